Source: an optimization exercise on an open RTL-to-GDS flow (aim: small area, a short achievable clock period and few clock cycles per item). Production flows keep margins and buffers that such runs may drop.
The RTL was checked by simulation tests, not by an equivalence proof against the original design.
Order is by start time. A run may have started before the one above it ended, and the first run may already hold edits.
Some runs may be left out. An edit can pass the tests and still lose a function that they never use.

$ cat flow/run.sh
#!/bin/bash
# synth_recipe.tcl (not shown) runs the flow's synth.tcl, then flattens the netlist and writes it again
# the make line also repeats each setting of config.mk as NAME=value (left out here)
make -C /OpenROAD-flow-scripts/flow DESIGN_CONFIG=/design/flow/config.mk WORK_HOME=/design/flow/orfs CLKGATE_MAP_FILE= SYNTH_SCRIPT=/design/flow/synth_recipe.tcl finish
$ cat flow/config.mk
export PLATFORM = sky130hd
export DESIGN_NAME = aes256_ctr_mode
export DESIGN_NICKNAME = aes256_ctr_mode
export VERILOG_FILES = /design/flow/design.v
export SDC_FILE = /design/flow/constraint.sdc
export NUM_CORES = 4
export LEC_CHECK = 0
export CAP_MARGIN = 20
export CELL_PAD_IN_SITES_DETAIL_PLACEMENT = 2
export CELL_PAD_IN_SITES_GLOBAL_PLACEMENT = 2
export CORE_MARGIN = 2
export CORE_UTILIZATION = 25
export PLACE_DENSITY = 0.45
export SLEW_MARGIN = 20
$ cat flow/constraint.sdc
create_clock -name core_clock -period 11.0 [get_ports {clk}]
set_input_delay 2.2000 -clock core_clock [delete_from_list [all_inputs] [get_ports {clk}]]
set_output_delay 2.2000 -clock core_clock [all_outputs]
set_load 0.01 [all_outputs]
$ cat flow/design.v
module aes256_ctr_mode (
  input  logic         clk,
  input  logic         rst,
  input  logic [31:0]  config_register,
  output logic [31:0]  status_register,
  input  logic [255:0] input_key,
  input  logic [127:0] input_iv,
  output logic         s_axis_tready,
  input  logic         s_axis_tvalid,
  input  logic         s_axis_tlast,
  input  logic [127:0] s_axis_tdata,
  input  logic         m_axis_tready,
  output logic         m_axis_tvalid,
  output logic         m_axis_tlast,
  output logic [127:0] m_axis_tdata
);
  function automatic logic [7:0] sbox(input logic [7:0] x);
    logic U0, U1, U2, U3, U4, U5, U6, U7;
    logic T1, T2, T3, T4, T5, T6, T7, T8, T9, T10, T11, T12, T13, T14, T15, T16, T17, T18;
    logic T19, T20, T21, T22, T23, T24, T25, T26, T27;
    logic M1, M2, M3, M4, M5, M6, M7, M8, M9, M10, M11, M12, M13, M14, M15, M16, M17, M18;
    logic M19, M20, M21, M22, M23, M24, M25, M26, M27, M28, M29, M30, M31, M32, M33, M34;
    logic M35, M36, M37, M38, M39, M40, M41, M42, M43, M44, M45, M46, M47, M48, M49, M50;
    logic M51, M52, M53, M54, M55, M56, M57, M58, M59, M60, M61, M62, M63;
    logic L0, L1, L2, L3, L4, L5, L6, L7, L8, L9, L10, L11, L12, L13, L14, L15, L16, L17;
    logic L18, L19, L20, L21, L22, L23, L24, L25, L26, L27, L28, L29;
    {U0, U1, U2, U3, U4, U5, U6, U7} = x;
    T1 = U0 ^ U3;   T2 = U0 ^ U5;   T3 = U0 ^ U6;   T4 = U3 ^ U5;
    T5 = U4 ^ U6;   T6 = T1 ^ T5;   T7 = U1 ^ U2;   T8 = U7 ^ T6;
    T9 = U7 ^ T7;   T10 = T6 ^ T7;  T11 = U1 ^ U5;  T12 = U2 ^ U5;
    T13 = T3 ^ T4;  T14 = T6 ^ T11; T15 = T5 ^ T11; T16 = T5 ^ T12;
    T17 = T9 ^ T16; T18 = U3 ^ U7;  T19 = T7 ^ T18; T20 = T1 ^ T19;
    T21 = U6 ^ U7;  T22 = T7 ^ T21; T23 = T2 ^ T22; T24 = T2 ^ T10;
    T25 = T20 ^ T17; T26 = T3 ^ T16; T27 = T1 ^ T12;
    M1 = T13 & T6;  M2 = T23 & T8;  M3 = T14 ^ M1;  M4 = T19 & U7;
    M5 = M4 ^ M1;   M6 = T3 & T16;  M7 = T22 & T9;  M8 = T26 ^ M6;
    M9 = T20 & T17; M10 = M9 ^ M6;  M11 = T1 & T15; M12 = T4 & T27;
    M13 = M12 ^ M11; M14 = T2 & T10; M15 = M14 ^ M11; M16 = M3 ^ M2;
    M17 = M5 ^ T24; M18 = M8 ^ M7;  M19 = M10 ^ M15; M20 = M16 ^ M13;
    M21 = M17 ^ M15; M22 = M18 ^ M13; M23 = M19 ^ T25; M24 = M22 ^ M23;
    M25 = M22 & M20; M26 = M21 ^ M25; M27 = M20 ^ M21; M28 = M23 ^ M25;
    M29 = M28 & M27; M30 = M26 & M24; M31 = M20 & M23; M32 = M27 & M31;
    M33 = M27 ^ M25; M34 = M21 & M22; M35 = M24 & M34; M36 = M24 ^ M25;
    M37 = M21 ^ M29; M38 = M32 ^ M33; M39 = M23 ^ M30; M40 = M35 ^ M36;
    M41 = M38 ^ M40; M42 = M37 ^ M39; M43 = M37 ^ M38; M44 = M39 ^ M40;
    M45 = M42 ^ M41; M46 = M44 & T6;  M47 = M40 & T8;  M48 = M39 & U7;
    M49 = M43 & T16; M50 = M38 & T9;  M51 = M37 & T17; M52 = M42 & T15;
    M53 = M45 & T27; M54 = M41 & T10; M55 = M44 & T13; M56 = M40 & T23;
    M57 = M39 & T19; M58 = M43 & T3;  M59 = M38 & T22; M60 = M37 & T20;
    M61 = M42 & T1;  M62 = M45 & T4;  M63 = M41 & T2;
    L0 = M61 ^ M62; L1 = M50 ^ M56; L2 = M46 ^ M48; L3 = M47 ^ M55;
    L4 = M54 ^ M58; L5 = M49 ^ M61; L6 = M62 ^ L5;  L7 = M46 ^ L3;
    L8 = M51 ^ M59; L9 = M52 ^ M53; L10 = M53 ^ L4; L11 = M60 ^ L2;
    L12 = M48 ^ M51; L13 = M50 ^ L0; L14 = M52 ^ M61; L15 = M55 ^ L1;
    L16 = M56 ^ L0; L17 = M57 ^ L1; L18 = M58 ^ L8; L19 = M63 ^ L4;
    L20 = L0 ^ L1;  L21 = L1 ^ L7;  L22 = L3 ^ L12; L23 = L18 ^ L2;
    L24 = L15 ^ L9; L25 = L6 ^ L10; L26 = L7 ^ L9;  L27 = L8 ^ L10;
    L28 = L11 ^ L14; L29 = L11 ^ L17;
    sbox = {L6 ^ L24, ~(L16 ^ L26), ~(L19 ^ L28), L6 ^ L21,
            L20 ^ L22, L25 ^ L29, ~(L13 ^ L27), ~(L6 ^ L23)};
  endfunction
  function automatic logic [31:0] sub_word(input logic [31:0] w);
    sub_word = {sbox(w[31:24]), sbox(w[23:16]), sbox(w[15:8]), sbox(w[7:0])};
  endfunction
  function automatic logic [7:0] xtime(input logic [7:0] b);
    xtime = {b[6:0], 1'b0} ^ (b[7] ? 8'h1b : 8'h00);
  endfunction
  function automatic logic [31:0] mix_col(input logic [31:0] col);
    logic [7:0] a0, a1, a2, a3;
    {a0, a1, a2, a3} = col;
    mix_col = {xtime(a0) ^ xtime(a1) ^ a1 ^ a2 ^ a3,
               a0 ^ xtime(a1) ^ xtime(a2) ^ a2 ^ a3,
               a0 ^ a1 ^ xtime(a2) ^ xtime(a3) ^ a3,
               xtime(a0) ^ a0 ^ a1 ^ a2 ^ xtime(a3)};
  endfunction
  function automatic logic [127:0] sub_shift(input logic [127:0] st);
    logic [127:0] res;
    for (int c = 0; c < 4; c++)
      for (int r = 0; r < 4; r++)
        res[127-8*(4*c+r) -: 8] = sbox(st[127-8*(4*((c+r)%4)+r) -: 8]);
    sub_shift = res;
  endfunction
  function automatic logic [127:0] mix_columns(input logic [127:0] st);
    mix_columns = {mix_col(st[127:96]), mix_col(st[95:64]), mix_col(st[63:32]),
                   mix_col(st[31:0])};
  endfunction
  function automatic logic [127:0] next_key(input logic [127:0] old, input logic [31:0] g);
    logic [31:0] w0, w1, w2, w3;
    w0 = old[127:96] ^ g;
    w1 = old[95:64] ^ w0;
    w2 = old[63:32] ^ w1;
    w3 = old[31:0] ^ w2;
    next_key = {w0, w1, w2, w3};
  endfunction
  logic         load;
  logic         unused_cfg;
  assign load       = config_register[0];
  assign unused_cfg = ^config_register[31:1];
  logic [4:0]   ph;
  logic         fin;
  logic         fin_next;
  logic [4:0]   ph_next;
  assign ph_next  = (ph == 5'd27) ? 5'd0 : ph + 5'd1;
  assign fin      = (ph == 5'd27) || (ph <= 5'd2);
  assign fin_next = (ph >= 5'd26) || (ph <= 5'd1);
  logic [255:0] key_q;      
  logic [127:0] ka;         
  logic [127:0] kb;         
  logic [31:0]  g_q;        
  logic [31:0]  g_in;
  logic [7:0]   rcon;
  assign rcon = 8'h01 << ph[4:2];
  assign g_in = ph[1] ? sub_word(kb[31:0])
                      : (sub_word({ka[23:0], ka[31:24]}) ^ {rcon, 24'h0});
  always_ff @(posedge clk) begin
    if (load)
      key_q <= input_key;
    g_q <= g_in;
    if (ph[1:0] == 2'd0)
      ka <= (ph == 5'd0) ? key_q[127:0] : next_key(ka, g_q);
    if (ph[1:0] == 2'd2)
      kb <= next_key((ph == 5'd2) ? key_q[255:128] : kb, g_q);
  end
  logic [127:0] ra1, ra2, rb1, rb2;
  logic         va1, va2, vb1, vb2;
  logic [127:0] ctr;        
  logic [2:0]   nfl;        
  logic [127:0] ks;
  logic         ready;
  logic         emerge;     
  logic         take;       
  logic         miss;       
  logic         issue_ok;
  assign ks       = rb1 ^ kb;
  assign emerge   = fin && vb1;
  assign take     = s_axis_tready && s_axis_tvalid;
  assign miss     = emerge && !take;
  assign issue_ok = fin && ready && !miss;
  always_ff @(posedge clk) begin
    ra1 <= sub_shift(rb2);
    ra2 <= mix_columns(ra1) ^ ka;
    rb1 <= sub_shift(ra2);
    rb2 <= fin ? (ctr ^ key_q[255:128]) : (mix_columns(rb1) ^ kb);
  end
  always_ff @(posedge clk) begin
    if (load)
      ctr <= input_iv;
    else if (miss)
      ctr <= ctr - 128'(nfl);
    else if (issue_ok)
      ctr <= ctr + 128'd1;
  end
  always_ff @(posedge clk or posedge rst) begin
    if (rst) begin
      ph    <= '0;
      ready <= 1'b0;
      nfl   <= '0;
      va1   <= 1'b0;
      va2   <= 1'b0;
      vb1   <= 1'b0;
      vb2   <= 1'b0;
    end else if (load) begin
      ph    <= 5'd27;
      ready <= 1'b1;
      nfl   <= '0;
      va1   <= 1'b0;
      va2   <= 1'b0;
      vb1   <= 1'b0;
      vb2   <= 1'b0;
    end else begin
      ph  <= ph_next;
      va1 <= vb2 && !miss;
      va2 <= va1 && !miss;
      vb1 <= va2 && !miss;
      vb2 <= fin ? issue_ok : (vb1 && !miss);
      if (miss)
        nfl <= '0;
      else
        nfl <= nfl + 3'(issue_ok) - 3'(take);
    end
  end
  logic         o_free;
  logic         s_valid;
  logic         s_last;
  logic [127:0] s_data;
  logic         s_valid_next;
  logic         o_valid_next;
  assign o_free = !m_axis_tvalid || m_axis_tready;
  always_comb begin
    if (o_free) begin
      o_valid_next = s_valid || take;
      s_valid_next = 1'b0;
    end else begin
      o_valid_next = 1'b1;
      s_valid_next = s_valid || take;
    end
  end
  always_ff @(posedge clk) begin
    if (o_free) begin
      m_axis_tdata <= s_valid ? s_data : (s_axis_tdata ^ ks);
      m_axis_tlast <= s_valid ? s_last : s_axis_tlast;
    end
    if (!s_valid) begin
      s_data <= s_axis_tdata ^ ks;
      s_last <= s_axis_tlast;
    end
  end
  always_ff @(posedge clk or posedge rst) begin
    if (rst) begin
      m_axis_tvalid <= 1'b0;
      s_valid       <= 1'b0;
      s_axis_tready <= 1'b0;
    end else if (load) begin
      m_axis_tvalid <= 1'b0;
      s_valid       <= 1'b0;
      s_axis_tready <= 1'b0;
    end else begin
      m_axis_tvalid <= o_valid_next;
      s_valid       <= s_valid_next;
      s_axis_tready <= fin_next && va2 && !miss && !s_valid_next;
    end
  end
  assign status_register = {26'd0, 5'd0, ready};
endmodule
==> run summary, run 1 <==
WP data arrival: 9240 ps
CTS root buffer: clkbuf_16
slowest CP cell: o32ai_1
Post-synth ARST share: 1.10%
CP bufs+invs: 1
RSZ-0062 raised after global routing: false
postcts setup bufs: 0
CTS Hold Bufs: 0
post-CTS sizing: 0
via count: 115000
first-pass GRT wire length: 979 mm
DIE HEIGHT: 729 um
Worst Clk Skew: 98.2 ps
CTS tree: done
dominant synthesized flop cell: edfxtp_1
clk buf depth: 4
core region area: 524000 um^2
largest net degree at the start of global routing: 132
initial antenna violation count: 114
Final TNS setup: 0 ps
cell family with most CP delay: compound AO/OA/AOI/OAI gates
area delta synth->final: 16.1%
vias in the first global route: 121000
Hold Violations, Final: 0
Fmax: 117 MHz
fin nets: 15900
vias per inst: 5.11
Port Buf Inserts: 649
Total Wirelength: 710 mm
Clock transition at path regs: 70 ps
status: finished clean
Clock Sinks: 1458
num rows: 266
Slew @ Worst Pin: 1290 ps
Fill cells: 58700
worst skew pair latency: 970 ps
drt first-iter violations: 7698
Total GRT Usage: 25.8%
post-route minimum period: 8570 ps
post-route clock period utilization: 77.9%
Worst EP required: 11670 ps
H-tree Lvls: 4
crit path capture type: flop
gr ovfl total: 0
Crit Path Max Fanout: 44
CP Cell Sequence: clkdlybuf4s50_1 > a21bo_2 > nor2_2 > nand2_8 > nor2_1 > ha_1 > nor2b_1 > o21ai_0 > a21boi_0 > nor2_1 > o32ai_1 > nand4b_1 > a211oi_1 > nor2b_1 > a21oi_1 > o41ai_1 > o211ai_1 > nand2_1 > xor2_1 > mux2_2
# setup viols final: 0
Final GP Congestion: 0.908
DRT antenna net count: 0
layout cell share with drive strength beyond 1: 7.38%
Die X-Extent: 729 um
CP Launch Type: input port
yosys warns: 1
Avg Inst Size Synth: 8.73 um^2
fin. max-slew vios: 0
initial core utilization: 25.1%
CTS Buf Count: 201
drt wl/cell: 31.6 um
critical path type: in -> reg
Slew HR: 13.3%
instance count of the mapped netlist: 15000
Max-Cap Viols: 0
Synth cell types: 126
type of the most critical hold path: reg -> reg
FF+latch count, synth: 1458
drt pass-1 iters: 6
die area: 531000 um^2
dpl hpwl: 587 mm
drc violations: 0
synthesized cell area: 131000 um^2
sequential area share after synthesis: 28.2%
EDFF count, synth: 769
Crit path largest cell delay: 740 ps
Ports: 712
worst register-to-register path, delay by kind of cell, from the launching register on:
kind                     cells  cell delay (ps)
AO/OA/AOI/OAI                8             3960
XOR/XNOR                     1               80
adder cells (fa/ha/maj)      2              730
buffers and inverters        1              200
flip-flops                   1              440
multiplexers                 1              260
AND/OR/NAND/NOR              8             2000
kinds of logic (layout without fill, tap and decap cells):
logic type | count (synthesis) | count (layout) | synth area share (%)
other | 1 | 146 | 0.00286
muxes | 358 | 358 | 2.81
xor gates and xnor gates | 4698 | 4698 | 34.6
and+or+nand+nor | 3832 | 3832 | 13.0
AOI/OAI and AO/OA | 3353 | 3353 | 16.4
buffers and inverters | 1220 | 1560 | 3.88
DFF | 1458 | 1458 | 28.2
adders and majority gates | 126 | 126 | 1.16
Yosys cell counts (79+ instances only):
cell | instances | area [um^2]
and2_1 | 95 | 594
a211oi_1 | 103 | 773
ha_1 | 96 | 1200
o22ai_1 | 228 | 1430
xnor3_1 | 147 | 3310
mux2i_1 | 288 | 2880
o221ai_1 | 82 | 718
o211ai_1 | 101 | 758
xnor2_2 | 105 | 1710
a22oi_1 | 87 | 653
o21ai_0 | 855 | 4280
buf_2 | 219 | 1100
nand3_1 | 247 | 1240
nor3_1 | 203 | 1020
edfxtp_1 | 769 | 23100
nand2_1 | 1335 | 5010
nor4_1 | 85 | 532
nor2_1 | 1289 | 4840
xor2_1 | 1111 | 9730
clkbuf_1 | 631 | 2370
and3_1 | 82 | 513
xnor2_1 | 3228 | 28300
dfxtp_1 | 673 | 13500
nand4_1 | 95 | 594
a21oi_1 | 947 | 4740
a31oi_1 | 133 | 832
inv_1 | 232 | 871
nor2b_1 | 79 | 494
state kept, by name, indices dropped and copies added (netlist names):
| register | cells |
|---|---|
| g_q | 32 |
| m_axis_tdata | 128 |
| rb2 | 128 |
| ready | 1 |
| va1 | 1 |
| ka | 128 |
| ctr | 128 |
| vb1 | 1 |
| s_axis_tready | 1 |
| va2 | 1 |
| ph | 5 |
| ra2 | 128 |
| m_axis_tvalid | 1 |
| vb2 | 1 |
| s_data | 128 |
| ra1 | 128 |
| nfl | 3 |
| s_valid | 1 |
| key_q | 256 |
| s_last | 1 |
| rb1 | 128 |
| kb | 128 |
| m_axis_tlast | 1 |
routing by layer:
metal,up-vias,track usage (%),routed length (um)
met2,2318,42.2,327000
met4,16,8.98,27600
li1,52700,-,-
met1,59300,35.0,328000
met3,636,2.89,27500
met5,-,0,94
final cells by class:
class                           count  area, um^2  area share (%)
Multi-Input combinational cell  12400       89900            59.0
Sequential cell                  1458       37000            24.3
Timing Repair Buffer              948        8770            5.76
Tap cell                         6968        8720            5.72
Clock buffer                      266        5590            3.67
Clock inverter                    109        1200           0.788
Inverter                          237         897           0.589
Antenna cell                      115         288           0.189
worst paths after layout:
check	from	to	slack, ps	depth (start not counted)
worst min register to register	vb2	va1	460	1
max in group asynchronous	rst	s_valid	8560	2
worst max register to register	ph[0]	ctr[113]	3100	21
min in group asynchronous	rst	m_axis_tvalid	1790	2
worst min-delay path	vb2	va1	460	1
worst max-delay path	s_axis_tvalid	ctr[113]	2430	20
per-stage QoR:
step / hold WS (ps) / instance area (um^2) / setup WS (ps) / instances / util [%]
finish: 459 / 152000 / 2430 / 22500 / 29.1
global placement: 446 / 145000 / 1330 / 22000 / 27.7
global route: 483 / 152000 / 2020 / 22500 / 29.1
CTS: 448 / 152000 / 2370 / 22400 / 29.0
floorplan: 427 / 131000 / 1160 / 15100 / -
detailed placement: 445 / 145000 / 1360 / 22000 / 27.7
cells in the final DEF, fill, tap and decap left out, types with 85 or more instances in the layout:
cell type,netlist,layout
a22oi_1,87,87
o22ai_1,228,228
and2_1,95,93
clkbuf_16,0,205
a211oi_1,103,103
nor2_1,1289,1286
a31oi_1,133,133
mux2i_1,288,288
buf_4,57,292
nor4_1,85,85
nand4_1,95,95
xnor2_2,105,129
xnor3_1,147,147
a21oi_1,947,947
ha_1,96,94
o21ai_0,855,853
inv_1,232,231
xnor2_1,3228,3204
dfxtp_1,673,673
edfxtp_1,769,769
clkdlybuf4s50_1,0,648
nor3_1,203,203
nand2_1,1335,1333
xor2_1,1111,1075
diode_2,0,115
nand3_1,247,247
o211ai_1,101,101
Testbench counts, summed over its fixed seeds: cycles 18,975, items 2,583.
Power of run 1 is left out: the tool's default activity adds up to more than one toggle a clock period on the data nets, which glitch-free logic cannot reach.
==> inputs of run 2 (changes only) <==
--- a/flow/design.v
+++ b/flow/design.v
@@ -16,3 +16,3 @@
 );
-  function automatic logic [7:0] sbox(input logic [7:0] x);
+  function automatic logic [3:0] sbox_a(input logic [7:0] x);
     logic U0, U1, U2, U3, U4, U5, U6, U7;
@@ -21,7 +21,3 @@
     logic M1, M2, M3, M4, M5, M6, M7, M8, M9, M10, M11, M12, M13, M14, M15, M16, M17, M18;
-    logic M19, M20, M21, M22, M23, M24, M25, M26, M27, M28, M29, M30, M31, M32, M33, M34;
-    logic M35, M36, M37, M38, M39, M40, M41, M42, M43, M44, M45, M46, M47, M48, M49, M50;
-    logic M51, M52, M53, M54, M55, M56, M57, M58, M59, M60, M61, M62, M63;
-    logic L0, L1, L2, L3, L4, L5, L6, L7, L8, L9, L10, L11, L12, L13, L14, L15, L16, L17;
-    logic L18, L19, L20, L21, L22, L23, L24, L25, L26, L27, L28, L29;
+    logic M19, M20, M21, M22, M23;
     {U0, U1, U2, U3, U4, U5, U6, U7} = x;
@@ -39,3 +35,23 @@
     M17 = M5 ^ T24; M18 = M8 ^ M7;  M19 = M10 ^ M15; M20 = M16 ^ M13;
-    M21 = M17 ^ M15; M22 = M18 ^ M13; M23 = M19 ^ T25; M24 = M22 ^ M23;
+    M21 = M17 ^ M15; M22 = M18 ^ M13; M23 = M19 ^ T25;
+    sbox_a = {M20, M21, M22, M23};
+  endfunction
+  function automatic logic [7:0] sbox_b(input logic [7:0] x, input logic [3:0] d);
+    logic U0, U1, U2, U3, U4, U5, U6, U7;
+    logic T1, T2, T3, T4, T5, T6, T7, T8, T9, T10, T11, T12, T13, T15, T16, T17, T18;
+    logic T19, T20, T21, T22, T23, T27;
+    logic M20, M21, M22, M23, M24, M25, M26, M27, M28, M29, M30, M31, M32, M33, M34;
+    logic M35, M36, M37, M38, M39, M40, M41, M42, M43, M44, M45, M46, M47, M48, M49, M50;
+    logic M51, M52, M53, M54, M55, M56, M57, M58, M59, M60, M61, M62, M63;
+    logic L0, L1, L2, L3, L4, L5, L6, L7, L8, L9, L10, L11, L12, L13, L14, L15, L16, L17;
+    logic L18, L19, L20, L21, L22, L23, L24, L25, L26, L27, L28, L29;
+    {U0, U1, U2, U3, U4, U5, U6, U7} = x;
+    {M20, M21, M22, M23} = d;
+    T1 = U0 ^ U3;   T2 = U0 ^ U5;   T3 = U0 ^ U6;   T4 = U3 ^ U5;
+    T5 = U4 ^ U6;   T6 = T1 ^ T5;   T7 = U1 ^ U2;   T8 = U7 ^ T6;
+    T9 = U7 ^ T7;   T10 = T6 ^ T7;  T11 = U1 ^ U5;  T12 = U2 ^ U5;
+    T13 = T3 ^ T4;  T15 = T5 ^ T11; T16 = T5 ^ T12;
+    T17 = T9 ^ T16; T18 = U3 ^ U7;  T19 = T7 ^ T18; T20 = T1 ^ T19;
+    T21 = U6 ^ U7;  T22 = T7 ^ T21; T23 = T2 ^ T22; T27 = T1 ^ T12;
+    M24 = M22 ^ M23;
     M25 = M22 & M20; M26 = M21 ^ M25; M27 = M20 ^ M21; M28 = M23 ^ M25;
@@ -58,7 +74,20 @@
     L28 = L11 ^ L14; L29 = L11 ^ L17;
-    sbox = {L6 ^ L24, ~(L16 ^ L26), ~(L19 ^ L28), L6 ^ L21,
-            L20 ^ L22, L25 ^ L29, ~(L13 ^ L27), ~(L6 ^ L23)};
-  endfunction
-  function automatic logic [31:0] sub_word(input logic [31:0] w);
-    sub_word = {sbox(w[31:24]), sbox(w[23:16]), sbox(w[15:8]), sbox(w[7:0])};
+    sbox_b = {L6 ^ L24, ~(L16 ^ L26), ~(L19 ^ L28), L6 ^ L21,
+              L20 ^ L22, L25 ^ L29, ~(L13 ^ L27), ~(L6 ^ L23)};
+  endfunction
+  function automatic logic [63:0] sub_a(input logic [127:0] st);
+    logic [63:0] res;
+    for (int i = 0; i < 16; i++)
+      res[63-4*i -: 4] = sbox_a(st[127-8*i -: 8]);
+    sub_a = res;
+  endfunction
+  function automatic logic [127:0] sub_b_shift(input logic [127:0] st, input logic [63:0] d);
+    logic [127:0] res;
+    int           i;
+    for (int c = 0; c < 4; c++)
+      for (int r = 0; r < 4; r++) begin
+        i = 4*((c+r)%4) + r;
+        res[127-8*(4*c+r) -: 8] = sbox_b(st[127-8*i -: 8], d[63-4*i -: 4]);
+      end
+    sub_b_shift = res;
   endfunction
@@ -75,9 +104,2 @@
   endfunction
-  function automatic logic [127:0] sub_shift(input logic [127:0] st);
-    logic [127:0] res;
-    for (int c = 0; c < 4; c++)
-      for (int r = 0; r < 4; r++)
-        res[127-8*(4*c+r) -: 8] = sbox(st[127-8*(4*((c+r)%4)+r) -: 8]);
-    sub_shift = res;
-  endfunction
   function automatic logic [127:0] mix_columns(input logic [127:0] st);
@@ -94,2 +116,15 @@
   endfunction
+  function automatic logic [127:0] step(input logic [127:0] c, input logic dn);
+    logic [127:0] p;
+    logic [127:0] q;
+    p = c ^ {128{dn}};
+    for (int k = 0; k < 7; k++) begin
+      q = p;
+      for (int i = 0; i < 128; i++)
+        if (((i >> k) & 1) == 1)
+          q[i] = p[i] & p[((i >> k) << k) - 1];
+      p = q;
+    end
+    step = c ^ {p[126:0], 1'b1};
+  endfunction
   logic         load;
@@ -98,9 +133,10 @@
   assign unused_cfg = ^config_register[31:1];
-  logic [4:0]   ph;
-  logic         fin;
-  logic         fin_next;
-  logic [4:0]   ph_next;
-  assign ph_next  = (ph == 5'd27) ? 5'd0 : ph + 5'd1;
-  assign fin      = (ph == 5'd27) || (ph <= 5'd2);
-  assign fin_next = (ph >= 5'd26) || (ph <= 5'd1);
+  logic [3:0]   rnd;
+  logic [1:0]   sub;
+  logic         fin;        
+  logic         fin_d;      
+  logic         last_ph;    
+  assign last_ph = (rnd == 4'd13) && (sub == 2'd2);
+  assign fin_d   = (rnd == 4'd13 && sub == 2'd1) || last_ph ||
+                   (rnd == 4'd0) || (rnd == 4'd1 && sub == 2'd0);
   logic [255:0] key_q;      
@@ -108,8 +144,14 @@
   logic [127:0] kb;         
+  logic [31:0]  gw_q;       
+  logic [15:0]  gd_q;       
   logic [31:0]  g_q;        
+  logic [31:0]  gw_in;
   logic [31:0]  g_in;
   logic [7:0]   rcon;
-  assign rcon = 8'h01 << ph[4:2];
-  assign g_in = ph[1] ? sub_word(kb[31:0])
-                      : (sub_word({ka[23:0], ka[31:24]}) ^ {rcon, 24'h0});
+  logic         g_rot_q;    
+  assign gw_in = rnd[0] ? kb[31:0] : {ka[23:0], ka[31:24]};
+  assign rcon  = 8'h01 << ((rnd - 4'd1) >> 1);
+  assign g_in  = {sbox_b(gw_q[31:24], gd_q[15:12]), sbox_b(gw_q[23:16], gd_q[11:8]),
+                  sbox_b(gw_q[15:8], gd_q[7:4]), sbox_b(gw_q[7:0], gd_q[3:0])}
+                 ^ {(rnd[0] ? rcon : 8'h00), 24'h0};
   always_ff @(posedge clk) begin
@@ -117,12 +159,17 @@
       key_q <= input_key;
-    g_q <= g_in;
-    if (ph[1:0] == 2'd0)
-      ka <= (ph == 5'd0) ? key_q[127:0] : next_key(ka, g_q);
-    if (ph[1:0] == 2'd2)
-      kb <= next_key((ph == 5'd2) ? key_q[255:128] : kb, g_q);
-  end
-  logic [127:0] ra1, ra2, rb1, rb2;
-  logic         va1, va2, vb1, vb2;
+    gw_q <= gw_in;
+    gd_q <= {sbox_a(gw_in[31:24]), sbox_a(gw_in[23:16]), sbox_a(gw_in[15:8]),
+             sbox_a(gw_in[7:0])};
+    g_q  <= g_in;
+    if (sub == 2'd1 && !rnd[0])
+      ka <= (rnd == 4'd0) ? key_q[127:0] : next_key(ka, g_q);
+    if (sub == 2'd1 && rnd[0])
+      kb <= next_key((rnd == 4'd1) ? key_q[255:128] : kb, g_q);
+  end
+  logic [127:0] aa, ab, ac, ba, bb, bc;    
+  logic [63:0]  aad, bad;                  
+  logic         vaa, vab, vac, vba, vbb, vbc;
   logic [127:0] ctr;        
   logic [2:0]   nfl;        
+  logic [2:0]   rw;         
   logic [127:0] ks;
@@ -132,13 +179,19 @@
   logic         miss;       
-  logic         issue_ok;
-  assign ks       = rb1 ^ kb;
-  assign emerge   = fin && vb1;
+  logic         issue;      
+  logic         issue_ok;   
+  assign ks       = bb ^ kb;
+  assign emerge   = fin && vbb;
   assign take     = s_axis_tready && s_axis_tvalid;
   assign miss     = emerge && !take;
-  assign issue_ok = fin && ready && !miss;
-  always_ff @(posedge clk) begin
-    ra1 <= sub_shift(rb2);
-    ra2 <= mix_columns(ra1) ^ ka;
-    rb1 <= sub_shift(ra2);
-    rb2 <= fin ? (ctr ^ key_q[255:128]) : (mix_columns(rb1) ^ kb);
+  assign issue    = fin && ready && (rw == 3'd0);
+  assign issue_ok = issue && !miss;
+  always_ff @(posedge clk) begin
+    aa  <= bc;
+    aad <= sub_a(bc);
+    ab  <= sub_b_shift(aa, aad);
+    ac  <= mix_columns(ab) ^ ka;
+    ba  <= ac;
+    bad <= sub_a(ac);
+    bb  <= sub_b_shift(ba, bad);
+    bc  <= fin ? (ctr ^ key_q[255:128]) : (mix_columns(bb) ^ kb);
   end
@@ -147,6 +200,4 @@
       ctr <= input_iv;
-    else if (miss)
-      ctr <= ctr - 128'(nfl);
-    else if (issue_ok)
-      ctr <= ctr + 128'd1;
+    else if (issue || rw != 3'd0)
+      ctr <= step(ctr, rw != 3'd0);
   end
@@ -154,27 +205,49 @@
     if (rst) begin
-      ph    <= '0;
+      rnd   <= '0;
+      sub   <= '0;
+      fin   <= 1'b0;
       ready <= 1'b0;
       nfl   <= '0;
-      va1   <= 1'b0;
-      va2   <= 1'b0;
-      vb1   <= 1'b0;
-      vb2   <= 1'b0;
+      rw    <= '0;
+      vaa   <= 1'b0;
+      vab   <= 1'b0;
+      vac   <= 1'b0;
+      vba   <= 1'b0;
+      vbb   <= 1'b0;
+      vbc   <= 1'b0;
     end else if (load) begin
-      ph    <= 5'd27;
+      rnd   <= 4'd13;
+      sub   <= 2'd2;
+      fin   <= 1'b1;
       ready <= 1'b1;
       nfl   <= '0;
-      va1   <= 1'b0;
-      va2   <= 1'b0;
-      vb1   <= 1'b0;
-      vb2   <= 1'b0;
+      rw    <= '0;
+      vaa   <= 1'b0;
+      vab   <= 1'b0;
+      vac   <= 1'b0;
+      vba   <= 1'b0;
+      vbb   <= 1'b0;
+      vbc   <= 1'b0;
     end else begin
-      ph  <= ph_next;
-      va1 <= vb2 && !miss;
-      va2 <= va1 && !miss;
-      vb1 <= va2 && !miss;
-      vb2 <= fin ? issue_ok : (vb1 && !miss);
-      if (miss)
+      if (sub == 2'd2) begin
+        sub <= 2'd0;
+        rnd <= last_ph ? 4'd0 : rnd + 4'd1;
+      end else begin
+        sub <= sub + 2'd1;
+      end
+      fin <= fin_d;
+      vaa <= vbc && !miss;
+      vab <= vaa && !miss;
+      vac <= vab && !miss;
+      vba <= vac && !miss;
+      vbb <= vba && !miss;
+      vbc <= fin ? issue_ok : (vbb && !miss);
+      if (miss) begin
         nfl <= '0;
-      else
+        rw  <= nfl + 3'd1;
+      end else begin
         nfl <= nfl + 3'(issue_ok) - 3'(take);
+        if (rw != 3'd0)
+          rw <= rw - 3'd1;
+      end
     end
@@ -219,3 +292,3 @@
       s_valid       <= s_valid_next;
-      s_axis_tready <= fin_next && va2 && !miss && !s_valid_next;
+      s_axis_tready <= fin_d && vba && !miss && !s_valid_next;
     end
--- a/flow/config.mk
+++ b/flow/config.mk
@@ -8,7 +8,7 @@
 export CAP_MARGIN = 20
-export CELL_PAD_IN_SITES_DETAIL_PLACEMENT = 2
-export CELL_PAD_IN_SITES_GLOBAL_PLACEMENT = 2
+export CELL_PAD_IN_SITES_DETAIL_PLACEMENT = 1
+export CELL_PAD_IN_SITES_GLOBAL_PLACEMENT = 1
 export CORE_MARGIN = 2
-export CORE_UTILIZATION = 25
-export PLACE_DENSITY = 0.45
+export CORE_UTILIZATION = 35
+export PLACE_DENSITY = 0.6
 export SLEW_MARGIN = 20
==> run summary, run 2 <==
instance count of the mapped netlist: 13500
most flop-heavy register: key_q
most frequent cells in the layout: xnor2_1 (3548), xor2_1 (1176), nor2_1 (1112)
top post-synthesis cells by count: xnor2_1 (3557), xor2_1 (1176), nor2_1 (1114)
drc violations: 0
sequential area share after synthesis: 36.5%
EDFF count, synth: 769
CTS Buf Count: 227
CTS tree: done
largest net degree at the start of global routing: 158
CTS Hold Bufs: 0
synthesized cell area: 125000 um^2
r2r setup slk: 5630 ps
Total GRT Usage: 26.8%
post-route clock period utilization: 48.8%
cell taking the most area after synthesis: xnor2_1
min-delay src: bc[83]
met1 usage: 34.2%
status: finished clean
worst skew pair latency: 990 ps
Total Wirelength: 502 mm
initial core utilization: 35.2%
gr ovfl total: 0
Port Buf Inserts: 649
Worst Hold Depth: 0
Hold Violations, Final: 0
Hold EP: aa[83]
DRT antenna net count: 0
clk buf depth: 4
CTS root buffer: clkbuf_16
vias in the first global route: 94600
Most common cell on crit path: buf_4
Fmax: 186 MHz
vias per inst: 5.15
type of the most critical hold path: reg -> reg
first-pass GRT wire length: 704 mm
fin. max-slew vios: 0
Die X-Extent: 603 um
Synth cell types: 95
met3 global-route usage: 3.08%
Slew @ Worst Pin: 1400 ps
Synth area leaders: xnor2_1 (25%), edfxtp_1 (18%), dfxtp_1 (18%)
crit path capture type: flop
DIE HEIGHT: 603 um
critical path type: reg -> reg
RSZ-0062 raised after global routing: false
Post-synth ARST share: 1.21%
Top Usage Layer GRT: met2
Final GP Congestion: 0.948
Max-Cap Viols: 0
layout cell share with drive strength beyond 1: 4.60%
CP Cell Sequence: buf_4 > nand2b_2 > buf_4 > nand3b_1 > a222oi_1 > buf_4 > nand4_1 > nor4_1 > nand2_1 > xnor2_1 > mux2_2
num rows: 219
dpl hpwl: 409 mm
Ports: 712
count leader, synth: xnor2_1
Crit path largest cell delay: 1110 ps
post-CTS sizing: 0
Final TNS setup: 0 ps
# placed instances: 18200
# setup viols final: 0
slowest CP cell: nor4_1
end of the worst register-to-register path: ctr[98]
postcts setup bufs: 0
WP data arrival: 6070 ps
initial antenna violation count: 31
area delta synth->final: 14.4%
die area: 363000 um^2
Worst EP required: 11700 ps
Clock transition at path regs: 60 ps
Crit Path Max Fanout: 32
met2 Track Usage GR: 44.0%
yosys warns: 1
reg2reg path depth: 11
core region area: 356000 um^2
drt wl/cell: 26.9 um
Worst Clk Skew: 92.6 ps
worst reg2reg path startpoint: rw[2]
dominant synthesized flop cell: dfxtp_1
commonest non-fill, non-tap cell in the layout: xnor2_1
fin nets: 14300
Slew HR: 5.95%
Avg Inst Size Synth: 9.27 um^2
Fill cells: 40500
Synth top area share: 24.8%
post-route minimum period: 5370 ps
drt pass-1 iters: 6
Clock Sinks: 1897
drt first-iter violations: 7730
CP Launch Type: flop
FF+latch count, synth: 1897
max reg flops: 256
non-filler cells, final: 18700
H-tree Lvls: 4
via count: 96200
-- run 2: cell types whose count changed after synthesis, moves of 107 or more --
cell,change
a21oi_1,-304
buf_2,-198
dfxtp_1,+432
nand2_1,-388
nor2_1,-175
nor2b_1,+107
xnor2_1,+329
-- run 2: cell type report --
type | count | area (um^2) | area share, %
Timing Repair Buffer | 729 | 7140 | 4.98
Clock inverter | 134 | 1560 | 1.08
Sequential cell | 1897 | 45800 | 31.9
Antenna cell | 31 | 77.6 | 0.0541
Inverter | 225 | 845 | 0.589
Clock buffer | 294 | 6300 | 4.39
Tap cell | 4751 | 5940 | 4.14
Multi-Input combinational cell | 10600 | 75800 | 52.8
-- run 2: how the worst max path moves through the flow --
stage                       from       to  slack, ps  cells past startpoint
after floorplan           rnd[0]    kb[0]       3540                      6
after global placement     rw[2]  ctr[93]       5850                     11
after detailed placement   rw[2]  ctr[93]       5850                     11
after CTS                  rw[2]  ctr[93]       5840                     11
after global routing       rw[2]  ctr[99]       5600                     11
final                      rw[2]  ctr[98]       5630                     11
-- run 2: metrics by stage --
step,setup WS (ps),instance area (um^2),hold slack [ps],util [%]
after floorplan,3540,126000,329,-
after global placement,5850,135000,357,38.0
after detailed placement,5850,135000,357,38.0
after CTS,5840,143000,365,40.2
after global routing,5600,143000,377,40.3
final,5630,143000,365,40.3
-- run 2: kinds of logic (layout without fill, tap and decap cells) --
logic type / after synthesis / count (layout) / synth area share (%)
xor+xnor: 4813 / 4813 / 34.5
simple gates: 3180 / 3180 / 11.7
compound gates: 2197 / 2197 / 10.6
flops: 1897 / 1897 / 36.5
buf+inv: 1046 / 1382 / 3.25
mux: 317 / 317 / 2.61
fa+ha+maj: 85 / 85 / 0.848
other cells: 1 / 62 / 0.00299
-- run 2: critical path: cells and delay by family, from the launching register on --
family	cells	cell delay (ps)
and+or+nand+nor	5	2230
buffers and inverters	3	1150
DFF	1	850
AOI/OAI and AO/OA	1	400
muxes	1	270
xor gates and xnor gates	1	170
-- run 2: per-layer routing --
layer | vias up | routed length (um)
met5 | - | 39
met4 | 6 | 31800
met3 | 681 | 23800
met2 | 2407 | 234000
met1 | 47500 | 213000
li1 | 45600 | -
Testbench counts for the RTL of run 2, summed over its fixed seeds: cycles 19,511, items 2,583.
Power of run 2 is left out for the same reason.
==> inputs of run 3 (changes only) <==
--- a/flow/design.v
+++ b/flow/design.v
@@ -116,9 +116,9 @@
   endfunction
-  function automatic logic [127:0] step(input logic [127:0] c, input logic dn);
-    logic [127:0] p;
-    logic [127:0] q;
-    p = c ^ {128{dn}};
+  function automatic logic [124:0] ones_prefix(input logic [124:0] w);
+    logic [124:0] p;
+    logic [124:0] q;
+    p = w;
     for (int k = 0; k < 7; k++) begin
       q = p;
-      for (int i = 0; i < 128; i++)
+      for (int i = 0; i < 125; i++)
         if (((i >> k) & 1) == 1)
@@ -127,3 +127,3 @@
     end
-    step = c ^ {p[126:0], 1'b1};
+    ones_prefix = p;
   endfunction
@@ -173,3 +173,7 @@
   logic [2:0]   nfl;        
-  logic [2:0]   rw;         
+  logic [124:0] hi_ones;    
+  logic [3:0]   lo_inc;     
+  logic [3:0]   lo_nxt;     
+  logic [127:0] ctr_inc;    
+  logic [127:0] ctr_nxt;    
   logic [127:0] ks;
@@ -185,4 +189,9 @@
   assign miss     = emerge && !take;
-  assign issue    = fin && ready && (rw == 3'd0);
+  assign issue    = fin && ready;
   assign issue_ok = issue && !miss;
+  assign hi_ones = ones_prefix(ctr[127:3]);
+  assign lo_inc  = {1'b0, ctr[2:0]} + 4'd1;
+  assign lo_nxt  = {1'b0, ctr[2:0]} + {1'b0, nfl};
+  assign ctr_inc = {ctr[127:3] ^ ({hi_ones[123:0], 1'b1} & {125{lo_inc[3]}}), lo_inc[2:0]};
+  assign ctr_nxt = {ctr[127:3] ^ ({hi_ones[123:0], 1'b1} & {125{lo_nxt[3]}}), lo_nxt[2:0]};
   always_ff @(posedge clk) begin
@@ -195,3 +204,3 @@
     bb  <= sub_b_shift(ba, bad);
-    bc  <= fin ? (ctr ^ key_q[255:128]) : (mix_columns(bb) ^ kb);
+    bc  <= fin ? (ctr_nxt ^ key_q[255:128]) : (mix_columns(bb) ^ kb);
   end
@@ -200,4 +209,4 @@
       ctr <= input_iv;
-    else if (issue || rw != 3'd0)
-      ctr <= step(ctr, rw != 3'd0);
+    else if (take)
+      ctr <= ctr_inc;
   end
@@ -210,3 +219,2 @@
       nfl   <= '0;
-      rw    <= '0;
       vaa   <= 1'b0;
@@ -223,3 +231,2 @@
       nfl   <= '0;
-      rw    <= '0;
       vaa   <= 1'b0;
@@ -244,10 +251,6 @@
       vbc <= fin ? issue_ok : (vbb && !miss);
-      if (miss) begin
+      if (miss)
         nfl <= '0;
-        rw  <= nfl + 3'd1;
-      end else begin
+      else
         nfl <= nfl + 3'(issue_ok) - 3'(take);
-        if (rw != 3'd0)
-          rw <= rw - 3'd1;
-      end
     end
==> run summary, run 3 <==
num rows: 222
met3 global-route usage: 2.87%
Slew @ Worst Pin: 1330 ps
Post-synth ARST share: 1.06%
area delta synth->final: 14.0%
Max-Cap Viols: 0
most frequent cells in the layout: xnor2_1 (3636), xor2_1 (1233), nor2_1 (1182)
met1 usage: 35.6%
Die X-Extent: 609 um
Clock Sinks: 1894
fin. max-slew vios: 0
EDFF count, synth: 769
postcts setup bufs: 0
Final TNS setup: 0 ps
FF+latch count, synth: 1894
sequential area share after synthesis: 35.7%
Clock transition at path regs: 70 ps
Synth cell types: 109
status: finished clean
Fill cells: 41600
dpl hpwl: 424 mm
Final GP Congestion: 1.01
utilization after layout: 40.0%
largest net degree at the start of global routing: 157
yosys warns: 1
vias per inst: 5.21
most flop-heavy register: key_q
count leader, synth: xnor2_1
CTS Buf Count: 226
Hold EP: aa[101]
Worst Clk Skew: 95.5 ps
WP data arrival: 5320 ps
drt first-iter violations: 8832
via count: 99800
CTS tree: done
Fmax: 217 MHz
synthesized cell area: 128000 um^2
Top Usage Layer GRT: met2
dominant synthesized flop cell: dfxtp_1
gr ovfl total: 0
die area: 371000 um^2
drt wl/cell: 27.1 um
CTS Hold Bufs: 0
H-tree Lvls: 4
Total Wirelength: 518 mm
Port Buf Inserts: 649
core region area: 365000 um^2
post-CTS sizing: 0
min-delay src: bc[101]
layout cell share with drive strength beyond 1: 5.04%
clk buf depth: 4
Hold Violations, Final: 0
end of the worst register-to-register path: bc[119]
fin nets: 14700
commonest non-fill, non-tap cell in the layout: xnor2_1
DIE HEIGHT: 609 um
crit path capture type: flop
post-route clock period utilization: 41.9%
post-route minimum period: 4610 ps
initial core utilization: 35.1%
Worst EP required: 11710 ps
worst reg2reg path startpoint: ctr[27]
worst skew pair latency: 970 ps
Ports: 712
type of the most critical hold path: reg -> reg
# setup viols final: 0
DRT antenna net count: 0
RSZ-0062 raised after global routing: false
CP Launch Type: flop
Crit Path Max Fanout: 9
initial antenna violation count: 69
Synth area leaders: xnor2_1 (25%), edfxtp_1 (18%), dfxtp_1 (17%)
drc violations: 0
CTS root buffer: clkbuf_16
Avg Inst Size Synth: 9.20 um^2
cell taking the most area after synthesis: xnor2_1
critical path type: reg -> reg
Total GRT Usage: 27.0%
top post-synthesis cells by count: xnor2_1 (3641), xor2_1 (1233), nor2_1 (1185)
Slew HR: 10.7%
max reg flops: 256
r2r setup slk: 6390 ps
Worst Hold Depth: 0
instance count of the mapped netlist: 13900
met2 Track Usage GR: 43.5%
drt pass-1 iters: 6
reg2reg path depth: 8
Synth top area share: 24.9%
vias in the first global route: 97900
first-pass GRT wire length: 725 mm
-- run 3: changes by cell type in the layout (fill, tap and decap cells not counted), moves of 33 or more --
cell,change
a21oi_1,+113
xor2_1,+57
xnor2_1,+88
nand2_1,+127
nor2_1,+70
nand3b_1,-33
-- run 3: logic make-up (layout without fill, tap and decap cells) --
family | after synthesis | count (layout) | share of synthesized area (%)
buffers and inverters | 1017 | 1362 | 3.20
AO/OA/AOI/OAI | 2212 | 2212 | 10.5
AND/OR/NAND/NOR | 3434 | 3434 | 12.3
flip-flops | 1894 | 1894 | 35.7
XOR/XNOR | 4965 | 4965 | 34.8
multiplexers | 319 | 319 | 2.61
other | 1 | 64 | 0.00293
adder cells (fa/ha/maj) | 88 | 88 | 0.867
-- run 3: worst max path at each step --
| stage | startpoint | end | depth (start not counted) |
|---|---|---|---|
| floorplan | rnd[0] | ka[0] | 6 |
| global placement | s_axis_tvalid | ctr[6] | 5 |
| detailed placement | s_axis_tvalid | ctr[6] | 5 |
| CTS | m_axis_tdata[36] | m_axis_tdata[36] | 1 |
| global route | ctr[27] | ctr[113] | 8 |
| finish | ctr[27] | bc[119] | 8 |
-- run 3: critical path, stage by stage, from the launching register on --
cell and delay (ps):
edfxtp_1 500, nand3_1 210, nor4_1 990, and3_1 750, nand2_1 500, nor4_1 870
nand2_1 150, xnor2_1 200, mux2i_1 140
-- run 3: per-layer routing --
layer,up-vias,share of wire [%]
met3,730,5.1
met1,49500,43
met4,10,6.1
met2,2765,45
met5,-,0.014
li1,46800,-
-- run 3: metrics by stage --
stage | cells | instance area, um^2 | hold WS (ps) | setup slack, ps
2_1_floorplan | 14000 | 128000 | 329 | 3860
3_3_place_gp | 18700 | 138000 | 389 | 5650
3_5_place_dp | 18700 | 138000 | 391 | 5650
4_1_cts | 19100 | 146000 | 383 | 6390
5_1_grt | 19100 | 146000 | 388 | 6300
6_report | 19200 | 146000 | 379 | 6390
-- run 3: area by class of cell --
cell class	instances	area [um^2]	area share, %
multi-input cells	11000	78500	53.8
flip-flops and latches	1894	45700	31.3
repair buffers	719	7040	4.82
clock buffers	309	6630	4.54
well taps	4816	6030	4.13
clock inverters	117	1190	0.812
inverters	217	815	0.558
diodes	33	82.6	0.0566
Testbench counts for the RTL of run 3, summed over its fixed seeds: cycles 19,511, items 2,583.
Power of run 3 is left out for the same reason.
==> inputs of run 4 (changes only) <==
--- a/flow/design.v
+++ b/flow/design.v
@@ -108,9 +108,9 @@
   endfunction
-  function automatic logic [127:0] next_key(input logic [127:0] old, input logic [31:0] g);
+  function automatic logic [127:0] key_prefix(input logic [127:0] k);
     logic [31:0] w0, w1, w2, w3;
-    w0 = old[127:96] ^ g;
-    w1 = old[95:64] ^ w0;
-    w2 = old[63:32] ^ w1;
-    w3 = old[31:0] ^ w2;
-    next_key = {w0, w1, w2, w3};
+    w0 = k[127:96];
+    w1 = k[95:64] ^ w0;
+    w2 = k[63:32] ^ w1;
+    w3 = k[31:0] ^ w2;
+    key_prefix = {w0, w1, w2, w3};
   endfunction
@@ -150,4 +150,7 @@
   logic [7:0]   rcon;
-  logic         g_rot_q;    
-  assign gw_in = rnd[0] ? kb[31:0] : {ka[23:0], ka[31:24]};
+  logic         gsel_q;     
+  logic         ka_rs_q;    
+  logic         kb_rs_q;    
+  logic [127:0] kb_old;     
+  assign gw_in = gsel_q ? kb[31:0] : {ka[23:0], ka[31:24]};
   assign rcon  = 8'h01 << ((rnd - 4'd1) >> 1);
@@ -164,6 +167,11 @@
     if (sub == 2'd1 && !rnd[0])
-      ka <= (rnd == 4'd0) ? key_q[127:0] : next_key(ka, g_q);
+      ka <= ka_rs_q ? key_q[127:0] : (key_prefix(ka) ^ {4{g_q}});
     if (sub == 2'd1 && rnd[0])
-      kb <= next_key((rnd == 4'd1) ? key_q[255:128] : kb, g_q);
+      kb <= kb_old ^ {4{g_q}};
+    if (sub == 2'd1)
+      gsel_q <= rnd[0];
+    ka_rs_q <= (rnd == 4'd0) && (sub == 2'd0);
+    kb_rs_q <= (rnd == 4'd1) && (sub == 2'd0);
   end
+  assign kb_old = kb_rs_q ? key_prefix(key_q[255:128]) : key_prefix(kb);
   logic [127:0] aa, ab, ac, ba, bb, bc;    
==> flow/flow/run.sh (new file) <==
#!/bin/bash
# The standard layout (standard synthesis and ORFS steps, the standard flow's config.mk and SDC), with
# one change: the port buffers that ORFS puts on every input and output are buf_4 cells
# instead of the resizer's default choice (a slow delay buffer). The make output goes to
# standard_flow.log; ORFS's per-step logs are under orfs/logs/.
set -euo pipefail
here=$(pwd)
bash standard.sh finish "BUFFER_PORTS_ARGS=-buffer_cell sky130_fd_sc_hd__buf_4" \
  > "$here/standard_flow.log" 2>&1
==> flow/standard.sh (new file) <==
#!/bin/bash
# synth_recipe.tcl (not shown) runs the flow's synth.tcl, then flattens the netlist and writes it again
# the make line also repeats each setting of config.mk as NAME=value (left out here)
make -C /OpenROAD-flow-scripts/flow DESIGN_CONFIG=/design/flow/config.mk WORK_HOME=/design/flow/orfs CLKGATE_MAP_FILE= SYNTH_SCRIPT=/design/flow/synth_recipe.tcl "${@:-finish}"
removed: flow/run.sh
==> run summary, run 4 <==
die area: 374000 um^2
H-tree Lvls: 4
yosys warns: 1
critical path type: reg -> reg
Final TNS setup: 0 ps
Total Wirelength: 517 mm
CTS tree: done
initial antenna violation count: 47
status: finished clean
Max-Cap Viols: 0
max reg flops: 256
commonest non-fill, non-tap cell in the layout: xnor2_1
Post-synth ARST share: 1.05%
worst slack, placed: 5730 ps
post-CTS sizing: 0
CTS Hold Bufs: 0
post-route clock period utilization: 39.9%
dominant synthesized flop cell: dfxtp_1
PnR worst setup slack: 6620 ps
cell taking the most area after synthesis: xnor2_1
vias per inst: 5.14
crit path capture type: flop
Synth top area share: 25.7%
CTS root buffer: clkbuf_16
area delta synth->final: 12.5%
Fill cells: 41700
Crit path largest cell delay: 710 ps
CTS Buf Count: 229
dpl hpwl: 423 mm
sequential area share after synthesis: 35.5%
post-route minimum period: 4380 ps
most frequent cells in the layout: xnor2_1 (3784), xor2_1 (1321), nor2_1 (1209)
Slew HR: 8.89%
RSZ-0062 raised after global routing: false
num rows: 222
Clock transition at path regs: 60 ps
Slew @ Worst Pin: 1360 ps
Synth area leaders: xnor2_1 (26%), edfxtp_1 (18%), dfxtp_1 (17%)
DIE HEIGHT: 611 um
Crit Path Max Fanout: 9
slowest CP cell: xnor2_1
clk buf depth: 4
worst skew pair latency: 1010 ps
WP data arrival: 5200 ps
# setup viols final: 0
Ports: 712
most flop-heavy register: key_q
layout cell share with drive strength beyond 1: 9.53%
synthesized cell area: 129000 um^2
cell family with most CP delay: simple AND/OR/NAND/NOR gates
initial core utilization: 35.2%
CP Launch Type: flop
drt first-iter violations: 7440
Worst Clk Skew: 159 ps
Clock Sinks: 1897
via count: 98500
Final GP Congestion: 0.976
drt pass-1 iters: 5
CP bufs+invs: 1
FF+latch count, synth: 1897
Fmax: 228 MHz
gr ovfl total: 0
vias in the first global route: 96600
multi-input logic area: 79100 um^2
type of the most critical hold path: reg -> reg
CP Cell Sequence: and3_1 > nand3_1 > nor4_4 > buf_4 > nand4_2 > nor3_1 > nand2_1 > xnor2_1 > a21oi_1
fin nets: 14800
postcts setup bufs: 0
instance count of the mapped netlist: 14000
Die X-Extent: 611 um
drc violations: 0
drt wl/cell: 26.9 um
EDFF count, synth: 770
register area: 45800 um^2
count leader, synth: xnor2_1
fin. max-slew vios: 0
Worst EP required: 11810 ps
Avg Inst Size Synth: 9.23 um^2
Hold Violations, Final: 0
core region area: 366000 um^2
Port Buf Inserts: 649
largest net degree at the start of global routing: 168
Synth cell types: 103
DRT antenna net count: 0
top post-synthesis cells by count: xnor2_1 (3786), xor2_1 (1321), nor2_1 (1209)
Total GRT Usage: 26.7%
first-pass GRT wire length: 716 mm
[run 4: layout make-up]
cell class / instances / share of cell area (%)
antenna: 36 / 0.0621
timing repair buffer: 731 / 3.80
multi-input combinational: 11100 / 54.5
sequential: 1897 / 31.6
clock inverter: 95 / 0.767
inverter: 171 / 0.442
tap: 4816 / 4.15
clock buffer: 335 / 4.70
[run 4: kinds of logic after synthesis]
group                    count (synthesis)  synth area share, %
adder cells (fa/ha/maj)                 85                0.836
AO/OA/AOI/OAI                         2115                 10.1
flip-flops                            1897                 35.5
buffers and inverters                 1029                 3.33
AND/OR/NAND/NOR                       3358                 11.7
XOR/XNOR                              5198                 36.1
other                                    1              0.00291
multiplexers                           304                 2.47
[run 4: worst register-to-register path, delay by kind of cell (launching register included)]
family,cells,cell delay [ps]
AOI/OAI and AO/OA,1,160
xor gates and xnor gates,1,710
DFF,1,490
buffers and inverters,1,300
and+or+nand+nor,6,2550
[run 4: metrics by stage]
stage	area (um^2)	instances	util [%]	hold slack (ps)
finish	145000	19200	39.6	355
global route	145000	19200	39.6	381
CTS	145000	19100	39.6	361
detailed placement	137000	18700	37.4	388
global placement	137000	18700	37.4	387
floorplan	129000	14000	-	329
[run 4: layer usage]
layer | share of wire, % | global-route usage, %
met2 | 46 | 43.6
met5 | 0.022 | 0
met3 | 4.3 | 2.59
met4 | 6.4 | 14.9
met1 | 43 | 34.6
[run 4: final timing paths]
check	startpoint	to	slack, ps	cells past startpoint
max reg2reg	ctr[11]	bc[121]	6620	9
max in group asynchronous	rst	fin	8940	2
max	ctr[11]	bc[121]	6620	9
min	ac[20]	ba[20]	360	0
min in group asynchronous	rst	rnd[0]	1410	2
min reg2reg	ac[20]	ba[20]	360	0
Testbench counts for the RTL of run 4, summed over its fixed seeds: cycles 19,511, items 2,583.
Power of run 4 is left out for the same reason.
==> inputs of run 5 (changes only) <==
--- a/flow/design.v
+++ b/flow/design.v
@@ -16,3 +16,3 @@
 );
-  function automatic logic [3:0] sbox_a(input logic [7:0] x);
+  function automatic logic [11:0] sbox_a(input logic [7:0] x);
     logic U0, U1, U2, U3, U4, U5, U6, U7;
@@ -36,8 +36,7 @@
     M21 = M17 ^ M15; M22 = M18 ^ M13; M23 = M19 ^ T25;
-    sbox_a = {M20, M21, M22, M23};
+    sbox_a = {T1, T2, T3, T6, T8, T9, T15, T19, M20, M21, M22, M23};
   endfunction
-  function automatic logic [7:0] sbox_b(input logic [7:0] x, input logic [3:0] d);
-    logic U0, U1, U2, U3, U4, U5, U6, U7;
-    logic T1, T2, T3, T4, T5, T6, T7, T8, T9, T10, T11, T12, T13, T15, T16, T17, T18;
-    logic T19, T20, T21, T22, T23, T27;
+  function automatic logic [7:0] sbox_b(input logic [11:0] h);
+    logic U7;
+    logic T1, T2, T3, T4, T6, T8, T9, T10, T13, T15, T16, T17, T19, T20, T22, T23, T27;
     logic M20, M21, M22, M23, M24, M25, M26, M27, M28, M29, M30, M31, M32, M33, M34;
@@ -47,10 +46,6 @@
     logic L18, L19, L20, L21, L22, L23, L24, L25, L26, L27, L28, L29;
-    {U0, U1, U2, U3, U4, U5, U6, U7} = x;
-    {M20, M21, M22, M23} = d;
-    T1 = U0 ^ U3;   T2 = U0 ^ U5;   T3 = U0 ^ U6;   T4 = U3 ^ U5;
-    T5 = U4 ^ U6;   T6 = T1 ^ T5;   T7 = U1 ^ U2;   T8 = U7 ^ T6;
-    T9 = U7 ^ T7;   T10 = T6 ^ T7;  T11 = U1 ^ U5;  T12 = U2 ^ U5;
-    T13 = T3 ^ T4;  T15 = T5 ^ T11; T16 = T5 ^ T12;
-    T17 = T9 ^ T16; T18 = U3 ^ U7;  T19 = T7 ^ T18; T20 = T1 ^ T19;
-    T21 = U6 ^ U7;  T22 = T7 ^ T21; T23 = T2 ^ T22; T27 = T1 ^ T12;
+    {T1, T2, T3, T6, T8, T9, T15, T19, M20, M21, M22, M23} = h;
+    T4 = T1 ^ T2;   T10 = T8 ^ T9;  T13 = T3 ^ T4;  T20 = T1 ^ T19;
+    T22 = T3 ^ T20; T23 = T2 ^ T22; T27 = T15 ^ T10; U7 = T6 ^ T8;
+    T16 = T6 ^ T27; T17 = T9 ^ T16;
     M24 = M22 ^ M23;
@@ -77,9 +72,9 @@
   endfunction
-  function automatic logic [63:0] sub_a(input logic [127:0] st);
-    logic [63:0] res;
+  function automatic logic [191:0] sub_a(input logic [127:0] st);
+    logic [191:0] res;
     for (int i = 0; i < 16; i++)
-      res[63-4*i -: 4] = sbox_a(st[127-8*i -: 8]);
+      res[191-12*i -: 12] = sbox_a(st[127-8*i -: 8]);
     sub_a = res;
   endfunction
-  function automatic logic [127:0] sub_b_shift(input logic [127:0] st, input logic [63:0] d);
+  function automatic logic [127:0] sub_b_shift(input logic [191:0] h);
     logic [127:0] res;
@@ -89,3 +84,3 @@
         i = 4*((c+r)%4) + r;
-        res[127-8*(4*c+r) -: 8] = sbox_b(st[127-8*i -: 8], d[63-4*i -: 4]);
+        res[127-8*(4*c+r) -: 8] = sbox_b(h[191-12*i -: 12]);
       end
@@ -144,4 +139,3 @@
   logic [127:0] kb;         
-  logic [31:0]  gw_q;       
-  logic [15:0]  gd_q;       
+  logic [47:0]  gh_q;       
   logic [31:0]  g_q;        
@@ -156,4 +150,4 @@
   assign rcon  = 8'h01 << ((rnd - 4'd1) >> 1);
-  assign g_in  = {sbox_b(gw_q[31:24], gd_q[15:12]), sbox_b(gw_q[23:16], gd_q[11:8]),
-                  sbox_b(gw_q[15:8], gd_q[7:4]), sbox_b(gw_q[7:0], gd_q[3:0])}
+  assign g_in  = {sbox_b(gh_q[47:36]), sbox_b(gh_q[35:24]), sbox_b(gh_q[23:12]),
+                  sbox_b(gh_q[11:0])}
                  ^ {(rnd[0] ? rcon : 8'h00), 24'h0};
@@ -162,4 +156,3 @@
       key_q <= input_key;
-    gw_q <= gw_in;
-    gd_q <= {sbox_a(gw_in[31:24]), sbox_a(gw_in[23:16]), sbox_a(gw_in[15:8]),
+    gh_q <= {sbox_a(gw_in[31:24]), sbox_a(gw_in[23:16]), sbox_a(gw_in[15:8]),
              sbox_a(gw_in[7:0])};
@@ -176,4 +169,4 @@
   assign kb_old = kb_rs_q ? key_prefix(key_q[255:128]) : key_prefix(kb);
-  logic [127:0] aa, ab, ac, ba, bb, bc;    
-  logic [63:0]  aad, bad;                  
+  logic [191:0] aa, ba;                    
+  logic [127:0] ab, ac, bb, bc;            
   logic         vaa, vab, vac, vba, vbb, vbc;
@@ -205,9 +198,7 @@
   always_ff @(posedge clk) begin
-    aa  <= bc;
-    aad <= sub_a(bc);
-    ab  <= sub_b_shift(aa, aad);
+    aa  <= sub_a(bc);
+    ab  <= sub_b_shift(aa);
     ac  <= mix_columns(ab) ^ ka;
-    ba  <= ac;
-    bad <= sub_a(ac);
-    bb  <= sub_b_shift(ba, bad);
+    ba  <= sub_a(ac);
+    bb  <= sub_b_shift(ba);
     bc  <= fin ? (ctr_nxt ^ key_q[255:128]) : (mix_columns(bb) ^ kb);
==> flow/flow/run.sh (replaced) <==
#!/bin/bash
# The standard layout (the standard flow's config.mk and SDC, ORFS's steps and scripts), with two changes:
#  - synthesis maps the logic with flow/abc.script, a shorter ABC script than ORFS's speed
#    script (one choice computation and one mapping pass, then ORFS's usual buffering and
#    sizing). Everything else in synthesis, including the flip-flop mapping, is unchanged.
#  - the port buffers that ORFS puts on every input and output are buf_4 cells instead of the
#    resizer's default choice (a slow delay buffer).
# The make output goes to standard_flow.log; ORFS's per-step logs are under orfs/logs/.
set -euo pipefail
here=$(pwd)
rm -rf "$here/scripts"
cp -r "$FLOW_HOME/scripts" "$here/scripts"
cp "$here/flow/abc.script" "$here/scripts/abc_speed.script"
bash standard.sh finish SCRIPTS_DIR="$here/scripts" \
  "BUFFER_PORTS_ARGS=-buffer_cell sky130_fd_sc_hd__buf_4" \
  > "$here/standard_flow.log" 2>&1
==> flow/flow/abc.script (new file) <==
&get -n
&st
&dch
&nf
&put
buffer -c
topo
stime -c
upsize -c
dnsize -c
==> run summary, run 5 <==
status: finished clean
Slew HR: 11.5%
postcts setup bufs: 0
met1 usage: 36.6%
FF+latch count, synth: 1897
r2r setup slk: 6490 ps
Fmax: 222 MHz
yosys warns: 1
Final TNS setup: 0 ps
CP Launch Type: flop
Max-Cap Viols: 0
H-tree Lvls: 4
worst reg2reg path startpoint: ctr[2]
Total GRT Usage: 27.1%
most frequent cells in the layout: xnor2_1 (3742), xor2_1 (1666), nand2_1 (1116)
vias per inst: 4.84
type of the most critical hold path: reg -> reg
dpl hpwl: 376 mm
Clock transition at path regs: 60 ps
Slew @ Worst Pin: 1320 ps
post-route minimum period: 4510 ps
WP data arrival: 5280 ps
reg2reg path depth: 12
crit path capture type: flop
min-delay src: vaa
commonest non-fill, non-tap cell in the layout: xnor2_1
critical path type: reg -> reg
Total Wirelength: 452 mm
layout cell share with drive strength beyond 1: 9.89%
CTS Buf Count: 221
area delta synth->final: 15.3%
fin. max-slew vios: 0
end of the worst register-to-register path: bc[61]
largest net degree at the start of global routing: 179
sequential area share after synthesis: 40.6%
instance count of the mapped netlist: 11100
first-pass GRT wire length: 625 mm
RSZ-0062 raised after global routing: false
Synth top area share: 29.1%
# setup viols final: 0
slowest CP cell: and3_1
Top Usage Layer GRT: met2
drt wl/cell: 27.9 um
Die X-Extent: 571 um
synthesized cell area: 113000 um^2
Synth area leaders: xnor2_1 (29%), edfxtp_1 (21%), dfxtp_1 (20%)
via count: 78400
Hold EP: vab
Crit Path Max Fanout: 43
most flop-heavy register: key_q
max reg flops: 256
met3 global-route usage: 2.83%
num rows: 208
core region area: 321000 um^2
CTS tree: done
drc violations: 0
clk buf depth: 4
Avg Inst Size Synth: 10.2 um^2
CTS Hold Bufs: 0
initial antenna violation count: 51
dominant synthesized flop cell: dfxtp_1
worst skew pair latency: 930 ps
fin nets: 12300
Clock Sinks: 1897
Synth cell types: 69
Regs by FF count: key_q x256, aa x192, ba x192
EDFF count, synth: 770
die area: 326000 um^2
CTS root buffer: clkbuf_16
Final GP Congestion: 0.954
Worst Clk Skew: 64.3 ps
Ports: 712
vias in the first global route: 81900
count leader, synth: xnor2_1
DIE HEIGHT: 571 um
DRT antenna net count: 0
initial core utilization: 35.1%
CP Cell Sequence: ha_1 > nand3_1 > and2_2 > buf_4 > inv_1 > buf_4 > and3_1 > nand4_1 > nor2_1 > nand4_1 > xnor2_1 > mux2i_1
Crit path largest cell delay: 630 ps
Worst Hold Depth: 1
Post-synth ARST share: 1.05%
post-route clock period utilization: 41.0%
cell taking the most area after synthesis: xnor2_1
met2 Track Usage GR: 43.2%
Port Buf Inserts: 649
drt pass-1 iters: 6
Worst EP required: 11770 ps
Hold Violations, Final: 0
drt first-iter violations: 5719
gr ovfl total: 0
worst hold slack: 461 ps
top post-synthesis cells by count: xnor2_1 (3744), xor2_1 (1666), nand2_1 (1116)
post-CTS sizing: 0
run 5: metal layers:
layer	routed length, um	share of wire (%)
met5	0	0
met4	25200	5.6
met3	21000	4.6
met2	203000	45
met1	203000	45
run 5: worst max-delay path: cells and delay by family (launching register included):
family	cells	cell delay [ps]
xor+xnor	1	580
mux	1	160
simple gates	6	1930
buf+inv	3	780
fa+ha+maj	1	370
flops	1	450
run 5: worst max-delay path by stage:
stage / start / end / slack [ps] / cells after the start
after floorplan: config_register[0] / ctr[0] / 4360 / 4
after global placement: config_register[0] / key_q[1] / 5890 / 4
after detailed placement: config_register[0] / key_q[3] / 5810 / 4
after CTS: ctr[2] / bc[61] / 6510 / 12
after global routing: ctr[2] / bc[61] / 6250 / 12
final: ctr[2] / bc[61] / 6490 / 12
run 5: stage by stage:
stage,utilization [%],setup WS (ps),area [um^2],std cells
after floorplan,-,4360,113000,11100
after CTS,40.5,6510,130000,16200
after detailed placement,38.1,5810,122000,15700
after global routing,40.5,6250,130000,16200
final,40.5,6490,130000,16200
after global placement,38.1,5890,122000,15700
run 5: layout make-up:
cell class / count / area (um^2)
sequential: 1897 / 45800
antenna: 39 / 97.6
multi-input combinational: 8660 / 64800
inverter: 151 / 567
tap: 4305 / 5390
timing repair buffer: 727 / 5500
fill: 35700 / 191000
clock buffer: 274 / 6070
clock inverter: 140 / 1660
run 5: logic make-up (layout without fill, tap and decap cells):
group	count (synthesis)	count (layout)	synth area share, %
XOR/XNOR	5449	5449	42.8
AND/OR/NAND/NOR	2169	2169	8.76
flip-flops	1897	1897	40.6
other	1	70	0.00333
adder cells (fa/ha/maj)	85	85	0.957
buffers and inverters	548	1292	1.98
multiplexers	115	115	1.03
AO/OA/AOI/OAI	811	811	3.86
Testbench counts for the RTL of run 5, summed over its fixed seeds: cycles 19,511, items 2,583.
Power of run 5 is left out for the same reason.
==> inputs of run 6 (changes only) <==
--- a/flow/flow/run.sh
+++ b/flow/flow/run.sh
@@ -1,3 +1,3 @@
 #!/bin/bash
-# The standard layout (the standard flow's config.mk and SDC, ORFS's steps and scripts), with two changes:
+# The standard layout (the standard flow's config.mk and SDC, ORFS's steps and scripts), with three changes:
 #  - synthesis maps the logic with flow/abc.script, a shorter ABC script than ORFS's speed
@@ -7,2 +7,4 @@
 #    resizer's default choice (a slow delay buffer).
+#  - ORFS's repair_timing steps aim for 6.7 ns of setup slack (SETUP_SLACK_MARGIN) instead of
+#    0, so they size and buffer the paths longer than 4.3 ns. The SDC is the standard flow's, unchanged.
 # The make output goes to standard_flow.log; ORFS's per-step logs are under orfs/logs/.
@@ -14,3 +16,3 @@
 bash standard.sh finish SCRIPTS_DIR="$here/scripts" \
-  "BUFFER_PORTS_ARGS=-buffer_cell sky130_fd_sc_hd__buf_4" \
+  "BUFFER_PORTS_ARGS=-buffer_cell sky130_fd_sc_hd__buf_4" SETUP_SLACK_MARGIN=6.7 \
   > "$here/standard_flow.log" 2>&1
==> run summary, run 6 <==
# setup viols final: 0
CTS tree: done
reg2reg path depth: 9
fin. max-slew vios: 0
type of the most critical hold path: reg -> reg
critical path type: reg -> reg
DIE HEIGHT: 571 um
Max-Cap Viols: 0
H-tree Lvls: 4
vias per inst: 4.85
drt wl/cell: 27.8 um
Post-synth ARST share: 1.05%
Synth cell types: 69
first-pass GRT wire length: 621 mm
count leader, synth: xnor2_1
status: finished clean
most frequent cells in the layout: xnor2_1 (3740), xor2_1 (1666), nand2_1 (1116)
Total GRT Usage: 26.9%
fin nets: 12300
drt first-iter violations: 6211
core region area: 321000 um^2
top post-synthesis cells by count: xnor2_1 (3744), xor2_1 (1666), nand2_1 (1116)
Worst EP required: 11700 ps
postcts setup bufs: 0
DRT antenna net count: 0
num rows: 208
post-route clock period utilization: 37.5%
max reg flops: 256
FF+latch count, synth: 1897
area delta synth->final: 15.3%
instance count of the mapped netlist: 11100
CTS Buf Count: 222
drt pass-1 iters: 5
Fmax: 243 MHz
Area after DPL: 122000 um^2
WP data arrival: 4820 ps
RSZ-0062 raised after global routing: false
Total Wirelength: 450 mm
Port Buf Inserts: 649
yosys warns: 1
most flop-heavy register: key_q
largest net degree at the start of global routing: 205
Synth area leaders: xnor2_1 (29%), edfxtp_1 (21%), dfxtp_1 (20%)
multi-input logic area: 64800 um^2
Clock Sinks: 1897
gr ovfl total: 0
initial antenna violation count: 42
CP Cell Sequence: and4_1 > and3_1 > nand3_2 > nor3_1 > buf_4 > nand3_1 > nor4_1 > xnor2_1 > mux2i_1
initial core utilization: 35.1%
Worst Hold Depth: 1
drc violations: 0
CTS root buffer: clkbuf_16
clk buf depth: 4
CTS Hold Bufs: 0
EDFF count, synth: 770
Avg Inst Size Synth: 10.2 um^2
Die X-Extent: 571 um
vias in the first global route: 81800
synthesized cell area: 113000 um^2
Worst Clk Skew: 49.1 ps
Synth top area share: 29.1%
worst skew pair latency: 920 ps
Slew @ Worst Pin: 1340 ps
Regs by FF count: key_q x256, aa x192, ba x192
commonest non-fill, non-tap cell in the layout: xnor2_1
Fill cells: 35800
register area: 45800 um^2
non-filler cells, final: 16200
crit path capture type: flop
Ports: 712
slowest CP cell: edfxtp_1
Clock transition at path regs: 60 ps
Final GP Congestion: 0.963
dpl hpwl: 375 mm
via count: 78400
Hold Violations, Final: 0
Crit path largest cell delay: 640 ps
layout cell share with drive strength beyond 1: 9.76%
CP Launch Type: flop
post-route cell area: 130000 um^2
cell taking the most area after synthesis: xnor2_1
Final TNS setup: 0 ps
die area: 326000 um^2
Slew HR: 10.3%
post-route minimum period: 4120 ps
dominant synthesized flop cell: dfxtp_1
# placed instances: 15700
sequential area share after synthesis: 40.6%
Crit Path Max Fanout: 16
run 6: cell counts after synthesis:
No cell type changed its count.
run 6: per-layer routing:
metal  vias up  track usage [%]  wire length, um
met4         2             12.4            23000
met1     39200             36.6           204000
met3       571             2.51            19900
met5         -                0               17
li1      36600                -                -
met2      2064             43.0           204000
run 6: worst paths after layout:
kind                               from  endpoint  slack, ps
worst max-delay path            ctr[67]   bc[121]       6880
worst min-delay path                vaa       vab        460
worst max register to register  ctr[67]   bc[121]       6880
worst min register to register      vaa       vab        460
max in group asynchronous           rst   s_valid       8800
min in group asynchronous           rst    rnd[1]       1510
run 6: critical path, delay by kind of cell, from the launching register on:
family        cells  cell delay (ps)
flops             1              640
simple gates      6             2200
buf+inv           1              240
mux               1              340
xor+xnor          1              460
run 6: kinds of logic (layout without fill, tap and decap cells):
group	Yosys count	in the layout	share of synthesized area [%]
XOR/XNOR	5449	5449	42.8
AND/OR/NAND/NOR	2169	2169	8.76
flip-flops	1897	1897	40.6
AO/OA/AOI/OAI	811	811	3.86
buffers and inverters	548	1284	1.98
multiplexers	115	115	1.03
adder cells (fa/ha/maj)	85	85	0.957
other	1	62	0.00333
run 6: what timing repair did:
item,CTS,global route
endpoints found under the setup margin,0,4
endpoints found under the hold margin,0,0
gates resized for setup,0,3
run 6: area by class of cell:
| type | count | area share [%] |
|---|---|---|
| repair buffers | 718 | 4.21 |
| inverters | 151 | 0.436 |
| multi-input cells | 8660 | 49.9 |
| flip-flops and latches | 1897 | 35.3 |
| clock buffers | 305 | 4.90 |
| clock inverters | 110 | 1.05 |
| diodes | 31 | 0.0597 |
| well taps | 4305 | 4.15 |
run 6: stage by stage:
| stage | utilization, % | setup WS, ps | hold WS (ps) |
|---|---|---|---|
| 3_3_place_gp | 38.1 | 6130 | 435 |
| 4_1_cts | 40.5 | 6770 | 462 |
| 5_1_grt | 40.5 | 6740 | 476 |
| 6_report | 40.5 | 6880 | 459 |
| 3_5_place_dp | 38.1 | 6070 | 443 |
| 2_1_floorplan | - | 6760 | 427 |
Power of run 6 is left out for the same reason.
==> inputs of run 7 (changes only) <==
--- a/flow/design.v
+++ b/flow/design.v
@@ -175,6 +175,7 @@
   logic [124:0] hi_ones;    
+  logic [124:0] hi_zeros;   
   logic [3:0]   lo_inc;     
-  logic [3:0]   lo_nxt;     
+  logic [3:0]   lo_back;    
   logic [127:0] ctr_inc;    
-  logic [127:0] ctr_nxt;    
+  logic [127:0] ctr_back;   
   logic [127:0] ks;
@@ -192,7 +193,9 @@
   assign issue_ok = issue && !miss;
-  assign hi_ones = ones_prefix(ctr[127:3]);
-  assign lo_inc  = {1'b0, ctr[2:0]} + 4'd1;
-  assign lo_nxt  = {1'b0, ctr[2:0]} + {1'b0, nfl};
-  assign ctr_inc = {ctr[127:3] ^ ({hi_ones[123:0], 1'b1} & {125{lo_inc[3]}}), lo_inc[2:0]};
-  assign ctr_nxt = {ctr[127:3] ^ ({hi_ones[123:0], 1'b1} & {125{lo_nxt[3]}}), lo_nxt[2:0]};
+  assign hi_ones  = ones_prefix(ctr[127:3]);
+  assign hi_zeros = ones_prefix(~ctr[127:3]);
+  assign lo_inc   = {1'b0, ctr[2:0]} + 4'd1;
+  assign lo_back  = {1'b0, ctr[2:0]} - {1'b0, nfl};
+  assign ctr_inc  = {ctr[127:3] ^ ({hi_ones[123:0], 1'b1} & {125{lo_inc[3]}}), lo_inc[2:0]};
+  assign ctr_back = {ctr[127:3] ^ ({hi_zeros[123:0], 1'b1} & {125{lo_back[3]}}),
+                     lo_back[2:0]};
   always_ff @(posedge clk) begin
@@ -203,3 +206,3 @@
     bb  <= sub_b_shift(ba);
-    bc  <= fin ? (ctr_nxt ^ key_q[255:128]) : (mix_columns(bb) ^ kb);
+    bc  <= fin ? (ctr ^ key_q[255:128]) : (mix_columns(bb) ^ kb);
   end
@@ -208,3 +211,5 @@
       ctr <= input_iv;
-    else if (take)
+    else if (miss)
+      ctr <= ctr_back;
+    else if (issue_ok)
       ctr <= ctr_inc;
==> flow/flow/run.sh (replaced) <==
#!/bin/bash
# The standard layout (the standard flow's config.mk and SDC, ORFS's steps and scripts), with two changes:
#  - synthesis maps the logic with flow/abc.script, a shorter ABC script than ORFS's speed
#    script (one choice computation and one mapping pass, then ORFS's usual buffering and
#    sizing). Everything else in synthesis, including the flip-flop mapping, is unchanged.
#  - the port buffers that ORFS puts on every input and output are buf_2 cells instead of the
#    resizer's default choice (a slow delay buffer).
# The make output goes to standard_flow.log; ORFS's per-step logs are under orfs/logs/.
set -euo pipefail
here=$(pwd)
rm -rf "$here/scripts"
cp -r "$FLOW_HOME/scripts" "$here/scripts"
cp "$here/flow/abc.script" "$here/scripts/abc_speed.script"
bash standard.sh finish SCRIPTS_DIR="$here/scripts" \
  "BUFFER_PORTS_ARGS=-buffer_cell sky130_fd_sc_hd__buf_2" \
  > "$here/standard_flow.log" 2>&1
--- a/flow/config.mk
+++ b/flow/config.mk
@@ -12,2 +12,4 @@
 export CORE_UTILIZATION = 35
+export CTS_CLUSTER_DIAMETER = 100
+export CTS_CLUSTER_SIZE = 30
 export PLACE_DENSITY = 0.6
==> run summary, run 7 <==
post-route clock period utilization: 42.6%
Slew @ Worst Pin: 1210 ps
CTS tree: done
Synth area leaders: xnor2_1 (28%), edfxtp_1 (21%), dfxtp_1 (20%)
most frequent cells in the layout: xnor2_1 (3610), xor2_1 (1728), nand2_1 (1191)
crit path capture type: flop
drt pass-1 iters: 5
register area: 45800 um^2
postcts setup bufs: 0
cell taking the most area after synthesis: xnor2_1
core region area: 319000 um^2
layout cell share with drive strength beyond 1: 8.27%
fraction of the mapped netlist area in adder cells: 0.939%
num rows: 207
dpl hpwl: 363 mm
Ports: 712
via count: 78000
commonest non-fill, non-tap cell in the layout: xnor2_1
Port Buf Inserts: 649
instance count of the mapped netlist: 11100
Clock transition at path regs: 100 ps
area delta synth->final: 10.4%
CTS root buffer: clkbuf_16
most flop-heavy register: key_q
initial core utilization: 35.2%
Total GRT Usage: 25.9%
Worst Clk Skew: 95.6 ps
CTS Buf Count: 111
WP data arrival: 5290 ps
die area: 325000 um^2
max reg flops: 256
non-filler cells, final: 15800
worst skew pair latency: 940 ps
Fmax: 214 MHz
Synth cell types: 68
vias in the first global route: 81000
DIE HEIGHT: 570 um
Max-Cap Viols: 0
# placed instances: 15600
clk buf depth: 4
Total Wirelength: 433 mm
drt first-iter violations: 5855
DRT antenna net count: 0
Clock Sinks: 1897
count leader, synth: xnor2_1
Fill cells: 35700
vias per inst: 4.92
post-synthesis mux area share: 0.672%
Die X-Extent: 570 um
drc violations: 0
worst hold slack: 468 ps
largest family of logic cells by synthesized area: XOR/XNOR gates
post-synthesis compound-gate area fraction: 4.69%
multi-input logic area: 64300 um^2
CTS Hold Bufs: 0
met2 Track Usage GR: 41.2%
fin nets: 12200
Worst EP required: 11610 ps
RSZ-0062 raised after global routing: false
synthesized cell area: 112000 um^2
Top Usage Layer GRT: met2
initial antenna violation count: 62
Post-synth ARST share: 1.05%
type of the most critical hold path: reg -> reg
Avg Inst Size Synth: 10.1 um^2
CP Launch Type: input port
EDFF count, synth: 770
simple-gate share of the synthesized area: 8.77%
sequential area share after synthesis: 40.8%
Regs by FF count: key_q x256, aa x192, ba x192
post-route minimum period: 4680 ps
status: finished clean
Hold Violations, Final: 0
Crit Path Max Fanout: 43
met1 usage: 34.8%
critical path type: in -> reg
Slew HR: 18.2%
Final GP Congestion: 0.962
XOR/XNOR Fraction of Synth Area: 42.1%
FF+latch count, synth: 1897
fin. max-slew vios: 0
worst slack, placed: 5470 ps
yosys warns: 1
dominant synthesized flop cell: dfxtp_1
first-pass GRT wire length: 602 mm
Synth top area share: 28.2%
largest net degree at the start of global routing: 128
gr ovfl total: 0
top post-synthesis cells by count: xnor2_1 (3611), xor2_1 (1728), nand2_1 (1192)
Final TNS setup: 0 ps
met3 global-route usage: 2.59%
post-CTS sizing: 0
drt wl/cell: 27.3 um
# setup viols final: 0
PnR worst setup slack: 6320 ps
H-tree Lvls: 3
==> run 7: cell types whose count changed in the layout (fill, tap and decap cells not counted), sizes merged, moves of 26 or more <==
cell,before,now
o32ai,0,31
xor2,1674,1728
nand3,69,41
o21ai,510,582
nand4,71,34
nor2,364,338
nand2,1116,1192
nor4,64,30
xnor2,3755,3611
clkbuf,305,124
mux2i,110,72
==> run 7: worst paths after layout <==
| kind | to | from | cells after the start | slack [ps] |
|---|---|---|---|---|
| worst max-delay path | ctr[7] | s_axis_tvalid | 9 | 6320 |
| worst min-delay path | vaa | vbc | 1 | 470 |
| worst max register to register | ctr[65] | ctr[5] | 8 | 6590 |
| worst min register to register | vaa | vbc | 1 | 470 |
| max in group asynchronous | fin | rst | 2 | 8860 |
| min in group asynchronous | m_axis_tvalid | rst | 2 | 1470 |
==> run 7: layout make-up <==
class / count / share of cell area [%]
timing repair buffer: 726 / 3.12
clock inverter: 79 / 0.965
sequential: 1897 / 37.0
inverter: 148 / 0.448
clock buffer: 124 / 2.32
multi-input combinational: 8653 / 51.9
tap: 4180 / 4.22
antenna: 33 / 0.0666
==> run 7: through the flow <==
step / area, um^2 / utilization, %
2_1_floorplan: 112000 / -
3_3_place_gp: 120000 / 37.6
3_5_place_dp: 120000 / 37.6
4_1_cts: 124000 / 38.9
5_1_grt: 124000 / 38.9
6_report: 124000 / 38.9
==> run 7: metal layers <==
metal / up-vias / part of all wire (%)
met5: - / 0.0053
met4: 4 / 6.0
met3: 544 / 4.8
met2: 2180 / 45
met1: 38800 / 44
li1: 36400 / -
==> run 7: worst max-delay path, cell delays in order <==
cell and delay [ps]:
buf_2 110, nand2_1 160, nand3_2 580, buf_4 550, nor2_1 820, nor2_1 250, a211oi_1 350, xnor2_1 160
o21ai_0 80
==> run 7: logic make-up (layout without fill, tap and decap cells) <==
family,count (synthesis),after routing
buffers and inverters,568,1077
adders and majority gates,83,83
AOI/OAI and AO/OA,935,935
and+or+nand+nor,2169,2169
other,1,64
DFF,1897,1897
muxes,75,75
xor gates and xnor gates,5360,5360
Testbench counts for the RTL of run 7, summed over its fixed seeds: cycles 19,511, items 2,583.
Power of run 7 is left out for the same reason.
==> inputs of run 8 (changes only) <==
--- a/flow/design.v
+++ b/flow/design.v
@@ -16,3 +16,3 @@
 );
-  function automatic logic [11:0] sbox_a(input logic [7:0] x);
+  function automatic logic [11:0] sbox_p(input logic [7:0] x);
     logic U0, U1, U2, U3, U4, U5, U6, U7;
@@ -21,3 +21,4 @@
     logic M1, M2, M3, M4, M5, M6, M7, M8, M9, M10, M11, M12, M13, M14, M15, M16, M17, M18;
-    logic M19, M20, M21, M22, M23;
+    logic M19, M20, M21, M22, M23, M24, M25, M26, M27, M28, M29, M30, M31, M32, M33, M34;
+    logic M35, M36, M37, M38, M39, M40;
     {U0, U1, U2, U3, U4, U5, U6, U7} = x;
@@ -36,16 +37,2 @@
     M21 = M17 ^ M15; M22 = M18 ^ M13; M23 = M19 ^ T25;
-    sbox_a = {T1, T2, T3, T6, T8, T9, T15, T19, M20, M21, M22, M23};
-  endfunction
-  function automatic logic [7:0] sbox_b(input logic [11:0] h);
-    logic U7;
-    logic T1, T2, T3, T4, T6, T8, T9, T10, T13, T15, T16, T17, T19, T20, T22, T23, T27;
-    logic M20, M21, M22, M23, M24, M25, M26, M27, M28, M29, M30, M31, M32, M33, M34;
-    logic M35, M36, M37, M38, M39, M40, M41, M42, M43, M44, M45, M46, M47, M48, M49, M50;
-    logic M51, M52, M53, M54, M55, M56, M57, M58, M59, M60, M61, M62, M63;
-    logic L0, L1, L2, L3, L4, L5, L6, L7, L8, L9, L10, L11, L12, L13, L14, L15, L16, L17;
-    logic L18, L19, L20, L21, L22, L23, L24, L25, L26, L27, L28, L29;
-    {T1, T2, T3, T6, T8, T9, T15, T19, M20, M21, M22, M23} = h;
-    T4 = T1 ^ T2;   T10 = T8 ^ T9;  T13 = T3 ^ T4;  T20 = T1 ^ T19;
-    T22 = T3 ^ T20; T23 = T2 ^ T22; T27 = T15 ^ T10; U7 = T6 ^ T8;
-    T16 = T6 ^ T27; T17 = T9 ^ T16;
     M24 = M22 ^ M23;
@@ -55,2 +42,15 @@
     M37 = M21 ^ M29; M38 = M32 ^ M33; M39 = M23 ^ M30; M40 = M35 ^ M36;
+    sbox_p = {T1, T2, T3, T6, T8, T9, T15, T19, M37, M38, M39, M40};
+  endfunction
+  function automatic logic [7:0] sbox_q(input logic [11:0] h);
+    logic U7;
+    logic T1, T2, T3, T4, T6, T8, T9, T10, T13, T15, T16, T17, T19, T20, T22, T23, T27;
+    logic M37, M38, M39, M40, M41, M42, M43, M44, M45, M46, M47, M48, M49, M50;
+    logic M51, M52, M53, M54, M55, M56, M57, M58, M59, M60, M61, M62, M63;
+    logic L0, L1, L2, L3, L4, L5, L6, L7, L8, L9, L10, L11, L12, L13, L14, L15, L16, L17;
+    logic L18, L19, L20, L21, L22, L23, L24, L25, L26, L27, L28, L29;
+    {T1, T2, T3, T6, T8, T9, T15, T19, M37, M38, M39, M40} = h;
+    T4 = T1 ^ T2;   T10 = T8 ^ T9;  T13 = T3 ^ T4;  T20 = T1 ^ T19;
+    T22 = T3 ^ T20; T23 = T2 ^ T22; T27 = T15 ^ T10; U7 = T6 ^ T8;
+    T16 = T6 ^ T27; T17 = T9 ^ T16;
     M41 = M38 ^ M40; M42 = M37 ^ M39; M43 = M37 ^ M38; M44 = M39 ^ M40;
@@ -69,12 +69,12 @@
     L28 = L11 ^ L14; L29 = L11 ^ L17;
-    sbox_b = {L6 ^ L24, ~(L16 ^ L26), ~(L19 ^ L28), L6 ^ L21,
+    sbox_q = {L6 ^ L24, ~(L16 ^ L26), ~(L19 ^ L28), L6 ^ L21,
               L20 ^ L22, L25 ^ L29, ~(L13 ^ L27), ~(L6 ^ L23)};
   endfunction
-  function automatic logic [191:0] sub_a(input logic [127:0] st);
+  function automatic logic [191:0] sub_p(input logic [127:0] st);
     logic [191:0] res;
     for (int i = 0; i < 16; i++)
-      res[191-12*i -: 12] = sbox_a(st[127-8*i -: 8]);
-    sub_a = res;
-  endfunction
-  function automatic logic [127:0] sub_b_shift(input logic [191:0] h);
+      res[191-12*i -: 12] = sbox_p(st[127-8*i -: 8]);
+    sub_p = res;
+  endfunction
+  function automatic logic [127:0] sub_q_shift(input logic [191:0] h);
     logic [127:0] res;
@@ -84,5 +84,5 @@
         i = 4*((c+r)%4) + r;
-        res[127-8*(4*c+r) -: 8] = sbox_b(h[191-12*i -: 12]);
+        res[127-8*(4*c+r) -: 8] = sbox_q(h[191-12*i -: 12]);
       end
-    sub_b_shift = res;
+    sub_q_shift = res;
   endfunction
@@ -128,10 +128,6 @@
   assign unused_cfg = ^config_register[31:1];
-  logic [3:0]   rnd;
-  logic [1:0]   sub;
+  logic [4:0]   ph;
   logic         fin;        
   logic         fin_d;      
-  logic         last_ph;    
-  assign last_ph = (rnd == 4'd13) && (sub == 2'd2);
-  assign fin_d   = (rnd == 4'd13 && sub == 2'd1) || last_ph ||
-                   (rnd == 4'd0) || (rnd == 4'd1 && sub == 2'd0);
+  assign fin_d = (ph >= 5'd26) || (ph <= 5'd1);
   logic [255:0] key_q;      
@@ -140,5 +136,4 @@
   logic [47:0]  gh_q;       
-  logic [31:0]  g_q;        
   logic [31:0]  gw_in;
-  logic [31:0]  g_in;
+  logic [31:0]  g;
   logic [7:0]   rcon;
@@ -149,6 +144,6 @@
   assign gw_in = gsel_q ? kb[31:0] : {ka[23:0], ka[31:24]};
-  assign rcon  = 8'h01 << ((rnd - 4'd1) >> 1);
-  assign g_in  = {sbox_b(gh_q[47:36]), sbox_b(gh_q[35:24]), sbox_b(gh_q[23:12]),
-                  sbox_b(gh_q[11:0])}
-                 ^ {(rnd[0] ? rcon : 8'h00), 24'h0};
+  assign rcon  = 8'h01 << ph[4:2];
+  assign g     = {sbox_q(gh_q[47:36]), sbox_q(gh_q[35:24]), sbox_q(gh_q[23:12]),
+                  sbox_q(gh_q[11:0])} ^ {(ph[1] ? rcon : 8'h00), 24'h0};
+  assign kb_old = kb_rs_q ? key_prefix(key_q[255:128]) : key_prefix(kb);
   always_ff @(posedge clk) begin
@@ -156,18 +151,15 @@
       key_q <= input_key;
-    gh_q <= {sbox_a(gw_in[31:24]), sbox_a(gw_in[23:16]), sbox_a(gw_in[15:8]),
-             sbox_a(gw_in[7:0])};
-    g_q  <= g_in;
-    if (sub == 2'd1 && !rnd[0])
-      ka <= ka_rs_q ? key_q[127:0] : (key_prefix(ka) ^ {4{g_q}});
-    if (sub == 2'd1 && rnd[0])
-      kb <= kb_old ^ {4{g_q}};
-    if (sub == 2'd1)
-      gsel_q <= rnd[0];
-    ka_rs_q <= (rnd == 4'd0) && (sub == 2'd0);
-    kb_rs_q <= (rnd == 4'd1) && (sub == 2'd0);
-  end
-  assign kb_old = kb_rs_q ? key_prefix(key_q[255:128]) : key_prefix(kb);
-  logic [191:0] aa, ba;                    
-  logic [127:0] ab, ac, bb, bc;            
-  logic         vaa, vab, vac, vba, vbb, vbc;
+    gh_q <= {sbox_p(gw_in[31:24]), sbox_p(gw_in[23:16]), sbox_p(gw_in[15:8]),
+             sbox_p(gw_in[7:0])};
+    if (ph[1:0] == 2'd0)
+      ka <= ka_rs_q ? key_q[127:0] : (key_prefix(ka) ^ {4{g}});
+    if (ph[1:0] == 2'd2)
+      kb <= kb_old ^ {4{g}};
+    gsel_q  <= (ph[1:0] == 2'd2);
+    ka_rs_q <= (ph == 5'd27);
+    kb_rs_q <= (ph == 5'd1);
+  end
+  logic [191:0] pa, pb;     
+  logic [127:0] qa, qb;     
+  logic         vpa, vqa, vpb, vqb;
   logic [127:0] ctr;        
@@ -180,2 +172,3 @@
   logic [127:0] ctr_back;   
+  logic [127:0] sb;         
   logic [127:0] ks;
@@ -187,4 +180,5 @@
   logic         issue_ok;   
-  assign ks       = bb ^ kb;
-  assign emerge   = fin && vbb;
+  assign sb       = sub_q_shift(pb);
+  assign ks       = sb ^ kb;
+  assign emerge   = fin && vpb;
   assign take     = s_axis_tready && s_axis_tvalid;
@@ -201,8 +195,6 @@
   always_ff @(posedge clk) begin
-    aa  <= sub_a(bc);
-    ab  <= sub_b_shift(aa);
-    ac  <= mix_columns(ab) ^ ka;
-    ba  <= sub_a(ac);
-    bb  <= sub_b_shift(ba);
-    bc  <= fin ? (ctr ^ key_q[255:128]) : (mix_columns(bb) ^ kb);
+    pa <= sub_p(qb);
+    qa <= mix_columns(sub_q_shift(pa)) ^ ka;
+    pb <= sub_p(qa);
+    qb <= fin ? (ctr ^ key_q[255:128]) : (mix_columns(sb) ^ kb);
   end
@@ -218,4 +210,3 @@
     if (rst) begin
-      rnd   <= '0;
-      sub   <= '0;
+      ph    <= '0;
       fin   <= 1'b0;
@@ -223,11 +214,8 @@
       nfl   <= '0;
-      vaa   <= 1'b0;
-      vab   <= 1'b0;
-      vac   <= 1'b0;
-      vba   <= 1'b0;
-      vbb   <= 1'b0;
-      vbc   <= 1'b0;
+      vpa   <= 1'b0;
+      vqa   <= 1'b0;
+      vpb   <= 1'b0;
+      vqb   <= 1'b0;
     end else if (load) begin
-      rnd   <= 4'd13;
-      sub   <= 2'd2;
+      ph    <= 5'd27;
       fin   <= 1'b1;
@@ -235,22 +223,13 @@
       nfl   <= '0;
-      vaa   <= 1'b0;
-      vab   <= 1'b0;
-      vac   <= 1'b0;
-      vba   <= 1'b0;
-      vbb   <= 1'b0;
-      vbc   <= 1'b0;
+      vpa   <= 1'b0;
+      vqa   <= 1'b0;
+      vpb   <= 1'b0;
+      vqb   <= 1'b0;
     end else begin
-      if (sub == 2'd2) begin
-        sub <= 2'd0;
-        rnd <= last_ph ? 4'd0 : rnd + 4'd1;
-      end else begin
-        sub <= sub + 2'd1;
-      end
+      ph  <= (ph == 5'd27) ? 5'd0 : ph + 5'd1;
       fin <= fin_d;
-      vaa <= vbc && !miss;
-      vab <= vaa && !miss;
-      vac <= vab && !miss;
-      vba <= vac && !miss;
-      vbb <= vba && !miss;
-      vbc <= fin ? issue_ok : (vbb && !miss);
+      vpa <= vqb && !miss;
+      vqa <= vpa && !miss;
+      vpb <= vqa && !miss;
+      vqb <= fin ? issue_ok : (vpb && !miss);
       if (miss)
@@ -299,3 +278,3 @@
       s_valid       <= s_valid_next;
-      s_axis_tready <= fin_d && vba && !miss && !s_valid_next;
+      s_axis_tready <= fin_d && vqa && !miss && !s_valid_next;
     end
--- a/flow/flow/run.sh
+++ b/flow/flow/run.sh
@@ -1,3 +1,3 @@
 #!/bin/bash
-# The standard layout (the standard flow's config.mk and SDC, ORFS's steps and scripts), with two changes:
+# The standard layout (the standard flow's config.mk and SDC, ORFS's steps and scripts), with three changes:
 #  - synthesis maps the logic with flow/abc.script, a shorter ABC script than ORFS's speed
@@ -7,2 +7,4 @@
 #    resizer's default choice (a slow delay buffer).
+#  - ORFS's repair_timing steps aim for 7.0 ns of setup slack (SETUP_SLACK_MARGIN) instead of
+#    0, so they size and buffer the paths longer than 4.0 ns. The SDC is the standard flow's, unchanged.
 # The make output goes to standard_flow.log; ORFS's per-step logs are under orfs/logs/.
@@ -14,3 +16,3 @@
 bash standard.sh finish SCRIPTS_DIR="$here/scripts" \
-  "BUFFER_PORTS_ARGS=-buffer_cell sky130_fd_sc_hd__buf_2" \
+  "BUFFER_PORTS_ARGS=-buffer_cell sky130_fd_sc_hd__buf_2" SETUP_SLACK_MARGIN=7.0 \
   > "$here/standard_flow.log" 2>&1
--- a/flow/config.mk
+++ b/flow/config.mk
@@ -11,5 +11,5 @@
 export CORE_MARGIN = 2
-export CORE_UTILIZATION = 35
-export CTS_CLUSTER_DIAMETER = 100
-export CTS_CLUSTER_SIZE = 30
+export CORE_UTILIZATION = 40
+export CTS_CLUSTER_DIAMETER = 80
+export CTS_CLUSTER_SIZE = 20
 export PLACE_DENSITY = 0.6
==> run summary, run 8 <==
CTS root buffer: clkbuf_16
post-route cell area: 125000 um^2
Final TNS setup: 0 ps
Fmax: 244 MHz
clk buf depth: 4
sequential area share after synthesis: 36.3%
Clock Sinks: 1606
fin nets: 12000
die area: 279000 um^2
Max-Cap Viols: 0
initial antenna violation count: 55
layout cell share with drive strength beyond 1: 12.4%
Die X-Extent: 528 um
Clock transition at path regs: 90 ps
Worst EP required: 11720 ps
status: finished clean
Final GP Congestion: 0.972
instance count of the mapped netlist: 10800
CTS Hold Bufs: 0
gr ovfl total: 0
Avg Inst Size Synth: 10.2 um^2
worst skew pair latency: 900 ps
FF+latch count, synth: 1606
Synth top area share: 24.1%
yosys warns: 1
# setup viols final: 0
crit path capture type: flop
CP Launch Type: flop
Total Wirelength: 448 mm
count leader, synth: xnor2_1
RSZ-0062 raised after global routing: true
post-route minimum period: 4090 ps
H-tree Lvls: 4
dominant synthesized flop cell: dfxtp_1
Crit Path Max Fanout: 5
Slew @ Worst Pin: 1190 ps
Worst Clk Skew: 74.1 ps
vias in the first global route: 81300
Synth cell types: 79
utilization after layout: 45.6%
Slew HR: 20.3%
EDFF count, synth: 769
max reg flops: 256
cell taking the most area after synthesis: xnor2_1
drt wl/cell: 29.6 um
top post-synthesis cells by count: xnor2_1 (3027), xor2_1 (1708), nand2_1 (1182)
Post-synth ARST share: 1.06%
Port Buf Inserts: 649
type of the most critical hold path: reg -> reg
drt first-iter violations: 7346
most flop-heavy register: key_q
largest net degree at the start of global routing: 185
initial core utilization: 40.2%
drt pass-1 iters: 6
CTS tree: done
fin. max-slew vios: 0
Area after DPL: 118000 um^2
area delta synth->final: 13.4%
Regs by FF count: key_q x256, pa x192, pb x192
num rows: 192
via count: 79300
synthesized cell area: 110000 um^2
dpl hpwl: 371 mm
DIE HEIGHT: 528 um
post-route clock period utilization: 37.2%
Synth area leaders: xnor2_1 (24%), edfxtp_1 (21%), dfxtp_1 (15%)
drc violations: 0
commonest non-fill, non-tap cell in the layout: xnor2_1
WP data arrival: 4820 ps
DRT antenna net count: 0
Total GRT Usage: 31.3%
vias per inst: 5.23
Hold Violations, Final: 0
core region area: 274000 um^2
CTS Buf Count: 141
most frequent cells in the layout: xnor2_1 (2940), xor2_1 (1675), nand2_1 (1180)
critical path type: reg -> reg
Ports: 712
first-pass GRT wire length: 617 mm
==> run 8: cell families after synthesis <==
| group | count (synthesis) | synth area share, % |
|---|---|---|
| XOR/XNOR | 5131 | 45.5 |
| AND/OR/NAND/NOR | 2222 | 9.01 |
| flip-flops | 1606 | 36.3 |
| AO/OA/AOI/OAI | 1073 | 5.37 |
| buffers and inverters | 559 | 2.08 |
| adder cells (fa/ha/maj) | 84 | 0.970 |
| multiplexers | 82 | 0.761 |
| other | 1 | 0.00341 |
==> run 8: area by class of cell <==
type	count	area, um^2
Antenna cell	37	92.6
Clock buffer	171	3850
Clock inverter	84	1060
Fill cell	30100	149000
Inverter	174	653
Multi-Input combinational cell	8624	69500
Sequential cell	1606	40000
Tap cell	3589	4490
Timing Repair Buffer	866	5130
==> run 8: critical path, stage by stage (launching register included) <==
cell and delay [ps]:
dfxtp_1 430, xor2_1 290, xor2_1 140, nor2_1 310, xnor3_1 450, xnor2_2 250, xnor2_2 650, xor2_1 350
xor2_1 250, xnor2_1 180, o21ai_1 620
==> run 8: what timing repair did <==
action                     in CTS  in global routing
setup buffers                  27                 36
gates resized for setup       129                 87
pin swaps                      13                 13
cloned                          1                  0
setup endpoints to repair     190                167
==> run 8: per-stage QoR <==
| stage | setup slack (ps) | hold WS [ps] | cells |
|---|---|---|---|
| final | 6910 | 469 | 15200 |
| after global placement | 5480 | 435 | 14800 |
| after detailed placement | 5450 | 453 | 14800 |
| after CTS | 6930 | 475 | 15100 |
| after floorplan | 7010 | 423 | 10800 |
| after global routing | 6820 | 484 | 15100 |
==> run 8: path summary, 6_finish.rpt <==
check,start,endpoint,slack [ps],cells after the start
worst max-delay path,pb[169],qb[12],6910,10
worst max register to register,pb[169],qb[12],6910,10
max in group asynchronous,rst,fin,8840,2
min in group asynchronous,rst,vqb,1520,2
worst min-delay path,vpa,vqa,470,1
worst min register to register,vpa,vqa,470,1
==> run 8: per-layer routing <==
layer	track usage, %	wire length, um
met1	42.0	194000
met2	50.0	204000
met3	3.77	25800
met4	14.9	24400
met5	0	103
Testbench counts for the RTL of run 8, summed over its fixed seeds: cycles 18,975, items 2,583.
Power of run 8 is left out for the same reason.
==> inputs of run 9 (changes only) <==
==> flow/design.v: back to that of run 7 <==
--- a/flow/config.mk
+++ b/flow/config.mk
@@ -11,6 +11,6 @@
 export CORE_MARGIN = 2
-export CORE_UTILIZATION = 40
-export CTS_CLUSTER_DIAMETER = 80
+export CORE_UTILIZATION = 45
+export CTS_CLUSTER_DIAMETER = 60
 export CTS_CLUSTER_SIZE = 20
-export PLACE_DENSITY = 0.6
+export PLACE_DENSITY = 0.62
 export SLEW_MARGIN = 20
==> run summary, run 9 <==
H-tree Lvls: 4
most flop-heavy register: key_q
Total GRT Usage: 32.9%
critical path type: in -> reg
Ports: 712
Final GP Congestion: 0.990
commonest non-fill, non-tap cell in the layout: xnor2_1
cell taking the most area after synthesis: xnor2_1
Synth cell types: 68
area delta synth->final: 12.0%
crit path capture type: flop
sequential area share after synthesis: 40.8%
RSZ-0062 raised after global routing: true
post-route minimum period: 3970 ps
initial core utilization: 45.2%
Regs by FF count: key_q x256, aa x192, ba x192
CTS root buffer: clkbuf_16
Max-Cap Viols: 0
Area after DPL: 119000 um^2
CTS Buf Count: 179
Fill cells: 27400
slowest CP cell: or4_4
Final TNS setup: 0 ps
worst reg2reg path startpoint: ctr[37]
Slew HR: 2.77%
Hold Violations, Final: 0
first-pass GRT wire length: 591 mm
core region area: 248000 um^2
# setup viols final: 0
yosys warns: 1
top post-synthesis cells by count: xnor2_1 (3611), xor2_1 (1728), nand2_1 (1192)
DIE HEIGHT: 503 um
Worst Hold Depth: 2
dominant synthesized flop cell: dfxtp_1
vias in the first global route: 81600
multi-input logic area: 64500 um^2
Worst Clk Skew: 45.1 ps
via count: 79300
FF+latch count, synth: 1897
count leader, synth: xnor2_1
utilization after layout: 50.6%
num rows: 183
instance count of the mapped netlist: 11100
post-route clock period utilization: 36.1%
status: finished clean
Worst EP required: 11580 ps
EDFF count, synth: 770
max reg flops: 256
largest net degree at the start of global routing: 211
Crit path largest cell delay: 640 ps
most frequent cells in the layout: xnor2_1 (3609), xor2_1 (1728), nand2_1 (1189)
Total Wirelength: 427 mm
Clock transition at path regs: 70 ps
Synth top area share: 28.2%
Avg Inst Size Synth: 10.1 um^2
Clock Sinks: 1897
reg2reg path depth: 9
end of the worst register-to-register path: ctr[106]
post-route cell area: 126000 um^2
die area: 253000 um^2
synthesized cell area: 112000 um^2
Slew @ Worst Pin: 1450 ps
drt pass-1 iters: 5
drt first-iter violations: 7195
Post-synth ARST share: 1.05%
Port Buf Inserts: 649
CP Launch Type: input port
WP data arrival: 4560 ps
PnR worst setup slack: 7030 ps
register area: 45800 um^2
worst slack, placed: 5910 ps
min-delay src: s_data[57]
dpl hpwl: 354 mm
CTS tree: done
Hold EP: s_data[57]
Synth area leaders: xnor2_1 (28%), edfxtp_1 (21%), dfxtp_1 (20%)
initial antenna violation count: 58
fin nets: 12200
drt wl/cell: 28.2 um
r2r setup slk: 7090 ps
gr ovfl total: 0
Die X-Extent: 503 um
drc violations: 0
worst skew pair latency: 860 ps
CP Cell Sequence: buf_2 > nand2_8 > and3_1 > buf_6 > nand2_4 > or4_4 > buf_12 > o32ai_2 > xnor2_1 > o21ai_1
clk buf depth: 3
CTS Hold Bufs: 0
Crit Path Max Fanout: 33
DRT antenna net count: 0
vias per inst: 5.23
Fmax: 252 MHz
type of the most critical hold path: reg -> reg
fin. max-slew vios: 0
layout cell share with drive strength beyond 1: 9.52%
run 9: cell types whose count changed in the layout (fill, tap and decap cells not counted), sizes merged, moves of 36 or more:
cell / delta
xor3: -101
xnor2: +502
nor2b: +109
buf: -136
dfxtp: +287
clkbuf: +36
o21ai: -94
a31oi: +46
xnor3: -166
nor2: -82
a22oi: -38
nor4: -40
a21oi: -61
run 9: per-stage QoR:
stage,std cells,hold WS (ps)
2_1_floorplan,11100,427
3_3_place_gp,14700,444
3_5_place_dp,14700,448
4_1_cts,15100,471
5_1_grt,15100,495
6_report,15100,471
run 9: per-layer routing:
| layer | routed length (um) | global-route usage (%) | vias to the layer above |
|---|---|---|---|
| li1 | - | - | 36700 |
| met5 | 16 | 0 | - |
| met4 | 25600 | 17.5 | 4 |
| met2 | 195000 | 52.4 | 2480 |
| met3 | 23000 | 3.52 | 687 |
| met1 | 183000 | 44.0 | 39400 |
run 9: area by class of cell:
cell class | count | share of cell area, %
antenna | 53 | 0.106
clock buffer | 208 | 3.83
clock inverter | 130 | 1.37
inverter | 148 | 0.442
multi-input combinational | 8654 | 51.3
sequential | 1897 | 36.5
tap | 3330 | 3.32
timing repair buffer | 729 | 3.14
run 9: logic make-up (layout without fill, tap and decap cells):
family / after synthesis / after routing / share of synthesized area (%)
adders and majority gates: 83 / 83 / 0.939
buffers and inverters: 568 / 1215 / 2.03
xor gates and xnor gates: 5360 / 5360 / 42.1
AOI/OAI and AO/OA: 935 / 935 / 4.69
other: 1 / 84 / 0.00334
DFF: 1897 / 1897 / 40.8
and+or+nand+nor: 2169 / 2170 / 8.77
muxes: 75 / 75 / 0.672
run 9: how the worst max path moves through the flow:
stage / startpoint / endpoint / cells after the start
CTS: config_register[0] / ctr[41] / 4
global route: s_axis_tvalid / ctr[42] / 9
global placement: s_axis_tvalid / ctr[7] / 9
finish: s_axis_tvalid / ctr[106] / 10
detailed placement: s_axis_tvalid / ctr[29] / 9
floorplan: s_axis_tvalid / nfl[2] / 14
run 9: timing repair:
action	CTS	global route
gates cloned	1	0
endpoints found under the setup margin	76	62
setup buffers	5	8
resized for setup	11	8
pin swaps	3	2
run 9: critical path: cells and delay by family:
kind                   cells  cell delay (ps)
AND/OR/NAND/NOR            4             1130
XOR/XNOR                   1              160
buffers and inverters      3              680
AO/OA/AOI/OAI              2              330
Testbench counts for the RTL of run 9, summed over its fixed seeds: cycles 19,511, items 2,583.
Power of run 9 is left out for the same reason.
==> inputs of run 10 (changes only) <==
--- a/flow/design.v
+++ b/flow/design.v
@@ -16,3 +16,3 @@
 );
-  function automatic logic [11:0] sbox_a(input logic [7:0] x);
+  function automatic logic [11:0] sbox_p(input logic [7:0] x);
     logic U0, U1, U2, U3, U4, U5, U6, U7;
@@ -21,3 +21,4 @@
     logic M1, M2, M3, M4, M5, M6, M7, M8, M9, M10, M11, M12, M13, M14, M15, M16, M17, M18;
-    logic M19, M20, M21, M22, M23;
+    logic M19, M20, M21, M22, M23, M24, M25, M26, M27, M28, M29, M30, M31, M32, M33, M34;
+    logic M35, M36, M37, M38, M39, M40;
     {U0, U1, U2, U3, U4, U5, U6, U7} = x;
@@ -36,16 +37,2 @@
     M21 = M17 ^ M15; M22 = M18 ^ M13; M23 = M19 ^ T25;
-    sbox_a = {T1, T2, T3, T6, T8, T9, T15, T19, M20, M21, M22, M23};
-  endfunction
-  function automatic logic [7:0] sbox_b(input logic [11:0] h);
-    logic U7;
-    logic T1, T2, T3, T4, T6, T8, T9, T10, T13, T15, T16, T17, T19, T20, T22, T23, T27;
-    logic M20, M21, M22, M23, M24, M25, M26, M27, M28, M29, M30, M31, M32, M33, M34;
-    logic M35, M36, M37, M38, M39, M40, M41, M42, M43, M44, M45, M46, M47, M48, M49, M50;
-    logic M51, M52, M53, M54, M55, M56, M57, M58, M59, M60, M61, M62, M63;
-    logic L0, L1, L2, L3, L4, L5, L6, L7, L8, L9, L10, L11, L12, L13, L14, L15, L16, L17;
-    logic L18, L19, L20, L21, L22, L23, L24, L25, L26, L27, L28, L29;
-    {T1, T2, T3, T6, T8, T9, T15, T19, M20, M21, M22, M23} = h;
-    T4 = T1 ^ T2;   T10 = T8 ^ T9;  T13 = T3 ^ T4;  T20 = T1 ^ T19;
-    T22 = T3 ^ T20; T23 = T2 ^ T22; T27 = T15 ^ T10; U7 = T6 ^ T8;
-    T16 = T6 ^ T27; T17 = T9 ^ T16;
     M24 = M22 ^ M23;
@@ -55,2 +42,15 @@
     M37 = M21 ^ M29; M38 = M32 ^ M33; M39 = M23 ^ M30; M40 = M35 ^ M36;
+    sbox_p = {T1, T2, T3, T6, T8, T9, T15, T19, M37, M38, M39, M40};
+  endfunction
+  function automatic logic [7:0] sbox_q(input logic [11:0] h);
+    logic U7;
+    logic T1, T2, T3, T4, T6, T8, T9, T10, T13, T15, T16, T17, T19, T20, T22, T23, T27;
+    logic M37, M38, M39, M40, M41, M42, M43, M44, M45, M46, M47, M48, M49, M50;
+    logic M51, M52, M53, M54, M55, M56, M57, M58, M59, M60, M61, M62, M63;
+    logic L0, L1, L2, L3, L4, L5, L6, L7, L8, L9, L10, L11, L12, L13, L14, L15, L16, L17;
+    logic L18, L19, L20, L21, L22, L23, L24, L25, L26, L27, L28, L29;
+    {T1, T2, T3, T6, T8, T9, T15, T19, M37, M38, M39, M40} = h;
+    T4 = T1 ^ T2;   T10 = T8 ^ T9;  T13 = T3 ^ T4;  T20 = T1 ^ T19;
+    T22 = T3 ^ T20; T23 = T2 ^ T22; T27 = T15 ^ T10; U7 = T6 ^ T8;
+    T16 = T6 ^ T27; T17 = T9 ^ T16;
     M41 = M38 ^ M40; M42 = M37 ^ M39; M43 = M37 ^ M38; M44 = M39 ^ M40;
@@ -69,12 +69,12 @@
     L28 = L11 ^ L14; L29 = L11 ^ L17;
-    sbox_b = {L6 ^ L24, ~(L16 ^ L26), ~(L19 ^ L28), L6 ^ L21,
+    sbox_q = {L6 ^ L24, ~(L16 ^ L26), ~(L19 ^ L28), L6 ^ L21,
               L20 ^ L22, L25 ^ L29, ~(L13 ^ L27), ~(L6 ^ L23)};
   endfunction
-  function automatic logic [191:0] sub_a(input logic [127:0] st);
+  function automatic logic [191:0] sub_p(input logic [127:0] st);
     logic [191:0] res;
     for (int i = 0; i < 16; i++)
-      res[191-12*i -: 12] = sbox_a(st[127-8*i -: 8]);
-    sub_a = res;
-  endfunction
-  function automatic logic [127:0] sub_b_shift(input logic [191:0] h);
+      res[191-12*i -: 12] = sbox_p(st[127-8*i -: 8]);
+    sub_p = res;
+  endfunction
+  function automatic logic [127:0] sub_q_shift(input logic [191:0] h);
     logic [127:0] res;
@@ -84,5 +84,5 @@
         i = 4*((c+r)%4) + r;
-        res[127-8*(4*c+r) -: 8] = sbox_b(h[191-12*i -: 12]);
+        res[127-8*(4*c+r) -: 8] = sbox_q(h[191-12*i -: 12]);
       end
-    sub_b_shift = res;
+    sub_q_shift = res;
   endfunction
@@ -128,10 +128,6 @@
   assign unused_cfg = ^config_register[31:1];
-  logic [3:0]   rnd;
-  logic [1:0]   sub;
+  logic [4:0]   ph;
   logic         fin;        
   logic         fin_d;      
-  logic         last_ph;    
-  assign last_ph = (rnd == 4'd13) && (sub == 2'd2);
-  assign fin_d   = (rnd == 4'd13 && sub == 2'd1) || last_ph ||
-                   (rnd == 4'd0) || (rnd == 4'd1 && sub == 2'd0);
+  assign fin_d = (ph >= 5'd26) || (ph <= 5'd1);
   logic [255:0] key_q;      
@@ -140,5 +136,4 @@
   logic [47:0]  gh_q;       
-  logic [31:0]  g_q;        
   logic [31:0]  gw_in;
-  logic [31:0]  g_in;
+  logic [31:0]  g;
   logic [7:0]   rcon;
@@ -149,6 +144,6 @@
   assign gw_in = gsel_q ? kb[31:0] : {ka[23:0], ka[31:24]};
-  assign rcon  = 8'h01 << ((rnd - 4'd1) >> 1);
-  assign g_in  = {sbox_b(gh_q[47:36]), sbox_b(gh_q[35:24]), sbox_b(gh_q[23:12]),
-                  sbox_b(gh_q[11:0])}
-                 ^ {(rnd[0] ? rcon : 8'h00), 24'h0};
+  assign rcon  = 8'h01 << ph[4:2];
+  assign g     = {sbox_q(gh_q[47:36]), sbox_q(gh_q[35:24]), sbox_q(gh_q[23:12]),
+                  sbox_q(gh_q[11:0])} ^ {(ph[1] ? rcon : 8'h00), 24'h0};
+  assign kb_old = kb_rs_q ? key_prefix(key_q[255:128]) : key_prefix(kb);
   always_ff @(posedge clk) begin
@@ -156,18 +151,15 @@
       key_q <= input_key;
-    gh_q <= {sbox_a(gw_in[31:24]), sbox_a(gw_in[23:16]), sbox_a(gw_in[15:8]),
-             sbox_a(gw_in[7:0])};
-    g_q  <= g_in;
-    if (sub == 2'd1 && !rnd[0])
-      ka <= ka_rs_q ? key_q[127:0] : (key_prefix(ka) ^ {4{g_q}});
-    if (sub == 2'd1 && rnd[0])
-      kb <= kb_old ^ {4{g_q}};
-    if (sub == 2'd1)
-      gsel_q <= rnd[0];
-    ka_rs_q <= (rnd == 4'd0) && (sub == 2'd0);
-    kb_rs_q <= (rnd == 4'd1) && (sub == 2'd0);
-  end
-  assign kb_old = kb_rs_q ? key_prefix(key_q[255:128]) : key_prefix(kb);
-  logic [191:0] aa, ba;                    
-  logic [127:0] ab, ac, bb, bc;            
-  logic         vaa, vab, vac, vba, vbb, vbc;
+    gh_q <= {sbox_p(gw_in[31:24]), sbox_p(gw_in[23:16]), sbox_p(gw_in[15:8]),
+             sbox_p(gw_in[7:0])};
+    if (ph[1:0] == 2'd0)
+      ka <= ka_rs_q ? key_q[127:0] : (key_prefix(ka) ^ {4{g}});
+    if (ph[1:0] == 2'd2)
+      kb <= kb_old ^ {4{g}};
+    gsel_q  <= (ph[1:0] == 2'd2);
+    ka_rs_q <= (ph == 5'd27);
+    kb_rs_q <= (ph == 5'd1);
+  end
+  logic [191:0] pa, pb;     
+  logic [127:0] qa, qb;     
+  logic         vpa, vqa, vpb, vqb;
   logic [127:0] ctr;        
@@ -178,4 +170,7 @@
   logic [3:0]   lo_back;    
+  logic         miss_q;     
+  logic [2:0]   rw_q;       
   logic [127:0] ctr_inc;    
   logic [127:0] ctr_back;   
+  logic [127:0] sb;         
   logic [127:0] ks;
@@ -187,7 +182,8 @@
   logic         issue_ok;   
-  assign ks       = bb ^ kb;
-  assign emerge   = fin && vbb;
+  assign sb       = sub_q_shift(pb);
+  assign ks       = sb ^ kb;
+  assign emerge   = fin && vpb;
   assign take     = s_axis_tready && s_axis_tvalid;
   assign miss     = emerge && !take;
-  assign issue    = fin && ready;
+  assign issue    = fin && ready && !miss_q;
   assign issue_ok = issue && !miss;
@@ -196,3 +192,3 @@
   assign lo_inc   = {1'b0, ctr[2:0]} + 4'd1;
-  assign lo_back  = {1'b0, ctr[2:0]} - {1'b0, nfl};
+  assign lo_back  = {1'b0, ctr[2:0]} - {1'b0, rw_q};
   assign ctr_inc  = {ctr[127:3] ^ ({hi_ones[123:0], 1'b1} & {125{lo_inc[3]}}), lo_inc[2:0]};
@@ -201,8 +197,6 @@
   always_ff @(posedge clk) begin
-    aa  <= sub_a(bc);
-    ab  <= sub_b_shift(aa);
-    ac  <= mix_columns(ab) ^ ka;
-    ba  <= sub_a(ac);
-    bb  <= sub_b_shift(ba);
-    bc  <= fin ? (ctr ^ key_q[255:128]) : (mix_columns(bb) ^ kb);
+    pa <= sub_p(qb);
+    qa <= mix_columns(sub_q_shift(pa)) ^ ka;
+    pb <= sub_p(qa);
+    qb <= fin ? (ctr ^ key_q[255:128]) : (mix_columns(sb) ^ kb);
   end
@@ -211,6 +205,9 @@
       ctr <= input_iv;
-    else if (miss)
+    else if (miss_q)
       ctr <= ctr_back;
-    else if (issue_ok)
+    else if (issue)
       ctr <= ctr_inc;
+  end
+  always_ff @(posedge clk) begin
+    rw_q <= nfl + 3'd1;
   end
@@ -218,4 +215,3 @@
     if (rst) begin
-      rnd   <= '0;
-      sub   <= '0;
+      ph    <= '0;
       fin   <= 1'b0;
@@ -223,11 +219,9 @@
       nfl   <= '0;
-      vaa   <= 1'b0;
-      vab   <= 1'b0;
-      vac   <= 1'b0;
-      vba   <= 1'b0;
-      vbb   <= 1'b0;
-      vbc   <= 1'b0;
+      miss_q <= 1'b0;
+      vpa   <= 1'b0;
+      vqa   <= 1'b0;
+      vpb   <= 1'b0;
+      vqb   <= 1'b0;
     end else if (load) begin
-      rnd   <= 4'd13;
-      sub   <= 2'd2;
+      ph    <= 5'd27;
       fin   <= 1'b1;
@@ -235,22 +229,15 @@
       nfl   <= '0;
-      vaa   <= 1'b0;
-      vab   <= 1'b0;
-      vac   <= 1'b0;
-      vba   <= 1'b0;
-      vbb   <= 1'b0;
-      vbc   <= 1'b0;
+      miss_q <= 1'b0;
+      vpa   <= 1'b0;
+      vqa   <= 1'b0;
+      vpb   <= 1'b0;
+      vqb   <= 1'b0;
     end else begin
-      if (sub == 2'd2) begin
-        sub <= 2'd0;
-        rnd <= last_ph ? 4'd0 : rnd + 4'd1;
-      end else begin
-        sub <= sub + 2'd1;
-      end
+      ph  <= (ph == 5'd27) ? 5'd0 : ph + 5'd1;
       fin <= fin_d;
-      vaa <= vbc && !miss;
-      vab <= vaa && !miss;
-      vac <= vab && !miss;
-      vba <= vac && !miss;
-      vbb <= vba && !miss;
-      vbc <= fin ? issue_ok : (vbb && !miss);
+      vpa <= vqb && !miss;
+      vqa <= vpa && !miss;
+      vpb <= vqa && !miss;
+      vqb <= fin ? issue_ok : (vpb && !miss);
+      miss_q <= miss;
       if (miss)
@@ -299,3 +286,3 @@
       s_valid       <= s_valid_next;
-      s_axis_tready <= fin_d && vba && !miss && !s_valid_next;
+      s_axis_tready <= fin_d && vqa && !miss && !s_valid_next;
     end
--- a/flow/flow/run.sh
+++ b/flow/flow/run.sh
@@ -7,4 +7,4 @@
 #    resizer's default choice (a slow delay buffer).
-#  - ORFS's repair_timing steps aim for 7.0 ns of setup slack (SETUP_SLACK_MARGIN) instead of
-#    0, so they size and buffer the paths longer than 4.0 ns. The SDC is the standard flow's, unchanged.
+#  - ORFS's repair_timing steps aim for 7.3 ns of setup slack (SETUP_SLACK_MARGIN) instead of
+#    0, so they size and buffer the paths longer than 3.7 ns. The SDC is the standard flow's, unchanged.
 # The make output goes to standard_flow.log; ORFS's per-step logs are under orfs/logs/.
@@ -16,3 +16,3 @@
 bash standard.sh finish SCRIPTS_DIR="$here/scripts" \
-  "BUFFER_PORTS_ARGS=-buffer_cell sky130_fd_sc_hd__buf_2" SETUP_SLACK_MARGIN=7.0 \
+  "BUFFER_PORTS_ARGS=-buffer_cell sky130_fd_sc_hd__buf_2" SETUP_SLACK_MARGIN=7.3 \
   > "$here/standard_flow.log" 2>&1
==> run summary, run 10 <==
fraction of the mapped netlist area in adder cells: 0.990%
most frequent cells in the layout: xnor2_1 (2873), xor2_1 (1623), nand2_1 (1194)
DRT antenna net count: 0
most flop-heavy register: key_q
largest family of logic cells by synthesized area: XOR/XNOR gates
end of the worst register-to-register path: qb[119]
# setup viols final: 0
Worst Clk Skew: 67.4 ps
Slew HR: 20.7%
CTS tree: done
CP Launch Type: flop
Fmax: 264 MHz
status: finished clean
dominant synthesized flop cell: dfxtp_1
Die X-Extent: 496 um
number of stages on the worst setup path: 1
initial core utilization: 45.3%
CTS Hold Bufs: 0
PnR worst setup slack: 7210 ps
max reg flops: 256
dpl hpwl: 355 mm
drc violations: 0
count leader, synth: xnor2_1
cell family with most CP delay: flip-flops
register area: 40100 um^2
DIE HEIGHT: 496 um
H-tree Lvls: 4
Post-synth ARST share: 1.12%
Total Wirelength: 434 mm
initial antenna violation count: 39
vias per inst: 5.36
utilization after layout: 53.0%
Worst EP required: 8800 ps
synthesized cell area: 109000 um^2
fin nets: 12100
Avg Inst Size Synth: 10.2 um^2
layout cell share with drive strength beyond 1: 15.5%
Regs by FF count: key_q x256, pa x192, pb x192
Crit path largest cell delay: 550 ps
die area: 246000 um^2
EDFF count, synth: 769
FF+latch count, synth: 1610
min-delay src: vpa
Max-Cap Viols: 0
Total GRT Usage: 34.2%
Synth cell types: 76
drt first-iter violations: 6997
sequential area share after synthesis: 36.7%
Clock Sinks: 1610
critical path type: reg -> out
drt pass-1 iters: 6
worst slack, placed: 6100 ps
CP bufs+invs: 1
via count: 79700
core region area: 241000 um^2
clk buf depth: 3
vias in the first global route: 81100
Final TNS setup: 0 ps
post-synthesis compound-gate area fraction: 5.11%
r2r setup slk: 7250 ps
Fill cells: 26100
CTS root buffer: clkbuf_16
WP data arrival: 1590 ps
gr ovfl total: 0
largest net degree at the start of global routing: 205
Hold Violations, Final: 0
simple-gate share of the synthesized area: 8.83%
area delta synth->final: 17.0%
reg2reg path depth: 11
first-pass GRT wire length: 597 mm
worst skew pair latency: 870 ps
Synth top area share: 24.8%
instance count of the mapped netlist: 10700
Synth area leaders: xnor2_1 (25%), edfxtp_1 (21%), dfxtp_1 (15%)
slowest CP cell: edfxtp_1
commonest non-fill, non-tap cell in the layout: xnor2_1
fin. max-slew vios: 0
post-route clock period utilization: 34.4%
multi-input logic area: 70600 um^2
num rows: 180
CP Cell Sequence: buf_6
top post-synthesis cells by count: xnor2_1 (3081), xor2_1 (1718), nand2_1 (1195)
post-route minimum period: 3790 ps
Crit Path Max Fanout: 1
post-synthesis mux area share: 0.912%
drt wl/cell: 29.2 um
Ports: 712
CTS Buf Count: 163
Clock transition at path regs: 80 ps
Port Buf Inserts: 649
RSZ-0062 raised after global routing: true
crit path capture type: output port
yosys warns: 1
cell taking the most area after synthesis: xnor2_1
Final GP Congestion: 1.00
CP startpoint: m_axis_tdata[127]
CP endpoint: m_axis_tdata[127]
XOR/XNOR Fraction of Synth Area: 45.4%
Slew @ Worst Pin: 1180 ps
worst reg2reg path startpoint: pb[180]
type of the most critical hold path: reg -> reg
## run 10: per-stage QoR
stage	std cells	hold slack, ps	area [um^2]
global placement	14300	434	116000
CTS	14700	460	125000
global route	14800	474	127000
finish	14900	459	128000
floorplan	10700	427	109000
detailed placement	14300	438	116000
## run 10: logic make-up (layout without fill, tap and decap cells)
family	count (synthesis)	count (layout)
compound gates	1020	1021
xor+xnor	5134	5134
fa+ha+maj	85	85
buf+inv	547	1467
flops	1610	1610
mux	97	97
other cells	1	58
simple gates	2193	2193
## run 10: repair_timing
item                       in CTS  in global routing
pin swaps                      38                 57
gates cloned                    0                  2
setup endpoints to repair     446                369
setup buffers                  85                107
gates resized for setup       331                235
## run 10: worst min path at each step
stage,endpoint,slack (ps),depth (start not counted)
finish,vqa,460,1
global route,vpa,470,1
CTS,vqa,460,1
detailed placement,vqa,440,1
global placement,vpa,430,1
floorplan,s_data[126],430,2
## run 10: routing by layer
| layer | vias to the layer above | track usage [%] | part of all wire [%] |
|---|---|---|---|
| met4 | 10 | 18.5 | 6.3 |
| met3 | 724 | 4.43 | 5.8 |
| met5 | - | 0 | 0.015 |
| met1 | 40000 | 45.6 | 43 |
| met2 | 2647 | 54.0 | 45 |
| li1 | 36200 | - | - |
## run 10: cell type report
cell class	count	share of cell area [%]
multi-input cells	8561	55.4
flip-flops and latches	1610	31.4
repair buffers	986	4.87
clock buffers	186	3.43
well taps	3185	3.13
clock inverters	120	1.22
inverters	175	0.515
diodes	27	0.0530
Testbench counts for the RTL of run 10, summed over its fixed seeds: cycles 18,975, items 2,583.
Power of run 10 is left out for the same reason.
==> inputs of run 11 (changes only) <==
--- a/flow/design.v
+++ b/flow/design.v
@@ -16,3 +16,3 @@
 );
-  function automatic logic [11:0] sbox_p(input logic [7:0] x);
+  function automatic logic [11:0] sbox_a(input logic [7:0] x);
     logic U0, U1, U2, U3, U4, U5, U6, U7;
@@ -21,4 +21,3 @@
     logic M1, M2, M3, M4, M5, M6, M7, M8, M9, M10, M11, M12, M13, M14, M15, M16, M17, M18;
-    logic M19, M20, M21, M22, M23, M24, M25, M26, M27, M28, M29, M30, M31, M32, M33, M34;
-    logic M35, M36, M37, M38, M39, M40;
+    logic M19, M20, M21, M22, M23;
     {U0, U1, U2, U3, U4, U5, U6, U7} = x;
@@ -37,13 +36,9 @@
     M21 = M17 ^ M15; M22 = M18 ^ M13; M23 = M19 ^ T25;
-    M24 = M22 ^ M23;
-    M25 = M22 & M20; M26 = M21 ^ M25; M27 = M20 ^ M21; M28 = M23 ^ M25;
-    M29 = M28 & M27; M30 = M26 & M24; M31 = M20 & M23; M32 = M27 & M31;
-    M33 = M27 ^ M25; M34 = M21 & M22; M35 = M24 & M34; M36 = M24 ^ M25;
-    M37 = M21 ^ M29; M38 = M32 ^ M33; M39 = M23 ^ M30; M40 = M35 ^ M36;
-    sbox_p = {T1, T2, T3, T6, T8, T9, T15, T19, M37, M38, M39, M40};
+    sbox_a = {T1, T2, T3, T6, T8, T9, T15, T19, M20, M21, M22, M23};
   endfunction
-  function automatic logic [7:0] sbox_q(input logic [11:0] h);
+  function automatic logic [7:0] sbox_b(input logic [11:0] h);
     logic U7;
     logic T1, T2, T3, T4, T6, T8, T9, T10, T13, T15, T16, T17, T19, T20, T22, T23, T27;
-    logic M37, M38, M39, M40, M41, M42, M43, M44, M45, M46, M47, M48, M49, M50;
+    logic M20, M21, M22, M23, M24, M25, M26, M27, M28, M29, M30, M31, M32, M33, M34;
+    logic M35, M36, M37, M38, M39, M40, M41, M42, M43, M44, M45, M46, M47, M48, M49, M50;
     logic M51, M52, M53, M54, M55, M56, M57, M58, M59, M60, M61, M62, M63;
@@ -51,3 +46,3 @@
     logic L18, L19, L20, L21, L22, L23, L24, L25, L26, L27, L28, L29;
-    {T1, T2, T3, T6, T8, T9, T15, T19, M37, M38, M39, M40} = h;
+    {T1, T2, T3, T6, T8, T9, T15, T19, M20, M21, M22, M23} = h;
     T4 = T1 ^ T2;   T10 = T8 ^ T9;  T13 = T3 ^ T4;  T20 = T1 ^ T19;
@@ -55,2 +50,7 @@
     T16 = T6 ^ T27; T17 = T9 ^ T16;
+    M24 = M22 ^ M23;
+    M25 = M22 & M20; M26 = M21 ^ M25; M27 = M20 ^ M21; M28 = M23 ^ M25;
+    M29 = M28 & M27; M30 = M26 & M24; M31 = M20 & M23; M32 = M27 & M31;
+    M33 = M27 ^ M25; M34 = M21 & M22; M35 = M24 & M34; M36 = M24 ^ M25;
+    M37 = M21 ^ M29; M38 = M32 ^ M33; M39 = M23 ^ M30; M40 = M35 ^ M36;
     M41 = M38 ^ M40; M42 = M37 ^ M39; M43 = M37 ^ M38; M44 = M39 ^ M40;
@@ -69,12 +69,12 @@
     L28 = L11 ^ L14; L29 = L11 ^ L17;
-    sbox_q = {L6 ^ L24, ~(L16 ^ L26), ~(L19 ^ L28), L6 ^ L21,
+    sbox_b = {L6 ^ L24, ~(L16 ^ L26), ~(L19 ^ L28), L6 ^ L21,
               L20 ^ L22, L25 ^ L29, ~(L13 ^ L27), ~(L6 ^ L23)};
   endfunction
-  function automatic logic [191:0] sub_p(input logic [127:0] st);
+  function automatic logic [191:0] sub_a(input logic [127:0] st);
     logic [191:0] res;
     for (int i = 0; i < 16; i++)
-      res[191-12*i -: 12] = sbox_p(st[127-8*i -: 8]);
-    sub_p = res;
+      res[191-12*i -: 12] = sbox_a(st[127-8*i -: 8]);
+    sub_a = res;
   endfunction
-  function automatic logic [127:0] sub_q_shift(input logic [191:0] h);
+  function automatic logic [127:0] sub_b_shift(input logic [191:0] h);
     logic [127:0] res;
@@ -84,5 +84,5 @@
         i = 4*((c+r)%4) + r;
-        res[127-8*(4*c+r) -: 8] = sbox_q(h[191-12*i -: 12]);
+        res[127-8*(4*c+r) -: 8] = sbox_b(h[191-12*i -: 12]);
       end
-    sub_q_shift = res;
+    sub_b_shift = res;
   endfunction
@@ -128,6 +128,10 @@
   assign unused_cfg = ^config_register[31:1];
-  logic [4:0]   ph;
+  logic [3:0]   rnd;
+  logic [1:0]   sub;
   logic         fin;        
   logic         fin_d;      
-  assign fin_d = (ph >= 5'd26) || (ph <= 5'd1);
+  logic         last_ph;    
+  assign last_ph = (rnd == 4'd13) && (sub == 2'd2);
+  assign fin_d   = (rnd == 4'd13 && sub == 2'd1) || last_ph ||
+                   (rnd == 4'd0) || (rnd == 4'd1 && sub == 2'd0);
   logic [255:0] key_q;      
@@ -136,4 +140,5 @@
   logic [47:0]  gh_q;       
+  logic [31:0]  g_q;        
   logic [31:0]  gw_in;
-  logic [31:0]  g;
+  logic [31:0]  g_in;
   logic [7:0]   rcon;
@@ -144,6 +149,6 @@
   assign gw_in = gsel_q ? kb[31:0] : {ka[23:0], ka[31:24]};
-  assign rcon  = 8'h01 << ph[4:2];
-  assign g     = {sbox_q(gh_q[47:36]), sbox_q(gh_q[35:24]), sbox_q(gh_q[23:12]),
-                  sbox_q(gh_q[11:0])} ^ {(ph[1] ? rcon : 8'h00), 24'h0};
-  assign kb_old = kb_rs_q ? key_prefix(key_q[255:128]) : key_prefix(kb);
+  assign rcon  = 8'h01 << ((rnd - 4'd1) >> 1);
+  assign g_in  = {sbox_b(gh_q[47:36]), sbox_b(gh_q[35:24]), sbox_b(gh_q[23:12]),
+                  sbox_b(gh_q[11:0])}
+                 ^ {(rnd[0] ? rcon : 8'h00), 24'h0};
   always_ff @(posedge clk) begin
@@ -151,15 +156,18 @@
       key_q <= input_key;
-    gh_q <= {sbox_p(gw_in[31:24]), sbox_p(gw_in[23:16]), sbox_p(gw_in[15:8]),
-             sbox_p(gw_in[7:0])};
-    if (ph[1:0] == 2'd0)
-      ka <= ka_rs_q ? key_q[127:0] : (key_prefix(ka) ^ {4{g}});
-    if (ph[1:0] == 2'd2)
-      kb <= kb_old ^ {4{g}};
-    gsel_q  <= (ph[1:0] == 2'd2);
-    ka_rs_q <= (ph == 5'd27);
-    kb_rs_q <= (ph == 5'd1);
+    gh_q <= {sbox_a(gw_in[31:24]), sbox_a(gw_in[23:16]), sbox_a(gw_in[15:8]),
+             sbox_a(gw_in[7:0])};
+    g_q  <= g_in;
+    if (sub == 2'd1 && !rnd[0])
+      ka <= ka_rs_q ? key_q[127:0] : (key_prefix(ka) ^ {4{g_q}});
+    if (sub == 2'd1 && rnd[0])
+      kb <= kb_old ^ {4{g_q}};
+    if (sub == 2'd1)
+      gsel_q <= rnd[0];
+    ka_rs_q <= (rnd == 4'd0) && (sub == 2'd0);
+    kb_rs_q <= (rnd == 4'd1) && (sub == 2'd0);
   end
-  logic [191:0] pa, pb;     
-  logic [127:0] qa, qb;     
-  logic         vpa, vqa, vpb, vqb;
+  assign kb_old = kb_rs_q ? key_prefix(key_q[255:128]) : key_prefix(kb);
+  logic [191:0] aa, ba;                    
+  logic [127:0] ab, ac, bb, bc;            
+  logic         vaa, vab, vac, vba, vbb, vbc;
   logic [127:0] ctr;        
@@ -174,3 +182,2 @@
   logic [127:0] ctr_back;   
-  logic [127:0] sb;         
   logic [127:0] ks;
@@ -182,5 +189,4 @@
   logic         issue_ok;   
-  assign sb       = sub_q_shift(pb);
-  assign ks       = sb ^ kb;
-  assign emerge   = fin && vpb;
+  assign ks       = bb ^ kb;
+  assign emerge   = fin && vbb;
   assign take     = s_axis_tready && s_axis_tvalid;
@@ -197,6 +203,8 @@
   always_ff @(posedge clk) begin
-    pa <= sub_p(qb);
-    qa <= mix_columns(sub_q_shift(pa)) ^ ka;
-    pb <= sub_p(qa);
-    qb <= fin ? (ctr ^ key_q[255:128]) : (mix_columns(sb) ^ kb);
+    aa  <= sub_a(bc);
+    ab  <= sub_b_shift(aa);
+    ac  <= mix_columns(ab) ^ ka;
+    ba  <= sub_a(ac);
+    bb  <= sub_b_shift(ba);
+    bc  <= fin ? (ctr ^ key_q[255:128]) : (mix_columns(bb) ^ kb);
   end
@@ -215,3 +223,4 @@
     if (rst) begin
-      ph    <= '0;
+      rnd   <= '0;
+      sub   <= '0;
       fin   <= 1'b0;
@@ -220,8 +229,11 @@
       miss_q <= 1'b0;
-      vpa   <= 1'b0;
-      vqa   <= 1'b0;
-      vpb   <= 1'b0;
-      vqb   <= 1'b0;
+      vaa   <= 1'b0;
+      vab   <= 1'b0;
+      vac   <= 1'b0;
+      vba   <= 1'b0;
+      vbb   <= 1'b0;
+      vbc   <= 1'b0;
     end else if (load) begin
-      ph    <= 5'd27;
+      rnd   <= 4'd13;
+      sub   <= 2'd2;
       fin   <= 1'b1;
@@ -230,13 +242,22 @@
       miss_q <= 1'b0;
-      vpa   <= 1'b0;
-      vqa   <= 1'b0;
-      vpb   <= 1'b0;
-      vqb   <= 1'b0;
+      vaa   <= 1'b0;
+      vab   <= 1'b0;
+      vac   <= 1'b0;
+      vba   <= 1'b0;
+      vbb   <= 1'b0;
+      vbc   <= 1'b0;
     end else begin
-      ph  <= (ph == 5'd27) ? 5'd0 : ph + 5'd1;
+      if (sub == 2'd2) begin
+        sub <= 2'd0;
+        rnd <= last_ph ? 4'd0 : rnd + 4'd1;
+      end else begin
+        sub <= sub + 2'd1;
+      end
       fin <= fin_d;
-      vpa <= vqb && !miss;
-      vqa <= vpa && !miss;
-      vpb <= vqa && !miss;
-      vqb <= fin ? issue_ok : (vpb && !miss);
+      vaa <= vbc && !miss;
+      vab <= vaa && !miss;
+      vac <= vab && !miss;
+      vba <= vac && !miss;
+      vbb <= vba && !miss;
+      vbc <= fin ? issue_ok : (vbb && !miss);
       miss_q <= miss;
@@ -286,3 +307,3 @@
       s_valid       <= s_valid_next;
-      s_axis_tready <= fin_d && vqa && !miss && !s_valid_next;
+      s_axis_tready <= fin_d && vba && !miss && !s_valid_next;
     end
==> run summary, run 11 <==
status: finished clean
yosys warns: 1
Slew HR: 13.9%
worst reg2reg path startpoint: ctr[22]
instance count of the mapped netlist: 11100
CP startpoint: m_axis_tdata[82]
Regs by FF count: key_q x256, aa x192, ba x192
Die X-Extent: 504 um
Synth area leaders: xnor2_1 (28%), edfxtp_1 (21%), dfxtp_1 (20%)
commonest non-fill, non-tap cell in the layout: xnor2_1
min-delay src: s_data[42]
top post-synthesis cells by count: xnor2_1 (3546), xor2_1 (1796), nand2_1 (1209)
post-route minimum period: 3830 ps
dominant synthesized flop cell: dfxtp_1
Max-Cap Viols: 0
via count: 79600
Synth top area share: 27.6%
Post-synth ARST share: 1.10%
drc violations: 0
DRT antenna net count: 0
largest net degree at the start of global routing: 196
drt wl/cell: 28.1 um
count leader, synth: xnor2_1
Worst EP required: 8800 ps
vias per inst: 5.23
fin nets: 12300
dpl hpwl: 356 mm
critical path type: reg -> out
register area: 45900 um^2
# setup viols final: 0
slowest CP cell: edfxtp_1
Fill cells: 27500
post-route clock period utilization: 34.8%
vias in the first global route: 82100
gr ovfl total: 0
first-pass GRT wire length: 598 mm
initial antenna violation count: 58
Crit path largest cell delay: 560 ps
utilization after layout: 50.7%
area delta synth->final: 12.0%
CP Launch Type: flop
Final TNS setup: 0 ps
Synth cell types: 76
Ports: 712
Port Buf Inserts: 649
CTS tree: done
clk buf depth: 3
Final GP Congestion: 0.985
Avg Inst Size Synth: 10.1 um^2
FF+latch count, synth: 1901
num rows: 183
RSZ-0062 raised after global routing: true
sequential area share after synthesis: 40.8%
max reg flops: 256
core region area: 248000 um^2
drt first-iter violations: 6829
multi-input logic area: 64400 um^2
fin. max-slew vios: 0
cell family with most CP delay: flip-flops
Slew @ Worst Pin: 1280 ps
Worst Clk Skew: 43.8 ps
WP data arrival: 1630 ps
die area: 254000 um^2
initial core utilization: 45.2%
Fmax: 261 MHz
worst skew pair latency: 850 ps
Hold Violations, Final: 0
layout cell share with drive strength beyond 1: 9.76%
CP bufs+invs: 1
most frequent cells in the layout: xnor2_1 (3545), xor2_1 (1796), nand2_1 (1208)
Total GRT Usage: 32.8%
crit path capture type: output port
CP Cell Sequence: buf_2
CTS Buf Count: 175
most flop-heavy register: key_q
Clock transition at path regs: 80 ps
H-tree Lvls: 4
type of the most critical hold path: reg -> reg
Crit Path Max Fanout: 1
CTS Hold Bufs: 0
synthesized cell area: 112000 um^2
EDFF count, synth: 770
Total Wirelength: 428 mm
drt pass-1 iters: 5
Clock Sinks: 1901
DIE HEIGHT: 504 um
CTS root buffer: clkbuf_16
cell taking the most area after synthesis: xnor2_1
==> run 11: changes by cell type after synthesis, moves of 63 or more <==
cell	delta
xnor3_1	-171
o21ai_0	-71
xor3_1	-99
nor2_1	-88
a31oi_1	+63
xor2_1	+78
dfxtp_1	+287
xnor2_1	+465
nor2b_1	+100
==> run 11: area by class of cell <==
type / instances / area share, %
antenna: 28 / 0.0557
inverter: 157 / 0.468
timing repair buffer: 787 / 3.51
multi-input combinational: 8689 / 51.2
clock buffer: 208 / 3.80
sequential: 1901 / 36.5
clock inverter: 122 / 1.21
tap: 3330 / 3.31
==> run 11: final timing paths <==
kind	endpoint	slack, ps	cells after the start
worst max-delay path	m_axis_tdata[82]	7170	1
worst min-delay path	s_data[42]	470	2
worst max register to register	ctr[105]	7420	10
worst min register to register	s_data[42]	470	2
max in group asynchronous	rnd[3]	9280	3
min in group asynchronous	s_axis_tready	1250	2
==> run 11: cells by family (layout without fill, tap and decap cells) <==
logic type	after synthesis	after routing	share of synthesized area, %
AO/OA/AOI/OAI	914	914	4.40
XOR/XNOR	5364	5364	42.1
flip-flops	1901	1901	40.8
adder cells (fa/ha/maj)	84	84	0.949
multiplexers	80	80	0.715
buffers and inverters	589	1274	2.10
AND/OR/NAND/NOR	2216	2216	8.95
other	1	59	0.00334
==> run 11: repair_timing <==
action	4_1_cts	5_1_grt
gates resized for setup	17	11
setup buffers	8	40
hold endpoints to repair	0	0
setup endpoints to repair	68	53
pin swaps	2	0
cloned	0	1
==> run 11: metrics by stage <==
stage | instances | hold WS (ps) | worst slack, ps | instance area [um^2]
2_1_floorplan | 11200 | 427 | 7120 | 113000
3_3_place_gp | 14800 | 444 | 6370 | 119000
3_5_place_dp | 14800 | 453 | 6300 | 119000
4_1_cts | 15100 | 471 | 7090 | 125000
5_1_grt | 15200 | 493 | 7100 | 126000
6_report | 15200 | 474 | 7170 | 126000
==> run 11: routing by layer <==
metal / GRT usage [%] / share of wire, % / vias to the layer above
met4: 17.5 / 6.1 / 2
met1: 42.9 / 42 / 39400
met3: 4.51 / 5.9 / 642
li1: - / - / 36900
met2: 52.5 / 46 / 2587
met5: 0 / 0.0030 / -
Testbench counts for the RTL of run 11, summed over its fixed seeds: cycles 19,511, items 2,583.
Power of run 11 is left out for the same reason.
==> inputs of run 12 (changes only) <==
--- a/flow/design.v
+++ b/flow/design.v
@@ -16,3 +16,3 @@
 );
-  function automatic logic [11:0] sbox_a(input logic [7:0] x);
+  function automatic logic [11:0] sbox_p(input logic [7:0] x);
     logic U0, U1, U2, U3, U4, U5, U6, U7;
@@ -21,3 +21,4 @@
     logic M1, M2, M3, M4, M5, M6, M7, M8, M9, M10, M11, M12, M13, M14, M15, M16, M17, M18;
-    logic M19, M20, M21, M22, M23;
+    logic M19, M20, M21, M22, M23, M24, M25, M26, M27, M28, M29, M30, M31, M32, M33, M34;
+    logic M35, M36, M37, M38, M39, M40;
     {U0, U1, U2, U3, U4, U5, U6, U7} = x;
@@ -36,9 +37,13 @@
     M21 = M17 ^ M15; M22 = M18 ^ M13; M23 = M19 ^ T25;
-    sbox_a = {T1, T2, T3, T6, T8, T9, T15, T19, M20, M21, M22, M23};
+    M24 = M22 ^ M23;
+    M25 = M22 & M20; M26 = M21 ^ M25; M27 = M20 ^ M21; M28 = M23 ^ M25;
+    M29 = M28 & M27; M30 = M26 & M24; M31 = M20 & M23; M32 = M27 & M31;
+    M33 = M27 ^ M25; M34 = M21 & M22; M35 = M24 & M34; M36 = M24 ^ M25;
+    M37 = M21 ^ M29; M38 = M32 ^ M33; M39 = M23 ^ M30; M40 = M35 ^ M36;
+    sbox_p = {T1, T2, T3, T6, T8, T9, T15, T19, M37, M38, M39, M40};
   endfunction
-  function automatic logic [7:0] sbox_b(input logic [11:0] h);
+  function automatic logic [7:0] sbox_q(input logic [11:0] h);
     logic U7;
     logic T1, T2, T3, T4, T6, T8, T9, T10, T13, T15, T16, T17, T19, T20, T22, T23, T27;
-    logic M20, M21, M22, M23, M24, M25, M26, M27, M28, M29, M30, M31, M32, M33, M34;
-    logic M35, M36, M37, M38, M39, M40, M41, M42, M43, M44, M45, M46, M47, M48, M49, M50;
+    logic M37, M38, M39, M40, M41, M42, M43, M44, M45, M46, M47, M48, M49, M50;
     logic M51, M52, M53, M54, M55, M56, M57, M58, M59, M60, M61, M62, M63;
@@ -46,3 +51,3 @@
     logic L18, L19, L20, L21, L22, L23, L24, L25, L26, L27, L28, L29;
-    {T1, T2, T3, T6, T8, T9, T15, T19, M20, M21, M22, M23} = h;
+    {T1, T2, T3, T6, T8, T9, T15, T19, M37, M38, M39, M40} = h;
     T4 = T1 ^ T2;   T10 = T8 ^ T9;  T13 = T3 ^ T4;  T20 = T1 ^ T19;
@@ -50,7 +55,2 @@
     T16 = T6 ^ T27; T17 = T9 ^ T16;
-    M24 = M22 ^ M23;
-    M25 = M22 & M20; M26 = M21 ^ M25; M27 = M20 ^ M21; M28 = M23 ^ M25;
-    M29 = M28 & M27; M30 = M26 & M24; M31 = M20 & M23; M32 = M27 & M31;
-    M33 = M27 ^ M25; M34 = M21 & M22; M35 = M24 & M34; M36 = M24 ^ M25;
-    M37 = M21 ^ M29; M38 = M32 ^ M33; M39 = M23 ^ M30; M40 = M35 ^ M36;
     M41 = M38 ^ M40; M42 = M37 ^ M39; M43 = M37 ^ M38; M44 = M39 ^ M40;
@@ -69,12 +69,12 @@
     L28 = L11 ^ L14; L29 = L11 ^ L17;
-    sbox_b = {L6 ^ L24, ~(L16 ^ L26), ~(L19 ^ L28), L6 ^ L21,
+    sbox_q = {L6 ^ L24, ~(L16 ^ L26), ~(L19 ^ L28), L6 ^ L21,
               L20 ^ L22, L25 ^ L29, ~(L13 ^ L27), ~(L6 ^ L23)};
   endfunction
-  function automatic logic [191:0] sub_a(input logic [127:0] st);
+  function automatic logic [191:0] sub_p(input logic [127:0] st);
     logic [191:0] res;
     for (int i = 0; i < 16; i++)
-      res[191-12*i -: 12] = sbox_a(st[127-8*i -: 8]);
-    sub_a = res;
+      res[191-12*i -: 12] = sbox_p(st[127-8*i -: 8]);
+    sub_p = res;
   endfunction
-  function automatic logic [127:0] sub_b_shift(input logic [191:0] h);
+  function automatic logic [127:0] sub_q_shift(input logic [191:0] h);
     logic [127:0] res;
@@ -84,5 +84,5 @@
         i = 4*((c+r)%4) + r;
-        res[127-8*(4*c+r) -: 8] = sbox_b(h[191-12*i -: 12]);
+        res[127-8*(4*c+r) -: 8] = sbox_q(h[191-12*i -: 12]);
       end
-    sub_b_shift = res;
+    sub_q_shift = res;
   endfunction
@@ -128,10 +128,6 @@
   assign unused_cfg = ^config_register[31:1];
-  logic [3:0]   rnd;
-  logic [1:0]   sub;
+  logic [4:0]   ph;
   logic         fin;        
   logic         fin_d;      
-  logic         last_ph;    
-  assign last_ph = (rnd == 4'd13) && (sub == 2'd2);
-  assign fin_d   = (rnd == 4'd13 && sub == 2'd1) || last_ph ||
-                   (rnd == 4'd0) || (rnd == 4'd1 && sub == 2'd0);
+  assign fin_d = (ph >= 5'd26) || (ph <= 5'd1);
   logic [255:0] key_q;      
@@ -140,5 +136,4 @@
   logic [47:0]  gh_q;       
-  logic [31:0]  g_q;        
   logic [31:0]  gw_in;
-  logic [31:0]  g_in;
+  logic [31:0]  g;
   logic [7:0]   rcon;
@@ -149,6 +144,6 @@
   assign gw_in = gsel_q ? kb[31:0] : {ka[23:0], ka[31:24]};
-  assign rcon  = 8'h01 << ((rnd - 4'd1) >> 1);
-  assign g_in  = {sbox_b(gh_q[47:36]), sbox_b(gh_q[35:24]), sbox_b(gh_q[23:12]),
-                  sbox_b(gh_q[11:0])}
-                 ^ {(rnd[0] ? rcon : 8'h00), 24'h0};
+  assign rcon  = 8'h01 << ph[4:2];
+  assign g     = {sbox_q(gh_q[47:36]), sbox_q(gh_q[35:24]), sbox_q(gh_q[23:12]),
+                  sbox_q(gh_q[11:0])} ^ {(ph[1] ? rcon : 8'h00), 24'h0};
+  assign kb_old = kb_rs_q ? key_prefix(key_q[255:128]) : key_prefix(kb);
   always_ff @(posedge clk) begin
@@ -156,18 +151,15 @@
       key_q <= input_key;
-    gh_q <= {sbox_a(gw_in[31:24]), sbox_a(gw_in[23:16]), sbox_a(gw_in[15:8]),
-             sbox_a(gw_in[7:0])};
-    g_q  <= g_in;
-    if (sub == 2'd1 && !rnd[0])
-      ka <= ka_rs_q ? key_q[127:0] : (key_prefix(ka) ^ {4{g_q}});
-    if (sub == 2'd1 && rnd[0])
-      kb <= kb_old ^ {4{g_q}};
-    if (sub == 2'd1)
-      gsel_q <= rnd[0];
-    ka_rs_q <= (rnd == 4'd0) && (sub == 2'd0);
-    kb_rs_q <= (rnd == 4'd1) && (sub == 2'd0);
+    gh_q <= {sbox_p(gw_in[31:24]), sbox_p(gw_in[23:16]), sbox_p(gw_in[15:8]),
+             sbox_p(gw_in[7:0])};
+    if (ph[1:0] == 2'd0)
+      ka <= ka_rs_q ? key_q[127:0] : (key_prefix(ka) ^ {4{g}});
+    if (ph[1:0] == 2'd2)
+      kb <= kb_old ^ {4{g}};
+    gsel_q  <= (ph[1:0] == 2'd2);
+    ka_rs_q <= (ph == 5'd27);
+    kb_rs_q <= (ph == 5'd1);
   end
-  assign kb_old = kb_rs_q ? key_prefix(key_q[255:128]) : key_prefix(kb);
-  logic [191:0] aa, ba;                    
-  logic [127:0] ab, ac, bb, bc;            
-  logic         vaa, vab, vac, vba, vbb, vbc;
+  logic [191:0] pa, pb;     
+  logic [127:0] qa, qb;     
+  logic         vpa, vqa, vpb, vqb;
   logic [127:0] ctr;        
@@ -182,2 +174,4 @@
   logic [127:0] ctr_back;   
+  logic [127:0] sb;         
+  logic [127:0] kx;         
   logic [127:0] ks;
@@ -189,4 +183,6 @@
   logic         issue_ok;   
-  assign ks       = bb ^ kb;
-  assign emerge   = fin && vbb;
+  assign sb       = sub_q_shift(pb);
+  assign kx       = fin ? (ctr ^ key_q[255:128]) : kb;
+  assign ks       = sb ^ kb;
+  assign emerge   = fin && vpb;
   assign take     = s_axis_tready && s_axis_tvalid;
@@ -203,8 +199,6 @@
   always_ff @(posedge clk) begin
-    aa  <= sub_a(bc);
-    ab  <= sub_b_shift(aa);
-    ac  <= mix_columns(ab) ^ ka;
-    ba  <= sub_a(ac);
-    bb  <= sub_b_shift(ba);
-    bc  <= fin ? (ctr ^ key_q[255:128]) : (mix_columns(bb) ^ kb);
+    pa <= sub_p(qb);
+    qa <= mix_columns(sub_q_shift(pa)) ^ ka;
+    pb <= sub_p(qa);
+    qb <= (mix_columns(sb) & {128{!fin}}) ^ kx;
   end
@@ -223,4 +217,3 @@
     if (rst) begin
-      rnd   <= '0;
-      sub   <= '0;
+      ph    <= '0;
       fin   <= 1'b0;
@@ -229,11 +222,8 @@
       miss_q <= 1'b0;
-      vaa   <= 1'b0;
-      vab   <= 1'b0;
-      vac   <= 1'b0;
-      vba   <= 1'b0;
-      vbb   <= 1'b0;
-      vbc   <= 1'b0;
+      vpa   <= 1'b0;
+      vqa   <= 1'b0;
+      vpb   <= 1'b0;
+      vqb   <= 1'b0;
     end else if (load) begin
-      rnd   <= 4'd13;
-      sub   <= 2'd2;
+      ph    <= 5'd27;
       fin   <= 1'b1;
@@ -242,22 +232,13 @@
       miss_q <= 1'b0;
-      vaa   <= 1'b0;
-      vab   <= 1'b0;
-      vac   <= 1'b0;
-      vba   <= 1'b0;
-      vbb   <= 1'b0;
-      vbc   <= 1'b0;
+      vpa   <= 1'b0;
+      vqa   <= 1'b0;
+      vpb   <= 1'b0;
+      vqb   <= 1'b0;
     end else begin
-      if (sub == 2'd2) begin
-        sub <= 2'd0;
-        rnd <= last_ph ? 4'd0 : rnd + 4'd1;
-      end else begin
-        sub <= sub + 2'd1;
-      end
+      ph  <= (ph == 5'd27) ? 5'd0 : ph + 5'd1;
       fin <= fin_d;
-      vaa <= vbc && !miss;
-      vab <= vaa && !miss;
-      vac <= vab && !miss;
-      vba <= vac && !miss;
-      vbb <= vba && !miss;
-      vbc <= fin ? issue_ok : (vbb && !miss);
+      vpa <= vqb && !miss;
+      vqa <= vpa && !miss;
+      vpb <= vqa && !miss;
+      vqb <= fin ? issue_ok : (vpb && !miss);
       miss_q <= miss;
@@ -307,3 +288,3 @@
       s_valid       <= s_valid_next;
-      s_axis_tready <= fin_d && vba && !miss && !s_valid_next;
+      s_axis_tready <= fin_d && vqa && !miss && !s_valid_next;
     end
--- a/flow/config.mk
+++ b/flow/config.mk
@@ -11,6 +11,6 @@
 export CORE_MARGIN = 2
-export CORE_UTILIZATION = 45
+export CORE_UTILIZATION = 55
 export CTS_CLUSTER_DIAMETER = 60
 export CTS_CLUSTER_SIZE = 20
-export PLACE_DENSITY = 0.62
+export PLACE_DENSITY = 0.7
 export SLEW_MARGIN = 20
==> run summary, run 12 <==
Max Used Layer: met5
CP Launch Type: flop
sequential area share after synthesis: 37.5%
Final GP Congestion: 1.02
num rows: 161
gr ovfl total: 0
most frequent cells in the layout: xnor2_1 (3021), xor2_1 (1572), nand2_1 (1148)
crit path capture type: flop
Synth area leaders: xnor2_1 (27%), edfxtp_1 (22%), dfxtp_1 (15%)
worst reg2reg path startpoint: ctr[21]
count leader, synth: xnor2_1
Synth top area share: 26.8%
drc violations: 0
Synth cell types: 70
Slew @ Worst Pin: 1340 ps
EDFF count, synth: 769
end of the worst register-to-register path: ctr[79]
initial antenna violation count: 42
yosys warns: 1
synthesized cell area: 107000 um^2
via count: 85400
Fmax: 235 MHz
met2 wire len: 205 mm
Total Wirelength: 464 mm
most flop-heavy register: key_q
vias per inst: 5.97
Die X-Extent: 445 um
fin. max-slew vios: 0
post-route minimum period: 4250 ps
FF+latch count, synth: 1610
Final TNS setup: 0 ps
drt pass-1 iters: 6
RSZ-0062 raised after global routing: true
CTS Buf Count: 153
Crit Path Max Fanout: 5
# setup viols final: 0
WP data arrival: 4850 ps
type of the most critical hold path: reg -> reg
Worst Hold Depth: 2
fin nets: 12300
H-tree Lvls: 4
reg2reg path depth: 12
Area after DPL: 114000 um^2
Max-Cap Viols: 0
status: finished clean
critical path type: reg -> reg
DRT antenna net count: 0
largest net degree at the start of global routing: 208
DR WL met3: 47.5 mm
first-pass GRT wire length: 615 mm
top post-synthesis cells by count: xnor2_1 (3274), xor2_1 (1709), nand2_1 (1152)
Regs by FF count: key_q x256, pa x192, pb x192
post-route clock period utilization: 38.7%
CTS tree: done
Hold Violations, Final: 0
vias in the first global route: 87600
Total GRT Usage: 43.2%
commonest non-fill, non-tap cell in the layout: xnor2_1
dpl hpwl: 340 mm
utilization after layout: 65.5%
worst skew pair latency: 870 ps
clk buf depth: 3
Ports: 712
dominant synthesized flop cell: dfxtp_1
min-delay src: s_data[89]
CTS Hold Bufs: 0
drt wl/cell: 32.5 um
instance count of the mapped netlist: 10700
Slew HR: 10.1%
CTS root buffer: clkbuf_16
met1 WL: 161 mm
DIE HEIGHT: 445 um
cell taking the most area after synthesis: xnor2_1
post-route cell area: 126000 um^2
die area: 198000 um^2
r2r setup slk: 6750 ps
area delta synth->final: 18.3%
Post-synth ARST share: 1.12%
Clock transition at path regs: 80 ps
Port Buf Inserts: 649
Worst EP required: 11600 ps
drt first-iter violations: 9818
initial core utilization: 55.4%
Worst Clk Skew: 56.1 ps
Fill cells: 20400
Clock Sinks: 1610
Avg Inst Size Synth: 9.94 um^2
layout cell share with drive strength beyond 1: 16.5%
core region area: 193000 um^2
Hold EP: s_data[89]
max reg flops: 256
==> run 12: worst max-delay path, stage by stage (launching register included) <==
cell and delay, ps:
edfxtp_1 550, nor3_1 400, nor4bb_1 420, and4_2 450, nand4_2 180, or4_4 460
or4_4 480, buf_4 190, nor4_4 220, nor3b_4 240, nand2b_1 150, xnor2_1 160
o21ai_1 100
==> run 12: worst max-delay path by stage <==
stage	startpoint	to	slack, ps	cells after the start
after global placement	config_register[0]	ctr[50]	6120	5
after global routing	ctr[21]	ctr[79]	6630	12
final	ctr[21]	ctr[79]	6750	12
after CTS	ctr[4]	ctr[121]	6810	12
after floorplan	ctr[6]	ctr[124]	6940	12
after detailed placement	config_register[0]	ctr[88]	5980	4
==> run 12: cell families (layout without fill, tap and decap cells) <==
kind of cell / after synthesis / in the layout / synth area share, %
adder cells (fa/ha/maj): 85 / 85 / 1.01
XOR/XNOR: 5140 / 5140 / 44.2
flip-flops: 1610 / 1610 / 37.5
multiplexers: 99 / 99 / 0.944
buffers and inverters: 542 / 1530 / 2.03
other: 1 / 45 / 0.00351
AO/OA/AOI/OAI: 1098 / 1099 / 5.52
AND/OR/NAND/NOR: 2170 / 2170 / 8.84
==> run 12: per-stage QoR <==
| step | hold WS (ps) | std cells | worst slack (ps) |
|---|---|---|---|
| floorplan | 427 | 10800 | 6940 |
| finish | 483 | 14300 | 6750 |
| detailed placement | 458 | 13800 | 5980 |
| CTS | 477 | 14100 | 6810 |
| global route | 500 | 14300 | 6630 |
| global placement | 440 | 13800 | 6120 |
==> run 12: layer usage <==
| metal | global-route usage (%) | vias up |
|---|---|---|
| met5 | 0 | - |
| met4 | 39.1 | 30 |
| met3 | 10.1 | 1717 |
| met2 | 66.2 | 4933 |
| met1 | 50.5 | 42300 |
| li1 | - | 36500 |
==> run 12: layout make-up <==
| type | instances | area, um^2 | share of cell area, % |
|---|---|---|---|
| antenna | 14 | 35.0 | 0.0277 |
| clock buffer | 182 | 4240 | 3.36 |
| clock inverter | 102 | 1260 | 0.999 |
| inverter | 204 | 766 | 0.606 |
| multi-input combinational | 8624 | 69900 | 55.3 |
| sequential | 1610 | 40100 | 31.7 |
| tap | 2526 | 3160 | 2.50 |
| timing repair buffer | 1042 | 6900 | 5.46 |
==> run 12: repair_timing <==
action                                  4_1_cts  5_1_grt
pin swaps                                    46      102
setup buffers                                97      150
gates resized for setup                     375      388
cloned                                        0        2
endpoints found under the setup margin      497      451
Testbench counts for the RTL of run 12, summed over its fixed seeds: cycles 18,975, items 2,583.
Power of run 12 is left out for the same reason.
==> inputs of run 13 (changes only) <==
--- a/flow/design.v
+++ b/flow/design.v
@@ -175,3 +175,2 @@
   logic [127:0] sb;         
-  logic [127:0] kx;         
   logic [127:0] ks;
@@ -184,3 +183,2 @@
   assign sb       = sub_q_shift(pb);
-  assign kx       = fin ? (ctr ^ key_q[255:128]) : kb;
   assign ks       = sb ^ kb;
@@ -202,3 +200,3 @@
     pb <= sub_p(qa);
-    qb <= (mix_columns(sb) & {128{!fin}}) ^ kx;
+    qb <= fin ? (ctr ^ key_q[255:128]) : (mix_columns(sb) ^ kb);
   end
==> run summary, run 13 <==
RSZ-0062 raised after global routing: true
Die X-Extent: 449 um
CTS Buf Count: 157
H-tree Lvls: 4
clk buf depth: 3
Max-Cap Viols: 0
EDFF count, synth: 769
FF+latch count, synth: 1610
Slew HR: 8.43%
cell taking the most area after synthesis: xnor2_1
Crit Path Max Fanout: 5
fin nets: 12200
Post-synth ARST share: 1.12%
Synth cell types: 76
# setup viols final: 0
Regs by FF count: key_q x256, pa x192, pb x192
DIE HEIGHT: 449 um
Final GP Congestion: 1.07
count leader, synth: xnor2_1
initial antenna violation count: 35
die area: 202000 um^2
Clock transition at path regs: 90 ps
utilization after layout: 64.8%
Worst EP required: 11700 ps
Total Wirelength: 459 mm
DRT antenna net count: 0
Worst Clk Skew: 50.5 ps
Slew @ Worst Pin: 1360 ps
Synth area leaders: xnor2_1 (25%), edfxtp_1 (21%), dfxtp_1 (15%)
layout cell share with drive strength beyond 1: 16.4%
core region area: 197000 um^2
initial core utilization: 55.3%
vias in the first global route: 87200
Area after DPL: 115000 um^2
Clock Sinks: 1610
yosys warns: 1
drt pass-1 iters: 8
Synth top area share: 24.8%
CTS tree: done
# placed instances: 13800
most flop-heavy register: key_q
Port Buf Inserts: 649
worst skew pair latency: 870 ps
Hold Violations, Final: 0
vias per inst: 5.90
WP data arrival: 4530 ps
critical path type: reg -> reg
fin. max-slew vios: 0
Final TNS setup: 0 ps
num rows: 163
most frequent cells in the layout: xnor2_1 (2842), xor2_1 (1608), nand2_1 (1193)
Avg Inst Size Synth: 10.2 um^2
status: finished clean
crit path capture type: flop
drc violations: 0
top post-synthesis cells by count: xnor2_1 (3081), xor2_1 (1718), nand2_1 (1195)
instance count of the mapped netlist: 10700
Fmax: 261 MHz
CTS root buffer: clkbuf_16
drt wl/cell: 32.1 um
via count: 84400
first-pass GRT wire length: 621 mm
sequential area share after synthesis: 36.7%
drt first-iter violations: 9946
CP Launch Type: flop
synthesized cell area: 109000 um^2
post-route clock period utilization: 34.8%
type of the most critical hold path: reg -> reg
commonest non-fill, non-tap cell in the layout: xnor2_1
largest net degree at the start of global routing: 143
Total GRT Usage: 42.8%
non-filler cells, final: 14300
dominant synthesized flop cell: dfxtp_1
post-route minimum period: 3830 ps
max reg flops: 256
Ports: 712
area delta synth->final: 17.2%
gr ovfl total: 0
post-route cell area: 128000 um^2
dpl hpwl: 349 mm
run 13: changes by cell type after synthesis, sizes merged, moves of 43 or more:
cell and change:
nand2 +43, nor2 -90, xnor3 +82, xnor2 -160, a21oi -82, xor3 +56
run 13: layer usage:
layer	global-route usage [%]	vias to the layer above	share of wire [%]
met5	0	-	0.019
met4	35.0	12	9.9
met3	8.08	1476	9.2
met2	66.9	4563	45
met1	51.5	42100	36
li1	-	36300	-
run 13: critical path, cell delays in order (launching register included):
cell	delay (ps)
dfxtp_1	480
xor3_1	550
o21ai_0	270
a21oi_2	110
xnor2_2	310
buf_4	200
xnor2_1	130
xnor2_1	160
buf_4	280
xor2_1	340
xnor3_1	360
xnor2_4	350
o21ai_0	120
run 13: worst paths after layout:
path                        start  endpoint  slack [ps]  cells after the start
max in group asynchronous     rst    miss_q        9020                      2
hold reg to reg               vqb       vpa         470                      1
min in group asynchronous     rst       vpa        1440                      2
hold / removal                vqb       vpa         470                      1
setup reg to reg           pb[71]   qb[116]        7170                     12
setup / recovery           pb[71]   qb[116]        7170                     12
run 13: kinds of logic after synthesis:
kind of cell / synth area share (%)
buffers and inverters: 2.03
XOR/XNOR: 45.4
AND/OR/NAND/NOR: 8.83
adder cells (fa/ha/maj): 0.990
AO/OA/AOI/OAI: 5.11
multiplexers: 0.912
other: 0.00344
flip-flops: 36.7
run 13: through the flow:
step	setup WS, ps	hold slack (ps)
6_report	7170	467
3_5_place_dp	6160	453
4_1_cts	7080	471
5_1_grt	7110	485
2_1_floorplan	7120	427
3_3_place_gp	6280	435
run 13: final cells by class:
type	instances	area, um^2
clock buffer	177	4210
inverter	175	657
sequential	1610	40100
timing repair buffer	1015	6580
multi-input combinational	8560	71300
clock inverter	116	1520
tap	2640	3300
antenna	22	55.1
fill	20900	69300
run 13: what timing repair did:
| action | in CTS | in global routing |
|---|---|---|
| gates cloned | 1 | 0 |
| setup buffers | 81 | 161 |
| resized for setup | 355 | 326 |
| pin swaps | 35 | 71 |
| setup endpoints to repair | 380 | 261 |
| hold buffers | 0 | 0 |
Testbench counts for the RTL of run 13, summed over its fixed seeds: cycles 18,975, items 2,583.
Power of run 13 is left out for the same reason.
==> inputs of run 14 (changes only) <==
--- a/flow/flow/run.sh
+++ b/flow/flow/run.sh
@@ -3,3 +3,3 @@
 #  - synthesis maps the logic with flow/abc.script, a shorter ABC script than ORFS's speed
-#    script (one choice computation and one mapping pass, then ORFS's usual buffering and
+#    script (one choice computation and one mapping pass with extra area recovery, then ORFS's usual buffering and
 #    sizing). Everything else in synthesis, including the flip-flop mapping, is unchanged.
==> flow/flow/abc.script (replaced) <==
&get -n
&st
&dch
&nf -R 1000
&put
buffer -c
topo
stime -c
upsize -c
dnsize -c
--- a/flow/config.mk
+++ b/flow/config.mk
@@ -11,6 +11,6 @@
 export CORE_MARGIN = 2
-export CORE_UTILIZATION = 55
+export CORE_UTILIZATION = 45
 export CTS_CLUSTER_DIAMETER = 60
 export CTS_CLUSTER_SIZE = 20
-export PLACE_DENSITY = 0.7
+export PLACE_DENSITY = 0.62
 export SLEW_MARGIN = 20
==> run summary, run 14 <==
Fmax: 187 MHz
post-route cell area: 124000 um^2
post-route clock period utilization: 48.7%
Post-synth ARST share: 1.12%
drt wl/cell: 28.4 um
status: finished clean
sequential area share after synthesis: 38.3%
type of the most critical hold path: reg -> reg
commonest non-fill, non-tap cell in the layout: xnor2_1
count leader, synth: xnor2_1
# setup viols final: 0
CTS Buf Count: 159
Avg Inst Size Synth: 9.78 um^2
Ports: 712
Max-Cap Viols: 0
Crit Path Max Fanout: 4
FF+latch count, synth: 1610
Clock transition at path regs: 80 ps
dominant synthesized flop cell: dfxtp_1
initial core utilization: 45.3%
Die X-Extent: 486 um
non-filler cells, final: 14700
initial antenna violation count: 50
CP Launch Type: flop
Worst Clk Skew: 46.9 ps
Area after DPL: 112000 um^2
Slew @ Worst Pin: 1220 ps
H-tree Lvls: 4
area delta synth->final: 19.0%
CTS root buffer: clkbuf_16
Synth top area share: 27.6%
Total Wirelength: 419 mm
Synth area leaders: xnor2_1 (28%), edfxtp_1 (22%), xor2_1 (16%)
RSZ-0062 raised after global routing: true
drc violations: 0
Final TNS setup: 0 ps
instance count of the mapped netlist: 10700
via count: 77800
EDFF count, synth: 769
die area: 236000 um^2
Regs by FF count: key_q x256, pa x192, pb x192
vias per inst: 5.28
max reg flops: 256
first-pass GRT wire length: 580 mm
synthesized cell area: 104000 um^2
Fill cells: 25300
drt first-iter violations: 6358
Port Buf Inserts: 649
fin nets: 12200
cell taking the most area after synthesis: xnor2_1
DRT antenna net count: 0
gr ovfl total: 0
CTS tree: done
num rows: 176
core region area: 230000 um^2
clk buf depth: 3
vias in the first global route: 81000
Total GRT Usage: 34.4%
Clock Sinks: 1610
critical path type: reg -> reg
drt pass-1 iters: 5
Hold Violations, Final: 0
worst skew pair latency: 860 ps
layout cell share with drive strength beyond 1: 16.2%
crit path capture type: flop
fin. max-slew vios: 0
# placed instances: 14200
largest net degree at the start of global routing: 209
yosys warns: 1
Slew HR: 18.1%
WP data arrival: 5930 ps
most flop-heavy register: key_q
top post-synthesis cells by count: xnor2_1 (3284), xor2_1 (1932), nand2_1 (1200)
most frequent cells in the layout: xnor2_1 (3007), xor2_1 (1770), nand2_1 (1188)
DIE HEIGHT: 486 um
post-route minimum period: 5350 ps
dpl hpwl: 345 mm
Worst EP required: 11570 ps
Synth cell types: 67
Final GP Congestion: 1.01
==> run 14: cell types whose count changed after synthesis, sizes merged, moves of 30 or more <==
| cell | delta |
|---|---|
| nand2b | +53 |
| xnor3 | -190 |
| o21ai | +46 |
| xor3 | -101 |
| a21oi | +34 |
| nand4 | -45 |
| clkbuf | -63 |
| nor3 | -30 |
| and2 | -70 |
| xor2 | +207 |
| inv | +33 |
| xnor2 | +167 |
==> run 14: path summary, 6_finish.rpt <==
| path | start | end | slack (ps) | cells after the start |
|---|---|---|---|---|
| setup / recovery | ctr[3] | ctr[119] | 5650 | 21 |
| hold / removal | vqb | vpa | 460 | 1 |
| setup reg to reg | ctr[3] | ctr[119] | 5650 | 21 |
| hold reg to reg | vqb | vpa | 460 | 1 |
| max in group asynchronous | rst | fin | 8730 | 2 |
| min in group asynchronous | rst | ph[0] | 1560 | 2 |
==> run 14: metal layers <==
| layer | global-route usage [%] | wire, um | share of wire, % |
|---|---|---|---|
| met2 | 55.4 | 191000 | 46 |
| met3 | 5.13 | 26100 | 6.2 |
| met5 | 0 | 62 | 0.015 |
| met1 | 44.4 | 174000 | 42 |
| met4 | 18.5 | 27400 | 6.5 |
==> run 14: final cells by class <==
type                            instances  area, um^2  share of cell area [%]
Clock inverter                        118        1630                    1.31
Timing Repair Buffer                  990        6180                    4.97
Antenna cell                           24        60.1                  0.0483
Multi-Input combinational cell       8582       67500                    54.3
Tap cell                             3026        3790                    3.05
Inverter                              208         781                   0.629
Sequential cell                      1610       40100                    32.3
Clock buffer                          181        4220                    3.40
==> run 14: stage by stage <==
step,hold slack [ps],utilization (%),worst slack [ps]
floorplan,427,-,6170
global placement,443,48.6,5040
detailed placement,445,48.6,4830
CTS,464,52.7,5700
global route,495,53.9,5580
finish,462,53.9,5650
==> run 14: timing repair <==
action / 4_1_cts / 5_1_grt
setup buffers: 98 / 83
setup endpoints to repair: 425 / 405
hold buffers: 0 / 0
pin swaps: 64 / 103
gates cloned: 0 / 1
gates resized for setup: 384 / 341
==> run 14: cell families (layout without fill, tap and decap cells) <==
group | count (synthesis) | in the layout | share of synthesized area [%]
buf+inv | 510 | 1497 | 1.97
mux | 83 | 83 | 0.806
compound gates | 1076 | 1077 | 5.50
xor+xnor | 5217 | 5217 | 43.8
fa+ha+maj | 85 | 85 | 1.03
flops | 1610 | 1610 | 38.3
other cells | 1 | 55 | 0.00359
simple gates | 2089 | 2089 | 8.56
==> run 14: worst max-delay path, cell delays in order, from the launching register on <==
cell and delay (ps):
edfxtp_1 450, nor2_4 150, nand2_2 80, or4_4 520, nor2_4 110, nand2_2 80, or4_4 510, nor2_4 130
nand4b_1 170, or3_4 440, or2_4 250, or4_4 430, nor4_4 150, buf_6 180, nand2_8 50, or4_4 460
nor2_4 150, nand2_4 90, o21ai_4 200, o211ai_1 140, xor2_1 240, o21ai_1 80
Power of run 14 is left out for the same reason.
==> inputs of run 15 (changes only) <==
--- a/flow/flow/run.sh
+++ b/flow/flow/run.sh
@@ -3,3 +3,3 @@
 #  - synthesis maps the logic with flow/abc.script, a shorter ABC script than ORFS's speed
-#    script (one choice computation and one mapping pass with extra area recovery, then ORFS's usual buffering and
+#    script (one choice computation and one mapping pass, then ORFS's usual buffering and
 #    sizing). Everything else in synthesis, including the flip-flop mapping, is unchanged.
==> flow/flow/abc.script (replaced) <==
&get -n
&st
&dch
&nf
&put
buffer -c
topo
stime -c
upsize -c
dnsize -c
--- a/flow/config.mk
+++ b/flow/config.mk
@@ -12,4 +12,4 @@
 export CORE_UTILIZATION = 45
-export CTS_CLUSTER_DIAMETER = 60
-export CTS_CLUSTER_SIZE = 20
+export CTS_CLUSTER_DIAMETER = 70
+export CTS_CLUSTER_SIZE = 25
 export PLACE_DENSITY = 0.62
==> run summary, run 15 <==
status: finished clean
FF+latch count, synth: 1610
commonest non-fill, non-tap cell in the layout: xnor2_1
Fill cells: 26100
Regs by FF count: key_q x256, pa x192, pb x192
CP Launch Type: flop
Worst EP required: 8800 ps
top post-synthesis cells by count: xnor2_1 (3081), xor2_1 (1718), nand2_1 (1195)
Clock transition at path regs: 90 ps
post-route cell area: 127000 um^2
area delta synth->final: 16.6%
initial core utilization: 45.3%
first-pass GRT wire length: 596 mm
Hold Violations, Final: 0
Slew @ Worst Pin: 1170 ps
via count: 79300
Port Buf Inserts: 649
Max-Cap Viols: 0
drt wl/cell: 29.2 um
num rows: 180
max reg flops: 256
gr ovfl total: 0
fin nets: 12100
vias in the first global route: 80800
RSZ-0062 raised after global routing: true
worst skew pair latency: 840 ps
Fmax: 265 MHz
instance count of the mapped netlist: 10700
Synth area leaders: xnor2_1 (25%), edfxtp_1 (21%), dfxtp_1 (15%)
Area after DPL: 116000 um^2
Synth top area share: 24.8%
most flop-heavy register: key_q
vias per inst: 5.35
post-route minimum period: 3770 ps
core region area: 241000 um^2
Total GRT Usage: 34.2%
Slew HR: 22.0%
WP data arrival: 1570 ps
Crit path largest cell delay: 560 ps
CTS root buffer: clkbuf_16
Die X-Extent: 496 um
dominant synthesized flop cell: dfxtp_1
DIE HEIGHT: 496 um
drt first-iter violations: 6813
Avg Inst Size Synth: 10.2 um^2
CTS Buf Count: 141
EDFF count, synth: 769
post-route clock period utilization: 34.3%
Worst Clk Skew: 52.3 ps
Synth cell types: 76
fin. max-slew vios: 0
Ports: 712
H-tree Lvls: 4
crit path capture type: output port
clk buf depth: 3
Crit Path Max Fanout: 1
sequential area share after synthesis: 36.7%
cell taking the most area after synthesis: xnor2_1
Clock Sinks: 1610
most frequent cells in the layout: xnor2_1 (2859), xor2_1 (1616), nand2_1 (1193)
type of the most critical hold path: reg -> reg
die area: 246000 um^2
cell family with most CP delay: flip-flops
Total Wirelength: 433 mm
drt pass-1 iters: 5
Post-synth ARST share: 1.12%
count leader, synth: xnor2_1
CP Cell Sequence: buf_6
DRT antenna net count: 0
drc violations: 0
yosys warns: 1
largest net degree at the start of global routing: 205
synthesized cell area: 109000 um^2
dpl hpwl: 355 mm
slowest CP cell: edfxtp_1
Final TNS setup: 0 ps
CTS tree: done
critical path type: reg -> out
# setup viols final: 0
CTS Hold Bufs: 0
initial antenna violation count: 37
layout cell share with drive strength beyond 1: 15.6%
CP bufs+invs: 1
Final GP Congestion: 1.00
-- run 15: cell families (layout without fill, tap and decap cells) --
family	count (synthesis)	count (layout)	share of synthesized area, %
compound gates	1020	1021	5.11
xor+xnor	5134	5134	45.4
fa+ha+maj	85	85	0.990
buf+inv	547	1434	2.03
flops	1610	1610	36.7
mux	97	97	0.912
other cells	1	55	0.00344
simple gates	2193	2193	8.83
-- run 15: path summary, 6_finish.rpt --
kind                              startpoint                 to  slack, ps  depth (start not counted)
max                        m_axis_tdata[126]  m_axis_tdata[126]       7230                          1
min                                      vqb                vpa        460                          1
max reg2reg                           pa[79]             qa[88]       7310                         10
min reg2reg                              vqb                vpa        460                          1
max in group asynchronous                rst                fin       8650                          2
min in group asynchronous                rst      m_axis_tvalid       1600                          2
-- run 15: final cells by class --
class	count	area (um^2)	share of cell area (%)
timing repair buffer	999	6340	4.99
antenna	24	60.1	0.0473
clock buffer	158	3810	3.00
tap	3185	3990	3.14
inverter	175	657	0.517
clock inverter	102	1370	1.08
sequential	1610	40100	31.5
multi-input combinational	8561	70800	55.7
-- run 15: timing repair --
item,CTS,global route
setup buffers,81,124
pin swaps,36,80
cloned,0,2
endpoints found under the setup margin,448,376
resized for setup,334,264
-- run 15: metrics by stage --
stage                     hold WS [ps]  utilization [%]  setup WS [ps]  cells
after floorplan                    427                -           7120  10700
after global placement             434             48.2           6180  14300
after detailed placement           438             48.2           6100  14300
after CTS                          463             51.6           7080  14700
after global routing               475             52.8           7170  14800
final                              462             52.8           7230  14800
-- run 15: routing by layer --
layer,vias to the layer above,part of all wire (%),global-route usage (%)
met5,-,0.019,0
met4,12,6.8,19.2
met3,753,6.0,3.97
met2,2717,45,53.8
met1,39600,42,45.8
li1,36200,-,-
Power of run 15 is left out for the same reason.
==> inputs of run 16 (changes only) <==
--- a/flow/config.mk
+++ b/flow/config.mk
@@ -12,4 +12,4 @@
 export CORE_UTILIZATION = 45
-export CTS_CLUSTER_DIAMETER = 70
-export CTS_CLUSTER_SIZE = 25
+export CTS_CLUSTER_DIAMETER = 80
+export CTS_CLUSTER_SIZE = 30
 export PLACE_DENSITY = 0.62
==> run summary, run 16 <==
status: finished clean
yosys warns: 1
Crit Path Max Fanout: 1
type of the most critical hold path: reg -> reg
drc violations: 0
Final GP Congestion: 1.00
Area after DPL: 116000 um^2
num rows: 180
reg2reg path depth: 10
RSZ-0062 raised after global routing: true
Crit path largest cell delay: 550 ps
CP Cell Sequence: buf_6
Regs by FF count: key_q x256, pa x192, pb x192
Synth cell types: 76
CTS Buf Count: 117
vias in the first global route: 80600
drt pass-1 iters: 6
most frequent cells in the layout: xnor2_1 (2869), xor2_1 (1618), nand2_1 (1194)
dpl hpwl: 355 mm
Die X-Extent: 496 um
number of stages on the worst setup path: 1
simple-gate share of the synthesized area: 8.83%
XOR/XNOR Fraction of Synth Area: 45.4%
DRT antenna net count: 0
Final TNS setup: 0 ps
top post-synthesis cells by count: xnor2_1 (3081), xor2_1 (1718), nand2_1 (1195)
synthesized cell area: 109000 um^2
fin nets: 12100
first-pass GRT wire length: 595 mm
# setup viols final: 0
CP Launch Type: flop
worst skew pair latency: 870 ps
cell taking the most area after synthesis: xnor2_1
Ports: 712
most flop-heavy register: key_q
EDFF count, synth: 769
largest family of logic cells by synthesized area: XOR/XNOR gates
Worst Hold Depth: 1
vias per inst: 5.34
CTS root buffer: clkbuf_16
slowest CP cell: edfxtp_1
Port Buf Inserts: 649
instance count of the mapped netlist: 10700
initial core utilization: 45.3%
layout cell share with drive strength beyond 1: 15.2%
initial antenna violation count: 48
FF+latch count, synth: 1610
H-tree Lvls: 3
commonest non-fill, non-tap cell in the layout: xnor2_1
Clock transition at path regs: 100 ps
Total Wirelength: 431 mm
Clock Sinks: 1610
gr ovfl total: 0
clk buf depth: 3
post-synthesis mux area share: 0.912%
Slew HR: 17.2%
Avg Inst Size Synth: 10.2 um^2
DIE HEIGHT: 496 um
max reg flops: 256
Post-synth ARST share: 1.12%
post-route clock period utilization: 34.3%
CP bufs+invs: 1
cell family with most CP delay: flip-flops
WP data arrival: 1570 ps
Hold Violations, Final: 0
worst hold slack: 466 ps
CTS tree: done
drt wl/cell: 29.2 um
dominant synthesized flop cell: dfxtp_1
count leader, synth: xnor2_1
Slew @ Worst Pin: 1240 ps
via count: 78800
area delta synth->final: 15.9%
post-synthesis compound-gate area fraction: 5.11%
critical path type: reg -> out
Synth top area share: 24.8%
crit path capture type: output port
fraction of the mapped netlist area in adder cells: 0.990%
Total GRT Usage: 34.1%
post-route cell area: 126000 um^2
Synth area leaders: xnor2_1 (25%), edfxtp_1 (21%), dfxtp_1 (15%)
sequential area share after synthesis: 36.7%
Worst Clk Skew: 62.3 ps
fin. max-slew vios: 0
largest net degree at the start of global routing: 205
core region area: 241000 um^2
die area: 246000 um^2
Max-Cap Viols: 0
post-route minimum period: 3770 ps
drt first-iter violations: 6791
Fmax: 265 MHz
Worst EP required: 8800 ps
[run 16: cell count changes in the layout (fill, tap and decap cells not counted), moves of 7 or more]
| cell | before | now |
|---|---|---|
| xnor2_1 | 2859 | 2869 |
| clkbuf_16 | 151 | 118 |
| inv_16 | 11 | 18 |
| buf_4 | 309 | 299 |
| clkinv_16 | 1 | 10 |
| xnor2_2 | 192 | 184 |
| clkinv_4 | 15 | 3 |
[run 16: routing by layer]
layer	track usage (%)	up-vias	wire length, um
met4	18.4	16	28600
met3	4.39	696	26600
met1	45.4	39400	182000
li1	-	36100	-
met2	53.9	2615	194000
met5	0	-	105
[run 16: through the flow]
step	util, %	std cells	setup slack [ps]
finish	52.5	14800	7230
global route	52.5	14800	7170
CTS	51.4	14600	7080
detailed placement	48.2	14300	6100
global placement	48.2	14300	6180
floorplan	-	10700	7120
[run 16: cell families after synthesis]
logic type,Yosys count
compound gates,1020
fa+ha+maj,85
flops,1610
buf+inv,547
simple gates,2193
other cells,1
mux,97
xor+xnor,5134
[run 16: area by class of cell]
cell class | count | area (um^2)
Clock inverter | 98 | 1590
Inverter | 175 | 657
Multi-Input combinational cell | 8560 | 70700
Tap cell | 3185 | 3990
Antenna cell | 24 | 60.1
Sequential cell | 1610 | 40100
Fill cell | 26200 | 114000
Clock buffer | 123 | 2960
Timing Repair Buffer | 990 | 6300
[run 16: worst register-to-register path: stages, from the launching register on]
cell,delay [ps]
dfxtp_1,400
xnor3_1,470
xor2_1,160
nor2_1,110
xnor3_2,520
xnor2_4,210
buf_4,180
xor2_4,380
xnor3_1,500
xnor2_4,410
o21ai_2,220
[run 16: worst paths after layout]
| path | slack [ps] | from | endpoint |
|---|---|---|---|
| hold reg to reg | 470 | vpa | vqa |
| hold / removal | 470 | vpa | vqa |
| max in group asynchronous | 9210 | rst | fin |
| setup / recovery | 7230 | m_axis_tdata[127] | m_axis_tdata[127] |
| setup reg to reg | 7260 | pb[6] | qb[116] |
| min in group asynchronous | 1360 | rst | ph[0] |
[run 16: what timing repair did]
item / CTS / global route
pin swaps: 40 / 67
endpoints found under the setup margin: 447 / 379
hold buffers: 0 / 0
setup buffers: 80 / 115
gates cloned: 0 / 1
gates resized for setup: 341 / 245
Power of run 16 is left out for the same reason.
==> inputs of run 17 (changes only) <==
--- a/flow/flow/run.sh
+++ b/flow/flow/run.sh
@@ -7,4 +7,4 @@
 #    resizer's default choice (a slow delay buffer).
-#  - ORFS's repair_timing steps aim for 7.3 ns of setup slack (SETUP_SLACK_MARGIN) instead of
-#    0, so they size and buffer the paths longer than 3.7 ns. The SDC is the standard flow's, unchanged.
+#  - ORFS's repair_timing steps aim for 7.2 ns of setup slack (SETUP_SLACK_MARGIN) instead of
+#    0, so they size and buffer the paths longer than 3.8 ns. The SDC is the standard flow's, unchanged.
 # The make output goes to standard_flow.log; ORFS's per-step logs are under orfs/logs/.
@@ -16,3 +16,3 @@
 bash standard.sh finish SCRIPTS_DIR="$here/scripts" \
-  "BUFFER_PORTS_ARGS=-buffer_cell sky130_fd_sc_hd__buf_2" SETUP_SLACK_MARGIN=7.3 \
+  "BUFFER_PORTS_ARGS=-buffer_cell sky130_fd_sc_hd__buf_2" SETUP_SLACK_MARGIN=7.2 \
   > "$here/standard_flow.log" 2>&1
--- a/flow/config.mk
+++ b/flow/config.mk
@@ -12,4 +12,4 @@
 export CORE_UTILIZATION = 45
-export CTS_CLUSTER_DIAMETER = 80
-export CTS_CLUSTER_SIZE = 30
+export CTS_CLUSTER_DIAMETER = 70
+export CTS_CLUSTER_SIZE = 25
 export PLACE_DENSITY = 0.62
==> run summary, run 17 <==
status: finished clean
Synth cell types: 76
CTS root buffer: clkbuf_16
drt first-iter violations: 7295
post-route minimum period: 3800 ps
worst skew pair latency: 820 ps
Max-Cap Viols: 0
gr ovfl total: 0
CTS Hold Bufs: 0
Ports: 712
top post-synthesis cells by count: xnor2_1 (3081), xor2_1 (1718), nand2_1 (1195)
Crit Path Max Fanout: 5
RSZ-0062 raised after global routing: true
count leader, synth: xnor2_1
Hold EP: vqa
Worst Clk Skew: 55.3 ps
Worst EP required: 11640 ps
vias per inst: 5.34
H-tree Lvls: 4
synthesized cell area: 109000 um^2
type of the most critical hold path: reg -> reg
WP data arrival: 4440 ps
cell taking the most area after synthesis: xnor2_1
Hold Violations, Final: 0
vias in the first global route: 80200
Synth area leaders: xnor2_1 (25%), edfxtp_1 (21%), dfxtp_1 (15%)
Fill cells: 26100
min-delay src: vpa
Area after DPL: 116000 um^2
fin. max-slew vios: 0
num rows: 180
Clock Sinks: 1610
non-filler cells, final: 14700
clk buf depth: 3
Regs by FF count: key_q x256, pa x192, pb x192
Clock transition at path regs: 90 ps
CTS tree: done
sequential area share after synthesis: 36.7%
Slew HR: 25.1%
# placed instances: 14300
Total Wirelength: 429 mm
crit path capture type: flop
FF+latch count, synth: 1610
CP Launch Type: flop
die area: 246000 um^2
largest net degree at the start of global routing: 239
EDFF count, synth: 769
Worst Hold Depth: 1
via count: 78600
Die X-Extent: 496 um
core region area: 241000 um^2
instance count of the mapped netlist: 10700
Port Buf Inserts: 649
initial antenna violation count: 28
initial core utilization: 45.3%
Post-synth ARST share: 1.12%
Final TNS setup: 0 ps
most frequent cells in the layout: xnor2_1 (2898), xor2_1 (1635), nand2_1 (1195)
Avg Inst Size Synth: 10.2 um^2
r2r setup slk: 7200 ps
CTS Buf Count: 140
yosys warns: 1
post-route cell area: 126000 um^2
fin nets: 12100
DIE HEIGHT: 496 um
drt pass-1 iters: 5
commonest non-fill, non-tap cell in the layout: xnor2_1
drc violations: 0
area delta synth->final: 15.4%
Total GRT Usage: 33.9%
first-pass GRT wire length: 591 mm
Synth top area share: 24.8%
max reg flops: 256
dpl hpwl: 354 mm
reg2reg path depth: 9
Slew @ Worst Pin: 1120 ps
layout cell share with drive strength beyond 1: 14.2%
Fmax: 263 MHz
most flop-heavy register: key_q
drt wl/cell: 29.1 um
worst reg2reg path startpoint: pb[154]
dominant synthesized flop cell: dfxtp_1
post-route clock period utilization: 34.6%
Final GP Congestion: 1.01
DRT antenna net count: 0
end of the worst register-to-register path: qb[86]
# setup viols final: 0
critical path type: reg -> reg
==> run 17: cell counts after synthesis <==
No cell type changed its count.
==> run 17: logic make-up after synthesis <==
kind of cell / after synthesis / synth area share [%]
flops: 1610 / 36.7
compound gates: 1020 / 5.11
fa+ha+maj: 85 / 0.990
simple gates: 2193 / 8.83
other cells: 1 / 0.00344
buf+inv: 547 / 2.03
mux: 97 / 0.912
xor+xnor: 5134 / 45.4
==> run 17: worst max path at each step <==
stage                    to          startpoint  slack (ps)
floorplan            ctr[0]  config_register[0]        7120
global placement     ka[22]            gh_q[34]        6280
detailed placement  ctr[85]             ctr[14]        6190
CTS                  qb[12]             pb[175]        6960
global route         qb[24]             pb[175]        7050
finish               qb[86]             pb[154]        7200
==> run 17: area by class of cell <==
type	instances	area, um^2	share of cell area [%]
Sequential cell	1610	40000	31.9
Clock buffer	160	3790	3.01
Clock inverter	99	1400	1.11
Inverter	175	657	0.523
Multi-Input combinational cell	8560	70000	55.7
Antenna cell	17	42.5	0.0338
Timing Repair Buffer	929	5740	4.57
Tap cell	3185	3990	3.17
==> run 17: per-layer routing <==
layer  global-route usage (%)  part of all wire, %  wire (um)
met5                        0               0.0079         34
met4                     17.3                  6.0      25600
met3                     4.33                  6.3      27100
met2                     53.8                   45     195000
met1                     45.3                   42     181000
==> run 17: worst max-delay path, cell delays in order, from the launching register on <==
cell	delay [ps]
dfxtp_1	470
xor3_1	450
and2_1	230
xnor3_1	450
xor3_1	260
xnor3_1	580
xnor2_2	170
xnor2_1	310
xor2_1	120
o21ai_0	580
==> run 17: timing repair <==
| action | 4_1_cts | 5_1_grt |
|---|---|---|
| endpoints found under the setup margin | 251 | 247 |
| pin swaps | 24 | 47 |
| setup buffers | 59 | 76 |
| gates cloned | 0 | 1 |
| resized for setup | 268 | 200 |
==> run 17: through the flow <==
stage | setup slack [ps] | util [%] | hold WS [ps]
after CTS | 6960 | 51.4 | 464
after detailed placement | 6190 | 48.2 | 445
after floorplan | 7120 | - | 427
final | 7200 | 52.2 | 457
after global placement | 6280 | 48.2 | 438
after global routing | 7050 | 52.2 | 477
Power of run 17 is left out for the same reason.

==> static timing again, ports no longer ideal <==
The results above use ideal ports. As a check the final layouts listed here were re-extracted and re-timed, cells and wires unchanged.
Step 1 assumes that a clkbuf_16 drives the clock port and a buf_2 every other input.
Step 2 moves the port delays by t, midway between the first and last clock arrival at a register: inputs arrive t later, outputs are due t later. That takes back most of the time a late clock gives input paths.
Slacks: ideal ports / drivers / drivers and shift; pairs: ideal ports / drivers.
run	t, ns	setup WS [ns]	worst setup path at the end	worst slew at a driven data input, ns	pins driven straight from the clock port
run 1	1.050	2.429 / 2.521 / 1.471	input to register	0.23	1
run 2	1.052	5.631 / 5.631 / 5.631	register to register	0.15	1
run 3	1.033	6.393 / 6.330 / 5.533	input to register	0.20	1
run 4	1.044	6.616 / 6.616 / 5.750	input to register	0.10	1
run 5	1.015	6.492 / 6.492 / 5.742	input to register	0.09	1
run 6	1.020	6.880 / 6.880 / 6.094	input to register	0.10	1
run 7	1.003	6.318 / 6.399 / 5.396	input to register	0.07	1
run 8	0.978	6.907 / 6.907 / 6.118	input to register	0.09	1
run 9	0.948	7.026 / 7.084 / 6.170	input to register	0.09	1
run 10	0.945	7.213 / 7.102 / 6.647	input to register	0.20	1
run 11	0.940	7.175 / 7.066 / 6.517	input to register	0.17	1
run 12	0.954	6.748 / 6.748 / 6.274	input to register	0.10	1
run 13	0.957	7.168 / 7.126 / 6.420	input to register	0.12	1
run 14	0.942	5.648 / 5.648 / 5.648	register to register	0.12	1
run 15	0.918	7.227 / 7.120 / 6.669	input to register	0.19	1
run 16	0.927	7.230 / 7.140 / 6.436	input to register	0.19	1
run 17	0.908	7.197 / 7.145 / 6.499	input to register	0.19	1
After both steps setup and hold are still met in every run listed. The setup slack of run 1, which loses most, moves by +0.092 ns with the drivers and by -0.958 ns with both steps.
